This is an optimization exercise on Yosys and OpenROAD, whose aim is small area, a short achievable clock period and few clock cycles per item, not a production implementation.
Only simulation tests tie the RTL to the original design; equivalence was not proved.
The runs stand in the order in which they began. Some may have run side by side, so a run need not build on the results above it, and the first need not be the original design.
The series may have gaps, and a smaller design here may also do less where the tests do not look.
Power and IR drop assume default switching activity.

==> flow/design.v <==
`default_nettype none
package tween_pkg;
  localparam int unsigned COORD_W = 16;
  localparam int unsigned STEP_W  = 17;
  localparam logic [31:0] HALF_PI_Q30 = 32'd1686629713;
  typedef enum logic [2:0] {
    REG_START_X     = 3'd0,
    REG_START_Y     = 3'd1,
    REG_END_X       = 3'd2,
    REG_END_Y       = 3'd3,
    REG_STEP_COUNT  = 3'd4,
    REG_EASING_MODE = 3'd5
  } reg_index_t;
  typedef enum logic [3:0] {
    OP_LOAD     = 4'd0,
    OP_DIV_INIT = 4'd1,
    OP_DIV_STEP = 4'd2,
    OP_IDX      = 4'd3,
    OP_ROM      = 4'd4,
    OP_FSEL     = 4'd5,
    OP_MULX     = 4'd6,
    OP_SUMX     = 4'd7,
    OP_MULY     = 4'd8,
    OP_SUMY     = 4'd9,
    OP_FINISH   = 4'd10
  } op_t;
  typedef enum logic [2:0] {
    C_NEVER       = 3'd0,
    C_ALWAYS      = 3'd1,
    C_NO_ACCEPT   = 3'd2,
    C_PAST_END    = 3'd3,
    C_DIV_BUSY    = 3'd4,
    C_OUT_BLOCKED = 3'd5
  } cond_t;
  localparam int unsigned PC_W = 4;
  localparam logic [PC_W-1:0] STEP_WAIT   = 4'd0;
  localparam logic [PC_W-1:0] STEP_CHECK  = 4'd1;
  localparam logic [PC_W-1:0] STEP_DIV    = 4'd2;
  localparam logic [PC_W-1:0] STEP_IDX    = 4'd3;
  localparam logic [PC_W-1:0] STEP_ROM    = 4'd4;
  localparam logic [PC_W-1:0] STEP_FSEL   = 4'd5;
  localparam logic [PC_W-1:0] STEP_MULX   = 4'd6;
  localparam logic [PC_W-1:0] STEP_SUMX   = 4'd7;
  localparam logic [PC_W-1:0] STEP_MULY   = 4'd8;
  localparam logic [PC_W-1:0] STEP_SUMY   = 4'd9;
  localparam logic [PC_W-1:0] STEP_FINISH = 4'd10;
  typedef struct packed {
    op_t             op;
    cond_t           wait_on;
    cond_t           jump_on;
    logic [PC_W-1:0] target;
  } ucode_t;
  function automatic ucode_t ucode_rom(input logic [PC_W-1:0] pc);
    ucode_t w;
    w = {tween_pkg::OP_LOAD, tween_pkg::C_NEVER, tween_pkg::C_ALWAYS, tween_pkg::STEP_WAIT};
    case (pc)
      STEP_WAIT:   w = {tween_pkg::OP_LOAD, tween_pkg::C_NO_ACCEPT, tween_pkg::C_NEVER, tween_pkg::STEP_WAIT};
      STEP_CHECK:  w = {tween_pkg::OP_DIV_INIT, tween_pkg::C_NEVER, tween_pkg::C_PAST_END, tween_pkg::STEP_FINISH};
      STEP_DIV:    w = {tween_pkg::OP_DIV_STEP, tween_pkg::C_DIV_BUSY, tween_pkg::C_NEVER, tween_pkg::STEP_WAIT};
      STEP_IDX:    w = {tween_pkg::OP_IDX, tween_pkg::C_NEVER, tween_pkg::C_NEVER, tween_pkg::STEP_WAIT};
      STEP_ROM:    w = {tween_pkg::OP_ROM, tween_pkg::C_NEVER, tween_pkg::C_NEVER, tween_pkg::STEP_WAIT};
      STEP_FSEL:   w = {tween_pkg::OP_FSEL, tween_pkg::C_NEVER, tween_pkg::C_NEVER, tween_pkg::STEP_WAIT};
      STEP_MULX:   w = {tween_pkg::OP_MULX, tween_pkg::C_NEVER, tween_pkg::C_NEVER, tween_pkg::STEP_WAIT};
      STEP_SUMX:   w = {tween_pkg::OP_SUMX, tween_pkg::C_NEVER, tween_pkg::C_NEVER, tween_pkg::STEP_WAIT};
      STEP_MULY:   w = {tween_pkg::OP_MULY, tween_pkg::C_NEVER, tween_pkg::C_NEVER, tween_pkg::STEP_WAIT};
      STEP_SUMY:   w = {tween_pkg::OP_SUMY, tween_pkg::C_NEVER, tween_pkg::C_NEVER, tween_pkg::STEP_WAIT};
      STEP_FINISH: w = {tween_pkg::OP_FINISH, tween_pkg::C_OUT_BLOCKED, tween_pkg::C_ALWAYS, tween_pkg::STEP_WAIT};
      default:     w = {tween_pkg::OP_LOAD, tween_pkg::C_NEVER, tween_pkg::C_ALWAYS, tween_pkg::STEP_WAIT};
    endcase
    ucode_rom = w;
  endfunction
endpackage
`default_nettype wire
`default_nettype none
module two_mode_motion_tween_unit #(
  parameter int unsigned FRACTION_BITS    = 16,
  parameter int unsigned SINE_TABLE_DEPTH = 1024
) (
  input  wire logic        clk,
  input  wire logic        rst,
  input  wire logic        s_tvalid,
  output logic             s_tready,
  input  wire logic [7:0]  s_tdata,     
  output logic             m_tvalid,
  input  wire logic        m_tready,
  output logic [31:0]      m_tdata,     
  output logic             m_tlast,     
  input  wire logic        cfg_valid,
  output logic             cfg_ready,
  input  wire logic [2:0]  cfg_index,
  input  wire logic [15:0] cfg_data
);
  localparam int unsigned F      = FRACTION_BITS;
  localparam int unsigned Q_W    = F + 1;
  localparam int unsigned IDX_W  = $clog2(SINE_TABLE_DEPTH + 1);
  localparam int unsigned IDXP_W = Q_W + IDX_W;
  localparam int unsigned CNT_W  = $clog2(F + 1);
  localparam int unsigned PROD_W = F + 19;
  localparam int unsigned SUM_W  = F + 20;
  localparam int unsigned CW     = tween_pkg::COORD_W;
  localparam int unsigned SW     = tween_pkg::STEP_W;
  logic [Q_W-1:0] sine_rom [0:SINE_TABLE_DEPTH];
  initial $readmemh("sine.hex", sine_rom);
  logic [CW-1:0] start_x, start_y, end_x, end_y, step_count;
  logic          easing_mode;
  assign cfg_ready = 1'b1;
  always_ff @(posedge clk) begin
    if (rst) begin
      start_x     <= '0;
      start_y     <= '0;
      end_x       <= '0;
      end_y       <= '0;
      step_count  <= CW'(1);
      easing_mode <= 1'b0;
    end else if (cfg_valid) begin
      case (cfg_index)
        tween_pkg::REG_START_X:     start_x     <= cfg_data;
        tween_pkg::REG_START_Y:     start_y     <= cfg_data;
        tween_pkg::REG_END_X:       end_x       <= cfg_data;
        tween_pkg::REG_END_Y:       end_y       <= cfg_data;
        tween_pkg::REG_STEP_COUNT:  step_count  <= cfg_data;
        tween_pkg::REG_EASING_MODE: easing_mode <= cfg_data[0];
        default: ;
      endcase
    end
  end
  logic [tween_pkg::PC_W-1:0] pc, pc_next;
  tween_pkg::ucode_t          uw;
  logic                       wait_hit, jump_hit;
  logic [SW-1:0]     step_index, k_work;
  logic              past_end;
  logic [CW-1:0]     rem;
  logic [F-1:0]      quo;
  logic              q_top;
  logic [CNT_W-1:0]  div_cnt;
  logic [IDX_W-1:0]  idx_reg;
  logic [Q_W-1:0]    rom_q, frac;
  logic signed [PROD_W-1:0] prod;
  logic [CW-1:0]     px, py;
  logic [CW-1:0]     n_eff;
  logic              accept, out_blocked, k_over;
  logic [CW:0]       rem_dbl;
  logic              rem_ge;
  logic [Q_W-1:0]    q_val;
  logic [IDXP_W-1:0] idx_full;
  logic [IDX_W:0]    idx_sh;
  logic              sel_y;
  logic [CW-1:0]     bs, be;
  logic signed [CW:0]       diff;
  logic signed [PROD_W-1:0] mul_res;
  logic signed [SUM_W-1:0]  base_sh, v, v_adj;
  logic [CW-1:0]     blend_res;
  logic              done_now, force_end;
  assign n_eff       = (step_count == '0) ? CW'(1) : step_count;
  assign s_tready    = (pc == tween_pkg::STEP_WAIT);
  assign accept      = s_tvalid && s_tready;
  assign out_blocked = m_tvalid && !m_tready;
  assign k_over      = k_work > {1'b0, n_eff};
  assign uw          = tween_pkg::ucode_rom(pc);
  function automatic logic cond_eval(input tween_pkg::cond_t c, input logic no_acc,
                                     input logic over, input logic busy,
                                     input logic blocked);
    logic r;
    case (c)
      tween_pkg::C_NEVER:       r = 1'b0;
      tween_pkg::C_ALWAYS:      r = 1'b1;
      tween_pkg::C_NO_ACCEPT:   r = no_acc;
      tween_pkg::C_PAST_END:    r = over;
      tween_pkg::C_DIV_BUSY:    r = busy;
      tween_pkg::C_OUT_BLOCKED: r = blocked;
      default:                  r = 1'b0;
    endcase
    cond_eval = r;
  endfunction
  always_comb begin
    wait_hit = cond_eval(uw.wait_on, !accept, k_over, div_cnt != CNT_W'(1), out_blocked);
    jump_hit = cond_eval(uw.jump_on, !accept, k_over, div_cnt != CNT_W'(1), out_blocked);
    if (wait_hit)      pc_next = pc;
    else if (jump_hit) pc_next = uw.target;
    else               pc_next = pc + tween_pkg::PC_W'(1);
  end
  always_ff @(posedge clk) begin
    if (rst) pc <= tween_pkg::STEP_WAIT;
    else     pc <= pc_next;
  end
  assign rem_dbl = {rem, 1'b0};
  assign rem_ge  = rem_dbl >= {1'b0, n_eff};
  assign q_val   = {q_top, quo};
  assign idx_full = IDXP_W'(q_val) * IDXP_W'(SINE_TABLE_DEPTH)
                  + (IDXP_W'(1) << (F - 1));
  assign idx_sh   = idx_full[IDXP_W-1:F];
  assign sel_y     = (uw.op == tween_pkg::OP_MULY) || (uw.op == tween_pkg::OP_SUMY);
  assign bs        = sel_y ? start_y : start_x;
  assign be        = sel_y ? end_y : end_x;
  assign diff      = $signed({be[CW-1], be}) - $signed({bs[CW-1], bs});
  assign mul_res   = $signed({1'b0, frac}) * diff;
  assign base_sh   = SUM_W'($signed(bs)) <<< F;
  assign v         = base_sh + SUM_W'(prod);
  assign v_adj     = v + (v[SUM_W-1] ? SUM_W'((SUM_W'(1) << F) - SUM_W'(1)) : SUM_W'(0));
  assign blend_res = v_adj[F+CW-1:F];
  assign done_now  = !past_end && (k_work == {1'b0, n_eff});
  assign force_end = past_end || (done_now && easing_mode);
  always_ff @(posedge clk) begin
    case (uw.op)
      tween_pkg::OP_LOAD: begin
        if (accept) k_work <= s_tdata[0] ? '0 : step_index;
      end
      tween_pkg::OP_DIV_INIT: begin
        past_end <= k_over;
        q_top    <= (k_work == {1'b0, n_eff});
        rem      <= (k_work == {1'b0, n_eff}) ? '0 : k_work[CW-1:0];
        quo      <= '0;
        div_cnt  <= CNT_W'(F);
      end
      tween_pkg::OP_DIV_STEP: begin
        if (div_cnt != '0) begin
          rem     <= rem_ge ? rem_dbl[CW-1:0] - n_eff : rem_dbl[CW-1:0];
          quo     <= {quo[F-2:0], rem_ge};
          div_cnt <= div_cnt - CNT_W'(1);
        end
      end
      tween_pkg::OP_IDX: begin
        idx_reg <= (idx_sh > (IDX_W+1)'(SINE_TABLE_DEPTH)) ? IDX_W'(SINE_TABLE_DEPTH)
                                                           : idx_sh[IDX_W-1:0];
      end
      tween_pkg::OP_ROM:  rom_q <= sine_rom[idx_reg];
      tween_pkg::OP_FSEL: frac  <= easing_mode ? rom_q : q_val;
      tween_pkg::OP_MULX: prod  <= mul_res;
      tween_pkg::OP_SUMX: px    <= blend_res;
      tween_pkg::OP_MULY: prod  <= mul_res;
      tween_pkg::OP_SUMY: py    <= blend_res;
      default: ;
    endcase
  end
  always_ff @(posedge clk) begin
    if (rst) begin
      step_index <= '0;
    end else if (uw.op == tween_pkg::OP_FINISH && !out_blocked && !past_end) begin
      step_index <= k_work + SW'(1);
    end
  end
  always_ff @(posedge clk) begin
    if (rst) begin
      m_tvalid <= 1'b0;
    end else if (uw.op == tween_pkg::OP_FINISH && !out_blocked) begin
      m_tvalid <= 1'b1;
    end else if (m_tready) begin
      m_tvalid <= 1'b0;
    end
  end
  always_ff @(posedge clk) begin
    if (uw.op == tween_pkg::OP_FINISH && !out_blocked) begin
      m_tdata <= force_end ? {end_y, end_x} : {py, px};
      m_tlast <= done_now;
    end
  end
endmodule
`default_nettype wire
==> flow/sine.hex <==
00000
00065
000c9
0012e
00192
001f7
0025b
002c0
00324
00389
003ed
00452
004b6
0051b
0057f
005e4
00648
006ad
00711
00776
007da
0083f
008a3
00908
0096c
009d1
00a35
00a9a
00afe
00b62
00bc7
00c2b
00c90
00cf4
00d59
00dbd
00e21
00e86
00eea
00f4e
00fb3
01017
0107b
010e0
01144
011a8
0120d
01271
012d5
01339
0139e
01402
01466
014ca
0152e
01593
015f7
0165b
016bf
01723
01787
017eb
01850
018b4
01918
0197c
019e0
01a44
01aa8
01b0c
01b70
01bd4
01c38
01c9b
01cff
01d63
01dc7
01e2b
01e8f
01ef3
01f56
01fba
0201e
02082
020e5
02149
021ad
02210
02274
022d7
0233b
0239f
02402
02466
024c9
0252d
02590
025f4
02657
026ba
0271e
02781
027e4
02848
028ab
0290e
02971
029d5
02a38
02a9b
02afe
02b61
02bc4
02c27
02c8a
02ced
02d50
02db3
02e16
02e79
02edc
02f3f
02fa1
03004
03067
030ca
0312c
0318f
031f1
03254
032b7
03319
0337c
033de
03440
034a3
03505
03568
035ca
0362c
0368e
036f1
03753
037b5
03817
03879
038db
0393d
0399f
03a01
03a63
03ac5
03b27
03b88
03bea
03c4c
03cae
03d0f
03d71
03dd2
03e34
03e95
03ef7
03f58
03fba
0401b
0407c
040de
0413f
041a0
04201
04262
042c3
04324
04385
043e6
04447
044a8
04509
0456a
045cb
0462b
0468c
046ec
0474d
047ae
0480e
0486f
048cf
0492f
04990
049f0
04a50
04ab0
04b10
04b71
04bd1
04c31
04c90
04cf0
04d50
04db0
04e10
04e70
04ecf
04f2f
04f8e
04fee
0504d
050ad
0510c
0516c
051cb
0522a
05289
052e8
05348
053a7
05406
05464
054c3
05522
05581
055e0
0563e
0569d
056fc
0575a
057b9
05817
05875
058d4
05932
05990
059ee
05a4c
05aaa
05b08
05b66
05bc4
05c22
05c80
05cde
05d3b
05d99
05df6
05e54
05eb1
05f0f
05f6c
05fc9
06026
06084
060e1
0613e
0619b
061f8
06254
062b1
0630e
0636b
063c7
06424
06480
064dd
06539
06595
065f2
0664e
066aa
06706
06762
067be
0681a
06876
068d1
0692d
06989
069e4
06a40
06a9b
06af6
06b52
06bad
06c08
06c63
06cbe
06d19
06d74
06dcf
06e2a
06e85
06edf
06f3a
06f94
06fef
07049
070a3
070fe
07158
071b2
0720c
07266
072c0
0731a
07373
073cd
07427
07480
074da
07533
0758d
075e6
0763f
07698
076f1
0774a
077a3
077fc
07855
078ad
07906
0795f
079b7
07a10
07a68
07ac0
07b18
07b70
07bc8
07c20
07c78
07cd0
07d28
07d7f
07dd7
07e2f
07e86
07edd
07f35
07f8c
07fe3
0803a
08091
080e8
0813f
08195
081ec
08243
08299
082f0
08346
0839c
083f2
08449
0849f
084f5
0854a
085a0
085f6
0864c
086a1
086f7
0874c
087a1
087f6
0884c
088a1
088f6
0894a
0899f
089f4
08a49
08a9d
08af2
08b46
08b9a
08bef
08c43
08c97
08ceb
08d3f
08d93
08de6
08e3a
08e8d
08ee1
08f34
08f88
08fdb
0902e
09081
090d4
09127
09179
091cc
0921f
09271
092c4
09316
09368
093ba
0940c
0945e
094b0
09502
09554
095a5
095f7
09648
0969a
096eb
0973c
0978d
097de
0982f
09880
098d0
09921
09972
099c2
09a12
09a63
09ab3
09b03
09b53
09ba3
09bf2
09c42
09c92
09ce1
09d31
09d80
09dcf
09e1e
09e6d
09ebc
09f0b
09f5a
09fa8
09ff7
0a045
0a094
0a0e2
0a130
0a17e
0a1cc
0a21a
0a268
0a2b5
0a303
0a350
0a39e
0a3eb
0a438
0a485
0a4d2
0a51f
0a56c
0a5b8
0a605
0a652
0a69e
0a6ea
0a736
0a782
0a7ce
0a81a
0a866
0a8b2
0a8fd
0a949
0a994
0a9df
0aa2a
0aa76
0aac1
0ab0b
0ab56
0aba1
0abeb
0ac36
0ac80
0acca
0ad14
0ad5e
0ada8
0adf2
0ae3c
0ae85
0aecf
0af18
0af62
0afab
0aff4
0b03d
0b086
0b0ce
0b117
0b160
0b1a8
0b1f0
0b239
0b281
0b2c9
0b311
0b358
0b3a0
0b3e8
0b42f
0b477
0b4be
0b505
0b54c
0b593
0b5da
0b620
0b667
0b6ad
0b6f4
0b73a
0b780
0b7c6
0b80c
0b852
0b898
0b8dd
0b923
0b968
0b9ae
0b9f3
0ba38
0ba7d
0bac1
0bb06
0bb4b
0bb8f
0bbd4
0bc18
0bc5c
0bca0
0bce4
0bd28
0bd6b
0bdaf
0bdf2
0be36
0be79
0bebc
0beff
0bf42
0bf85
0bfc7
0c00a
0c04c
0c08f
0c0d1
0c113
0c155
0c197
0c1d8
0c21a
0c25c
0c29d
0c2de
0c31f
0c360
0c3a1
0c3e2
0c423
0c463
0c4a4
0c4e4
0c524
0c564
0c5a4
0c5e4
0c624
0c663
0c6a3
0c6e2
0c721
0c761
0c7a0
0c7de
0c81d
0c85c
0c89a
0c8d9
0c917
0c955
0c993
0c9d1
0ca0f
0ca4d
0ca8a
0cac7
0cb05
0cb42
0cb7f
0cbbc
0cbf9
0cc35
0cc72
0ccae
0cceb
0cd27
0cd63
0cd9f
0cddb
0ce17
0ce52
0ce8e
0cec9
0cf04
0cf3f
0cf7a
0cfb5
0cff0
0d02a
0d065
0d09f
0d0d9
0d113
0d14d
0d187
0d1c1
0d1fa
0d234
0d26d
0d2a6
0d2df
0d318
0d351
0d38a
0d3c2
0d3fb
0d433
0d46b
0d4a3
0d4db
0d513
0d54b
0d582
0d5ba
0d5f1
0d628
0d65f
0d696
0d6cd
0d703
0d73a
0d770
0d7a6
0d7dc
0d812
0d848
0d87e
0d8b4
0d8e9
0d91e
0d954
0d989
0d9be
0d9f2
0da27
0da5c
0da90
0dac4
0daf8
0db2c
0db60
0db94
0dbc8
0dbfb
0dc2f
0dc62
0dc95
0dcc8
0dcfb
0dd2d
0dd60
0dd92
0ddc5
0ddf7
0de29
0de5b
0de8c
0debe
0def0
0df21
0df52
0df83
0dfb4
0dfe5
0e016
0e046
0e077
0e0a7
0e0d7
0e107
0e137
0e167
0e196
0e1c6
0e1f5
0e224
0e253
0e282
0e2b1
0e2df
0e30e
0e33c
0e36b
0e399
0e3c7
0e3f4
0e422
0e450
0e47d
0e4aa
0e4d7
0e504
0e531
0e55e
0e58b
0e5b7
0e5e3
0e610
0e63c
0e667
0e693
0e6bf
0e6ea
0e716
0e741
0e76c
0e797
0e7c2
0e7ec
0e817
0e841
0e86b
0e895
0e8bf
0e8e9
0e913
0e93c
0e966
0e98f
0e9b8
0e9e1
0ea0a
0ea32
0ea5b
0ea83
0eaab
0ead4
0eafc
0eb23
0eb4b
0eb73
0eb9a
0ebc1
0ebe8
0ec0f
0ec36
0ec5d
0ec83
0ecaa
0ecd0
0ecf6
0ed1c
0ed42
0ed68
0ed8d
0edb3
0edd8
0edfd
0ee22
0ee47
0ee6b
0ee90
0eeb4
0eed9
0eefd
0ef21
0ef45
0ef68
0ef8c
0efaf
0efd2
0eff5
0f018
0f03b
0f05e
0f080
0f0a3
0f0c5
0f0e7
0f109
0f12b
0f14c
0f16e
0f18f
0f1b1
0f1d2
0f1f3
0f213
0f234
0f254
0f275
0f295
0f2b5
0f2d5
0f2f5
0f314
0f334
0f353
0f372
0f391
0f3b0
0f3cf
0f3ed
0f40c
0f42a
0f448
0f466
0f484
0f4a2
0f4bf
0f4dd
0f4fa
0f517
0f534
0f551
0f56e
0f58a
0f5a6
0f5c3
0f5df
0f5fb
0f616
0f632
0f64e
0f669
0f684
0f69f
0f6ba
0f6d5
0f6ef
0f70a
0f724
0f73e
0f758
0f772
0f78c
0f7a5
0f7bf
0f7d8
0f7f1
0f80a
0f823
0f83b
0f854
0f86c
0f885
0f89d
0f8b4
0f8cc
0f8e4
0f8fb
0f913
0f92a
0f941
0f958
0f96e
0f985
0f99b
0f9b2
0f9c8
0f9de
0f9f3
0fa09
0fa1f
0fa34
0fa49
0fa5e
0fa73
0fa88
0fa9c
0fab1
0fac5
0fad9
0faed
0fb01
0fb15
0fb28
0fb3c
0fb4f
0fb62
0fb75
0fb88
0fb9a
0fbad
0fbbf
0fbd1
0fbe3
0fbf5
0fc07
0fc18
0fc2a
0fc3b
0fc4c
0fc5d
0fc6e
0fc7f
0fc8f
0fca0
0fcb0
0fcc0
0fcd0
0fcdf
0fcef
0fcfe
0fd0e
0fd1d
0fd2c
0fd3b
0fd49
0fd58
0fd66
0fd74
0fd83
0fd90
0fd9e
0fdac
0fdb9
0fdc7
0fdd4
0fde1
0fdee
0fdfa
0fe07
0fe13
0fe1f
0fe2b
0fe37
0fe43
0fe4f
0fe5a
0fe66
0fe71
0fe7c
0fe87
0fe91
0fe9c
0fea6
0feb0
0feba
0fec4
0fece
0fed8
0fee1
0feeb
0fef4
0fefd
0ff06
0ff0e
0ff17
0ff1f
0ff28
0ff30
0ff38
0ff3f
0ff47
0ff4e
0ff56
0ff5d
0ff64
0ff6b
0ff71
0ff78
0ff7e
0ff85
0ff8b
0ff91
0ff96
0ff9c
0ffa2
0ffa7
0ffac
0ffb1
0ffb6
0ffbb
0ffbf
0ffc4
0ffc8
0ffcc
0ffd0
0ffd4
0ffd7
0ffdb
0ffde
0ffe1
0ffe4
0ffe7
0ffea
0ffec
0ffef
0fff1
0fff3
0fff5
0fff7
0fff8
0fffa
0fffb
0fffc
0fffd
0fffe
0ffff
0ffff
10000
10000
10000
==> flow/run.sh <==
#!/bin/bash
# synth_recipe.tcl (not shown) runs the flow's synth.tcl, then flattens the netlist and writes it again
# the make line also repeats each setting of config.mk as NAME=value (left out here)
make -C /OpenROAD-flow-scripts/flow DESIGN_CONFIG=/design/flow/config.mk WORK_HOME=/design/flow/orfs CLKGATE_MAP_FILE= SYNTH_SCRIPT=/design/flow/synth_recipe.tcl finish
==> flow/config.mk <==
export PLATFORM = sky130hd
export DESIGN_NAME = two_mode_motion_tween_unit
export DESIGN_NICKNAME = two_mode_motion_tween_unit
export VERILOG_FILES = /design/flow/design.v
export SDC_FILE = /design/flow/constraint.sdc
export NUM_CORES = 4
export LEC_CHECK = 0
export CAP_MARGIN = 20
export CORE_MARGIN = 2
export CORE_UTILIZATION = 40
export SLEW_MARGIN = 20
export SYNTH_MEMORY_MAX_BITS = 32768
==> flow/constraint.sdc <==
create_clock -name core_clock -period 11.0 [get_ports {clk}]
set_input_delay 2.2000 -clock core_clock [delete_from_list [all_inputs] [get_ports {clk}]]
set_output_delay 2.2000 -clock core_clock [all_outputs]
set_load 0.01 [all_outputs]
==> results of run 1 <==
-- per-layer routing --
metal  GRT usage (%)  wire length, um
met5               0               69
met4            21.2            13500
met3            10.2            20600
met2            49.1            69100
met1            42.9            64700
-- timing repair --
action                                  in CTS  in global routing
gates resized for setup                      0                  3
setup buffers                                0                  0
endpoints found under the setup margin       0                  2
-- area by class of cell --
class,instances,share of cell area [%]
diodes,8,0.0492
clock buffers,35,2.00
clock inverters,23,0.474
inverters,371,3.43
multi-input cells,3736,65.6
flip-flops and latches,313,20.4
well taps,1254,3.86
repair buffers,197,4.24
-- synth_stat cells, types with 55 or more instances --
cell type,count
nand2_1,666
nor3_1,90
buf_2,72
nor2_1,338
mux2_2,78
o211ai_1,89
nor2b_1,92
xnor2_1,60
nand3_1,151
a311oi_1,55
a211oi_1,83
a21oi_1,398
edfxtp_1,201
ha_1,235
and2_1,122
a31oi_1,58
clkbuf_1,264
dfxtp_1,112
inv_1,364
o21ai_0,340
fa_1,227
-- worst register-to-register path: cells and delay by family (launching register included) --
| family | cells | cell delay [ns] |
|---|---|---|
| AO/OA/AOI/OAI | 16 | 3.99 |
| buffers and inverters | 5 | 0.41 |
| adder cells (fa/ha/maj) | 9 | 3.80 |
| multiplexers | 1 | 0.25 |
| AND/OR/NAND/NOR | 6 | 1.10 |
| flip-flops | 1 | 0.43 |
-- worst max-delay path by stage --
stage / from / endpoint / slack, ns
6_report: uw[13] / prod[32] / 0.78
3_5_place_dp: uw[12] / prod[32] / 0.74
3_3_place_gp: uw[12] / prod[32] / 0.85
4_1_cts: uw[12] / prod[32] / 0.73
5_1_grt: uw[13] / prod[32] / 0.02
2_1_floorplan: uw[12] / prod[32] / 1.33
-- through the flow --
stage	utilization, %	instances	worst slack (ns)	hold slack (ns)	cell area (um2)
after floorplan	-	4792	1.33	0.433	37700
after global placement	42.3	5867	0.847	0.440	39500
after detailed placement	42.3	5867	0.739	0.444	39500
after CTS	43.4	5925	0.726	0.452	40500
after global routing	43.5	5929	0.0208	0.472	40600
final	43.6	5937	0.778	0.453	40700
-- cells in the final DEF (no fill, tap or decap), types with 41 or more instances in the layout --
master | synthesis | final
nand2b_1 | 47 | 47
nand3_1 | 151 | 151
mux2_2 | 78 | 78
buf_4 | 4 | 131
nor2b_1 | 92 | 89
o211ai_1 | 89 | 89
dfxtp_1 | 112 | 112
a311oi_1 | 55 | 55
nor2_1 | 338 | 333
nand2_1 | 666 | 665
inv_1 | 364 | 363
a211oi_1 | 83 | 83
a21oi_1 | 398 | 397
edfxtp_1 | 201 | 201
a31oi_1 | 58 | 56
xnor2_1 | 60 | 57
nor3_1 | 90 | 88
and2_1 | 122 | 122
fa_1 | 227 | 227
o21ai_0 | 340 | 338
clkdlybuf4s50_1 | 0 | 58
xor2_1 | 41 | 41
ha_1 | 235 | 234
-- cells by family (layout without fill, tap and decap cells) --
kind of cell / after synthesis / after routing / share of synthesized area [%]
and+or+nand+nor: 1651 / 1651 / 20.2
AOI/OAI and AO/OA: 1394 / 1394 / 23.7
buffers and inverters: 743 / 626 / 7.70
adders and majority gates: 462 / 462 / 19.9
DFF: 313 / 313 / 22.0
muxes: 127 / 127 / 4.23
xor gates and xnor gates: 101 / 101 / 2.35
other: 1 / 9 / 0.00995
==> summary.txt, run 1 <==
Worst setup path
  – R2r startpoint: uw[13]
  – CP endpoint kind: register
  – R2r worst-path depth: 37
  – CP startpoint kind: register
  – CP arrival: 10.56 ns
  – Critical Path RT: approximately 11 ns
  – Reg2reg end: prod[32]
  – Crit path largest cell delay: roughly 0.5 ns
  – WP buf/inv: 5
  – Reg2reg setup slack: 0.78 ns
  – Worst path slowest cell: fa_1
  – Type of the worst setup path: register to register
  – Largest delay contributor family on the critical path: compound AO/OA/AOI/OAI gates
  – Critical Path Stages: 37
  – Worst path most repeated cell: fa_1
  – Worst-path fanout max: 18

Synthesis
  – FF+latch count, synth: 313
  – Area leader, netlist: edfxtp_1
  – Post-synth ARST share: 0%
  – Top cells by area, synth: edfxtp_1, fa_1, ha_1, nand2_1, dfxtp_1
  – Post-synthesis cell count: 4792
  – Syn nets: 5286
  – Top_reg_cell synth: edfxtp_1
  – Syn_area_per_cell: 7.87 um2
  – Number of flops mapped to enable cells by yosys: around 200
  – Cell variety after synth: 98
  – Top-area cell type share of the netlist area: 16.0%
  – Mapped Area: 37700 um2
  – Seq/Total Area, Yosys: 22.0%
  – Ys Warns: 1

Placed design
  – Dpl hpwl: 118000 um
  – Routability congestion estimate: 1.13
  – IO Port Bufs: 59

Drt
  – Iter 0 DRT Violations: around 6100
  – Via Count: 38700
  – WL final: 168000 um
  – Antenna viol nets, final: 0
  – WL per Instance: between 20 and 30 um
  – Drt first pass iters: 9
  – Residual DRC count: 0
  – Vias per std cell: 6.52

Final layout
  – Multi-input gate area: 26700 um2
  – Largest reg by FF count: prod
  – Final net count: between 5000 and 6000
  – Max FFs per register: 35
  – FF+latch area: about 8300 um2
  – Layout cell share with drive strength beyond 1: 7.83%
  – Regs by FF count: prod x35, m_tdata x32
  – Filler Cell Count: 9511
  – Syn-to-layout area delta: 7.84%

Timing
  – Slew @ Worst Pin: 1.26 ns
  – Final min period: 10.22 ns
  – Setup tns final: 0 ns
  – Final hold vios: 0
  – Max Slew Vio Count: 0
  – Tcrit/Tclk final: 92.9%
  – Rel. slew slack: 15.6%
  – Max Freq: 0.0978 GHz
  – Clock skew: 0.0228 ns
  – Setup violations, final: 0
  – RSZ-0062 raised after global routing: false

Floorplan
  – Starting Density: 40.4%
  – Num rows: 112
  – Die area: roughly 97000 um2
  – IO Pins: ~70
  – Die W: 311 um
  – Core area: ~93000 um2
  – Die Ht: just over 300 um

Min path
  – Hold path depth: 2
  – Hold path startpoint: start_x[2]
  – Tightest Hold Check Type: register to register
  – Worst hold path endpoint: start_x[2]

Global routing
  – Vias in the first global route: approximately 36000
  – First-pass GRT wire length: 245000 um
  – Grt ovf: 0
  – Initial antenna violation count: 15
  – Pin count of the biggest net entering global routing: approximately 140
  – Total Routing Usage GR: 33.5%

Clock network
  – H-tree depth: 1
  – Clock latency (worst-skew pair): 0.59 ns
  – Root buf cell: clkbuf_16
  – Clk slew on worst S/H paths: around 0.070 ns
  – Clk buf depth: 3
  – CTS tree: done
  – Cts hold-fix bufs: 0
  – TritonCTS Buffers: 31
  – Sink Count: around 310

Run
  – Max Cap Viol: 0

Status
  – Outcome: no timing/DRC/antenna violations
Testbench counts, summed over its fixed seeds: cycles 194,598, items 7,756.
Power of run 1 is not shown: the default activity estimate is doubtful for this run.
--- run 2: outline of the changes from run 1 ---
flow/design.v: 258 -> 2679 lines; modules unchanged: 0
  two_mode_motion_tween_unit: edited, 183 -> 2665 lines, shown in part
  code outside the modules changed too, not shown
==> module two_mode_motion_tween_unit, changes in run 2, first 53 of 2769 lines <==
@@ -17,18 +17,1463 @@
   input  wire logic [15:0] cfg_data
 );
-  localparam int unsigned F      = FRACTION_BITS;
-  localparam int unsigned Q_W    = F + 1;
-  localparam int unsigned IDX_W  = $clog2(SINE_TABLE_DEPTH + 1);
-  localparam int unsigned IDXP_W = Q_W + IDX_W;
-  localparam int unsigned CNT_W  = $clog2(F + 1);
-  localparam int unsigned PROD_W = F + 19;
-  localparam int unsigned SUM_W  = F + 20;
-  localparam int unsigned CW     = tween_pkg::COORD_W;
-  localparam int unsigned SW     = tween_pkg::STEP_W;
-  logic [Q_W-1:0] sine_rom [0:SINE_TABLE_DEPTH];
-  initial $readmemh("sine.hex", sine_rom);
-  logic [CW-1:0] start_x, start_y, end_x, end_y, step_count;
-  logic          easing_mode;
+  localparam int unsigned DS = 2;           
+  localparam int unsigned DC = 16 / DS;     
+  function automatic logic [16:0] rcp_q(input logic [5:0] a);
+    logic [16:0] v;
+    case (a)
+      6'd0: v = 17'd65536;
+      6'd1: v = 17'd65536;
+      6'd2: v = 17'd32768;
+      6'd3: v = 17'd21845;
+      6'd4: v = 17'd16384;
+      6'd5: v = 17'd13107;
+      6'd6: v = 17'd10922;
+      6'd7: v = 17'd9362;
+      6'd8: v = 17'd8192;
+      6'd9: v = 17'd7281;
+      6'd10: v = 17'd6553;
+      6'd11: v = 17'd5957;
+      6'd12: v = 17'd5461;
+      6'd13: v = 17'd5041;
+      6'd14: v = 17'd4681;
+      6'd15: v = 17'd4369;
+      6'd16: v = 17'd4096;
+      6'd17: v = 17'd3855;
+      6'd18: v = 17'd3640;
+      6'd19: v = 17'd3449;
+      6'd20: v = 17'd3276;
+      6'd21: v = 17'd3120;
+      6'd22: v = 17'd2978;
+      6'd23: v = 17'd2849;
+      6'd24: v = 17'd2730;
+      6'd25: v = 17'd2621;
+      6'd26: v = 17'd2520;
+      6'd27: v = 17'd2427;
+      6'd28: v = 17'd2340;
+      6'd29: v = 17'd2259;
+      6'd30: v = 17'd2184;
+      6'd31: v = 17'd2114;
removed: flow/sine.hex
--- a/flow/config.mk
+++ b/flow/config.mk
@@ -9,4 +9,5 @@
 export CORE_MARGIN = 2
 export CORE_UTILIZATION = 40
+export SETUP_SLACK_MARGIN = 5
 export SLEW_MARGIN = 20
 export SYNTH_MEMORY_MAX_BITS = 32768
==> summary.txt, run 2 <==
Drt
  – WL per Instance: 20.5 um (-27%)
  – Residual DRC count: 0 (unchanged)
  – Iter 0 DRT Violations: 3943 (-35%)
  – Via Count: 40700 (+5.1%)
  – Drt first pass iters: 8 (-1)
  – Antenna viol nets, final: 0 (unchanged)
  – Vias per std cell: 5.75 (-12%)
  – WL final: 146000 um (-13%)

Floorplan
  – Starting Density: 40.2% (-0.20 points)
  – Die Ht: 337 um (+8.3%)
  – Die area: 113000 um2 (+17%)
  – IO Pins: 68 (unchanged)
  – Num rows: 122 (+8.9%)
  – Die W: 337 um (+8.3%)
  – Core area: 110000 um2 (+18%)

Timing
  – Max Freq: 0.134 GHz (+37%)
  – Clock skew: 0.0384 ns (+0.0156 ns)
  – Rel. slew slack: 29.3% (+14 points)
  – RSZ-0062 raised after global routing: true
  – Max Slew Vio Count: 0 (unchanged)
  – Tcrit/Tclk final: 67.7% (-25 points)
  – Setup violations, final: 0 (unchanged)
  – Final hold vios: 0 (unchanged)
  – Fin Hold WS: 0.427 ns (-0.0254 ns)
  – Setup tns final: 0 ns (unchanged)
  – Slew @ Worst Pin: 1.06 ns (-0.199 ns)
  – Final min period: 7.45 ns (-2.77 ns)

Worst setup path
  – Worst-path fanout max: 5 (-13)
  – Reg2reg end: m_tdata[30]
  – Crit path largest cell delay: 0.60 ns (+0.10 ns)
  – Critical Path RT: 11.28 ns (-0.05 ns)
  – CP endpoint kind: register
  – CP arrival: 7.73 ns (-2.83 ns)
  – Reg2reg setup slack: 3.55 ns (+2.77 ns)
  – Worst path slowest cell: fa_1
  – CP startpoint kind: register
  – R2r worst-path depth: 27 (-27%)
  – Worst path most repeated cell: fa_1
  – R2r startpoint: f2[2]
  – Setup crit start: f2[2]
  – Type of the worst setup path: register to register

Synthesis
  – Ys Warns: 1 (unchanged)
  – Syn nets: 6470 (+22%)
  – Area leader, netlist: fa_1
  – FF+latch count, synth: 309 (-1.3%)
  – Cell variety after synth: 100 (+2.0%)
  – Top_reg_cell synth: dfxtp_1
  – Post-synth ARST share: 0% (unchanged)
  – Syn_area_per_cell: 7.85 um2 (-0.30%)
  – Post-synthesis cell count: 5648 (+18%)
  – Number of flops mapped to enable cells by yosys: 75 (-63%)
  – Seq/Total Area, Yosys: 15.7% (-6.3 points)
  – Count leader, synth: nand2_1
  – Top post-synthesis cells by count: nand2_1, inv_1, fa_1
  – Top cells by area, synth: fa_1, dfxtp_1, ha_1, nand2_1, inv_1
  – Mapped Area: 44300 um2 (+18%)
  – Top-area cell type share of the netlist area: 22.1% (+6.1 points)

Clock network
  – Clock latency (worst-skew pair): 0.59 ns (about the same)
  – CTS tree: done
  – Cts hold-fix bufs: 0 (unchanged)
  – Sink Count: 309 (-1.3%)
  – Clk buf depth: 3 (unchanged)
  – H-tree depth: 2 (+1)
  – TritonCTS Buffers: 38 (+23%)
  – Clk slew on worst S/H paths: 0.07 ns (about the same)
  – Root buf cell: clkbuf_16

Final layout
  – Largest reg by FF count: m_tdata
  – Multi-input gate area: 34500 um2 (+29%)
  – Share of the core filled with cells: 44.9% (+1.4 points)
  – Commonest non-fill, non-tap cell in the layout: nand2_1
  – Filler Cell Count: 11100 (+16%)
  – Syn-to-layout area delta: 11.8%
  – Max FFs per register: 32 (-8.6%)
  – Post-route cell area: 49500 um2 (+22%)
  – Final net count: 6386 (+24%)
  – Layout cell share with drive strength beyond 1: 9.28% (+1.4 points)
  – Most frequent cells in the layout: nand2_1, inv_1, fa_1, a21oi_1, nor2_1
  – FF+latch area: 6990 um2 (-16%)
  – Layout Cells excl Fill: 7083 (+19%)

Run
  – Max Cap Viol: 0 (unchanged)

Global routing
  – Grt ovf: 0 (unchanged)
  – Total Routing Usage GR: 25.3% (-8.2 points)
  – Initial antenna violation count: 2 (-13)
  – Vias in the first global route: 40000 (+11%)
  – Pin count of the biggest net entering global routing: 83 (-42%)
  – First-pass GRT wire length: 228000 um (-7.0%)

Placed design
  – Cell Area, Placed: 46200 um2 (+17%)
  – Routability congestion estimate: 0.943 (-17%)
  – Dpl hpwl: 101000 um (-14%)
  – IO Port Bufs: 59 (unchanged)
  – Placed cell count: 6912 (+18%)

Min path
  – Hold path startpoint: fe1
  – Worst hold path endpoint: fe2
  – Tightest Hold Check Type: register to register
  – Hold path depth: 0 (-2)

Power and ir drop
  – Leak: between 20 and 25 nW
  – Worst VDD drop: 481 uV
  – Power per Cell Area: 281 nW/um2

Status
  – Outcome: no timing/DRC/antenna violations
[run 2: area by class of cell]
class	count	area share, %
Clock buffer	50	2.22
Tap cell	1488	3.76
Clock inverter	20	0.470
Timing Repair Buffer	223	4.35
Timing Repair inverter	1	0.0101
Multi-Input combinational cell	4282	69.7
Antenna cell	1	0.00505
Sequential cell	309	14.1
Inverter	709	5.40
[run 2: worst max path at each step]
stage,to,slack (ns),cells past startpoint
finish,m_tdata[30],3.55,27
global route,m_tdata[30],3.28,27
CTS,m_tdata[30],3.51,30
detailed placement,m_tdata[15],2.55,26
global placement,m_tdata[15],2.58,26
floorplan,m_tdata[30],4.16,29
[run 2: kinds of logic after synthesis]
group	synth area share (%)
flip-flops	15.7
multiplexers	1.50
XOR/XNOR	3.80
buffers and inverters	9.12
AO/OA/AOI/OAI	19.0
AND/OR/NAND/NOR	20.2
adder cells (fa/ha/maj)	30.6
other	0.00846
[run 2: routing by layer]
| metal | global-route usage [%] | up-vias | wire [um] |
|---|---|---|---|
| met5 | 0 | - | 0 |
| met1 | 34.1 | 20000 | 61300 |
| met4 | 8.74 | 0 | 5130 |
| met3 | 2.77 | 323 | 10100 |
| li1 | - | 18800 | - |
| met2 | 42.1 | 1597 | 69000 |
[run 2: metrics by stage]
| stage | total power, mW | setup WS, ns |
|---|---|---|
| after detailed placement | 10.9 | 2.55 |
| after CTS | 13.1 | 3.51 |
| after global placement | 10.8 | 2.58 |
| after global routing | 15.0 | 3.28 |
| final | 13.9 | 3.55 |
| after floorplan | 8.59 | 4.16 |
[run 2: worst max-delay path, delay by kind of cell, from the launching register on]
kind,cells,cell delay [ns]
AOI/OAI and AO/OA,10,1.72
xor gates and xnor gates,2,0.41
DFF,1,0.43
and+or+nand+nor,4,0.72
adders and majority gates,9,3.54
buffers and inverters,2,0.33
[run 2: power by group]
group	switching (mW)	internal, mW	total (mW)	leakage [nW]
logic	6.18	4.61	10.8	17.5
clock network	0.563	0.783	1.35	0.651
registers	0.305	1.47	1.78	2.76
[run 2: what timing repair did]
item,CTS,global route
setup buffers,54,37
setup endpoints to repair,101,64
gates cloned,6,3
gates resized for setup,176,96
pin swaps,39,55
Testbench counts for the RTL of run 2, summed over its fixed seeds: cycles 9,303, items 7,756.
==> run 3, diff against run 2 <==
--- a/flow/design.v
+++ b/flow/design.v
@@ -1675,5 +1675,5 @@
   logic        v2, fe2, dn2;
   logic [15:0] f2;
-  logic [31:0] vx, vy;
+  logic [15:0] rx, ry;
   logic cvx_1, cvx_2, cvx_3, cvx_4, cvx_5, cvx_6, cvx_7, cvx_8, cvx_9, cvx_10, cvx_11, cvx_12, cvx_13, cvx_14, cvx_15, cvx_16, cvx_17, cvx_18, cvx_19, cvx_20, cvx_21, cvx_22, cvx_23, cvx_24, cvx_25, cvx_26, cvx_27, cvx_28, cvx_29, cvx_30, cvx_31, cvx_32, cvx_33, cvx_34, cvx_35, cvx_36, cvx_37, cvx_38, cvx_39, cvx_40, cvx_41, cvx_42, cvx_43, cvx_44, cvx_45, cvx_46, cvx_47, cvx_48, cvx_49, cvx_50, cvx_51, cvx_52, cvx_53, cvx_54, cvx_55, cvx_56, cvx_57, cvx_58, cvx_59, cvx_60, cvx_61, cvx_62, cvx_63, cvx_64, cvx_65, cvx_66, cvx_67, cvx_68, cvx_69, cvx_70, cvx_71, cvx_72, cvx_73, cvx_74, cvx_75, cvx_76, cvx_77, cvx_78, cvx_79, cvx_80, cvx_81, cvx_82, cvx_83, cvx_84, cvx_85, cvx_86, cvx_87, cvx_88, cvx_89, cvx_90, cvx_91, cvx_92, cvx_93, cvx_94, cvx_95, cvx_96, cvx_97, cvx_98, cvx_99, cvx_100, cvx_101, cvx_102, cvx_103, cvx_104, cvx_105, cvx_106, cvx_107, cvx_108, cvx_109, cvx_110, cvx_111, cvx_112, cvx_113, cvx_114, cvx_115, cvx_116, cvx_117, cvx_118, cvx_119, cvx_120, cvx_121, cvx_122, cvx_123, cvx_124, cvx_125, cvx_126, cvx_127, cvx_128, cvx_129, cvx_130, cvx_131, cvx_132, cvx_133, cvx_134, cvx_135, cvx_136, cvx_137, cvx_138, cvx_139, cvx_140, cvx_141, cvx_142, cvx_143, cvx_144, cvx_145, cvx_146, cvx_147, cvx_148, cvx_149, cvx_150, cvx_151, cvx_152, cvx_153, cvx_154, cvx_155, cvx_156, cvx_157, cvx_158, cvx_159, cvx_160, cvx_161, cvx_162, cvx_163, cvx_164, cvx_165, cvx_166, cvx_167, cvx_168, cvx_169, cvx_170, cvx_171, cvx_172, cvx_173, cvx_174, cvx_175, cvx_176, cvx_177, cvx_178, cvx_179, cvx_180, cvx_181, cvx_182, cvx_183, cvx_184, cvx_185, cvx_186, cvx_187, cvx_188, cvx_189, cvx_190, cvx_191, cvx_192, cvx_193, cvx_194, cvx_195, cvx_196, cvx_197, cvx_198, cvx_199, cvx_200, cvx_201, cvx_202, cvx_203, cvx_204, cvx_205, cvx_206, cvx_207, cvx_208, cvx_209, cvx_210, cvx_211, cvx_212, cvx_213, cvx_214, cvx_215, cvx_216, cvx_217, cvx_218, cvx_219, cvx_220, cvx_221, cvx_222, cvx_223, cvx_224, cvx_225, cvx_226, cvx_227, cvx_228, cvx_229, cvx_230, cvx_231, cvx_232, cvx_233, cvx_234, cvx_235, cvx_236, cvx_237, cvx_238, cvx_239, cvx_240, cvx_241, cvx_242, cvx_243, cvx_244, cvx_245, cvx_246, cvx_247, cvx_248, cvx_249, cvx_250, cvx_251, cvx_252, cvx_253, cvx_254, cvx_255, cvx_256, cvx_257, cvx_258, cvx_259, cvx_260, cvx_261, cvx_262, cvx_263, cvx_264, cvx_265, cvx_266, cvx_267, cvx_268, cvx_269, cvx_270, cvx_271, cvx_272, cvx_273, cvx_274, cvx_275, cvx_276, cvx_277, cvx_278, cvx_279, cvx_280, cvx_281, cvx_282, cvx_283, cvx_284, cvx_285, cvx_286, cvx_287, cvx_288, cvx_289, cvx_290, cvx_291, cvx_292, cvx_293, cvx_294, cvx_295, cvx_296, cvx_297, cvx_298, cvx_299, cvx_300, cvx_301, cvx_302, cvx_303, cvx_304, cvx_305, cvx_306, cvx_307, cvx_308, cvx_309, cvx_310, cvx_311, cvx_312, cvx_313, cvx_314, cvx_315, cvx_316, cvx_317, cvx_318, cvx_319, cvx_320, cvx_321, cvx_322, cvx_323, cvx_324, cvx_325, cvx_326, cvx_327, cvx_328, cvx_329, cvx_330, cvx_331, cvx_332, cvx_333, cvx_334, cvx_335, cvx_336, cvx_337, cvx_338, cvx_339, cvx_340, cvx_341, cvx_342, cvx_343, cvx_344, cvx_345, cvx_346, cvx_347, cvx_348, cvx_349, cvx_350, cvx_351, cvx_352, cvx_353, cvx_354, cvx_355, cvx_356, cvx_357, cvx_358, cvx_359, cvx_360, cvx_361, cvx_362, cvx_363, cvx_364, cvx_365, cvx_366, cvx_367, cvx_368, cvx_369, cvx_370, cvx_371, cvx_372, cvx_373, cvx_374, cvx_375, cvx_376, cvx_377, cvx_378, cvx_379, cvx_380, cvx_381, cvx_382, cvx_383, cvx_384, cvx_385, cvx_386, cvx_387, cvx_388, cvx_389, cvx_390, cvx_391, cvx_392, cvx_393, cvx_394, cvx_395, cvx_396, cvx_397, cvx_398, cvx_399, cvx_400, cvx_401, cvx_402, cvx_403, cvx_404, cvx_405, cvx_406, cvx_407, cvx_408, cvx_409, cvx_410, cvx_411, cvx_412, cvx_413, cvx_414, cvx_415, cvx_416, cvx_417, cvx_418, cvx_419, cvx_420, cvx_421, cvx_422, cvx_423, cvx_424, cvx_425, cvx_426, cvx_427, cvx_428, cvx_429, cvx_430, cvx_431, cvx_432, cvx_433, cvx_434, cvx_435, cvx_436, cvx_437, cvx_438, cvx_439, cvx_440, cvx_441, cvx_442, cvx_443, cvx_444, cvx_445, cvx_446, cvx_447, cvx_448, cvx_449, cvx_450, cvx_451, cvx_452, cvx_453, cvx_454, cvx_455, cvx_456, cvx_457, cvx_458, cvx_459, cvx_460, cvx_461, cvx_462, cvx_463, cvx_464, cvx_465, cvx_466, cvx_467, cvx_468, cvx_469, cvx_470, cvx_471, cvx_472, cvx_473, cvx_474, cvx_475, cvx_476, cvx_477, cvx_478, cvx_479, cvx_480, cvx_481, cvx_482;
   assign cvx_1 = (f2[0] & dx[13]) ^ (f2[1] & dx[12]);
@@ -2162,5 +2162,14 @@
   assign cvx_a = {cvx_480, cvx_478, cvx_476, cvx_474, cvx_472, cvx_470, cvx_468, cvx_466, cvx_464, cvx_462, cvx_460, cvx_458, cvx_456, cvx_454, cvx_452, cvx_450, cvx_448, cvx_446, cvx_444, cvx_442, cvx_440, cvx_438, cvx_436, cvx_434, cvx_432, cvx_430, cvx_428, cvx_426, cvx_424, (f2[2] & dx[0]), (f2[0] & dx[1]), (f2[0] & dx[0])};
   assign cvx_b = {cvx_481, cvx_479, cvx_477, cvx_475, cvx_473, cvx_471, cvx_469, cvx_467, cvx_465, cvx_463, cvx_461, cvx_459, cvx_457, cvx_455, cvx_453, cvx_451, cvx_449, cvx_447, cvx_445, cvx_443, cvx_441, cvx_439, cvx_437, cvx_435, cvx_433, cvx_431, cvx_429, cvx_427, cvx_425, cvx_423, (f2[1] & dx[0]), 1'b0};
-  assign vx = cvx_a + cvx_b;
+  logic [16:0] cvx_lo;
+  logic [15:0] cvx_h0, cvx_h1, cvx_h2;
+  logic        cvx_nz;
+  assign cvx_lo = {1'b0, cvx_a[15:0]} + {1'b0, cvx_b[15:0]};
+  assign cvx_nz = cvx_lo[15:0] != 16'd0;
+  assign cvx_h0 = cvx_a[31:16] + cvx_b[31:16];
+  assign cvx_h1 = cvx_a[31:16] + cvx_b[31:16] + 16'd1;
+  assign cvx_h2 = cvx_a[31:16] + cvx_b[31:16] + 16'd2;
+  assign rx = cvx_lo[16] ? ((cvx_h1[15] && cvx_nz) ? cvx_h2 : cvx_h1)
+                        : ((cvx_h0[15] && cvx_nz) ? cvx_h1 : cvx_h0);
   logic cvy_1, cvy_2, cvy_3, cvy_4, cvy_5, cvy_6, cvy_7, cvy_8, cvy_9, cvy_10, cvy_11, cvy_12, cvy_13, cvy_14, cvy_15, cvy_16, cvy_17, cvy_18, cvy_19, cvy_20, cvy_21, cvy_22, cvy_23, cvy_24, cvy_25, cvy_26, cvy_27, cvy_28, cvy_29, cvy_30, cvy_31, cvy_32, cvy_33, cvy_34, cvy_35, cvy_36, cvy_37, cvy_38, cvy_39, cvy_40, cvy_41, cvy_42, cvy_43, cvy_44, cvy_45, cvy_46, cvy_47, cvy_48, cvy_49, cvy_50, cvy_51, cvy_52, cvy_53, cvy_54, cvy_55, cvy_56, cvy_57, cvy_58, cvy_59, cvy_60, cvy_61, cvy_62, cvy_63, cvy_64, cvy_65, cvy_66, cvy_67, cvy_68, cvy_69, cvy_70, cvy_71, cvy_72, cvy_73, cvy_74, cvy_75, cvy_76, cvy_77, cvy_78, cvy_79, cvy_80, cvy_81, cvy_82, cvy_83, cvy_84, cvy_85, cvy_86, cvy_87, cvy_88, cvy_89, cvy_90, cvy_91, cvy_92, cvy_93, cvy_94, cvy_95, cvy_96, cvy_97, cvy_98, cvy_99, cvy_100, cvy_101, cvy_102, cvy_103, cvy_104, cvy_105, cvy_106, cvy_107, cvy_108, cvy_109, cvy_110, cvy_111, cvy_112, cvy_113, cvy_114, cvy_115, cvy_116, cvy_117, cvy_118, cvy_119, cvy_120, cvy_121, cvy_122, cvy_123, cvy_124, cvy_125, cvy_126, cvy_127, cvy_128, cvy_129, cvy_130, cvy_131, cvy_132, cvy_133, cvy_134, cvy_135, cvy_136, cvy_137, cvy_138, cvy_139, cvy_140, cvy_141, cvy_142, cvy_143, cvy_144, cvy_145, cvy_146, cvy_147, cvy_148, cvy_149, cvy_150, cvy_151, cvy_152, cvy_153, cvy_154, cvy_155, cvy_156, cvy_157, cvy_158, cvy_159, cvy_160, cvy_161, cvy_162, cvy_163, cvy_164, cvy_165, cvy_166, cvy_167, cvy_168, cvy_169, cvy_170, cvy_171, cvy_172, cvy_173, cvy_174, cvy_175, cvy_176, cvy_177, cvy_178, cvy_179, cvy_180, cvy_181, cvy_182, cvy_183, cvy_184, cvy_185, cvy_186, cvy_187, cvy_188, cvy_189, cvy_190, cvy_191, cvy_192, cvy_193, cvy_194, cvy_195, cvy_196, cvy_197, cvy_198, cvy_199, cvy_200, cvy_201, cvy_202, cvy_203, cvy_204, cvy_205, cvy_206, cvy_207, cvy_208, cvy_209, cvy_210, cvy_211, cvy_212, cvy_213, cvy_214, cvy_215, cvy_216, cvy_217, cvy_218, cvy_219, cvy_220, cvy_221, cvy_222, cvy_223, cvy_224, cvy_225, cvy_226, cvy_227, cvy_228, cvy_229, cvy_230, cvy_231, cvy_232, cvy_233, cvy_234, cvy_235, cvy_236, cvy_237, cvy_238, cvy_239, cvy_240, cvy_241, cvy_242, cvy_243, cvy_244, cvy_245, cvy_246, cvy_247, cvy_248, cvy_249, cvy_250, cvy_251, cvy_252, cvy_253, cvy_254, cvy_255, cvy_256, cvy_257, cvy_258, cvy_259, cvy_260, cvy_261, cvy_262, cvy_263, cvy_264, cvy_265, cvy_266, cvy_267, cvy_268, cvy_269, cvy_270, cvy_271, cvy_272, cvy_273, cvy_274, cvy_275, cvy_276, cvy_277, cvy_278, cvy_279, cvy_280, cvy_281, cvy_282, cvy_283, cvy_284, cvy_285, cvy_286, cvy_287, cvy_288, cvy_289, cvy_290, cvy_291, cvy_292, cvy_293, cvy_294, cvy_295, cvy_296, cvy_297, cvy_298, cvy_299, cvy_300, cvy_301, cvy_302, cvy_303, cvy_304, cvy_305, cvy_306, cvy_307, cvy_308, cvy_309, cvy_310, cvy_311, cvy_312, cvy_313, cvy_314, cvy_315, cvy_316, cvy_317, cvy_318, cvy_319, cvy_320, cvy_321, cvy_322, cvy_323, cvy_324, cvy_325, cvy_326, cvy_327, cvy_328, cvy_329, cvy_330, cvy_331, cvy_332, cvy_333, cvy_334, cvy_335, cvy_336, cvy_337, cvy_338, cvy_339, cvy_340, cvy_341, cvy_342, cvy_343, cvy_344, cvy_345, cvy_346, cvy_347, cvy_348, cvy_349, cvy_350, cvy_351, cvy_352, cvy_353, cvy_354, cvy_355, cvy_356, cvy_357, cvy_358, cvy_359, cvy_360, cvy_361, cvy_362, cvy_363, cvy_364, cvy_365, cvy_366, cvy_367, cvy_368, cvy_369, cvy_370, cvy_371, cvy_372, cvy_373, cvy_374, cvy_375, cvy_376, cvy_377, cvy_378, cvy_379, cvy_380, cvy_381, cvy_382, cvy_383, cvy_384, cvy_385, cvy_386, cvy_387, cvy_388, cvy_389, cvy_390, cvy_391, cvy_392, cvy_393, cvy_394, cvy_395, cvy_396, cvy_397, cvy_398, cvy_399, cvy_400, cvy_401, cvy_402, cvy_403, cvy_404, cvy_405, cvy_406, cvy_407, cvy_408, cvy_409, cvy_410, cvy_411, cvy_412, cvy_413, cvy_414, cvy_415, cvy_416, cvy_417, cvy_418, cvy_419, cvy_420, cvy_421, cvy_422, cvy_423, cvy_424, cvy_425, cvy_426, cvy_427, cvy_428, cvy_429, cvy_430, cvy_431, cvy_432, cvy_433, cvy_434, cvy_435, cvy_436, cvy_437, cvy_438, cvy_439, cvy_440, cvy_441, cvy_442, cvy_443, cvy_444, cvy_445, cvy_446, cvy_447, cvy_448, cvy_449, cvy_450, cvy_451, cvy_452, cvy_453, cvy_454, cvy_455, cvy_456, cvy_457, cvy_458, cvy_459, cvy_460, cvy_461, cvy_462, cvy_463, cvy_464, cvy_465, cvy_466, cvy_467, cvy_468, cvy_469, cvy_470, cvy_471, cvy_472, cvy_473, cvy_474, cvy_475, cvy_476, cvy_477, cvy_478, cvy_479, cvy_480, cvy_481, cvy_482;
   assign cvy_1 = (f2[0] & dy[13]) ^ (f2[1] & dy[12]);
@@ -2649,8 +2658,14 @@
   assign cvy_a = {cvy_480, cvy_478, cvy_476, cvy_474, cvy_472, cvy_470, cvy_468, cvy_466, cvy_464, cvy_462, cvy_460, cvy_458, cvy_456, cvy_454, cvy_452, cvy_450, cvy_448, cvy_446, cvy_444, cvy_442, cvy_440, cvy_438, cvy_436, cvy_434, cvy_432, cvy_430, cvy_428, cvy_426, cvy_424, (f2[2] & dy[0]), (f2[0] & dy[1]), (f2[0] & dy[0])};
   assign cvy_b = {cvy_481, cvy_479, cvy_477, cvy_475, cvy_473, cvy_471, cvy_469, cvy_467, cvy_465, cvy_463, cvy_461, cvy_459, cvy_457, cvy_455, cvy_453, cvy_451, cvy_449, cvy_447, cvy_445, cvy_443, cvy_441, cvy_439, cvy_437, cvy_435, cvy_433, cvy_431, cvy_429, cvy_427, cvy_425, cvy_423, (f2[1] & dy[0]), 1'b0};
-  assign vy = cvy_a + cvy_b;
-  logic [15:0] rx, ry;
-  assign rx = vx[31:16] + {15'd0, vx[31] && (vx[15:0] != '0)};
-  assign ry = vy[31:16] + {15'd0, vy[31] && (vy[15:0] != '0)};
+  logic [16:0] cvy_lo;
+  logic [15:0] cvy_h0, cvy_h1, cvy_h2;
+  logic        cvy_nz;
+  assign cvy_lo = {1'b0, cvy_a[15:0]} + {1'b0, cvy_b[15:0]};
+  assign cvy_nz = cvy_lo[15:0] != 16'd0;
+  assign cvy_h0 = cvy_a[31:16] + cvy_b[31:16];
+  assign cvy_h1 = cvy_a[31:16] + cvy_b[31:16] + 16'd1;
+  assign cvy_h2 = cvy_a[31:16] + cvy_b[31:16] + 16'd2;
+  assign ry = cvy_lo[16] ? ((cvy_h1[15] && cvy_nz) ? cvy_h2 : cvy_h1)
+                        : ((cvy_h0[15] && cvy_nz) ? cvy_h1 : cvy_h0);
   always_ff @(posedge clk) begin
     if (rst) begin
==> summary.txt, run 3 <==
Status
  – Outcome: no timing/DRC/antenna violations

Power and ir drop
  – Flop pwr share: 12.3% (-0.5 points)
  – Leak: 20.8 nW (-0.46%)
  – Power per Cell Area: 264 nW/um2 (-6.1%)
  – Internal power: 6.72 mW (-2.2%)
  – Switch Pwr: 6.59 mW (-6.4%)
  – Worst VDD drop: 249 uV (-48%)
  – Clk pwr share: 10.4% (+0.7 points)
  – Sw frac: 49.5% (-1.1 points)
  – Combinational share of power: 77.3% (-0.2 points)

Synthesis
  – Area leader, netlist: fa_1
  – Mapped Area: 44600 um2 (+0.63%)
  – Cell variety after synth: 92 (-8.0%)
  – Post-synthesis cell count: 5682 (+0.60%)
  – Seq/Total Area, Yosys: 15.6% (-0.098 points)
  – Ys Warns: 1 (unchanged)
  – Top-area cell type share of the netlist area: 22.1% (-0.048 points)
  – Number of flops mapped to enable cells by yosys: 75 (unchanged)
  – Syn nets: 6506 (+0.56%)
  – FF+latch count, synth: 309 (unchanged)
  – Top_reg_cell synth: dfxtp_1
  – Count leader, synth: nand2_1
  – Syn_area_per_cell: 7.85 um2 (about the same)
  – Post-synth ARST share: 0% (unchanged)
  – Top post-synthesis cells by count: nand2_1, inv_1, fa_1
  – Top cells by area, synth: fa_1, dfxtp_1, ha_1, nand2_1, inv_1

Timing
  – Setup violations, final: 0 (unchanged)
  – Final hold vios: 0 (unchanged)
  – Tcrit/Tclk final: 67.7% (about the same)
  – Max Freq: 0.134 GHz (about the same)
  – RSZ-0062 raised after global routing: true
  – Setup tns final: 0 ns (unchanged)
  – Final min period: 7.45 ns (+0.00245 ns)
  – Max Slew Vio Count: 0 (unchanged)
  – Rel. slew slack: 27.8% (-1.6 points)
  – Slew @ Worst Pin: 1.08 ns (+0.0234 ns)
  – Clock skew: 0.0330 ns (-0.00542 ns)

Drt
  – Via Count: 41100 (+1.1%)
  – Iter 0 DRT Violations: 3812 (-3.3%)
  – WL per Instance: 20.6 um (about the same)
  – Vias per std cell: 5.74 (-0.10%)
  – Drt first pass iters: 8 (unchanged)
  – Residual DRC count: 0 (unchanged)
  – WL final: 147000 um (+1.2%)
  – Antenna viol nets, final: 0 (unchanged)

Clock network
  – H-tree depth: 2 (unchanged)
  – Clk buf depth: 3 (unchanged)
  – TritonCTS Buffers: 37 (-2.6%)
  – Cts hold-fix bufs: 0 (unchanged)
  – Clock latency (worst-skew pair): 0.58 ns (about the same)
  – CTS tree: done
  – Sink Count: 309 (unchanged)
  – Clk slew on worst S/H paths: 0.06 ns (about the same)
  – Root buf cell: clkbuf_16

Global routing
  – Pin count of the biggest net entering global routing: 84 (+1.2%)
  – First-pass GRT wire length: 230000 um (+0.96%)
  – Total Routing Usage GR: 25.5% (+0.22 points)
  – Initial antenna violation count: 10 (+8)
  – Vias in the first global route: 40700 (+1.6%)
  – Grt ovf: 0 (unchanged)

Worst setup path
  – Type of the worst setup path: register to register
  – Critical Path RT: 11.41 ns (+0.13 ns)
  – Worst-path fanout max: 5 (unchanged)
  – CP startpoint kind: register
  – CP arrival: 7.86 ns (+0.13 ns)
  – CP endpoint kind: register

Placed design
  – IO Port Bufs: 59 (unchanged)
  – Placed cell count: 6965 (+0.77%)
  – Dpl hpwl: 103000 um (+1.5%)
  – Routability congestion estimate: 0.981 (+4.1%)

Final layout
  – Layout cell share with drive strength beyond 1: 10.5% (+1.2 points)
  – Final net count: 6471 (+1.3%)
  – Max FFs per register: 32 (unchanged)
  – Most frequent cells in the layout: nand2_1, inv_1, fa_1, a21oi_1, nor2_1
  – Commonest non-fill, non-tap cell in the layout: nand2_1
  – Filler Cell Count: 11000 (-0.54%)
  – Largest reg by FF count: m_tdata
  – FF+latch area: 6990 um2 (about the same)
  – Syn-to-layout area delta: 13.1%
  – Multi-input gate area: 35000 um2 (+1.4%)
  – Layout Cells excl Fill: 7166 (+1.2%)

Floorplan
  – Die area: 114000 um2 (+0.62%)
  – Num rows: 122 (unchanged)
  – Core area: 111000 um2 (+0.42%)
  – Starting Density: 40.3% (+0.085 points)
  – IO Pins: 68 (unchanged)
  – Die W: 338 um (+0.31%)
  – Die Ht: 338 um (+0.31%)

Run
  – Max Cap Viol: 0 (unchanged)

Min path
  – Tightest Hold Check Type: register to register
-- run 3: final timing paths --
check,endpoint,slack [ns],from,cells after the start
setup / recovery,m_tdata[28],3.55,f2[5],26
hold / removal,fe2,0.42,fe1,0
setup reg to reg,m_tdata[28],3.55,f2[5],26
hold reg to reg,fe2,0.42,fe1,0
-- run 3: worst max-delay path: stages (launching register included) --
cell and delay, ns:
edfxtp_1 0.44, buf_12 0.17, buf_4 0.14, and2_4 0.15, fa_1 0.52, inv_1 0.05
fa_1 0.47, fa_2 0.35, fa_1 0.50, inv_2 0.04, fa_1 0.55, fa_1 0.45
ha_4 0.19, inv_2 0.05, fa_2 0.20, nor2b_2 0.04, o31a_1 0.30, o221a_1 0.25
o211a_1 0.23, a221o_1 0.31, or2_4 0.27, or3_4 0.37, or3_4 0.38, a21oi_4 0.21
o21ai_2 0.11, or3_1 0.33, a31oi_2 0.22
-- run 3: cell families (layout without fill, tap and decap cells) --
kind of cell    after synthesis  in the layout  share of synthesized area [%]
compound gates             1379           1381                           20.0
xor+xnor                    165            165                           3.24
fa+ha+maj                   794            794                           30.6
buf+inv                    1044           1035                           8.85
flops                       309            309                           15.6
mux                          58             58                           1.43
other cells                   1              3                        0.00841
simple gates               1932           1933                           20.4
-- run 3: stage by stage --
step / hold WS [ns] / power [mW] / cell area, um2 / setup slack [ns] / util (%)
floorplan: 0.400 / 8.13 / 44800 / 3.77 / -
global placement: 0.401 / 10.2 / 46600 / 2.89 / 42.1
detailed placement: 0.406 / 10.3 / 46600 / 2.87 / 42.1
CTS: 0.421 / 12.5 / 49500 / 3.51 / 44.8
global route: 0.445 / 14.4 / 50400 / 3.33 / 45.6
finish: 0.424 / 13.3 / 50400 / 3.55 / 45.6
-- run 3: what timing repair did --
item                                   CTS  global route
endpoints found under the hold margin    0             0
gates cloned                             8             3
gates resized for setup                183           127
setup buffers                           85            35
pin swaps                               89            80
setup endpoints to repair              101            90
-- run 3: per-layer routing --
layer / vias to the layer above / GRT usage [%] / wire length [um]
met1: 20100 / 33.6 / 61800
met5: - / 0 / 50
met4: 8 / 9.10 / 5540
met2: 1625 / 43.1 / 69600
li1: 19100 / - / -
met3: 320 / 3.16 / 10300
-- run 3: layout make-up --
cell class,count,area share [%]
Multi-Input combinational cell,4332,69.4
Sequential cell,309,13.9
Inverter,694,5.21
Timing Repair Buffer,273,5.14
Tap cell,1488,3.69
Clock buffer,48,2.16
Clock inverter,20,0.551
Antenna cell,2,0.00992
-- run 3: power by group through the flow --
| stage | Combinational, mW | Sequential [mW] | Clock, mW |
|---|---|---|---|
| 6_report | 10.3 | 1.63 | 1.39 |
| 2_1_floorplan | 6.56 | 1.58 | 0 |
| 4_1_cts | 9.41 | 1.63 | 1.42 |
| 3_5_place_dp | 8.64 | 1.66 | 0 |
| 3_3_place_gp | 8.56 | 1.66 | 0 |
| 5_1_grt | 11.3 | 1.65 | 1.46 |
Testbench counts for the RTL of run 3, summed over its fixed seeds: cycles 9,303, items 7,756.
--- run 4: outline of the changes from run 3 ---
flow/design.v: 2694 -> 2708 lines; modules unchanged: 0
  two_mode_motion_tween_unit: edited, 2680 -> 2694 lines, shown in part
==> module two_mode_motion_tween_unit, changes in run 4, first 70 of 2136 lines <==
@@ -161,4 +161,75 @@
     rcp_r = v;
   endfunction
+  function automatic logic [6:0] rcp_m(input logic [5:0] a);
+    logic [6:0] v;
+    case (a)
+      6'd0: v = 7'd127;
+      6'd1: v = 7'd127;
+      6'd2: v = 7'd126;
+      6'd3: v = 7'd126;
+      6'd4: v = 7'd124;
+      6'd5: v = 7'd124;
+      6'd6: v = 7'd126;
+      6'd7: v = 7'd123;
+      6'd8: v = 7'd120;
+      6'd9: v = 7'd126;
+      6'd10: v = 7'd124;
+      6'd11: v = 7'd126;
+      6'd12: v = 7'd120;
+      6'd13: v = 7'd118;
+      6'd14: v = 7'd116;
+      6'd15: v = 7'd114;
+      6'd16: v = 7'd112;
+      6'd17: v = 7'd112;
+      6'd18: v = 7'd126;
+      6'd19: v = 7'd114;
+      6'd20: v = 7'd124;
+      6'd21: v = 7'd123;
+      6'd22: v = 7'd126;
+      6'd23: v = 7'd114;
+      6'd24: v = 7'd120;
+      6'd25: v = 7'd114;
+      6'd26: v = 7'd118;
+      6'd27: v = 7'd108;
+      6'd28: v = 7'd116;
+      6'd29: v = 7'd124;
+      6'd30: v = 7'd114;
+      6'd31: v = 7'd99;
+      6'd32: v = 7'd96;
+      6'd33: v = 7'd126;
+      6'd34: v = 7'd112;
+      6'd35: v = 7'd109;
+      6'd36: v = 7'd108;
+      6'd37: v = 7'd100;
+      6'd38: v = 7'd114;
+      6'd39: v = 7'd105;
+      6'd40: v = 7'd104;
+      6'd41: v = 7'd105;
+      6'd42: v = 7'd102;
+      6'd43: v = 7'd89;
+      6'd44: v = 7'd104;
+      6'd45: v = 7'd99;
+      6'd46: v = 7'd114;
+      6'd47: v = 7'd99;
+      6'd48: v = 7'd96;
+      6'd49: v = 7'd102;
+      6'd50: v = 7'd114;
+      6'd51: v = 7'd78;
+      6'd52: v = 7'd92;
+      6'd53: v = 7'd103;
+      6'd54: v = 7'd108;
+      6'd55: v = 7'd104;
+      6'd56: v = 7'd88;
+      6'd57: v = 7'd114;
+      6'd58: v = 7'd124;
+      6'd59: v = 7'd115;
+      6'd60: v = 7'd84;
+      6'd61: v = 7'd89;
+      6'd62: v = 7'd68;
+      6'd63: v = 7'd81;
==> summary.txt, run 4 <==
Global routing
  – Grt ovf: 0 (unchanged)
  – Initial antenna violation count: 2 (-8)
  – Vias in the first global route: 43800 (+7.7%)
  – First-pass GRT wire length: 262000 um (+14%)
  – Total Routing Usage GR: 28.3% (+2.8 points)
  – Pin count of the biggest net entering global routing: 84 (unchanged)

Power and ir drop
  – Worst VDD drop: 319 uV (+28%)
  – Leak: 21.9 nW (+5.2%)
  – Power per Cell Area: 297 nW/um2 (+13%)

Synthesis
  – Ys Warns: 1 (unchanged)
  – Top_reg_cell synth: dfxtp_1
  – Top cells by area, synth: dfxtp_1, ha_1, fa_1, mux2_2, nand2_1
  – Syn nets: 6476 (-0.46%)
  – Number of flops mapped to enable cells by yosys: 57 (-24%)
  – Top post-synthesis cells by count: nand2_1, inv_1, ha_1
  – FF+latch count, synth: 358 (+16%)
  – Syn_area_per_cell: 7.91 um2 (+0.79%)
  – Post-synth ARST share: 0% (unchanged)
  – Area leader, netlist: dfxtp_1
  – Post-synthesis cell count: 5787 (+1.8%)
  – Seq/Total Area, Yosys: 16.9% (+1.3 points)
  – Mapped Area: 45800 um2 (+2.7%)
  – Cell variety after synth: 101 (+9.8%)
  – Count leader, synth: nand2_1
  – Top-area cell type share of the netlist area: 13.2% (-8.9 points)

Status
  – Outcome: no timing/DRC/antenna violations

Timing
  – Tcrit/Tclk final: 65.3% (-2.5 points)
  – Setup violations, final: 0 (unchanged)
  – Final hold vios: 0 (unchanged)
  – Max Freq: 0.139 GHz (+3.8%)
  – Final min period: 7.18 ns (-0.275 ns)
  – Slew @ Worst Pin: 1.07 ns (-0.00901 ns)
  – Setup tns final: 0 ns (unchanged)
  – Rel. slew slack: 28.3% (+0.51 points)
  – Clock skew: 0.0682 ns (+0.0352 ns)
  – RSZ-0062 raised after global routing: true
  – Fin Hold WS: 0.429 ns (+0.00562 ns)
  – Setup ws final: 3.82 ns (+0.275 ns)
  – Max Slew Vio Count: 0 (unchanged)

Worst setup path
  – Worst path slowest cell: fa_2
  – CP endpoint kind: register
  – Worst-path fanout max: 6 (+1)
  – Worst path most repeated cell: fa_2
  – CP startpoint kind: register
  – Type of the worst setup path: register to register
  – Crit path largest cell delay: 0.59 ns (+0.04 ns)
  – CP arrival: 7.54 ns (-0.32 ns)
  – Critical Path RT: 11.36 ns (-0.05 ns)

Clock network
  – Clk slew on worst S/H paths: 0.06 ns (about the same)
  – Cts hold-fix bufs: 0 (unchanged)
  – Root buf cell: clkbuf_16
  – CTS tree: done
  – Clk buf depth: 3 (unchanged)
  – Clock latency (worst-skew pair): 0.64 ns (+0.06 ns)
  – H-tree depth: 2 (unchanged)
  – Sink Count: 358 (+16%)
  – TritonCTS Buffers: 47 (+27%)

Floorplan
  – Num rows: 124 (+1.6%)
  – Starting Density: 40.2% (-0.098 points)
  – IO Pins: 68 (unchanged)
  – Die area: 117000 um2 (+2.6%)
  – Die Ht: 342 um (+1.3%)
  – Core area: 114000 um2 (+2.9%)
  – Die W: 342 um (+1.3%)

Final layout
  – Max FFs per register: 32 (unchanged)
  – Filler Cell Count: 11200 (+1.9%)
  – Most frequent cells in the layout: nand2_1, inv_1, ha_1, a21oi_1, nor2_1
  – Regs by FF count: m_tdata x32, tx x19, ty x19
  – Final net count: 6471 (unchanged)
  – Layout cell share with drive strength beyond 1: 16.7% (+6.2 points)
  – Share of the core filled with cells: 46.7% (+1.1 points)
  – Largest reg by FF count: m_tdata
  – Commonest non-fill, non-tap cell in the layout: nand2_1
  – Syn-to-layout area delta: 16.2%
  – Post-route cell area: 53200 um2 (+5.5%)

Placed design
  – Routability congestion estimate: 0.915 (-6.7%)
  – IO Port Bufs: 59 (unchanged)
  – Cell Area, Placed: 47600 um2 (+2.0%)
  – Pre-CTS setup slack: 2.70 ns (-0.168 ns)
  – Dpl hpwl: 117000 um (+13%)

Drt
  – Via Count: 45500 (+11%)
  – Drt first pass iters: 9 (+1)
  – Vias per std cell: 6.21 (+8.1%)
  – Residual DRC count: 0 (unchanged)
  – WL final: 173000 um (+17%)
  – Iter 0 DRT Violations: 5183 (+36%)
  – Antenna viol nets, final: 0 (unchanged)
  – WL per Instance: 23.5 um (+15%)

Min path
  – Tightest Hold Check Type: register to register

Run
  – Max Cap Viol: 0 (unchanged)
==> run 4: changes by cell type in the layout (fill, tap and decap cells not counted), sizes merged, moves of 64 or more <==
cell   previous run  this run
ha              300       416
inv             692       522
dfxtp           234       301
nand2           748       597
a22o              0       151
and2            350        32
fa              492       241
mux2             24       291
a22oi            10       143
buf             208       272
==> run 4: final timing paths <==
kind | startpoint | end | slack [ns] | depth (start not counted)
setup / recovery | f2[6] | m_tdata[4] | 3.82 | 29
hold / removal | dn2 | m_tlast | 0.43 | 0
setup reg to reg | f2[6] | m_tdata[4] | 3.82 | 29
hold reg to reg | dn2 | m_tlast | 0.43 | 0
==> run 4: cell families after synthesis <==
logic type	Yosys count	synth area share, %
buf+inv	936	7.80
fa+ha+maj	660	22.0
other cells	1	0.00819
mux	334	8.15
simple gates	1510	15.0
compound gates	1748	25.5
flops	358	16.9
xor+xnor	240	4.64
==> run 4: stage by stage <==
step	std cells	power [mW]
3_5_place_dp	7027	11.8
3_3_place_gp	7027	11.7
2_1_floorplan	5787	9.32
6_report	7334	15.8
5_1_grt	7334	16.9
4_1_cts	7266	15.1
==> run 4: final cells by class <==
cell class / count / area (um2) / area share, %
multi-input combinational: 4497 / 35900 / 67.5
sequential: 358 / 7750 / 14.6
timing repair buffer: 350 / 3940 / 7.41
inverter: 528 / 2040 / 3.84
tap: 1512 / 1890 / 3.56
clock buffer: 66 / 1400 / 2.63
clock inverter: 22 / 267 / 0.501
antenna: 1 / 2.50 / 0.00470
==> run 4: repair_timing <==
item,4_1_cts,5_1_grt
resized for setup,285,151
setup buffers,128,61
pin swaps,85,73
hold endpoints to repair,0,0
endpoints found under the setup margin,94,92
cloned,23,6
==> run 4: power by group <==
| group | internal (mW) | leakage [nW] | total [mW] | switching (mW) |
|---|---|---|---|---|
| sequential | 1.73 | 3.09 | 2.24 | 0.508 |
| clock | 0.990 | 0.826 | 1.68 | 0.693 |
| combinational | 5.33 | 18.0 | 11.9 | 6.57 |
| total | 8.05 | 21.9 | 15.8 | 7.77 |
==> run 4: metal layers <==
layer  share of wire (%)  GRT usage [%]
met4                 4.8           12.7
met2                  45           45.4
met1                  41           37.0
met3                 9.1           5.30
met5                   0              0
==> run 4: worst max-delay path, delay by kind of cell, from the launching register on <==
kind                       cells  cell delay, ns
and+or+nand+nor                3            1.10
AOI/OAI and AO/OA             10            1.64
DFF                            1            0.48
xor gates and xnor gates       2            0.34
muxes                          1            0.20
adders and majority gates      5            2.31
buffers and inverters          8            0.84
Testbench counts for the RTL of run 4, summed over its fixed seeds: cycles 9,104, items 7,756.
==> run 5, diff against run 4 <==
--- a/flow/config.mk
+++ b/flow/config.mk
@@ -8,5 +8,5 @@
 export CAP_MARGIN = 20
 export CORE_MARGIN = 2
-export CORE_UTILIZATION = 40
+export CORE_UTILIZATION = 55
 export SETUP_SLACK_MARGIN = 5
 export SLEW_MARGIN = 20
==> summary.txt, run 5 <==
Final layout
  – Final net count: 6492 (+0.32%)
  – Syn-to-layout area delta: 15.7%
  – Max FFs per register: 32 (unchanged)
  – Ant diodes: 0 (-1)
  – Layout cell share with drive strength beyond 1: 17.7% (+0.95 points)
  – Regs by FF count: m_tdata x32, tx x19, ty x19
  – Commonest non-fill, non-tap cell in the layout: nand2_1
  – Largest reg by FF count: m_tdata
  – Most frequent cells in the layout: nand2_1, inv_1, a21oi_1, ha_1, nor2_1

Worst setup path
  – CP startpoint kind: register
  – CP endpoint kind: register
  – Worst path most repeated cell: fa_2
  – Crit path largest cell delay: 0.57 ns (-0.02 ns)
  – Worst-path fanout max: 6 (unchanged)
  – CP arrival: 7.55 ns (about the same)
  – Worst path slowest cell: fa_2
  – Type of the worst setup path: register to register
  – Reg2reg setup slack: 3.80 ns (-0.03 ns)
  – Critical Path RT: 11.35 ns (about the same)

Clock network
  – H-tree depth: 2 (unchanged)
  – TritonCTS Buffers: 46 (-2.1%)
  – Clk slew on worst S/H paths: 0.06 ns (about the same)
  – Cts hold-fix bufs: 0 (unchanged)
  – CTS tree: done
  – Root buf cell: clkbuf_16
  – Clk buf depth: 3 (unchanged)
  – Sink Count: 358 (unchanged)
  – Clock latency (worst-skew pair): 0.63 ns (about the same)

Synthesis
  – Number of flops mapped to enable cells by yosys: 57 (unchanged)
  – Top-area cell type share of the netlist area: 13.2% (unchanged)
  – Area leader, netlist: dfxtp_1
  – Mapped Area: 45800 um2 (unchanged)
  – Cell variety after synth: 101 (unchanged)
  – Seq/Total Area, Yosys: 16.9% (unchanged)
  – Count leader, synth: nand2_1
  – Top_reg_cell synth: dfxtp_1
  – Top post-synthesis cells by count: nand2_1, inv_1, ha_1
  – Syn_area_per_cell: 7.91 um2 (unchanged)
  – FF+latch count, synth: 358 (unchanged)
  – Ys Warns: 1 (unchanged)
  – Top cells by area, synth: dfxtp_1, ha_1, fa_1, mux2_2, nand2_1
  – Syn nets: 6476 (unchanged)
  – Post-synth ARST share: 0% (unchanged)
  – Post-synthesis cell count: 5787 (unchanged)

Placed design
  – Dpl hpwl: 115000 um (-1.0%)
  – Routability congestion estimate: 0.967 (+5.6%)
  – IO Port Bufs: 59 (unchanged)

Drt
  – Via Count: 45600 (+0.088%)
  – Vias per std cell: 6.59 (+6.2%)
  – Drt first pass iters: 6 (-3)
  – Iter 0 DRT Violations: 5580 (+7.7%)
  – Residual DRC count: 0 (unchanged)
  – Antenna viol nets, final: 0 (unchanged)
  – WL final: 170000 um (-1.7%)
  – WL per Instance: 24.6 um (+4.3%)

Global routing
  – Initial antenna violation count: 7 (+5)
  – Grt ovf: 0 (unchanged)
  – Total Routing Usage GR: 38.0% (+9.7 points)
  – Pin count of the biggest net entering global routing: 74 (-12%)
  – First-pass GRT wire length: 256000 um (-2.3%)
  – Vias in the first global route: 43100 (-1.7%)

Power and ir drop
  – Worst VDD drop: 256 uV (-20%)
  – Power per Cell Area: 299 nW/um2 (+0.65%)
  – Switch Pwr: 7.78 mW (about the same)
  – Combinational share of power: 75.5% (+0.3 points)
  – Clk pwr share: 10.4% (-0.2 points)
  – Internal power: 8.07 mW (+0.23%)
  – Flop pwr share: 14.1% (about the same)
  – Leak: 21.9 nW (+0.11%)
  – Sw frac: 49.1% (about the same)
  – Design Power: 15.8 mW (+0.17%)

Run
  – Max Cap Viol: 0 (unchanged)

Timing
  – Setup violations, final: 0 (unchanged)
  – Setup tns final: 0 ns (unchanged)
  – Clock skew: 0.0533 ns (-0.0149 ns)
  – Slew @ Worst Pin: 1.10 ns (+0.0258 ns)
  – Rel. slew slack: 26.3% (-1.9 points)
  – RSZ-0062 raised after global routing: true
  – Final min period: 7.20 ns (+0.0253 ns)
  – Tcrit/Tclk final: 65.5% (+0.23 points)
  – Final hold vios: 0 (unchanged)
  – Max Slew Vio Count: 0 (unchanged)
  – Max Freq: 0.139 GHz (-0.35%)

Floorplan
  – IO Pins: 68 (unchanged)
  – Die Ht: 292 um (-15%)
  – Core area: 82200 um2 (-28%)
  – Starting Density: 55.7% (+15 points)
  – Num rows: 105 (-15%)
  – Die area: 85500 um2 (-27%)
  – Die W: 292 um (-15%)

Status
  – Outcome: no timing/DRC/antenna violations

Min path
  – Tightest Hold Check Type: register to register
## run 5: cell types whose count changed in the layout (fill, tap and decap cells not counted), sizes merged, moves of 2 or more
cell,previous run,this run
clkinv,22,24
bufinv,4,7
clkbuf,71,67
clkdlybuf4s50,51,49
buf,272,304
bufbuf,19,10
## run 5: cell type report
class	instances	area, um2
Multi-Input combinational cell	4495	36200
Timing Repair inverter	1	8.76
Inverter	528	2070
Clock buffer	60	1270
Clock inverter	26	354
Tap cell	1070	1340
Timing Repair Buffer	373	3910
Fill cell	7265	29300
Sequential cell	358	7760
## run 5: path summary, 6_finish.rpt
check | end | cells past startpoint | from
hold / removal | m_tlast | 0 | dn2
setup / recovery | m_tdata[14] | 29 | f2[8]
setup reg to reg | m_tdata[14] | 29 | f2[8]
hold reg to reg | m_tlast | 0 | dn2
## run 5: logic make-up after synthesis
family	count (synthesis)	share of synthesized area, %
AND/OR/NAND/NOR	1510	15.0
multiplexers	334	8.15
XOR/XNOR	240	4.64
other	1	0.00819
flip-flops	358	16.9
adder cells (fa/ha/maj)	660	22.0
AO/OA/AOI/OAI	1748	25.5
buffers and inverters	936	7.80
## run 5: what timing repair did
action | 4_1_cts | 5_1_grt
endpoints found under the hold margin | 0 | 0
pin swaps | 101 | 122
cloned | 13 | 7
setup buffers | 141 | 63
gates resized for setup | 301 | 193
endpoints found under the setup margin | 93 | 88
## run 5: routing by layer
metal  global-route usage (%)  wire, um
met4                     17.8      9440
met3                     6.68     16000
met5                        0        83
met2                     60.7     75400
met1                     50.0     68700
## run 5: power by group through the flow
stage                     clock network [mW]  logic (mW)  registers [mW]
after floorplan                            0        7.35            1.97
after global placement                     0        9.43            2.22
after detailed placement                   0        9.51            2.22
after CTS                               1.67        10.8            2.19
after global routing                    1.73        12.9            2.26
final                                   1.66        12.0            2.23
## run 5: worst max-delay path: cells and delay by family, from the launching register on
kind | cells | cell delay, ns
XOR/XNOR | 1 | 0.26
AND/OR/NAND/NOR | 4 | 1.10
AO/OA/AOI/OAI | 11 | 1.83
multiplexers | 1 | 0.22
flip-flops | 1 | 0.48
adder cells (fa/ha/maj) | 5 | 2.26
buffers and inverters | 7 | 0.79
## run 5: per-stage QoR
step,worst slack [ns],area (um2),util (%),cells,hold slack [ns]
global placement,2.86,47100,57.3,6601,0.402
detailed placement,2.79,47100,57.3,6601,0.408
finish,3.80,52900,64.4,6911,0.429
floorplan,4.32,46100,-,5787,0.400
CTS,3.88,51400,62.5,6841,0.434
global route,3.57,52900,64.4,6911,0.464
==> run 6, diff against run 5 <==
--- a/flow/design.v
+++ b/flow/design.v
@@ -2221,14 +2221,39 @@
   assign cvx_a = {cvx_248, cvx_246, cvx_244, cvx_242, cvx_240, cvx_238, cvx_236, cvx_234, cvx_232, cvx_230, cvx_228, cvx_226, cvx_224, cvx_222, cvx_220, cvx_218, cvx_216, cvx_214, cvx_212, cvx_210, cvx_208, cvx_206, cvx_204, cvx_202, cvx_200, cvx_198, cvx_196, rsx2_w[0], rsx0_w[3], rsx0_w[2], rsx0_w[1], rsx0_w[0]};
   assign cvx_b = {cvx_249, cvx_247, cvx_245, cvx_243, cvx_241, cvx_239, cvx_237, cvx_235, cvx_233, cvx_231, cvx_229, cvx_227, cvx_225, cvx_223, cvx_221, cvx_219, cvx_217, cvx_215, cvx_213, cvx_211, cvx_209, cvx_207, cvx_205, cvx_203, cvx_201, cvx_199, cvx_197, cvx_195, rsx1_w[1], rsx1_w[0], 1'b0, 1'b0};
-  logic [16:0] cvx_lo;
-  logic [15:0] cvx_h0, cvx_h1, cvx_h2;
+  logic [15:0] cvx_g, cvx_p;
+  logic [3:0]  cvx_gg, cvx_gp;
   logic        cvx_nz;
-  assign cvx_lo = {1'b0, cvx_a[15:0]} + {1'b0, cvx_b[15:0]};
-  assign cvx_nz = ~&((cvx_a[15:0] ^ cvx_b[15:0]) ~^ {(cvx_a[14:0] | cvx_b[14:0]), 1'b0});
-  assign cvx_h0 = cvx_a[31:16] + cvx_b[31:16];
-  assign cvx_h1 = cvx_a[31:16] + cvx_b[31:16] + 16'd1;
-  assign cvx_h2 = cvx_a[31:16] + cvx_b[31:16] + 16'd2;
-  assign rx = cvx_lo[16] ? ((cvx_h1[15] && cvx_nz) ? cvx_h2 : cvx_h1)
-                        : ((cvx_h0[15] && cvx_nz) ? cvx_h1 : cvx_h0);
+  assign cvx_g = cvx_a[15:0] & cvx_b[15:0];
+  assign cvx_p = cvx_a[15:0] | cvx_b[15:0];
+  assign cvx_nz = ~&((cvx_a[15:0] ^ cvx_b[15:0]) ~^ {cvx_p[14:0], 1'b0});
+  assign cvx_gg[0] = cvx_g[3] | (cvx_p[3] & cvx_g[2]) | (cvx_p[3] & cvx_p[2] & cvx_g[1]) | (cvx_p[3] & cvx_p[2] & cvx_p[1] & cvx_g[0]);
+  assign cvx_gp[0] = &cvx_p[3:0];
+  assign cvx_gg[1] = cvx_g[7] | (cvx_p[7] & cvx_g[6]) | (cvx_p[7] & cvx_p[6] & cvx_g[5]) | (cvx_p[7] & cvx_p[6] & cvx_p[5] & cvx_g[4]);
+  assign cvx_gp[1] = &cvx_p[7:4];
+  assign cvx_gg[2] = cvx_g[11] | (cvx_p[11] & cvx_g[10]) | (cvx_p[11] & cvx_p[10] & cvx_g[9]) | (cvx_p[11] & cvx_p[10] & cvx_p[9] & cvx_g[8]);
+  assign cvx_gp[2] = &cvx_p[11:8];
+  assign cvx_gg[3] = cvx_g[15] | (cvx_p[15] & cvx_g[14]) | (cvx_p[15] & cvx_p[14] & cvx_g[13]) | (cvx_p[15] & cvx_p[14] & cvx_p[13] & cvx_g[12]);
+  assign cvx_gp[3] = &cvx_p[15:12];
+  logic [15:0] cvx_ah, cvx_bh;
+  logic [3:0]  cvx_rgg, cvx_rgp;
+  logic        cvx_rnz;
+  always_ff @(posedge clk) begin
+    if (!stall) begin
+      cvx_ah  <= cvx_a[31:16];
+      cvx_bh  <= cvx_b[31:16];
+      cvx_rgg <= cvx_gg;
+      cvx_rgp <= cvx_gp;
+      cvx_rnz <= cvx_nz;
+    end
+  end
+  logic        cvx_c16;
+  logic [15:0] cvx_h0, cvx_h1, cvx_h2;
+  assign cvx_c16 = cvx_rgg[3] | (cvx_rgp[3] & cvx_rgg[2]) | (cvx_rgp[3] & cvx_rgp[2] & cvx_rgg[1])
+                 | (cvx_rgp[3] & cvx_rgp[2] & cvx_rgp[1] & cvx_rgg[0]);
+  assign cvx_h0 = cvx_ah + cvx_bh;
+  assign cvx_h1 = cvx_ah + cvx_bh + 16'd1;
+  assign cvx_h2 = cvx_ah + cvx_bh + 16'd2;
+  assign rx = cvx_c16 ? ((cvx_h1[15] && cvx_rnz) ? cvx_h2 : cvx_h1)
+                       : ((cvx_h0[15] && cvx_rnz) ? cvx_h1 : cvx_h0);
   logic rsy0_1, rsy0_2, rsy0_3;
   logic [18:0] rsy0_w;
@@ -2677,21 +2702,49 @@
   assign cvy_a = {cvy_248, cvy_246, cvy_244, cvy_242, cvy_240, cvy_238, cvy_236, cvy_234, cvy_232, cvy_230, cvy_228, cvy_226, cvy_224, cvy_222, cvy_220, cvy_218, cvy_216, cvy_214, cvy_212, cvy_210, cvy_208, cvy_206, cvy_204, cvy_202, cvy_200, cvy_198, cvy_196, rsy2_w[0], rsy0_w[3], rsy0_w[2], rsy0_w[1], rsy0_w[0]};
   assign cvy_b = {cvy_249, cvy_247, cvy_245, cvy_243, cvy_241, cvy_239, cvy_237, cvy_235, cvy_233, cvy_231, cvy_229, cvy_227, cvy_225, cvy_223, cvy_221, cvy_219, cvy_217, cvy_215, cvy_213, cvy_211, cvy_209, cvy_207, cvy_205, cvy_203, cvy_201, cvy_199, cvy_197, cvy_195, rsy1_w[1], rsy1_w[0], 1'b0, 1'b0};
-  logic [16:0] cvy_lo;
-  logic [15:0] cvy_h0, cvy_h1, cvy_h2;
+  logic [15:0] cvy_g, cvy_p;
+  logic [3:0]  cvy_gg, cvy_gp;
   logic        cvy_nz;
-  assign cvy_lo = {1'b0, cvy_a[15:0]} + {1'b0, cvy_b[15:0]};
-  assign cvy_nz = ~&((cvy_a[15:0] ^ cvy_b[15:0]) ~^ {(cvy_a[14:0] | cvy_b[14:0]), 1'b0});
-  assign cvy_h0 = cvy_a[31:16] + cvy_b[31:16];
-  assign cvy_h1 = cvy_a[31:16] + cvy_b[31:16] + 16'd1;
-  assign cvy_h2 = cvy_a[31:16] + cvy_b[31:16] + 16'd2;
-  assign ry = cvy_lo[16] ? ((cvy_h1[15] && cvy_nz) ? cvy_h2 : cvy_h1)
-                        : ((cvy_h0[15] && cvy_nz) ? cvy_h1 : cvy_h0);
+  assign cvy_g = cvy_a[15:0] & cvy_b[15:0];
+  assign cvy_p = cvy_a[15:0] | cvy_b[15:0];
+  assign cvy_nz = ~&((cvy_a[15:0] ^ cvy_b[15:0]) ~^ {cvy_p[14:0], 1'b0});
+  assign cvy_gg[0] = cvy_g[3] | (cvy_p[3] & cvy_g[2]) | (cvy_p[3] & cvy_p[2] & cvy_g[1]) | (cvy_p[3] & cvy_p[2] & cvy_p[1] & cvy_g[0]);
+  assign cvy_gp[0] = &cvy_p[3:0];
+  assign cvy_gg[1] = cvy_g[7] | (cvy_p[7] & cvy_g[6]) | (cvy_p[7] & cvy_p[6] & cvy_g[5]) | (cvy_p[7] & cvy_p[6] & cvy_p[5] & cvy_g[4]);
+  assign cvy_gp[1] = &cvy_p[7:4];
+  assign cvy_gg[2] = cvy_g[11] | (cvy_p[11] & cvy_g[10]) | (cvy_p[11] & cvy_p[10] & cvy_g[9]) | (cvy_p[11] & cvy_p[10] & cvy_p[9] & cvy_g[8]);
+  assign cvy_gp[2] = &cvy_p[11:8];
+  assign cvy_gg[3] = cvy_g[15] | (cvy_p[15] & cvy_g[14]) | (cvy_p[15] & cvy_p[14] & cvy_g[13]) | (cvy_p[15] & cvy_p[14] & cvy_p[13] & cvy_g[12]);
+  assign cvy_gp[3] = &cvy_p[15:12];
+  logic [15:0] cvy_ah, cvy_bh;
+  logic [3:0]  cvy_rgg, cvy_rgp;
+  logic        cvy_rnz;
+  always_ff @(posedge clk) begin
+    if (!stall) begin
+      cvy_ah  <= cvy_a[31:16];
+      cvy_bh  <= cvy_b[31:16];
+      cvy_rgg <= cvy_gg;
+      cvy_rgp <= cvy_gp;
+      cvy_rnz <= cvy_nz;
+    end
+  end
+  logic        cvy_c16;
+  logic [15:0] cvy_h0, cvy_h1, cvy_h2;
+  assign cvy_c16 = cvy_rgg[3] | (cvy_rgp[3] & cvy_rgg[2]) | (cvy_rgp[3] & cvy_rgp[2] & cvy_rgg[1])
+                 | (cvy_rgp[3] & cvy_rgp[2] & cvy_rgp[1] & cvy_rgg[0]);
+  assign cvy_h0 = cvy_ah + cvy_bh;
+  assign cvy_h1 = cvy_ah + cvy_bh + 16'd1;
+  assign cvy_h2 = cvy_ah + cvy_bh + 16'd2;
+  assign ry = cvy_c16 ? ((cvy_h1[15] && cvy_rnz) ? cvy_h2 : cvy_h1)
+                       : ((cvy_h0[15] && cvy_rnz) ? cvy_h1 : cvy_h0);
+  logic v3, fe3, dn3;
   always_ff @(posedge clk) begin
     if (rst) begin
       v2       <= 1'b0;
+      v3       <= 1'b0;
       m_tvalid <= 1'b0;
     end else if (!stall) begin
       v2       <= pop;
-      m_tvalid <= v2;
+      v3       <= v2;
+      m_tvalid <= v3;
     end
   end
@@ -2701,6 +2754,8 @@
       dn2 <= done;
       f2  <= in_rs ? 16'd0 : easing_mode ? sine_val(ix) : q[15:0];
-      m_tdata <= fe2 ? {end_y, end_x} : {ry, rx};
-      m_tlast <= dn2;
+      fe3 <= fe2;
+      dn3 <= dn2;
+      m_tdata <= fe3 ? {end_y, end_x} : {ry, rx};
+      m_tlast <= dn3;
     end
   end
--- a/flow/config.mk
+++ b/flow/config.mk
@@ -8,5 +8,5 @@
 export CAP_MARGIN = 20
 export CORE_MARGIN = 2
-export CORE_UTILIZATION = 55
+export CORE_UTILIZATION = 40
 export SETUP_SLACK_MARGIN = 5
 export SLEW_MARGIN = 20
==> summary.txt, run 6 <==
Worst setup path
  – Worst-path fanout max: 10 (+4)
  – CP endpoint kind: register
  – Type of the worst setup path: input pin to register
  – Critical Path RT: 11.48 ns (+0.13 ns)
  – WP buf/inv: 2 (-5)
  – Largest delay contributor family on the critical path: compound AO/OA/AOI/OAI gates
  – CP startpoint kind: input pin
  – Setup crit start: s_tvalid
  – Worst path slowest cell: o21ai_0
  – Critical Path Stages: 16 (-45%)
  – Reg2reg setup slack: 5.05 ns (+1.25 ns)
  – Crit path cell chain: dlygate4sd2_1 > a21oi_4 > nor4b_4 > and3_1 > a21oi_2 > nand2_2 > buf_4 > o21ai_0 > nor3_2 > mux2_4 > o21ai_0 > nand2_1 > mux2i_1 > mux2i_1 > a21oi_1 > o22ai_1
  – R2r startpoint: q[0]
  – R2r worst-path depth: 23 (-21%)
  – Crit path largest cell delay: 0.79 ns (+0.22 ns)
  – CP arrival: 6.46 ns (-1.09 ns)

Drt
  – Drt first pass iters: 8 (+2)
  – Residual DRC count: 0 (unchanged)
  – Antenna viol nets, final: 0 (unchanged)
  – WL per Instance: 23.5 um (-4.1%)
  – Iter 0 DRT Violations: 5291 (-5.2%)
  – WL final: 176000 um (+3.6%)
  – Via Count: 46200 (+1.3%)
  – Vias per std cell: 6.18 (-6.2%)

Clock network
  – Clk slew on worst S/H paths: 0.06 ns (about the same)
  – Cts hold-fix bufs: 0 (unchanged)
  – CTS tree: done
  – Root buf cell: clkbuf_16
  – TritonCTS Buffers: 56 (+22%)
  – Clock latency (worst-skew pair): 0.69 ns (+0.06 ns)
  – Sink Count: 441 (+23%)
  – H-tree depth: 2 (unchanged)
  – Clk buf depth: 3 (unchanged)

Final layout
  – Commonest non-fill, non-tap cell in the layout: nand2_1
  – Layout cell share with drive strength beyond 1: 12.9% (-4.8 points)
  – Multi-input gate area: 35900 um2 (-0.83%)
  – Most frequent cells in the layout: nand2_1, inv_1, ha_1, a21oi_1, nor2_1
  – Final net count: 6476 (-0.25%)
  – Largest reg by FF count: m_tdata
  – Layout Cells excl Fill: 7467 (+8.0%)
  – Post-route cell area: 54200 um2 (+2.4%)
  – Filler Cell Count: 12100 (+67%)
  – FF+latch area: 10200 um2 (+32%)
  – Regs by FF count: m_tdata x32, tx x19, ty x19
  – Max FFs per register: 32 (unchanged)
  – Syn-to-layout area delta: 11.1%

Floorplan
  – IO Pins: 68 (unchanged)
  – Num rows: 128 (+22%)
  – Core area: 121000 um2 (+48%)
  – Die W: 353 um (+21%)
  – Die area: 125000 um2 (+46%)
  – Die Ht: 353 um (+21%)
  – Starting Density: 40.2% (-15 points)

Synthesis
  – Syn_area_per_cell: 8.25 um2 (+4.3%)
  – Count leader, synth: nand2_1
  – Area leader, netlist: dfxtp_1
  – Post-synthesis cell count: 5915 (+2.2%)
  – Number of flops mapped to enable cells by yosys: 139 (+140%)
  – FF+latch count, synth: 441 (+23%)
  – Top post-synthesis cells by count: nand2_1, inv_1, ha_1
  – Post-synth ARST share: 0% (unchanged)
  – Cell variety after synth: 115 (+14%)
  – Seq/Total Area, Yosys: 20.9% (+4.0 points)
  – Syn nets: 6602 (+1.9%)
  – Top cells by area, synth: dfxtp_1, ha_1, fa_1, edfxtp_1, mux2_2
  – Ys Warns: 1 (unchanged)
  – Top-area cell type share of the netlist area: 12.4% (-0.78 points)
  – Top_reg_cell synth: dfxtp_1
  – Mapped Area: 48800 um2 (+6.6%)

Global routing
  – Pin count of the biggest net entering global routing: 82 (+11%)
  – Grt ovf: 0 (unchanged)
  – Total Routing Usage GR: 26.8% (-11 points)
  – First-pass GRT wire length: 266000 um (+4.0%)
  – Initial antenna violation count: 9 (+2)
  – Vias in the first global route: 44200 (+2.6%)

Timing
  – Max Slew Vio Count: 0 (unchanged)
  – Clock skew: 0.0581 ns (+0.00477 ns)
  – Rel. slew slack: 23.3% (-3.0 points)
  – Setup tns final: 0 ns (unchanged)
  – Setup violations, final: 0 (unchanged)
  – Tcrit/Tclk final: 54.4% (-11 points)
  – Final hold vios: 0 (unchanged)
  – Fin Hold WS: 0.423 ns (-0.00540 ns)
  – RSZ-0062 raised after global routing: true
  – Slew @ Worst Pin: 1.15 ns (+0.0508 ns)
  – Final min period: 5.98 ns (-1.22 ns)
  – Max Freq: 0.167 GHz (+20%)

Status
  – Outcome: no timing/DRC/antenna violations

Placed design
  – Routability congestion estimate: 0.986 (+2.0%)
  – IO Port Bufs: 59 (unchanged)
  – Cell Area, Placed: 50600 um2 (+7.4%)
  – Dpl hpwl: 122000 um (+5.6%)
  – Placed cell count: 7280 (+10%)

Min path
  – Tightest Hold Check Type: register to register

Run
  – Max Cap Viol: 0 (unchanged)

Power and ir drop
  – Leak: 21.7 nW (-1.0%)
  – Power per Cell Area: 238 nW/um2 (-20%)
  – Worst VDD drop: 208 uV (-19%)
## run 6: cell count changes in the layout (fill, tap and decap cells not counted), sizes merged, moves of 11 or more
| cell | delta |
|---|---|
| o31a | +12 |
| a22o | +30 |
| a21o | +25 |
| nor3 | +20 |
| a22oi | -27 |
| clkbuf | +11 |
| a21oi | -13 |
| mux2 | -21 |
| edfxtp | +82 |
| o21ai | -41 |
| nand2 | +51 |
| buf | -142 |
| inv | -17 |
## run 6: kinds of logic (layout without fill, tap and decap cells)
logic type / after synthesis / count (layout) / synth area share [%]
AO/OA/AOI/OAI: 1759 / 1759 / 24.7
other: 1 / 6 / 0.00768
XOR/XNOR: 241 / 241 / 4.40
adder cells (fa/ha/maj): 657 / 657 / 20.5
AND/OR/NAND/NOR: 1578 / 1581 / 14.7
flip-flops: 441 / 441 / 20.9
buffers and inverters: 922 / 839 / 7.36
multiplexers: 316 / 318 / 7.35
## run 6: cell type report
class	count	area share, %
Tap cell	1625	3.75
Sequential cell	441	18.9
Antenna cell	5	0.0231
Inverter	509	3.64
Timing Repair Buffer	222	3.86
Multi-Input combinational cell	4557	66.3
Timing Repair inverter	2	0.0231
Clock inverter	30	0.466
Clock buffer	76	3.08
## run 6: worst min path at each step
stage / start / endpoint / depth (start not counted)
floorplan: dn2 / dn3 / 0
global placement: dn2 / dn3 / 0
detailed placement: dn3 / m_tlast / 0
CTS: dn2 / dn3 / 0
global route: dn2 / dn3 / 0
finish: dn2 / dn3 / 0
## run 6: repair_timing
action	4_1_cts	5_1_grt
endpoints found under the setup margin	64	59
setup buffers	38	25
resized for setup	141	91
gates cloned	8	5
pin swaps	24	24
## run 6: metal layers
| metal | vias to the layer above | wire length [um] | global-route usage [%] |
|---|---|---|---|
| li1 | 21000 | - | - |
| met1 | 22500 | 74600 | 36.6 |
| met2 | 2227 | 78800 | 42.5 |
| met3 | 403 | 15200 | 4.45 |
| met4 | 0 | 7120 | 10.1 |
| met5 | - | 0 | 0 |
## run 6: worst reg2reg max path, stage by stage (launching register included)
cell	delay [ns]
dfxtp_2	0.37
ha_1	0.23
fa_2	0.38
a21o_1	0.28
a221oi_2	0.34
xnor2_2	0.23
and4_1	0.30
nand2_1	0.09
xor2_1	0.21
ha_1	0.25
xnor3_1	0.45
or3_1	0.32
a21oi_1	0.22
o32a_4	0.26
buf_12	0.18
clkinvlp_4	0.21
buf_12	0.21
nor2_4	0.14
nor2_1	0.09
o21bai_1	0.17
a221oi_1	0.31
nand3_1	0.14
a221oi_2	0.32
a2bb2oi_2	0.12
## run 6: where the power goes
| part | internal [mW] | switching [mW] |
|---|---|---|
| clock | 1.10 | 0.825 |
| sequential | 2.15 | 0.549 |
| combinational | 3.37 | 4.91 |
| total | 6.63 | 6.28 |
## run 6: stage by stage
stage          setup WS, ns  utilization [%]  power, mW
2_1_floorplan          5.02                -       7.96
3_3_place_gp           2.44             41.6       10.1
3_5_place_dp           2.51             41.7       10.2
4_1_cts                5.00             44.1       12.5
5_1_grt                4.92             44.7       13.7
6_report               5.02             44.7       12.9
Testbench counts for the RTL of run 6, summed over its fixed seeds: cycles 9,328, items 7,756.
==> run 7, diff against run 6 <==
==> flow/flow/run.sh (new file) <==
#!/bin/bash
# Layout flow: the standard ORFS flow (standard.sh), run with a larger
# setup margin for the resizer's timing repair (the SDC and its clock period
# are unchanged). Each tool's full output stays in orfs/logs; make's output
# goes to flow_make.log in this folder.
set -euo pipefail
sed -e 's/SETUP_SLACK_MARGIN=[-0-9.]*/SETUP_SLACK_MARGIN=7/' standard.sh > standard_margin.sh
grep -q 'SETUP_SLACK_MARGIN=7' standard_margin.sh
bash standard_margin.sh > flow_make.log 2>&1
==> flow/standard.sh (new file) <==
#!/bin/bash
# synth_recipe.tcl (not shown) runs the flow's synth.tcl, then flattens the netlist and writes it again
# the make line also repeats each setting of config.mk as NAME=value (left out here)
make -C /OpenROAD-flow-scripts/flow DESIGN_CONFIG=/design/flow/config.mk WORK_HOME=/design/flow/orfs CLKGATE_MAP_FILE= SYNTH_SCRIPT=/design/flow/synth_recipe.tcl "${@:-finish}"
removed: flow/run.sh
==> summary.txt, run 7 <==
Status
  – Outcome: no timing/DRC/antenna violations

Final layout
  – Layout cell share with drive strength beyond 1: 29.6% (+17 points)
  – Regs by FF count: m_tdata x32, tx x19, ty x19
  – Filler Cell Count: 10900 (-10%)
  – Largest reg by FF count: m_tdata
  – Layout Cells excl Fill: 7973 (+6.8%)
  – Max FFs per register: 32 (unchanged)
  – Most frequent cells in the layout: nand2_1, inv_1, buf_4, nor2_1, ha_1
  – Commonest non-fill, non-tap cell in the layout: nand2_1
  – Post-route cell area: 64300 um2 (+19%)
  – Final net count: 6984 (+7.8%)
  – Syn-to-layout area delta: 31.7%
  – Share of the core filled with cells: 52.9% (+8.3 points)

Synthesis
  – Area leader, netlist: dfxtp_1
  – Top_reg_cell synth: dfxtp_1
  – Top cells by area, synth: dfxtp_1, ha_1, fa_1, edfxtp_1, mux2_2
  – Syn nets: 6602 (unchanged)
  – Count leader, synth: nand2_1
  – Seq/Total Area, Yosys: 20.9% (unchanged)
  – FF+latch count, synth: 441 (unchanged)
  – Post-synthesis cell count: 5915 (unchanged)
  – Syn_area_per_cell: 8.25 um2 (unchanged)
  – Number of flops mapped to enable cells by yosys: 139 (unchanged)
  – Cell variety after synth: 115 (unchanged)
  – Post-synth ARST share: 0% (unchanged)
  – Top-area cell type share of the netlist area: 12.4% (unchanged)
  – Top post-synthesis cells by count: nand2_1, inv_1, ha_1
  – Ys Warns: 1 (unchanged)
  – Mapped Area: 48800 um2 (unchanged)

Worst setup path
  – Worst path most repeated cell: buf_6
  – Largest delay contributor family on the critical path: simple AND/OR/NAND/NOR gates
  – WP buf/inv: 8 (+6)
  – Type of the worst setup path: input pin to register
  – Critical Path RT: 11.56 ns (+0.08 ns)
  – R2r worst-path depth: 24 (+4.3%)
  – Critical Path Stages: 23 (+7)
  – Crit path cell chain: buf_8 > a21oi_4 > nor4b_4 > and3_4 > a21oi_4 > buf_6 > nand2_8 > nor2_4 > buf_4 > o211a_1 > a41oi_4 > buf_6 > buf_12 > inv_16 > ha_4 > nor3_4 > buf_4 > buf_6 > nor2_2 > a221oi_2 > a31oi_1 > nor2_1 > nor4bb_2
  – Worst-path fanout max: 7 (-3)
  – Crit path largest cell delay: 0.44 ns (-0.35 ns)
  – CP endpoint kind: register
  – CP startpoint kind: input pin
  – Worst path slowest cell: nor2_2
  – CP arrival: 6.12 ns (-0.34 ns)

Floorplan
  – Die Ht: 353 um (unchanged)
  – Die W: 353 um (unchanged)
  – IO Pins: 68 (unchanged)
  – Starting Density: 40.2% (unchanged)
  – Num rows: 128 (unchanged)
  – Die area: 125000 um2 (unchanged)
  – Core area: 121000 um2 (unchanged)

Clock network
  – Clk buf depth: 3 (unchanged)
  – Clk slew on worst S/H paths: 0.07 ns (about the same)
  – TritonCTS Buffers: 56 (unchanged)
  – Sink Count: 441 (unchanged)
  – Root buf cell: clkbuf_16
  – H-tree depth: 2 (unchanged)
  – CTS tree: done
  – Clock latency (worst-skew pair): 0.68 ns (about the same)

Drt
  – WL final: 200000 um (+14%)
  – WL per Instance: 25.1 um (+6.7%)
  – Vias per std cell: 6.31 (+2.0%)
  – Antenna viol nets, final: 0 (unchanged)
  – Drt first pass iters: 11 (+3)
  – Iter 0 DRT Violations: 6252 (+18%)
  – Residual DRC count: 0 (unchanged)
  – Via Count: 50300 (+9.0%)

Timing
  – Tcrit/Tclk final: 50.5% (-3.9 points)
  – Max Slew Vio Count: 0 (unchanged)
  – RSZ-0062 raised after global routing: true
  – Setup violations, final: 0 (unchanged)
  – Max Freq: 0.180 GHz (+7.7%)
  – Clock skew: 0.0295 ns (-0.0285 ns)
  – Final min period: 5.55 ns (-0.428 ns)
  – Slew @ Worst Pin: 1.11 ns (-0.0372 ns)
  – Final hold vios: 0 (unchanged)
  – Setup tns final: 0 ns (unchanged)
  – Rel. slew slack: 25.6% (+2.3 points)

Placed design
  – Dpl hpwl: 121000 um (-0.36%)
  – Cell Area, Placed: 51600 um2 (+2.1%)
  – IO Port Bufs: 59 (unchanged)
  – Routability congestion estimate: 0.963 (-2.3%)
  – Placed cell count: 7287 (+0.096%)

Global routing
  – Vias in the first global route: 47700 (+7.9%)
  – Total Routing Usage GR: 29.6% (+2.8 points)
  – Grt ovf: 0 (unchanged)
  – Initial antenna violation count: 7 (-2)
  – First-pass GRT wire length: 291000 um (+9.2%)
  – Pin count of the biggest net entering global routing: 78 (-4.9%)

Power and ir drop
  – Leak: 25.8 nW (+19%)
  – Worst VDD drop: 303 uV (+45%)
  – Power per Cell Area: 253 nW/um2 (+6.4%)

Run
  – Max Cap Viol: 0 (unchanged)

Min path
  – Tightest Hold Check Type: register to register
  – Hold path depth: 0 (unchanged)
## run 7: metal layers
metal | share of wire (%) | vias to the layer above | GRT usage, %
met5 | 0.0065 | - | 0
met4 | 6.5 | 2 | 16.1
met3 | 11 | 869 | 7.22
met2 | 44 | 3141 | 45.7
met1 | 39 | 24200 | 38.1
li1 | - | 22100 | -
## run 7: cell type report
class	count	area [um2]	area share, %
Antenna cell	7	17.5	0.0273
Clock buffer	81	1610	2.50
Sequential cell	441	10300	16.1
Multi-Input combinational cell	4558	40100	62.4
Timing Repair Buffer	719	7750	12.1
Inverter	509	2110	3.29
Tap cell	1625	2030	3.16
Clock inverter	21	191	0.298
Timing Repair inverter	12	141	0.220
## run 7: timing repair
action | 4_1_cts | 5_1_grt
setup buffers | 347 | 167
setup endpoints to repair | 328 | 259
gates cloned | 47 | 16
pin swaps | 308 | 367
hold buffers | 0 | 0
resized for setup | 766 | 441
hold endpoints to repair | 0 | 0
## run 7: power by group
| group | switching (mW) | leakage, nW | internal [mW] |
|---|---|---|---|
| registers | 0.497 | 4.03 | 2.16 |
| logic | 6.36 | 20.9 | 5.41 |
| clock network | 0.792 | 0.892 | 1.06 |
| total | 7.65 | 25.8 | 8.63 |
## run 7: logic make-up (layout without fill, tap and decap cells)
kind of cell | count (synthesis) | after routing | share of synthesized area, %
AO/OA/AOI/OAI | 1759 | 1759 | 24.7
AND/OR/NAND/NOR | 1578 | 1582 | 14.7
multiplexers | 316 | 318 | 7.35
buffers and inverters | 922 | 1342 | 7.36
flip-flops | 441 | 441 | 20.9
other | 1 | 8 | 0.00768
XOR/XNOR | 241 | 241 | 4.40
adder cells (fa/ha/maj) | 657 | 657 | 20.5
## run 7: worst reg2reg max path, delay by kind of cell, from the launching register on
| family | cells | cell delay, ns |
|---|---|---|
| AO/OA/AOI/OAI | 8 | 1.96 |
| XOR/XNOR | 1 | 0.17 |
| adder cells (fa/ha/maj) | 4 | 0.83 |
| buffers and inverters | 3 | 0.34 |
| flip-flops | 1 | 0.35 |
| AND/OR/NAND/NOR | 8 | 1.67 |
## run 7: path summary, 6_finish.rpt
path                            slack [ns]       end  startpoint
worst min register to register        0.41   m_tlast         dn3
worst min-delay path                  0.41   m_tlast         dn3
worst max register to register        5.56  register        r[9]
worst max-delay path                  5.45  register    s_tvalid
## run 7: metrics by stage
stage	total power, mW	worst slack, ns	hold WS (ns)
floorplan	8.53	5.45	0.400
global placement	10.6	3.07	0.409
detailed placement	10.7	3.07	0.412
CTS	14.6	5.69	0.406
global route	17.1	5.36	0.423
finish	16.3	5.45	0.415
==> run 8, diff against run 7 <==
--- a/flow/design.v
+++ b/flow/design.v
@@ -30,5 +30,5 @@
   input  wire logic [15:0] cfg_data
 );
-  localparam int unsigned DS = 2;           
+  localparam int unsigned DS = 1;           
   localparam int unsigned DC = 16 / DS;     
   function automatic logic [16:0] rcp_q(input logic [5:0] a);
@@ -1561,4 +1561,9 @@
   assign cfg_ready = 1'b1;
   assign n_wr      = cfg_valid && (cfg_index == tween_pkg::REG_STEP_COUNT);
+  logic n_wr_d;
+  always_ff @(posedge clk) begin
+    if (rst) n_wr_d <= 1'b0;
+    else     n_wr_d <= n_wr;
+  end
   always_ff @(posedge clk) begin
     if (rst) begin
@@ -1589,12 +1594,13 @@
     ty <= 19'($signed({end_y[15], end_y}) - $signed({start_y[15], start_y})) * 19'sd3;
   end
-  logic stall;
-  assign stall = m_tvalid && !m_tready;
+  logic stall;        
+  logic sk_v;
+  assign stall = sk_v;
   logic h_v, h_rs, t_v, t_rs;
   logic push, pop;
   logic in_v, in_rs;
   assign push  = s_tvalid && s_tready;
-  assign in_v  = h_v || push;
-  assign in_rs = h_v ? h_rs : s_tdata[0];
+  assign in_v  = h_v;
+  assign in_rs = h_rs;
   always_ff @(posedge clk) begin
     if (rst) begin
@@ -1615,5 +1621,5 @@
       end
     end else begin
-      h_v      <= push && !pop;
+      h_v      <= push;
       h_rs     <= s_tdata[0];
       s_tready <= 1'b1;
@@ -1650,5 +1656,5 @@
   assign pop  = in_v && !stall && (in_rs || past_k || (qs && q0v && ixv));
   logic        dv_busy, dv_kj;
-  logic [3:0]  dv_cnt;
+  logic [4:0]  dv_cnt;
   logic [15:0] drem_nx;
   logic [16:0] dquo_nx;
@@ -1669,5 +1675,5 @@
     end
   end
-  assign dv_fin = dv_busy && (dv_cnt == 4'd1);
+  assign dv_fin = dv_busy && (dv_cnt == 5'd1);
   logic [16:0] q0_res;
   logic [15:0] r0_res;
@@ -1696,16 +1702,16 @@
       dv_busy <= 1'b0;
       dv_kj   <= 1'b0;
-    end else if (n_wr) begin
+    end else if (n_wr_d) begin
       qs      <= 1'b0;
       dv_kj   <= 1'b0;
-      dv_cnt  <= 4'(DC);
+      dv_cnt  <= 5'(DC);
       r       <= 16'd1;
       q       <= '0;
       rmp     <= 1'b0;
       ixv     <= 1'b0;
-      if (cfg_data[15:6] == '0) begin
-        Q0      <= rcp_q(cfg_data[5:0]);
-        R0      <= {10'd0, rcp_r(cfg_data[5:0])};
-        Rm      <= {10'h3ff, rcp_m(cfg_data[5:0])};
+      if (n_eff[15:6] == '0) begin
+        Q0      <= rcp_q(n_eff[5:0]);
+        R0      <= {10'd0, rcp_r(n_eff[5:0])};
+        Rm      <= {10'h3ff, rcp_m(n_eff[5:0])};
         q0v     <= 1'b1;
         dv_busy <= 1'b0;
@@ -1725,5 +1731,5 @@
         rmp <= 1'b0;
       end
-      if (dv_busy) dv_cnt <= dv_cnt - 4'd1;
+      if (dv_busy) dv_cnt <= dv_cnt - 5'd1;
       if (dv_busy && !dv_kj) begin
         ixv <= 1'b0;
@@ -1765,5 +1771,5 @@
         dv_busy <= 1'b1;
         dv_kj   <= 1'b1;
-        dv_cnt  <= 4'(DC);
+        dv_cnt  <= 5'(DC);
         r       <= k_eqn ? 16'd0 : k[15:0];
         q       <= {16'd0, k_eqn};
@@ -2738,13 +2744,15 @@
                        : ((cvy_h0[15] && cvy_rnz) ? cvy_h1 : cvy_h0);
   logic v3, fe3, dn3;
+  logic        o_free, sk_l;
+  logic [31:0] sk_d, res_d;
+  assign o_free = !m_tvalid || m_tready;
+  assign res_d  = fe3 ? {end_y, end_x} : {ry, rx};
   always_ff @(posedge clk) begin
     if (rst) begin
-      v2       <= 1'b0;
-      v3       <= 1'b0;
-      m_tvalid <= 1'b0;
+      v2 <= 1'b0;
+      v3 <= 1'b0;
     end else if (!stall) begin
-      v2       <= pop;
-      v3       <= v2;
-      m_tvalid <= v3;
+      v2 <= pop;
+      v3 <= v2;
     end
   end
@@ -2756,6 +2764,25 @@
       fe3 <= fe2;
       dn3 <= dn2;
-      m_tdata <= fe3 ? {end_y, end_x} : {ry, rx};
-      m_tlast <= dn3;
+    end
+  end
+  always_ff @(posedge clk) begin
+    if (rst) begin
+      m_tvalid <= 1'b0;
+      sk_v     <= 1'b0;
+    end else if (o_free) begin
+      m_tvalid <= sk_v || v3;
+      sk_v     <= 1'b0;
+    end else if (!sk_v && v3) begin
+      sk_v     <= 1'b1;
+    end
+  end
+  always_ff @(posedge clk) begin
+    if (o_free) begin
+      m_tdata <= sk_v ? sk_d : res_d;
+      m_tlast <= sk_v ? sk_l : dn3;
+    end
+    if (!o_free && !sk_v) begin
+      sk_d <= res_d;
+      sk_l <= dn3;
     end
   end
==> flow/run.sh (new file) <==
#!/bin/bash
# synth_recipe.tcl (not shown) runs the flow's synth.tcl, then flattens the netlist and writes it again
# the make line also repeats each setting of config.mk as NAME=value (left out here)
make -C /OpenROAD-flow-scripts/flow DESIGN_CONFIG=/design/flow/config.mk WORK_HOME=/design/flow/orfs CLKGATE_MAP_FILE= SYNTH_SCRIPT=/design/flow/synth_recipe.tcl finish
removed: flow/flow/run.sh
removed: flow/standard.sh
==> summary.txt, run 8 <==
Global routing
  – Initial antenna violation count: 5 (-2)
  – Total Routing Usage GR: 26.9% (-2.7 points)
  – Grt ovf: 0 (unchanged)
  – Vias in the first global route: 44300 (-7.0%)
  – First-pass GRT wire length: 269000 um (-7.6%)
  – Pin count of the biggest net entering global routing: 84 (+7.7%)

Timing
  – Rel. slew slack: 23.4% (-2.3 points)
  – Final hold vios: 0 (unchanged)
  – Fin Hold WS: 0.425 ns (+0.0105 ns)
  – Max Freq: 0.165 GHz (-8.3%)
  – Setup tns final: 0 ns (unchanged)
  – Final min period: 6.05 ns (+0.500 ns)
  – Max Slew Vio Count: 0 (unchanged)
  – Slew @ Worst Pin: 1.15 ns (+0.0338 ns)
  – Clock skew: 0.0348 ns (+0.00527 ns)
  – Setup violations, final: 0 (unchanged)
  – RSZ-0062 raised after global routing: true
  – Tcrit/Tclk final: 55.0% (+4.5 points)

Worst setup path
  – Largest delay contributor family on the critical path: compound AO/OA/AOI/OAI gates
  – CP arrival: 6.64 ns (+0.52 ns)
  – CP startpoint kind: register
  – Worst-path fanout max: 22 (+15)
  – Critical Path RT: 11.58 ns (+0.02 ns)
  – WP buf/inv: 6 (-2)
  – Crit path largest cell delay: 0.59 ns (+0.15 ns)
  – CP endpoint kind: register
  – Type of the worst setup path: register to register
  – Worst path slowest cell: fa_1
  – Crit path cell chain: ha_2 > fa_1 > ha_4 > clkinvlp_4 > a211oi_4 > nor2_1 > or3_1 > xnor2_2 > ha_2 > ha_1 > inv_2 > a21o_4 > a211o_4 > buf_12 > clkinv_8 > buf_8 > ha_4 > buf_4 > nand2_2 > a21oi_2 > a211oi_1 > a41oi_1 > o21ai_1 > a211oi_1

Placed design
  – IO Port Bufs: 59 (unchanged)
  – Cell Area, Placed: 51900 um2 (+0.43%)
  – Routability congestion estimate: 0.972 (+0.94%)
  – Dpl hpwl: 126000 um (+3.7%)

Synthesis
  – Top-area cell type share of the netlist area: 13.3% (+0.90 points)
  – Adder-Cell Fraction of Synth Area: 19.4% (-1.2 points)
  – FF+latch count, synth: 506 (+15%)
  – Top_reg_cell synth: dfxtp_1
  – Mapped Area: 50200 um2 (+2.8%)
  – Ys Warns: 1 (unchanged)
  – Syn_area_per_cell: 8.38 um2 (+1.6%)
  – Syn nets: 6645 (+0.65%)
  – Area leader, netlist: dfxtp_1
  – Count leader, synth: nand2_1
  – Top post-synthesis cells by count: nand2_1, inv_1, a21oi_1
  – Compound-Gate Fraction of Synth Area: 24.0% (-0.68 points)
  – Post-synth ARST share: 0% (unchanged)
  – Cell variety after synth: 117 (+1.7%)
  – Multiplexer share of the synthesized area: 7.71% (+0.37 points)
  – Seq/Total Area, Yosys: 23.6% (+2.7 points)
  – Simple-gate share of the synthesized area: 14.0% (-0.69 points)
  – Main combinational cell family by area after synthesis: compound AO/OA/AOI/OAI gates
  – Post-synthesis cell count: 5982 (+1.1%)
  – Top cells by area, synth: dfxtp_1, edfxtp_1, ha_1, fa_1, mux2_2
  – Number of flops mapped to enable cells by yosys: 173 (+24%)
  – Post-synthesis xor/xnor area fraction: 3.87% (-0.53 points)

Clock network
  – Clk buf depth: 3 (unchanged)
  – CTS tree: done
  – Cts hold-fix bufs: 0 (unchanged)
  – H-tree depth: 2 (unchanged)
  – TritonCTS Buffers: 58 (+3.6%)
  – Clk slew on worst S/H paths: 0.06 ns (about the same)
  – Sink Count: 506 (+15%)
  – Clock latency (worst-skew pair): 0.68 ns (about the same)
  – Root buf cell: clkbuf_16

Power and ir drop
  – Sw frac: 42.1% (-4.9 points)
  – Leak: 22.0 nW (-15%)
  – Internal power: 5.19 mW (-40%)
  – Power per Cell Area: 163 nW/um2 (-36%)
  – Design Power: 8.97 mW (-45%)
  – Clk pwr share: 22.8% (+11 points)
  – Worst VDD drop: 148 uV (-51%)
  – Flop pwr share: 31.1% (+15 points)
  – Switch Pwr: 3.78 mW (-51%)
  – Combinational share of power: 46.1% (-26 points)

Floorplan
  – Starting Density: 40.4% (+0.21 points)
  – Die W: 358 um (+1.4%)
  – Die Ht: 358 um (+1.4%)
  – IO Pins: 68 (unchanged)
  – Die area: 128000 um2 (+2.7%)
  – Num rows: 129 (+0.78%)
  – Core area: 124000 um2 (+2.2%)

Final layout
  – Commonest non-fill, non-tap cell in the layout: nand2_1
  – Ant diodes: 0 (-7)
  – Final net count: 6495 (-7.0%)
  – Layout cell share with drive strength beyond 1: 11.9% (-18 points)
  – Post-route cell area: 55000 um2 (-14%)
  – Most frequent cells in the layout: nand2_1, inv_1, a21oi_1, ha_1, nor2_1
  – Syn-to-layout area delta: 9.74%

Drt
  – Iter 0 DRT Violations: 5270 (-16%)
  – WL final: 179000 um (-11%)
  – Residual DRC count: 0 (unchanged)
  – Antenna viol nets, final: 0 (unchanged)
  – Via Count: 46500 (-7.4%)
  – Drt first pass iters: 8 (-3)
  – Vias per std cell: 6.19 (-1.9%)
  – WL per Instance: 23.8 um (-5.2%)

Min path
  – Tightest Hold Check Type: register to register

Status
  – Outcome: no timing/DRC/antenna violations

Run
  – Max Cap Viol: 0 (unchanged)
-- run 8: worst reg2reg max path, delay by kind of cell (launching register included) --
family	cells	cell delay [ns]
AOI/OAI and AO/OA	8	2.00
xor gates and xnor gates	1	0.21
adders and majority gates	6	1.70
buffers and inverters	6	1.03
DFF	1	0.40
and+or+nand+nor	3	0.66
-- run 8: area by class of cell --
class                   count  area, um2
repair inverters            1       7.51
well taps                1637       2050
fillers                 12100      69100
inverters                 532       2070
clock buffers              82       1710
flip-flops and latches    506      11900
multi-input cells        4544      35300
repair buffers            189       1740
clock inverters            28        277
-- run 8: repair_timing --
item                       in CTS  in global routing
cloned                          3                  4
setup buffers                   7                 32
pin swaps                       3                 13
resized for setup              95                104
setup endpoints to repair      54                 50
-- run 8: cells by family after synthesis --
| kind of cell | Yosys count |
|---|---|
| other cells | 1 |
| compound gates | 1766 |
| simple gates | 1571 |
| fa+ha+maj | 632 |
| buf+inv | 936 |
| mux | 350 |
| xor+xnor | 220 |
| flops | 506 |
-- run 8: power groups by stage --
| stage | logic (mW) | clock network [mW] | registers, mW |
|---|---|---|---|
| detailed placement | 3.94 | 0 | 2.80 |
| floorplan | 2.88 | 0 | 2.57 |
| global route | 4.52 | 2.16 | 2.81 |
| CTS | 4.01 | 2.09 | 2.76 |
| global placement | 3.90 | 0 | 2.80 |
| finish | 4.14 | 2.05 | 2.79 |
-- run 8: final timing paths --
| kind | startpoint | end | slack [ns] | cells past startpoint |
|---|---|---|---|---|
| hold reg to reg | fe2 | fe3 | 0.43 | 0 |
| hold / removal | fe2 | fe3 | 0.43 | 0 |
| setup / recovery | q[0] | register | 4.95 | 24 |
| setup reg to reg | q[0] | register | 4.95 | 24 |
-- run 8: stage by stage --
step	utilization, %	setup WS (ns)	std cells
4_1_cts	43.7	4.82	7482
3_3_place_gp	41.8	3.20	7362
5_1_grt	44.3	4.92	7519
6_report	44.3	4.95	7519
2_1_floorplan	-	5.47	5982
3_5_place_dp	41.8	3.20	7362
-- run 8: metal layers --
layer  global-route usage (%)  part of all wire (%)
met1                     36.6                    42
met2                     42.3                    44
met3                     4.90                   9.7
met4                     10.3                   4.6
met5                        0                     0
Testbench counts for the RTL of run 8, summed over its fixed seeds: cycles 9,752, items 7,756.
==> run 9, diff against run 8 <==
--- a/flow/design.v
+++ b/flow/design.v
@@ -1561,9 +1561,4 @@
   assign cfg_ready = 1'b1;
   assign n_wr      = cfg_valid && (cfg_index == tween_pkg::REG_STEP_COUNT);
-  logic n_wr_d;
-  always_ff @(posedge clk) begin
-    if (rst) n_wr_d <= 1'b0;
-    else     n_wr_d <= n_wr;
-  end
   always_ff @(posedge clk) begin
     if (rst) begin
@@ -1601,6 +1596,6 @@
   logic in_v, in_rs;
   assign push  = s_tvalid && s_tready;
-  assign in_v  = h_v;
-  assign in_rs = h_rs;
+  assign in_v  = h_v || push;
+  assign in_rs = h_v ? h_rs : s_tdata[0];
   always_ff @(posedge clk) begin
     if (rst) begin
@@ -1621,5 +1616,5 @@
       end
     end else begin
-      h_v      <= push;
+      h_v      <= push && !pop;
       h_rs     <= s_tdata[0];
       s_tready <= 1'b1;
@@ -1702,5 +1697,5 @@
       dv_busy <= 1'b0;
       dv_kj   <= 1'b0;
-    end else if (n_wr_d) begin
+    end else if (n_wr) begin
       qs      <= 1'b0;
       dv_kj   <= 1'b0;
@@ -1710,8 +1705,8 @@
       rmp     <= 1'b0;
       ixv     <= 1'b0;
-      if (n_eff[15:6] == '0) begin
-        Q0      <= rcp_q(n_eff[5:0]);
-        R0      <= {10'd0, rcp_r(n_eff[5:0])};
-        Rm      <= {10'h3ff, rcp_m(n_eff[5:0])};
+      if (cfg_data[15:6] == '0) begin
+        Q0      <= rcp_q(cfg_data[5:0]);
+        R0      <= {10'd0, rcp_r(cfg_data[5:0])};
+        Rm      <= {10'h3ff, rcp_m(cfg_data[5:0])};
         q0v     <= 1'b1;
         dv_busy <= 1'b0;
==> summary.txt, run 9 <==
Status
  – Outcome: no timing/DRC/antenna violations

Worst setup path
  – Worst path slowest cell: o41a_2
  – Crit path largest cell delay: 0.49 ns (-0.10 ns)
  – Largest delay contributor family on the critical path: compound AO/OA/AOI/OAI gates
  – Worst-path fanout max: 66 (+200%)
  – CP endpoint kind: register
  – Crit path cell chain: ha_2 > fa_1 > a211o_1 > a2111o_1 > o311ai_2 > nand4_4 > a211oi_4 > xnor2_1 > ha_2 > nand2_1 > nor3_2 > nor2_1 > or3_1 > o31a_1 > o41a_2 > clkbuf_8 > nor2_2 > o21ai_0 > a21oi_1 > a311oi_2
  – WP buf/inv: 1 (-5)
  – CP arrival: 6.46 ns (-0.18 ns)
  – Critical Path RT: 11.52 ns (-0.06 ns)
  – CP startpoint kind: register
  – Type of the worst setup path: register to register
  – Worst path most repeated cell: ha_2

Synthesis
  – FF+latch count, synth: 476 (-5.9%)
  – Top cells by area, synth: dfxtp_1, edfxtp_1, ha_1, fa_1, mux2_2
  – Ys Warns: 1 (unchanged)
  – Top_reg_cell synth: dfxtp_1
  – Count leader, synth: nand2_1
  – Top post-synthesis cells by count: nand2_1, inv_1, ha_1
  – Post-synth ARST share: 0% (unchanged)
  – Post-synthesis cell count: 5961 (-0.35%)
  – Cell variety after synth: 110 (-6.0%)
  – Area leader, netlist: dfxtp_1
  – Number of flops mapped to enable cells by yosys: 173 (unchanged)
  – Syn nets: 6633 (-0.18%)
  – Top-area cell type share of the netlist area: 12.2% (-1.1 points)
  – Seq/Total Area, Yosys: 22.7% (-0.96 points)
  – Mapped Area: 49600 um2 (-1.1%)
  – Syn_area_per_cell: 8.33 um2 (-0.70%)

Clock network
  – Clock latency (worst-skew pair): 0.67 ns (about the same)
  – Clk slew on worst S/H paths: 0.07 ns (about the same)
  – Sink Count: 476 (-5.9%)
  – Root buf cell: clkbuf_16
  – H-tree depth: 2 (unchanged)
  – CTS tree: done
  – Clk buf depth: 3 (unchanged)
  – TritonCTS Buffers: 59 (+1.7%)
  – Cts hold-fix bufs: 0 (unchanged)

Timing
  – Rel. slew slack: 28.0% (+4.6 points)
  – Setup violations, final: 0 (unchanged)
  – Tcrit/Tclk final: 54.0% (-1.0 points)
  – Max Freq: 0.168 GHz (+1.9%)
  – Final hold vios: 0 (unchanged)
  – Setup tns final: 0 ns (unchanged)
  – Final min period: 5.94 ns (-0.113 ns)
  – Max Slew Vio Count: 0 (unchanged)
  – Setup ws final: 5.06 ns (+0.113 ns)
  – RSZ-0062 raised after global routing: true
  – Clock skew: 0.0320 ns (-0.00277 ns)
  – Slew @ Worst Pin: 1.08 ns (-0.0652 ns)

Power and ir drop
  – Combinational share of power: 51.6% (+5.5 points)
  – Clk pwr share: 20.7% (-2.1 points)
  – Flop pwr share: 27.7% (-3.4 points)
  – Design Power: 9.78 mW (+9.1%)
  – Sw frac: 44.6% (+2.5 points)
  – Power per Cell Area: 179 nW/um2 (+9.6%)
  – Worst VDD drop: 188 uV (+27%)
  – Internal power: 5.42 mW (+4.3%)
  – Leak: 21.7 nW (-1.2%)
  – Switch Pwr: 4.37 mW (+16%)

Final layout
  – Commonest non-fill, non-tap cell in the layout: nand2_1
  – Regs by FF count: m_tdata x32, sk_d x32
  – Most frequent cells in the layout: nand2_1, inv_1, ha_1, nor2_1, a21oi_1
  – Syn-to-layout area delta: 10.4%
  – Layout cell share with drive strength beyond 1: 12.3% (+0.39 points)
  – Share of the core filled with cells: 44.4% (about the same)
  – Final net count: 6475 (-0.31%)

Floorplan
  – IO Pins: 68 (unchanged)
  – Die area: 127000 um2 (-1.0%)
  – Starting Density: 40.2% (-0.22 points)
  – Core area: 123000 um2 (-0.52%)
  – Die W: 356 um (-0.52%)
  – Num rows: 129 (unchanged)
  – Die Ht: 356 um (-0.52%)

Global routing
  – Grt ovf: 0 (unchanged)
  – Vias in the first global route: 44400 (+0.22%)
  – Total Routing Usage GR: 26.9% (about the same)
  – First-pass GRT wire length: 268000 um (-0.15%)
  – Initial antenna violation count: 6 (+1)
  – Pin count of the biggest net entering global routing: 83 (-1.2%)

Placed design
  – Pre-CTS setup slack: 2.54 ns (-0.667 ns)
  – IO Port Bufs: 59 (unchanged)
  – Routability congestion estimate: 0.960 (-1.3%)
  – Dpl hpwl: 124000 um (-1.4%)

Drt
  – Via Count: 46200 (-0.80%)
  – WL per Instance: 23.6 um (-0.93%)
  – WL final: 177000 um (-1.3%)
  – Antenna viol nets, final: 0 (unchanged)
  – Iter 0 DRT Violations: 5416 (+2.8%)
  – Residual DRC count: 0 (unchanged)
  – Drt first pass iters: 7 (-1)
  – Vias per std cell: 6.16 (-0.43%)

Run
  – Max Cap Viol: 0 (unchanged)

Min path
  – Tightest Hold Check Type: register to register
-- run 9: cell types whose count changed after synthesis, moves of 20 or more --
cell	change
o21ai_1	-27
mux2i_1	-22
inv_1	-26
a22oi_1	-20
dfxtp_1	-30
nor3_1	+20
nor2_1	+21
-- run 9: per-stage QoR --
| step | instance area [um2] | cells | hold slack (ns) |
|---|---|---|---|
| 2_1_floorplan | 49700 | 5961 | 0.400 |
| 3_3_place_gp | 51400 | 7339 | 0.403 |
| 3_5_place_dp | 51400 | 7339 | 0.409 |
| 4_1_cts | 54200 | 7468 | 0.422 |
| 5_1_grt | 54800 | 7489 | 0.431 |
| 6_report | 54800 | 7491 | 0.423 |
-- run 9: layer usage --
metal / track usage (%) / up-vias / share of wire, % / wire, um
li1: - / 21100 / - / -
met1: 35.8 / 22400 / 42 / 73800
met2: 43.6 / 2166 / 46 / 80500
met3: 4.48 / 468 / 8.5 / 15000
met4: 10.6 / 8 / 4.2 / 7440
met5: 0 / - / 0.027 / 47
-- run 9: worst paths after layout --
path,cells past startpoint,to,slack (ns),startpoint
hold / removal,0,fe3,0.42,fe2
setup reg to reg,20,register,5.06,q[0]
setup / recovery,20,register,5.06,q[0]
hold reg to reg,0,fe3,0.42,fe2
-- run 9: worst register-to-register path, cell delays in order, from the launching register on --
cell      delay (ns)
dfxtp_2         0.38
ha_2            0.23
fa_1            0.41
a211o_1         0.32
a2111o_1        0.39
o311ai_2        0.13
nand4_4         0.18
a211oi_4        0.30
xnor2_1         0.18
ha_2            0.27
nand2_1         0.07
nor3_2          0.27
nor2_1          0.14
or3_1           0.42
o31a_1          0.26
o41a_2          0.49
clkbuf_8        0.34
nor2_2          0.48
o21ai_0         0.16
a21oi_1         0.26
a311oi_2        0.10
-- run 9: area by class of cell --
| type | count | area, um2 |
|---|---|---|
| Multi-Input combinational cell | 4568 | 35600 |
| Inverter | 504 | 1980 |
| Clock inverter | 32 | 347 |
| Clock buffer | 78 | 1620 |
| Tap cell | 1637 | 2050 |
| Sequential cell | 476 | 11300 |
| Fill cell | 12100 | 68700 |
| Timing Repair Buffer | 194 | 1930 |
| Antenna cell | 2 | 5.00 |
-- run 9: kinds of logic (layout without fill, tap and decap cells) --
family          after synthesis  count (layout)  synth area share, %
compound gates             1724            1725                 23.7
simple gates               1641            1643                 14.9
buf+inv                     920             808                 7.25
fa+ha+maj                   642             642                 19.8
flops                       476             476                 22.7
mux                         337             337                 7.65
xor+xnor                    220             220                 3.91
other cells                   1               3              0.00756
-- run 9: power groups by stage --
stage	sequential, mW	combinational (mW)	clock (mW)
5_1_grt	2.73	5.49	2.12
3_3_place_gp	2.71	4.72	0
3_5_place_dp	2.71	4.78	0
6_report	2.71	5.05	2.03
4_1_cts	2.68	4.91	2.06
2_1_floorplan	2.48	3.44	0
-- run 9: repair_timing --
action,CTS,global route
gates cloned,5,2
pin swaps,12,14
setup buffers,14,19
hold endpoints to repair,0,0
endpoints found under the setup margin,30,30
gates resized for setup,138,89
Testbench counts for the RTL of run 9, summed over its fixed seeds: cycles 9,528, items 7,756.
==> run 10, diff against run 9 <==
--- a/flow/design.v
+++ b/flow/design.v
@@ -30,5 +30,5 @@
   input  wire logic [15:0] cfg_data
 );
-  localparam int unsigned DS = 1;           
+  localparam int unsigned DS = 2;           
   localparam int unsigned DC = 16 / DS;     
   function automatic logic [16:0] rcp_q(input logic [5:0] a);
@@ -1589,7 +1589,6 @@
     ty <= 19'($signed({end_y[15], end_y}) - $signed({start_y[15], start_y})) * 19'sd3;
   end
-  logic stall;        
-  logic sk_v;
-  assign stall = sk_v;
+  logic stall;
+  assign stall = m_tvalid && !m_tready;
   logic h_v, h_rs, t_v, t_rs;
   logic push, pop;
@@ -1651,5 +1650,5 @@
   assign pop  = in_v && !stall && (in_rs || past_k || (qs && q0v && ixv));
   logic        dv_busy, dv_kj;
-  logic [4:0]  dv_cnt;
+  logic [3:0]  dv_cnt;
   logic [15:0] drem_nx;
   logic [16:0] dquo_nx;
@@ -1670,5 +1669,5 @@
     end
   end
-  assign dv_fin = dv_busy && (dv_cnt == 5'd1);
+  assign dv_fin = dv_busy && (dv_cnt == 4'd1);
   logic [16:0] q0_res;
   logic [15:0] r0_res;
@@ -1700,5 +1699,5 @@
       qs      <= 1'b0;
       dv_kj   <= 1'b0;
-      dv_cnt  <= 5'(DC);
+      dv_cnt  <= 4'(DC);
       r       <= 16'd1;
       q       <= '0;
@@ -1726,5 +1725,5 @@
         rmp <= 1'b0;
       end
-      if (dv_busy) dv_cnt <= dv_cnt - 5'd1;
+      if (dv_busy) dv_cnt <= dv_cnt - 4'd1;
       if (dv_busy && !dv_kj) begin
         ixv <= 1'b0;
@@ -1766,5 +1765,5 @@
         dv_busy <= 1'b1;
         dv_kj   <= 1'b1;
-        dv_cnt  <= 5'(DC);
+        dv_cnt  <= 4'(DC);
         r       <= k_eqn ? 16'd0 : k[15:0];
         q       <= {16'd0, k_eqn};
@@ -2249,12 +2248,9 @@
   end
   logic        cvx_c16;
-  logic [15:0] cvx_h0, cvx_h1, cvx_h2;
+  logic [15:0] cvx_s;
   assign cvx_c16 = cvx_rgg[3] | (cvx_rgp[3] & cvx_rgg[2]) | (cvx_rgp[3] & cvx_rgp[2] & cvx_rgg[1])
                  | (cvx_rgp[3] & cvx_rgp[2] & cvx_rgp[1] & cvx_rgg[0]);
-  assign cvx_h0 = cvx_ah + cvx_bh;
-  assign cvx_h1 = cvx_ah + cvx_bh + 16'd1;
-  assign cvx_h2 = cvx_ah + cvx_bh + 16'd2;
-  assign rx = cvx_c16 ? ((cvx_h1[15] && cvx_rnz) ? cvx_h2 : cvx_h1)
-                       : ((cvx_h0[15] && cvx_rnz) ? cvx_h1 : cvx_h0);
+  assign cvx_s = cvx_ah + cvx_bh + {15'd0, cvx_c16};
+  assign rx = cvx_s + {15'd0, cvx_s[15] & cvx_rnz};
   logic rsy0_1, rsy0_2, rsy0_3;
   logic [18:0] rsy0_w;
@@ -2730,24 +2726,19 @@
   end
   logic        cvy_c16;
-  logic [15:0] cvy_h0, cvy_h1, cvy_h2;
+  logic [15:0] cvy_s;
   assign cvy_c16 = cvy_rgg[3] | (cvy_rgp[3] & cvy_rgg[2]) | (cvy_rgp[3] & cvy_rgp[2] & cvy_rgg[1])
                  | (cvy_rgp[3] & cvy_rgp[2] & cvy_rgp[1] & cvy_rgg[0]);
-  assign cvy_h0 = cvy_ah + cvy_bh;
-  assign cvy_h1 = cvy_ah + cvy_bh + 16'd1;
-  assign cvy_h2 = cvy_ah + cvy_bh + 16'd2;
-  assign ry = cvy_c16 ? ((cvy_h1[15] && cvy_rnz) ? cvy_h2 : cvy_h1)
-                       : ((cvy_h0[15] && cvy_rnz) ? cvy_h1 : cvy_h0);
+  assign cvy_s = cvy_ah + cvy_bh + {15'd0, cvy_c16};
+  assign ry = cvy_s + {15'd0, cvy_s[15] & cvy_rnz};
   logic v3, fe3, dn3;
-  logic        o_free, sk_l;
-  logic [31:0] sk_d, res_d;
-  assign o_free = !m_tvalid || m_tready;
-  assign res_d  = fe3 ? {end_y, end_x} : {ry, rx};
   always_ff @(posedge clk) begin
     if (rst) begin
-      v2 <= 1'b0;
-      v3 <= 1'b0;
+      v2       <= 1'b0;
+      v3       <= 1'b0;
+      m_tvalid <= 1'b0;
     end else if (!stall) begin
-      v2 <= pop;
-      v3 <= v2;
+      v2       <= pop;
+      v3       <= v2;
+      m_tvalid <= v3;
     end
   end
@@ -2759,25 +2750,6 @@
       fe3 <= fe2;
       dn3 <= dn2;
-    end
-  end
-  always_ff @(posedge clk) begin
-    if (rst) begin
-      m_tvalid <= 1'b0;
-      sk_v     <= 1'b0;
-    end else if (o_free) begin
-      m_tvalid <= sk_v || v3;
-      sk_v     <= 1'b0;
-    end else if (!sk_v && v3) begin
-      sk_v     <= 1'b1;
-    end
-  end
-  always_ff @(posedge clk) begin
-    if (o_free) begin
-      m_tdata <= sk_v ? sk_d : res_d;
-      m_tlast <= sk_v ? sk_l : dn3;
-    end
-    if (!o_free && !sk_v) begin
-      sk_d <= res_d;
-      sk_l <= dn3;
+      m_tdata <= fe3 ? {end_y, end_x} : {ry, rx};
+      m_tlast <= dn3;
     end
   end
==> summary.txt, run 10 <==
Status
  – Outcome: no timing/DRC/antenna violations

Drt
  – Drt first pass iters: 7 (unchanged)
  – Antenna viol nets, final: 0 (unchanged)
  – Iter 0 DRT Violations: 4980 (-8.1%)
  – Residual DRC count: 0 (unchanged)
  – Via Count: 45900 (-0.66%)
  – WL final: 172000 um (-2.5%)
  – Vias per std cell: 6.18 (+0.26%)
  – WL per Instance: 23.2 um (-1.6%)

Global routing
  – Met1 Usage GRT: 36.4% (+0.62 points)
  – Grt ovf: 0 (unchanged)
  – GR met2 Demand/Resource: 42.8% (-0.74 points)
  – Total Routing Usage GR: 27.0% (+0.085 points)
  – Pin count of the biggest net entering global routing: 83 (unchanged)
  – First-pass GRT wire length: 262000 um (-2.3%)
  – Vias in the first global route: 44400 (-0.050%)
  – Initial antenna violation count: 1 (-5)
  – GRT busiest layer: met2
  – Met3 GRT Util: 4.63% (+0.16 points)

Clock network
  – Clk buf depth: 3 (unchanged)
  – Sink Count: 441 (-7.4%)
  – TritonCTS Buffers: 56 (-5.1%)
  – CTS tree: done
  – H-tree depth: 2 (unchanged)
  – Root buf cell: clkbuf_16
  – Clk slew on worst S/H paths: 0.08 ns (about the same)
  – Clock latency (worst-skew pair): 0.68 ns (about the same)

Placed design
  – IO Port Bufs: 59 (unchanged)
  – Routability congestion estimate: 0.954 (-0.56%)
  – Dpl hpwl: 120000 um (-3.3%)
  – Placed cell count: 7289 (-0.68%)
  – Pre-CTS setup slack: 3.06 ns (+0.520 ns)
  – Cell Area, Placed: 50600 um2 (-1.6%)

Final layout
  – Filler Cell Count: 11800 (-2.9%)
  – Max FFs per register: 32
  – Most frequent cells in the layout: nand2_1, inv_1, ha_1, a21oi_1, nor2_1
  – Layout cell share with drive strength beyond 1: 13.0% (+0.74 points)
  – Syn-to-layout area delta: 11.7%
  – Commonest non-fill, non-tap cell in the layout: nand2_1
  – Multi-input gate area: 35700 um2 (+0.32%)
  – FF+latch area: 10200 um2 (-9.2%)
  – Regs by FF count: m_tdata x32, tx x19, ty x19
  – Ant diodes: 0 (-2)
  – Final net count: 6450 (-0.39%)
  – Largest reg by FF count: m_tdata
  – Layout Cells excl Fill: 7422 (-0.92%)
  – Post-route cell area: 54000 um2 (-1.5%)
  – Share of the core filled with cells: 45.0% (+0.62 points)

Power and ir drop
  – Worst VDD drop: 216 uV (+15%)
  – Leak: 21.5 nW (-1.1%)
  – Power per Cell Area: 209 nW/um2 (+17%)

Timing
  – Final hold vios: 0 (unchanged)
  – Final min period: 5.96 ns (+0.0197 ns)
  – Max Slew Vio Count: 0 (unchanged)
  – Clock skew: 0.0383 ns (+0.00628 ns)
  – Rel. slew slack: 11.8% (-16 points)
  – Max Freq: 0.168 GHz (-0.33%)
  – Setup tns final: 0 ns (unchanged)
  – RSZ-0062 raised after global routing: true
  – Setup ws final: 5.04 ns (-0.0197 ns)
  – Setup violations, final: 0 (unchanged)
  – Slew @ Worst Pin: 1.32 ns (+0.243 ns)
  – Tcrit/Tclk final: 54.2% (+0.18 points)

Min path
  – Tightest Hold Check Type: register to register
  – Hold path depth: 0 (unchanged)

Worst setup path
  – CP startpoint kind: input pin
  – Type of the worst setup path: input pin to register
  – Crit path largest cell delay: 0.54 ns (+0.05 ns)
  – Critical Path RT: 11.53 ns (about the same)
  – WP buf/inv: 6 (+5)
  – Worst-path fanout max: 44 (-33%)
  – R2r worst-path depth: 20 (unchanged)
  – CP endpoint kind: register
  – Critical Path Stages: 17 (-15%)
  – CP arrival: 6.49 ns (+0.03 ns)
  – Largest delay contributor family on the critical path: compound AO/OA/AOI/OAI gates
  – Worst path slowest cell: o311ai_0
  – Crit path cell chain: clkdlybuf4s50_1 > nor2b_4 > clkinvlp_4 > o21ai_2 > nor2_2 > o211a_2 > nor2_4 > buf_4 > o311ai_0 > o31a_2 > buf_12 > inv_6 > buf_4 > nor2_2 > a32oi_1 > o311ai_1 > nand4_1

Floorplan
  – Die W: 352 um (-1.3%)
  – Die area: 124000 um2 (-2.6%)
  – Num rows: 127 (-1.6%)
  – Die Ht: 352 um (-1.3%)
  – IO Pins: 68 (unchanged)
  – Starting Density: 40.3% (+0.095 points)
  – Core area: 120000 um2 (-2.8%)

Synthesis
  – Post-synth ARST share: 0% (unchanged)
  – Top_reg_cell synth: dfxtp_1
  – Post-synthesis xor/xnor area fraction: 3.96% (+0.050 points)
  – Top post-synthesis cells by count: nand2_1, inv_1, ha_1
  – Area leader, netlist: dfxtp_1
  – Top cells by area, synth: dfxtp_1, ha_1, fa_1, edfxtp_1, mux2_2
  – Compound-Gate Fraction of Synth Area: 24.5% (+0.79 points)
  – Mapped Area: 48300 um2 (-2.6%)
  – Main combinational cell family by area after synthesis: compound AO/OA/AOI/OAI gates
  – Ys Warns: 1 (unchanged)
  – Number of flops mapped to enable cells by yosys: 139 (-20%)
  – FF+latch count, synth: 441 (-7.4%)
  – Simple-gate share of the synthesized area: 15.0% (+0.10 points)
  – Cell variety after synth: 104 (-5.5%)
  – Adder-Cell Fraction of Synth Area: 20.8% (+0.93 points)
  – Post-synthesis cell count: 5913 (-0.81%)
  – Seq/Total Area, Yosys: 21.1% (-1.5 points)
  – Multiplexer share of the synthesized area: 7.07% (-0.57 points)
  – Syn nets: 6600 (-0.50%)
  – Top-area cell type share of the netlist area: 12.5% (+0.29 points)
  – Count leader, synth: nand2_1
  – Syn_area_per_cell: 8.17 um2 (-1.8%)

Run
  – Max Cap Viol: 0 (unchanged)
==> run 10: cell types whose count changed after synthesis, moves of 22 or more <==
cell,delta
inv_1,+31
clkbuf_1,+23
a311oi_1,-23
o21ai_0,+26
nor3_1,+26
buf_2,-22
nand3_1,-24
edfxtp_1,-34
a21oi_1,+34
nand2_1,-50
mux2_2,-34
==> run 10: through the flow <==
stage,hold slack [ns],power [mW]
2_1_floorplan,0.400,6.66
6_report,0.425,11.3
3_5_place_dp,0.408,8.45
5_1_grt,0.433,12.0
4_1_cts,0.432,11.0
3_3_place_gp,0.429,8.40
==> run 10: final cells by class <==
| type | instances | share of cell area, % |
|---|---|---|
| Multi-Input combinational cell | 4533 | 66.2 |
| Sequential cell | 441 | 19.0 |
| Clock inverter | 32 | 0.918 |
| Tap cell | 1612 | 3.74 |
| Inverter | 534 | 3.82 |
| Clock buffer | 73 | 3.06 |
| Timing Repair Buffer | 197 | 3.36 |
==> run 10: layer usage <==
metal / vias to the layer above / share of wire (%)
li1: 20900 / -
met5: - / 0.0041
met1: 22000 / 43
met4: 2 / 4.2
met3: 499 / 8.9
met2: 2404 / 44
==> run 10: kinds of logic after synthesis <==
logic type | count (synthesis)
other | 1
AND/OR/NAND/NOR | 1597
adder cells (fa/ha/maj) | 656
buffers and inverters | 941
flip-flops | 441
AO/OA/AOI/OAI | 1755
XOR/XNOR | 217
multiplexers | 305
==> run 10: report_power, final <==
group / total [mW] / internal [mW] / switching [mW]
Clock: 2.15 / 1.31 / 0.842
Combinational: 6.57 / 2.65 / 3.92
Sequential: 2.55 / 2.10 / 0.449
==> run 10: timing repair <==
action | 4_1_cts | 5_1_grt
endpoints found under the setup margin | 75 | 74
pin swaps | 12 | 11
resized for setup | 145 | 111
hold buffers | 0 | 0
setup buffers | 19 | 4
cloned | 1 | 4
==> run 10: worst paths after layout <==
kind / startpoint / endpoint / slack (ns)
min: dn3 / m_tlast / 0.43
max reg2reg: r[4] / register / 5.08
min reg2reg: dn3 / m_tlast / 0.43
max: m_tready / register / 5.04
Testbench counts for the RTL of run 10, summed over its fixed seeds: cycles 9,328, items 7,756.
==> run 11, diff against run 10 <==
--- a/flow/design.v
+++ b/flow/design.v
@@ -30,5 +30,5 @@
   input  wire logic [15:0] cfg_data
 );
-  localparam int unsigned DS = 2;           
+  localparam int unsigned DS = 1;           
   localparam int unsigned DC = 16 / DS;     
   function automatic logic [16:0] rcp_q(input logic [5:0] a);
@@ -1650,5 +1650,5 @@
   assign pop  = in_v && !stall && (in_rs || past_k || (qs && q0v && ixv));
   logic        dv_busy, dv_kj;
-  logic [3:0]  dv_cnt;
+  logic [4:0]  dv_cnt;
   logic [15:0] drem_nx;
   logic [16:0] dquo_nx;
@@ -1669,5 +1669,5 @@
     end
   end
-  assign dv_fin = dv_busy && (dv_cnt == 4'd1);
+  assign dv_fin = dv_busy && (dv_cnt == 5'd1);
   logic [16:0] q0_res;
   logic [15:0] r0_res;
@@ -1699,5 +1699,5 @@
       qs      <= 1'b0;
       dv_kj   <= 1'b0;
-      dv_cnt  <= 4'(DC);
+      dv_cnt  <= 5'(DC);
       r       <= 16'd1;
       q       <= '0;
@@ -1725,5 +1725,5 @@
         rmp <= 1'b0;
       end
-      if (dv_busy) dv_cnt <= dv_cnt - 4'd1;
+      if (dv_busy) dv_cnt <= dv_cnt - 5'd1;
       if (dv_busy && !dv_kj) begin
         ixv <= 1'b0;
@@ -1765,5 +1765,5 @@
         dv_busy <= 1'b1;
         dv_kj   <= 1'b1;
-        dv_cnt  <= 4'(DC);
+        dv_cnt  <= 5'(DC);
         r       <= k_eqn ? 16'd0 : k[15:0];
         q       <= {16'd0, k_eqn};
==> summary.txt, run 11 <==
Synthesis
  – Syn_area_per_cell: 8.24 um2 (+0.75%)
  – Top cells by area, synth: dfxtp_1, ha_1, fa_1, edfxtp_1, mux2_2
  – FF+latch count, synth: 442 (+0.23%)
  – Top-area cell type share of the netlist area: 12.6% (+0.12 points)
  – Top post-synthesis cells by count: nand2_1, inv_1, ha_1
  – Seq/Total Area, Yosys: 21.4% (+0.27 points)
  – Cell variety after synth: 109 (+4.8%)
  – Mapped Area: 47900 um2 (-0.97%)
  – Ys Warns: 1 (unchanged)
  – Number of flops mapped to enable cells by yosys: 140 (+0.72%)
  – Post-synthesis cell count: 5812 (-1.7%)
  – Area leader, netlist: dfxtp_1
  – Top_reg_cell synth: dfxtp_1
  – Count leader, synth: nand2_1
  – Syn nets: 6484 (-1.8%)
  – Post-synth ARST share: 0% (unchanged)

Worst setup path
  – CP startpoint kind: input pin
  – R2r startpoint: r[13]
  – Critical Path Stages: 17 (unchanged)
  – Worst-path fanout max: 41 (-6.8%)
  – Reg2reg setup slack: 5.10 ns (+0.02 ns)
  – Crit path largest cell delay: 0.50 ns (-0.04 ns)
  – Largest delay contributor family on the critical path: compound AO/OA/AOI/OAI gates
  – WP buf/inv: 5 (-1)
  – Worst path slowest cell: clkdlybuf4s50_1
  – Crit path cell chain: clkdlybuf4s50_1 > mux2_4 > buf_12 > o21ai_2 > o21ai_4 > buf_4 > o21ai_1 > o21ba_4 > mux2_4 > nor2_4 > inv_6 > buf_6 > nor2_1 > o21ai_0 > o211a_1 > o21ai_0 > o22ai_1
  – CP arrival: 6.42 ns (-0.07 ns)
  – Critical Path RT: 11.49 ns (-0.04 ns)
  – Type of the worst setup path: input pin to register
  – R2r worst-path depth: 25 (+25%)
  – CP endpoint kind: register

Timing
  – Final hold vios: 0 (unchanged)
  – Max Slew Vio Count: 0 (unchanged)
  – Clock skew: 0.0184 ns (-0.0199 ns)
  – Max Freq: 0.169 GHz (+0.47%)
  – Rel. slew slack: 28.0% (+16 points)
  – Tcrit/Tclk final: 53.9% (-0.25 points)
  – Setup violations, final: 0 (unchanged)
  – Setup tns final: 0 ns (unchanged)
  – Final min period: 5.93 ns (-0.0280 ns)
  – RSZ-0062 raised after global routing: true
  – Slew @ Worst Pin: 1.07 ns (-0.248 ns)

Drt
  – Drt first pass iters: 6 (-1)
  – Via Count: 44800 (-2.3%)
  – Residual DRC count: 0 (unchanged)
  – Antenna viol nets, final: 0 (unchanged)
  – Iter 0 DRT Violations: 5039 (+1.2%)
  – Vias per std cell: 6.11 (-1.1%)
  – WL per Instance: 22.9 um (-1.5%)
  – WL final: 168000 um (-2.7%)

Clock network
  – Cts hold-fix bufs: 0 (unchanged)
  – H-tree depth: 2 (unchanged)
  – Root buf cell: clkbuf_16
  – Clk slew on worst S/H paths: 0.06 ns (-0.02 ns)
  – TritonCTS Buffers: 56 (unchanged)
  – Sink Count: 442 (+0.23%)
  – Clk buf depth: 3 (unchanged)
  – CTS tree: done
  – Clock latency (worst-skew pair): 0.65 ns (-0.03 ns)

Run
  – Max Cap Viol: 0 (unchanged)

Floorplan
  – Die W: 350 um (-0.48%)
  – Die area: 122000 um2 (-0.96%)
  – Core area: 118000 um2 (-1.3%)
  – IO Pins: 68 (unchanged)
  – Num rows: 126 (-0.79%)
  – Die Ht: 350 um (-0.48%)
  – Starting Density: 40.4% (+0.14 points)

Global routing
  – Total Routing Usage GR: 26.4% (-0.61 points)
  – First-pass GRT wire length: 256000 um (-2.5%)
  – Vias in the first global route: 42900 (-3.4%)
  – Pin count of the biggest net entering global routing: 74 (-11%)
  – Grt ovf: 0 (unchanged)
  – Initial antenna violation count: 1 (unchanged)

Min path
  – Worst hold path endpoint: m_tlast
  – Tightest Hold Check Type: register to register
  – Hold path depth: 0 (unchanged)
  – Hold path startpoint: dn3

Final layout
  – Most frequent cells in the layout: nand2_1, inv_1, ha_1, a21oi_1, nor2_1
  – Commonest non-fill, non-tap cell in the layout: nand2_1
  – Layout cell share with drive strength beyond 1: 12.7% (-0.34 points)
  – Layout Cells excl Fill: 7332 (-1.2%)
  – Largest reg by FF count: m_tdata
  – Final net count: 6356 (-1.5%)
  – Max FFs per register: 32 (unchanged)
  – Multi-input gate area: 34900 um2 (-2.2%)
  – Syn-to-layout area delta: 11.2%
  – Regs by FF count: m_tdata x32, tx x19, ty x19
  – Post-route cell area: 53200 um2 (-1.3%)
  – Filler Cell Count: 11600 (-1.8%)
  – FF+latch area: 10300 um2 (+0.27%)

Power and ir drop
  – Design Power: 10.7 mW (-4.7%)
  – Power per Cell Area: 201 nW/um2 (-3.4%)
  – Worst VDD drop: 185 uV (-14%)
  – Leak: 21.3 nW (-1.1%)

Placed design
  – Dpl hpwl: 116000 um (-3.7%)
  – Cell Area, Placed: 49900 um2 (-1.3%)
  – Placed cell count: 7150 (-1.9%)
  – IO Port Bufs: 59 (unchanged)
  – Routability congestion estimate: 0.952 (-0.21%)

Status
  – Outcome: no timing/DRC/antenna violations
==> run 11: logic make-up (layout without fill, tap and decap cells) <==
logic type,Yosys count,in the layout,share of synthesized area (%)
DFF,442,442,21.4
other,1,2,0.00783
AOI/OAI and AO/OA,1708,1708,24.4
muxes,318,318,7.44
adders and majority gates,641,641,20.6
xor gates and xnor gates,206,206,3.79
buffers and inverters,933,851,7.62
and+or+nand+nor,1563,1564,14.8
==> run 11: metrics by stage <==
stage | setup slack, ns | hold slack (ns) | util, %
2_1_floorplan | 3.69 | 0.400 | -
3_3_place_gp | 2.85 | 0.407 | 42.2
3_5_place_dp | 2.80 | 0.405 | 42.2
4_1_cts | 4.97 | 0.425 | 44.3
5_1_grt | 4.91 | 0.432 | 45.0
6_report | 5.07 | 0.429 | 45.0
==> run 11: per-layer routing <==
| metal | global-route usage, % | vias up | routed length, um |
|---|---|---|---|
| li1 | - | 20600 | - |
| met1 | 36.2 | 21600 | 72200 |
| met2 | 41.6 | 2209 | 75300 |
| met3 | 4.24 | 396 | 14300 |
| met4 | 9.91 | 2 | 5850 |
| met5 | 0 | - | 12 |
==> run 11: cell type report <==
type	count	area share, %
timing repair buffer	227	4.12
inverter	518	3.77
antenna	1	0.00470
clock inverter	18	0.305
clock buffer	87	3.19
tap	1600	3.76
multi-input combinational	4438	65.6
timing repair inverter	1	0.0164
sequential	442	19.3
==> run 11: worst reg2reg max path, delay by kind of cell (launching register included) <==
kind                       cells  cell delay, ns
adders and majority gates      4            1.06
muxes                          1            0.14
and+or+nand+nor                7            1.00
AOI/OAI and AO/OA              8            2.29
buffers and inverters          4            0.71
xor gates and xnor gates       1            0.23
DFF                            1            0.35
==> run 11: power by group <==
group	internal (mW)	switching, mW	leakage [nW]
sequential	2.14	0.515	4.02
clock	1.11	0.768	0.928
combinational	2.53	3.66	16.3
total	5.78	4.94	21.3
==> run 11: worst max-delay path by stage <==
stage	startpoint	to	slack [ns]
floorplan	m_tready	register	3.69
global placement	m_tready	register	2.85
detailed placement	m_tready	register	2.80
CTS	r[14]	register	4.97
global route	cvy_rgg[0]	m_tdata[30]	4.91
finish	s_tdata[0]	register	5.07
==> run 11: what timing repair did <==
action | in CTS | in global routing
pin swaps | 10 | 19
setup buffers | 21 | 45
setup endpoints to repair | 32 | 43
gates resized for setup | 95 | 93
cloned | 3 | 7
Testbench counts for the RTL of run 11, summed over its fixed seeds: cycles 9,528, items 7,756.

-- static timing again, ports no longer ideal --
How much do the figures lean on ideal ports? The routed layouts below were timed once more, with nothing changed but the port constraints. Step 1: set_driving_cell puts a clkbuf_16 on clk and a buf_2 on each other input, an assumption about the parent block. Step 2 also shifts input and output timing later by t, the mid clock arrival at the registers, as if the neighbouring blocks saw the same clock. Slacks: no drivers / after step 1 / after step 2; pairs: no drivers / after step 1.
run | t, ns | setup slack, ns | hold slack, ns | worst setup path after step 2
run 1 | 0.631 | 0.778 / 0.778 / 0.778 | 0.453 / 0.453 / 0.453 | register to register
run 2 | 0.637 | 3.550 / 3.550 / 3.550 | 0.427 / 0.427 / 0.427 | register to register
run 3 | 0.637 | 3.548 / 3.548 / 3.548 | 0.424 / 0.424 / 0.424 | register to register
run 4 | 0.677 | 3.822 / 3.822 / 3.822 | 0.429 / 0.429 / 0.429 | register to register
run 5 | 0.673 | 3.797 / 3.797 / 3.797 | 0.429 / 0.429 / 0.429 | register to register
run 6 | 0.736 | 5.018 / 5.047 / 4.317 | 0.423 / 0.423 / 0.423 | input to register
run 7 | 0.750 | 5.446 / 5.442 / 4.692 | 0.415 / 0.415 / 0.415 | input to register
run 8 | 0.735 | 4.946 / 4.946 / 4.411 | 0.425 / 0.425 / 0.425 | input to register
run 9 | 0.733 | 5.059 / 5.027 / 4.294 | 0.423 / 0.423 / 0.423 | input to register
run 10 | 0.732 | 5.039 / 5.078 / 4.350 | 0.425 / 0.425 / 0.425 | input to register
run 11 | 0.718 | 5.067 / 5.103 / 4.392 | 0.429 / 0.429 / 0.429 | input to register
After both steps every run listed still meets setup and hold. For run 9, which loses most, drivers alone change the setup slack by -0.032 ns; drivers and shift together by -0.765 ns.
